Source: an optimization exercise on an open RTL-to-GDS flow (aim: small area). Production flows keep margins and buffers that such runs may drop. Where RTL was checked, it was by simulation tests only, not by an equivalence proof against the original. Order is by start time. A run may have started before the one above it ended, and the first run may already hold edits. Not every run is shown, and edits may drop behaviour that the tests do not exercise. The RTL of run 4 was laid out without a check of its function. Power figures rest on the tool's default switching activity, not on a simulated workload. The flow treats the clock pin as an ideal source, which a real chip does not have.

### run.sh
#!/bin/bash
# synth_recipe.tcl (not shown) runs the flow's synth.tcl, then flattens the netlist and writes it again
# the make line also repeats each setting of config.mk as NAME=value (left out here)
make -C /OpenROAD-flow-scripts/flow DESIGN_CONFIG=/design/flow/config.mk WORK_HOME=/design/flow/orfs CLKGATE_MAP_FILE= SYNTH_SCRIPT=/design/flow/synth_recipe.tcl finish
### config.mk
export PLATFORM = sky130hd
export DESIGN_NAME = pulse_peak_rate_detector_core
export DESIGN_NICKNAME = pulse_peak_rate_detector_core
export VERILOG_FILES = /design/flow/design.v
export SDC_FILE = /design/flow/constraint.sdc
export NUM_CORES = 4
export LEC_CHECK = 0
export CAP_MARGIN = 20
export CORE_MARGIN = 2
export CORE_UTILIZATION = 40
export SLEW_MARGIN = 20
### constraint.sdc
create_clock -name core_clock -period 7.5 [get_ports {aclk}]
set_input_delay 1.5000 -clock core_clock [delete_from_list [all_inputs] [get_ports {aclk}]]
set_output_delay 1.5000 -clock core_clock [all_outputs]
set_load 0.01 [all_outputs]
### design.v
package pprd_pkg;
    localparam int SAMPLE_W   = 18;
    localparam int RATE_W     = 21;
    localparam int POS_W      = 32;
    localparam int HYST_W     = 18;
    localparam int SPM_W      = 16;
    localparam int CFG_IDX_W  = 2;
    localparam int CFG_DATA_W = 18;
    localparam int STEP_W     = $clog2(RATE_W);
    localparam logic [HYST_W-1:0] HYST_RESET = HYST_W'(300);
    localparam logic [SPM_W-1:0]  SPM_RESET  = SPM_W'(6000);
    localparam int QUICK_COUNT = 5;
    localparam int QUICK_SPANS = 3;
    localparam int QUICK_ENTRY = 1;
    typedef enum logic [CFG_IDX_W-1:0] {
        REG_HYSTERESIS = 2'd0,
        REG_SPM        = 2'd1
    } cfg_reg_t;
    typedef enum logic [1:0] {
        EV_NONE = 2'd0,
        EV_MAX  = 2'd1,
        EV_MIN  = 2'd2
    } event_t;
    typedef enum logic [2:0] {
        ST_IDLE,
        ST_RING_OLD,
        ST_RING_ONE,
        ST_DIV,
        ST_OUT
    } state_t;
    typedef struct packed {
        logic              start;
        logic [RATE_W-1:0] dividend;
        logic [POS_W-1:0]  divisor;
    } div_req_t;
    typedef struct packed {
        logic              done;
        logic [RATE_W-1:0] quotient;
    } div_rsp_t;
endpackage
module pprd_ring_mem #(
    parameter int DEPTH  = 10,
    parameter int ADDR_W = $clog2(DEPTH)
) (
    input  logic                         aclk,
    input  logic                         aresetn,
    input  logic [ADDR_W-1:0]            rd_addr,
    output logic [pprd_pkg::POS_W-1:0]   rd_data,
    input  logic                         wr_en,
    input  logic [ADDR_W-1:0]            wr_addr,
    input  logic [pprd_pkg::POS_W-1:0]   wr_data
);
    logic [pprd_pkg::POS_W-1:0] mem [DEPTH];
    logic [DEPTH-1:0]           valid_reg;
    logic [pprd_pkg::POS_W-1:0] rd_data_reg;
    always_ff @(posedge aclk) begin
        if (wr_en) begin
            mem[wr_addr] <= wr_data;
        end
    end
    always_ff @(posedge aclk) begin
        if (!aresetn) begin
            valid_reg <= '0;
        end else if (wr_en) begin
            valid_reg[wr_addr] <= 1'b1;
        end
    end
    always_ff @(posedge aclk) begin
        rd_data_reg <= valid_reg[rd_addr] ? mem[rd_addr] : '0;
    end
    assign rd_data = rd_data_reg;
endmodule
module pprd_divider (
    input  logic               aclk,
    input  logic               aresetn,
    input  pprd_pkg::div_req_t req,
    output pprd_pkg::div_rsp_t rsp
);
    logic                          busy_reg;
    logic                          done_reg;
    logic [pprd_pkg::STEP_W-1:0]   step_reg;
    logic [pprd_pkg::POS_W-1:0]    rem_reg;
    logic [pprd_pkg::POS_W-1:0]    den_reg;
    logic [pprd_pkg::RATE_W-1:0]   quo_reg;
    logic [pprd_pkg::POS_W:0]      trial;
    logic [pprd_pkg::POS_W:0]      diff;
    logic                          fits;
    always_comb begin
        trial = {rem_reg, quo_reg[pprd_pkg::RATE_W-1]};
        diff  = trial - {1'b0, den_reg};
        fits  = trial >= {1'b0, den_reg};
    end
    always_ff @(posedge aclk) begin
        if (!aresetn) begin
            busy_reg <= 1'b0;
            done_reg <= 1'b0;
            step_reg <= '0;
        end else begin
            done_reg <= 1'b0;
            if (req.start) begin
                busy_reg <= 1'b1;
                step_reg <= pprd_pkg::STEP_W'(pprd_pkg::RATE_W - 1);
            end else if (busy_reg) begin
                if (step_reg == '0) begin
                    busy_reg <= 1'b0;
                    done_reg <= 1'b1;
                end else begin
                    step_reg <= step_reg - pprd_pkg::STEP_W'(1);
                end
            end
        end
    end
    always_ff @(posedge aclk) begin
        if (req.start) begin
            rem_reg <= '0;
            den_reg <= req.divisor;
            quo_reg <= req.dividend;
        end else if (busy_reg) begin
            rem_reg <= fits ? diff[pprd_pkg::POS_W-1:0] : trial[pprd_pkg::POS_W-1:0];
            quo_reg <= {quo_reg[pprd_pkg::RATE_W-2:0], fits};
        end
    end
    assign rsp.done     = done_reg;
    assign rsp.quotient = quo_reg;
endmodule
module pulse_peak_rate_detector_core #(
    parameter int RING_DEPTH = 10
) (
    input  logic                               aclk,
    input  logic                               aresetn,
    input  logic                               s_valid,
    output logic                               s_ready,
    input  logic [pprd_pkg::SAMPLE_W-1:0]      s_sample,
    output logic                               m_valid,
    input  logic                               m_ready,
    output logic [pprd_pkg::RATE_W-1:0]        m_rate,
    output logic [1:0]                         m_event_res,
    output logic [pprd_pkg::SAMPLE_W-1:0]      m_extreme_value,
    output logic                               m_falling_phase,
    input  logic                               cfg_wr_en,
    input  logic [pprd_pkg::CFG_IDX_W-1:0]     cfg_index,
    input  logic [pprd_pkg::CFG_DATA_W-1:0]    cfg_wdata
);
    localparam int ADDR_W    = $clog2(RING_DEPTH);
    localparam int COUNT_MAX = RING_DEPTH + 2;
    localparam int CNT_W     = $clog2(RING_DEPTH + 3);
    logic [pprd_pkg::HYST_W-1:0]   hyst_reg;
    logic [pprd_pkg::SPM_W-1:0]    spm_reg;
    pprd_pkg::state_t              state_reg, state_next;
    logic                          rising_reg;
    logic [pprd_pkg::SAMPLE_W-1:0] max_reg;
    logic [pprd_pkg::SAMPLE_W-1:0] min_reg;
    logic [pprd_pkg::POS_W-1:0]    index_reg;
    logic [pprd_pkg::POS_W-1:0]    max_pos_reg;
    logic [ADDR_W-1:0]             ptr_reg;
    logic [CNT_W-1:0]              count_reg;
    logic [pprd_pkg::POS_W-1:0]    old_pos_reg;
    logic [pprd_pkg::RATE_W-1:0]   res_rate_reg;
    pprd_pkg::event_t              res_event_reg;
    logic [pprd_pkg::SAMPLE_W-1:0] res_extreme_reg;
    logic                          m_valid_reg;
    logic [pprd_pkg::RATE_W-1:0]   m_rate_reg;
    pprd_pkg::event_t              m_event_reg;
    logic [pprd_pkg::SAMPLE_W-1:0] m_extreme_reg;
    logic                          m_falling_reg;
    logic [ADDR_W-1:0]             ring_rd_addr;
    logic [pprd_pkg::POS_W-1:0]    ring_rd_data;
    logic                          ring_wr_en;
    pprd_pkg::div_req_t            div_req;
    pprd_pkg::div_rsp_t            div_rsp;
    logic                          accept;
    logic                          load_out;
    logic [pprd_pkg::POS_W-1:0]    index_inc;
    logic                          new_max;
    logic                          peak_hit;
    logic                          new_min;
    logic                          valley_hit;
    logic                          quick_rate;
    logic                          full_rate;
    logic [pprd_pkg::POS_W-1:0]    span;
    logic [pprd_pkg::RATE_W-1:0]   spm_ext;
    logic [pprd_pkg::RATE_W-1:0]   numerator;
    logic                          do_div;
    logic [ADDR_W-1:0]             ptr_inc;
    assign s_ready  = aresetn && (state_reg == pprd_pkg::ST_IDLE);
    assign accept   = s_valid && s_ready;
    assign load_out = (state_reg == pprd_pkg::ST_OUT) && (!m_valid_reg || m_ready);
    always_comb begin
        index_inc  = index_reg + pprd_pkg::POS_W'(1);
        new_max    = s_sample > max_reg;
        peak_hit   = !new_max && ((max_reg - s_sample) > hyst_reg);
        new_min    = s_sample < min_reg;
        valley_hit = !new_min && ((s_sample - min_reg) > hyst_reg);
        ptr_inc    = (ptr_reg == ADDR_W'(RING_DEPTH - 1)) ? '0 : ptr_reg + ADDR_W'(1);
    end
    always_comb begin
        quick_rate = (count_reg == CNT_W'(pprd_pkg::QUICK_COUNT));
        full_rate  = (count_reg == CNT_W'(COUNT_MAX));
        span       = max_pos_reg - (quick_rate ? ring_rd_data : old_pos_reg);
        spm_ext    = pprd_pkg::RATE_W'(spm_reg);
        numerator  = quick_rate ? spm_ext * pprd_pkg::RATE_W'(pprd_pkg::QUICK_SPANS)
                                : spm_ext * pprd_pkg::RATE_W'(RING_DEPTH);
        do_div     = (state_reg == pprd_pkg::ST_RING_ONE) && (quick_rate || full_rate)
                     && (span != '0);
    end
    assign div_req.start    = do_div;
    assign div_req.dividend = numerator;
    assign div_req.divisor  = span;
    assign ring_rd_addr = (state_reg == pprd_pkg::ST_IDLE)
                          ? ptr_reg : ADDR_W'(pprd_pkg::QUICK_ENTRY);
    assign ring_wr_en   = (state_reg == pprd_pkg::ST_RING_OLD);
    always_comb begin
        state_next = state_reg;
        unique case (state_reg)
            pprd_pkg::ST_IDLE: begin
                if (accept) begin
                    state_next = (rising_reg && peak_hit) ? pprd_pkg::ST_RING_OLD
                                                          : pprd_pkg::ST_OUT;
                end
            end
            pprd_pkg::ST_RING_OLD: state_next = pprd_pkg::ST_RING_ONE;
            pprd_pkg::ST_RING_ONE: state_next = do_div ? pprd_pkg::ST_DIV : pprd_pkg::ST_OUT;
            pprd_pkg::ST_DIV: begin
                if (div_rsp.done) begin
                    state_next = pprd_pkg::ST_OUT;
                end
            end
            pprd_pkg::ST_OUT: begin
                if (load_out) begin
                    state_next = pprd_pkg::ST_IDLE;
                end
            end
            default: state_next = pprd_pkg::ST_IDLE;
        endcase
    end
    always_ff @(posedge aclk) begin
        if (!aresetn) begin
            state_reg <= pprd_pkg::ST_IDLE;
        end else begin
            state_reg <= state_next;
        end
    end
    always_ff @(posedge aclk) begin
        if (!aresetn) begin
            hyst_reg <= pprd_pkg::HYST_RESET;
            spm_reg  <= pprd_pkg::SPM_RESET;
        end else if (cfg_wr_en) begin
            unique case (cfg_index)
                pprd_pkg::REG_HYSTERESIS: hyst_reg <= cfg_wdata[pprd_pkg::HYST_W-1:0];
                pprd_pkg::REG_SPM:        spm_reg  <= cfg_wdata[pprd_pkg::SPM_W-1:0];
                default: ;
            endcase
        end
    end
    always_ff @(posedge aclk) begin
        if (!aresetn) begin
            rising_reg  <= 1'b1;
            max_reg     <= '0;
            min_reg     <= '1;
            index_reg   <= '0;
            max_pos_reg <= '0;
            ptr_reg     <= '0;
            count_reg   <= '0;
        end else begin
            if (accept) begin
                index_reg <= index_inc;
                if (rising_reg) begin
                    if (new_max) begin
                        max_reg     <= s_sample;
                        max_pos_reg <= index_inc;
                    end else if (peak_hit) begin
                        rising_reg <= 1'b0;
                        min_reg    <= max_reg;
                        if (count_reg != CNT_W'(COUNT_MAX)) begin
                            count_reg <= count_reg + CNT_W'(1);
                        end
                    end
                end else begin
                    if (new_min) begin
                        min_reg <= s_sample;
                    end else if (valley_hit) begin
                        rising_reg <= 1'b1;
                        max_reg    <= min_reg;
                    end
                end
            end
            if (ring_wr_en) begin
                ptr_reg <= ptr_inc;
            end
        end
    end
    always_ff @(posedge aclk) begin
        if (accept) begin
            res_rate_reg    <= '0;
            res_event_reg   <= pprd_pkg::EV_NONE;
            res_extreme_reg <= '0;
            if (rising_reg && !new_max && peak_hit) begin
                res_event_reg   <= pprd_pkg::EV_MAX;
                res_extreme_reg <= max_reg;
            end else if (!rising_reg && !new_min && valley_hit) begin
                res_event_reg   <= pprd_pkg::EV_MIN;
                res_extreme_reg <= min_reg;
            end
        end
        if (state_reg == pprd_pkg::ST_RING_OLD) begin
            old_pos_reg <= ring_rd_data;
        end
        if ((state_reg == pprd_pkg::ST_DIV) && div_rsp.done) begin
            res_rate_reg <= div_rsp.quotient;
        end
    end
    always_ff @(posedge aclk) begin
        if (!aresetn) begin
            m_valid_reg <= 1'b0;
        end else if (load_out) begin
            m_valid_reg <= 1'b1;
        end else if (m_ready) begin
            m_valid_reg <= 1'b0;
        end
    end
    always_ff @(posedge aclk) begin
        if (load_out) begin
            m_rate_reg    <= res_rate_reg;
            m_event_reg   <= res_event_reg;
            m_extreme_reg <= res_extreme_reg;
            m_falling_reg <= !rising_reg;
        end
    end
    assign m_valid         = m_valid_reg;
    assign m_rate          = m_rate_reg;
    assign m_event_res     = m_event_reg;
    assign m_extreme_value = m_extreme_reg;
    assign m_falling_phase = m_falling_reg;
    pprd_ring_mem #(
        .DEPTH   (RING_DEPTH),
        .ADDR_W  (ADDR_W)
    ) u_ring (
        .aclk    (aclk),
        .aresetn (aresetn),
        .rd_addr (ring_rd_addr),
        .rd_data (ring_rd_data),
        .wr_en   (ring_wr_en),
        .wr_addr (ptr_reg),
        .wr_data (max_pos_reg)
    );
    pprd_divider u_div (
        .aclk    (aclk),
        .aresetn (aresetn),
        .req     (div_req),
        .rsp     (div_rsp)
    );
endmodule
==> impl_metrics.py, run 1 <==
metrics = {
    "finish": {
        "final-seq-area_mm2": 0.0192,
        "layout.cells.most_common": "sky130_fd_sc_hd__edfxtp_1",
        "area_taken_by_multi_input_logic_gates_mm2": 0.0150,
        "largest_register_ff_count": 320,
        "syn_to_final_growth_pct": 13.2,
        "layout.filler_cells": 8238,
        "layout-drive-gt1-share_pct": 6.51,
        "finalNetCount": 3602,
        "max_flop_register": "u_ring.mem",
        "layout.cells.most_common_list": "488 x sky130_fd_sc_hd__edfxtp_1, 373 x sky130_fd_sc_hd__nand2_1, 235 x sky130_fd_sc_hd__nor2_1",
        "n_antenna_cell": 0,
    },
    "critical_path": {
        "critical_path.endpoint_type": "register",
        "most_repeated_library_cell_on_the_critical_path": "sky130_fd_sc_hd__buf_4",
        "cp_slowest_stage_delay_ns": 0.69,
        "r2r_cells": 18,
        "cpMaxStageDelayCell": "sky130_fd_sc_hd__or4_1",
        "crit_path_start_kind": "register",
        "worstSetupPathType": "reg2reg",
        "critical_path.cell_chain": "inv_1 -> ha_1 -> nand3b_1 -> buf_4 -> mux2i_1 -> ha_1 -> a21oi_1 -> o21ai_1 -> a221o_1 -> a2111oi_0 -> a21oi_1 -> nor3_1 -> o2111ai_1 -> or4_1 -> o31a_2 -> buf_4 -> buf_4 -> mux2i_1",
        "worstPathMaxFanout": 72,
        "critical_path_required_ns": 7.84,
        "arrival_ns": 6.58,
    },
    "place": {
        "weighted_congestion_at_the_end_of_routability_driven_global_placement": 0.870,
        "hpwl_after_dpl_um": 58800,
        "portBuffers": 86,
    },
    "run_status": {
        "run_status": "timing/DRC/antenna clean",
    },
    "clock_network": {
        "cts_made_buffers": 80,
        "clock_insertion_delay_worst_skew_ns": 0.65,
        "cts_repair_resize_count": 0,
        "cts_sinks": 716,
        "post_cts.repair.setup_buffers": 0,
        "cts_hold_buf": 0,
        "cts_root_buffer": "sky130_fd_sc_hd__clkbuf_16",
        "cts_tree": "done",
        "ctsLongestPathBuffers": 3,
        "clk_pin_slew_worst_paths_ns": 0.06,
        "htree_levels": 3,
    },
    "synthesis": {
        "ys_async_sr_fraction_pct": 0,
        "synth_top_cells_by_area": "sky130_fd_sc_hd__edfxtp_1 41%, sky130_fd_sc_hd__dfxtp_1 13%, sky130_fd_sc_hd__ha_1 6.8%",
        "synth-edff-count": 488,
        "synth_largest_area_cell": "sky130_fd_sc_hd__edfxtp_1",
        "synth.lib_cells_used.distinct": 75,
        "synth-warning-count": 3,
        "synth_area_per_cell_um2": 10.6,
        "ys_seq_area_share_pct": 54.4,
        "synth_cells": 3319,
        "synth_top_area_share_pct": 41.5,
        "flip_flop_and_latch_count_after_synthesis": 716,
        "postSynth.topFlopCell": "sky130_fd_sc_hd__edfxtp_1",
        "syn_area_mm2": 0.0353,
        "net_count_after_synthesis": 3559,
    },
    "route": {
        "drt_first_iter_violations": 1944,
        "ant_nets": 0,
        "avgViaCountPerCell": 5.53,
        "dr_total_vias": 25400,
        "detail_route.drc_violations": 0,
        "pre_antenna_drt_iters": 6,
        "detail_route.wl_per_cell_um": 19.7,
        "total_detailed_routing_wirelength_um": 90300,
    },
    "die": {
        "die_y_um": 301,
        "floorplan.rows": 109,
        "top_level_ports": 87,
        "die_w_um": 301,
        "coreArea_mm2": 0.0880,
        "design.die.area_mm2": 0.0908,
        "floorplan.initialDensity_pct": 40.2,
    },
    "sta": {
        "worstMarginPinSlew_ns": 1.01,
        "worst_slew_margin_rel_pct": 32.7,
        "period_needed_ns": 6.24,
        "report.final.slew_viol_count": 0,
        "grt_setup_unrepaired": "false",
        "final_critical_path_share_of_the_clock_period_pct": 83.2,
        "setup_viol": 0,
        "fmax_ghz": 0.160,
        "report.final.hold_viol_count": 0,
        "final.setup.tns_ns": 0,
        "timing.clock.skew_ns": 0.0370,
    },
    "global_route": {
        "number_of_antenna_violations_at_the_first_check_in_global_routing": 2,
        "grt_overflow_total": 0,
        "global_route.usage.total_pct": 19.6,
        "grt_pass1_wl_um": 140000,
        "first_global_vias": 24200,
        "grt_start_max_net_pins": 80,
    },
    "power_and_ir_drop": {
        "powerDensity_mw_per_mm2": 227,
        "vdd_drop_max_v": 0.000158,
        "totalPowerFinal_mw": 9.09,
        "leakagePower_nw": 15.2,
    },
    "min_path": {
        "hold_path_depth": 0,
        "timing.hold.worst.class": "reg2reg",
    },
    "flow_run": {
        "maxCapViolations": 0,
    },
}
-- worst paths after layout --
| path | startpoint | endpoint | slack, ns |
|---|---|---|---|
| min reg2reg | res_extreme_reg[8] | m_extreme_reg[8] | 0.41 |
| max reg2reg | count_reg[1] | u_div.quo_reg[0] | 1.26 |
| min | res_extreme_reg[8] | m_extreme_reg[8] | 0.41 |
| max | count_reg[1] | u_div.quo_reg[0] | 1.26 |
-- logic make-up (layout without fill, tap and decap cells) --
logic type | after synthesis | count (layout) | share of synthesized area [%]
flops | 716 | 716 | 54.4
fa+ha+maj | 197 | 197 | 7.10
buf+inv | 325 | 434 | 3.52
xor+xnor | 140 | 140 | 3.47
mux | 88 | 88 | 2.66
simple gates | 1086 | 1086 | 14.2
compound gates | 767 | 767 | 14.7
-- synthesized netlist by cell type, types with 5 or more instances --
library cell / count
sky130_fd_sc_hd__nor2b_1: 30
sky130_fd_sc_hd__a22o_1: 21
sky130_fd_sc_hd__mux2_2: 7
sky130_fd_sc_hd__and2_1: 39
sky130_fd_sc_hd__nand3_1: 139
sky130_fd_sc_hd__a31oi_1: 24
sky130_fd_sc_hd__nor3_1: 95
sky130_fd_sc_hd__nor4_1: 12
sky130_fd_sc_hd__nor2_1: 243
sky130_fd_sc_hd__o22ai_1: 33
sky130_fd_sc_hd__a221oi_1: 40
sky130_fd_sc_hd__inv_1: 146
sky130_fd_sc_hd__o21bai_1: 17
sky130_fd_sc_hd__dfxtp_1: 228
sky130_fd_sc_hd__xnor2_1: 74
sky130_fd_sc_hd__a21boi_0: 6
sky130_fd_sc_hd__clkbuf_1: 159
sky130_fd_sc_hd__xor2_1: 66
sky130_fd_sc_hd__a211oi_1: 145
sky130_fd_sc_hd__a21o_1: 43
sky130_fd_sc_hd__o211a_1: 6
sky130_fd_sc_hd__and4_1: 6
sky130_fd_sc_hd__or2_2: 5
sky130_fd_sc_hd__buf_2: 5
sky130_fd_sc_hd__o31a_1: 6
sky130_fd_sc_hd__mux2i_1: 71
sky130_fd_sc_hd__a21oi_1: 174
sky130_fd_sc_hd__nand4_1: 27
sky130_fd_sc_hd__buf_1: 10
sky130_fd_sc_hd__o31ai_1: 17
sky130_fd_sc_hd__a311oi_1: 40
sky130_fd_sc_hd__ha_1: 191
sky130_fd_sc_hd__a211o_1: 6
sky130_fd_sc_hd__or3_1: 27
sky130_fd_sc_hd__nand3b_1: 5
sky130_fd_sc_hd__and3_1: 52
sky130_fd_sc_hd__o21a_1: 28
sky130_fd_sc_hd__nand2_1: 376
sky130_fd_sc_hd__o21ai_0: 107
sky130_fd_sc_hd__mux2_4: 10
sky130_fd_sc_hd__fa_1: 6
sky130_fd_sc_hd__o211ai_1: 18
sky130_fd_sc_hd__nand2b_1: 13
sky130_fd_sc_hd__edfxtp_1: 488
-- stage by stage --
step / instances / worst slack, ns / instance area [um^2] / hold slack [ns] / util (%)
2_1_floorplan: 3319 / 1.40 / 35300 / 0.400 / -
3_3_place_gp: 4445 / 0.798 / 37500 / 0.401 / 42.6
3_5_place_dp: 4445 / 0.750 / 37500 / 0.405 / 42.6
4_1_cts: 4593 / 1.27 / 40000 / 0.415 / 45.5
5_1_grt: 4593 / 0.615 / 40000 / 0.419 / 45.5
6_report: 4593 / 1.26 / 40000 / 0.414 / 45.5
-- worst max-delay path, delay by kind of cell (launching register included) --
kind | cells | cell delay, ns
AND/OR/NAND/NOR | 3 | 1.26
multiplexers | 2 | 0.44
AO/OA/AOI/OAI | 7 | 2.04
buffers and inverters | 4 | 1.19
adder cells (fa/ha/maj) | 2 | 0.58
flip-flops | 1 | 0.37
-- cell type report --
cell class              instances  area share [%]
clock inverters                36           0.757
repair buffers                138            3.15
inverters                     148            1.40
well taps                    1165            3.64
clock buffers                 112            5.43
multi-input cells            2278            37.6
flip-flops and latches        716            48.1
-- per-layer routing --
metal  vias to the layer above  routed length, um  global-route usage, %
met5                         -                 13                      0
met3                       108               4530                   2.69
li1                      12400                  -                      -
met1                     12300              41600                   26.9
met2                       575              42700                   32.6
met4                         2               1490                   4.82
-- power by group --
| part | switching [mW] | internal, mW |
|---|---|---|
| sequential | 0.114 | 4.32 |
| combinational | 0.573 | 0.371 |
| clock | 1.61 | 2.11 |
==> run 2, diff against run 1 <==
==> design.v (replaced) <==
package pprd_pkg;
    localparam int SAMPLE_W   = 18;
    localparam int RATE_W     = 21;
    localparam int POS_W      = 32;
    localparam int HYST_W     = 18;
    localparam int SPM_W      = 16;
    localparam int CFG_IDX_W  = 2;
    localparam int CFG_DATA_W = 18;
    localparam int DEPTH      = 10;
    localparam logic [HYST_W-1:0] HYST_RESET = HYST_W'(300);
    localparam logic [SPM_W-1:0]  SPM_RESET  = SPM_W'(6000);
endpackage
module pprd_ring_mem #(
    parameter int LEN = 32
) (
    input  logic aclk,
    input  logic din,
    output logic dout
);
    logic [LEN-1:0] sr;
    always_ff @(posedge aclk) begin
        sr <= {din, sr[LEN-1:1]};
    end
    assign dout = sr[0];
endmodule
module pprd_divider (
    input  logic aclk,
    input  logic run,       
    input  logic first,     
    input  logic last,      
    input  logic nbit,      
    input  logic dbit,      
    output logic qbit       
);
    logic rtap, rin, rd, sg, cy;
    logic a, b, cin, s;
    pprd_ring_mem #(.LEN(32)) u_rem (.aclk(aclk), .din(rin), .dout(rtap));
    always_comb begin
        a    = first ? nbit : rd;
        b    = dbit ^ ~sg;
        cin  = first ? ~sg : cy;
        s    = a ^ b ^ cin;
        rin  = run & s;
        qbit = ~s;
    end
    always_ff @(posedge aclk) begin
        rd <= rtap;
        cy <= (a & b) | (a & cin) | (b & cin);
        if (!run)      sg <= 1'b0;
        else if (last) sg <= s;
    end
endmodule
module pulse_peak_rate_detector_core #(
    parameter int RING_DEPTH = 10
) (
    input  logic                               aclk,
    input  logic                               aresetn,
    input  logic                               s_valid,
    output logic                               s_ready,
    input  logic [pprd_pkg::SAMPLE_W-1:0]      s_sample,
    output logic                               m_valid,
    input  logic                               m_ready,
    output logic [pprd_pkg::RATE_W-1:0]        m_rate,
    output logic [1:0]                         m_event_res,
    output logic [pprd_pkg::SAMPLE_W-1:0]      m_extreme_value,
    output logic                               m_falling_phase,
    input  logic                               cfg_wr_en,
    input  logic [pprd_pkg::CFG_IDX_W-1:0]     cfg_index,
    input  logic [pprd_pkg::CFG_DATA_W-1:0]    cfg_wdata
);
    localparam int SW = pprd_pkg::SAMPLE_W;
    typedef enum logic [2:0] {
        ST_INIT,    
        ST_IDLE,    
        ST_WAIT,    
        ST_INC,     
        ST_RING,    
        ST_ONE,     
        ST_DIV
    } state_t;
    state_t                        st;
    logic [4:0]                    ph;
    logic [3:0]                    rel;
    logic [3:0]                    count;
    logic [4:0]                    stp;
    logic                          rising;
    logic [SW-1:0]                 ext;
    logic [pprd_pkg::HYST_W-1:0]   hyst;
    logic [pprd_pkg::SPM_W-1:0]    spm;
    logic                          evf;
    logic                          m_valid_reg;
    logic [pprd_pkg::RATE_W-1:0]   q;
    logic                          cx, br, nz, hi, nmx;
    logic ph0, ph31, start, samp;
    logic ix_tap, ix_in, ix_nb, cx_eff;
    logic mp_tap, mp_in;
    logic rg_tap, rg_in, wr;
    logic dl_tap, dl_in, span_f, sb;
    logic cnt5, cnt12, div_run, nbit, qbit;
    logic [SW:0] d, t, e;
    logic newx, event_hit;
    logic [19:0] nvec;
    assign ph0  = (ph == 5'd0);
    assign ph31 = (ph == 5'd31);
    assign s_ready = (st == ST_IDLE) && (!m_valid_reg || m_ready);
    assign start   = s_ready && s_valid;
    assign samp    = (st == ST_INC);
    always_comb begin
        d = {1'b0, ext} - {1'b0, s_sample};
        t = rising ? d : ~d;
        e = t + {1'b1, ~hyst} + {{SW{1'b0}}, ~rising};
        newx = t[SW];
        event_hit = !t[SW] && !e[SW];
    end
    assign cx_eff = ph0 | cx;
    assign ix_nb  = ix_tap ^ (samp & cx_eff);
    assign ix_in  = (st != ST_INIT) & ix_nb;
    assign mp_in  = (st != ST_INIT) & ((samp & nmx) ? ix_nb : mp_tap);
    assign cnt5   = (count == 4'd5);
    assign cnt12  = (count == 4'd12);
    assign wr     = (st == ST_RING) && (rel == 4'd0);
    assign rg_in  = wr ? mp_tap : rg_tap;
    assign span_f = (wr && cnt12) || ((st == ST_ONE) && (rel == 4'd6));
    assign sb     = mp_tap ^ rg_tap ^ (!ph0 & br);
    assign dl_in  = span_f ? sb : dl_tap;
    assign nvec    = cnt5 ? ({spm, 1'b0} + {4'd0, spm}) : ({spm, 3'd0} + {spm, 1'b0});
    assign nbit    = nvec[stp];
    assign div_run = (st == ST_DIV);
    always_ff @(posedge aclk) begin
        if (!aresetn) begin
            ph <= '0;
        end else begin
            ph <= ph + 5'd1;
        end
    end
    always_ff @(posedge aclk) begin
        cx <= ix_tap & cx_eff;
        br <= (!mp_tap & (rg_tap | (!ph0 & br))) | (rg_tap & !ph0 & br);
        nz <= (!ph0 & nz) | sb;
        hi <= (!ph0 & hi) | (sb & ph[4] & ph[3]);
    end
    always_ff @(posedge aclk) begin
        if (!aresetn) begin
            hyst <= pprd_pkg::HYST_RESET;
            spm  <= pprd_pkg::SPM_RESET;
        end else if (cfg_wr_en) begin
            if (cfg_index == 2'd0) hyst <= cfg_wdata;
            if (cfg_index == 2'd1) spm  <= cfg_wdata[15:0];
        end
    end
    always_ff @(posedge aclk) begin
        if (!aresetn) begin
            st          <= ST_INIT;
            rel         <= '0;
            count       <= '0;
            rising      <= 1'b1;
            ext         <= '0;
            evf         <= 1'b0;
            m_valid_reg <= 1'b0;
        end else begin
            if (m_ready) m_valid_reg <= 1'b0;
            if (ph31 && !wr) rel <= (rel == 4'd9) ? 4'd0 : rel + 4'd1;
            unique case (st)
                ST_INIT: if (ph31) st <= ST_IDLE;
                ST_IDLE: if (start) begin
                    st  <= ph31 ? ST_INC : ST_WAIT;
                    evf <= event_hit;
                    nmx <= rising & newx;
                    if (newx) begin
                        ext <= s_sample;
                    end else if (event_hit) begin
                        rising <= !rising;
                    end
                    if (rising && event_hit && count != 4'd12) begin
                        count <= count + 4'd1;
                    end
                end
                ST_WAIT: if (ph31) st <= ST_INC;
                ST_INC: if (ph31) begin
                    if (evf && !rising) begin
                        st <= ST_RING;
                    end else begin
                        m_valid_reg <= 1'b1;
                        st <= ST_IDLE;
                    end
                end
                ST_RING: if (wr && ph31) begin
                    if (cnt5) begin
                        st <= ST_ONE;
                    end else if (cnt12 && nz && !hi && !sb) begin
                        st <= ST_DIV;
                    end else begin
                        m_valid_reg <= 1'b1;
                        st <= ST_IDLE;
                    end
                end
                ST_ONE: if (span_f && ph31) begin
                    if (nz && !hi && !sb) begin
                        st <= ST_DIV;
                    end else begin
                        m_valid_reg <= 1'b1;
                        st <= ST_IDLE;
                    end
                end
                ST_DIV: if (ph31 && stp == 5'd0) begin
                    m_valid_reg <= 1'b1;
                    st <= ST_IDLE;
                end
                default: st <= ST_IDLE;
            endcase
        end
    end
    always_ff @(posedge aclk) begin
        if (!div_run) stp <= 5'd19;
        else if (ph31) stp <= stp - 5'd1;
    end
    always_ff @(posedge aclk) begin
        if (samp || (div_run && ph31)) begin
            q <= {q[pprd_pkg::RATE_W-2:0], div_run & qbit};
        end
    end
    assign m_valid         = m_valid_reg;
    assign m_rate          = q;
    assign m_event_res     = {evf & rising, evf & !rising};
    assign m_extreme_value = evf ? ext : '0;
    assign m_falling_phase = !rising;
    pprd_ring_mem #(.LEN(32)) u_ix (.aclk(aclk), .din(ix_in), .dout(ix_tap));
    pprd_ring_mem #(.LEN(32)) u_mp (.aclk(aclk), .din(mp_in), .dout(mp_tap));
    pprd_ring_mem #(.LEN(32)) u_dl (.aclk(aclk), .din(dl_in), .dout(dl_tap));
    pprd_ring_mem #(.LEN(32 * RING_DEPTH)) u_ring (.aclk(aclk), .din(rg_in), .dout(rg_tap));
    pprd_divider u_div (
        .aclk  (aclk),
        .run   (div_run),
        .first (ph0),
        .last  (ph31),
        .nbit  (nbit),
        .dbit  (dl_tap),
        .qbit  (qbit)
    );
endmodule
==> run 2 against run 1 <==
  * Still clean on timing, DRC and antenna
  * Register-to-register slack gained 1.8 ns
  * Clock skew shrank 0.026 ns
  * Combinational power shrank 52%
  * Sequential power shrank 29%
  * Clock-buffer cell count shrank 33
  * Cell count shrank 56%
  * Synthesized area shrank 54%
  * Fmax grew 12%
  * Core utilization grew 3.5 points
  * Critical path type is now in2reg
  * Highest routed layer is now met4
==> impl_metrics.py, run 2 <==
metrics = {
    "sta": {
        "grt_setup_unrepaired": "false",
        "setup_viol": 0,
        "worstMarginPinSlew_ns": 1.07,
        "worst_slew_margin_rel_pct": 28.0,
        "timing.hold.ws_ns": 0.316,
        "report.final.hold_viol_count": 0,
        "report.final.slew_viol_count": 0,
        "period_needed_ns": 5.55,
        "final_critical_path_share_of_the_clock_period_pct": 74.0,
        "fmax_ghz": 0.180,
        "final.setup.tns_ns": 0,
        "setup_ws_ns": 1.95,
        "timing.clock.skew_ns": 0.0110,
    },
    "global_route": {
        "number_of_antenna_violations_at_the_first_check_in_global_routing": 0,
        "first_global_vias": 9201,
        "global_route.usage.total_pct": 13.6,
        "grt_overflow_total": 0,
        "grt_pass1_wl_um": 46600,
        "grt_start_max_net_pins": 58,
    },
    "clock_network": {
        "cts_sinks": 553,
        "clk_pin_slew_worst_paths_ns": 0.06,
        "clock_insertion_delay_worst_skew_ns": 0.56,
        "cts_made_buffers": 51,
        "post_cts.repair.setup_buffers": 0,
        "cts_hold_buf": 0,
        "ctsLongestPathBuffers": 3,
        "cts_root_buffer": "sky130_fd_sc_hd__clkbuf_16",
        "cts_repair_resize_count": 0,
        "cts_tree": "done",
        "htree_levels": 2,
    },
    "route": {
        "drt_first_iter_violations": 427,
        "pre_antenna_drt_iters": 5,
        "avgViaCountPerCell": 4.62,
        "detail_route.wl_per_cell_um": 13.9,
        "dr_total_vias": 9365,
        "ant_nets": 0,
        "detail_route.drc_violations": 0,
        "total_detailed_routing_wirelength_um": 28200,
    },
    "die": {
        "die_w_um": 206,
        "die_y_um": 206,
        "top_level_ports": 87,
        "design.die.area_mm2": 0.0424,
        "floorplan.rows": 73,
        "coreArea_mm2": 0.0400,
        "floorplan.initialDensity_pct": 40.8,
    },
    "power_and_ir_drop": {
        "totalPowerFinal_mw": 6.30,
        "leakagePower_nw": 7.76,
        "powerDensity_mw_per_mm2": 322,
        "vdd_drop_max_v": 0.000182,
    },
    "synthesis": {
        "synth-warning-count": 4,
        "synth.cells.most_frequent": "531 x sky130_fd_sc_hd__dfxtp_1, 150 x sky130_fd_sc_hd__nand2_1, 84 x sky130_fd_sc_hd__a21oi_1",
        "syn_area_mm2": 0.0163,
        "synth_largest_area_cell": "sky130_fd_sc_hd__dfxtp_1",
        "net_count_after_synthesis": 1476,
        "post-synth-top-count-cell": "sky130_fd_sc_hd__dfxtp_1",
        "synth_top_cells_by_area": "sky130_fd_sc_hd__dfxtp_1 65%, sky130_fd_sc_hd__ha_1 5.6%, sky130_fd_sc_hd__edfxtp_1 4.0%",
        "postSynth.topFlopCell": "sky130_fd_sc_hd__dfxtp_1",
        "synth_area_per_cell_um2": 12.0,
        "synth_cells": 1356,
        "ys_seq_area_share_pct": 69.2,
        "synth-edff-count": 22,
        "synth.lib_cells_used.distinct": 68,
        "flip_flop_and_latch_count_after_synthesis": 553,
        "ys_async_sr_fraction_pct": 0,
        "synth_top_area_share_pct": 65.1,
    },
    "finish": {
        "layout-drive-gt1-share_pct": 6.92,
        "largest_register_ff_count": 320,
        "layout.filler_cells": 3574,
        "final_util_pct": 48.9,
        "finalNetCount": 1585,
        "n_antenna_cell": 0,
        "syn_to_final_growth_pct": 20.0,
        "layout.cells.most_common_list": "531 x sky130_fd_sc_hd__dfxtp_1, 150 x sky130_fd_sc_hd__nand2_1, 86 x sky130_fd_sc_hd__clkdlybuf4s50_1",
        "max_flop_register": "u_ring.sr",
        "layout.cells.most_common": "sky130_fd_sc_hd__dfxtp_1",
    },
    "critical_path": {
        "arrival_ns": 6.00,
        "cp.buffers_inverters": 2,
        "most_repeated_library_cell_on_the_critical_path": "sky130_fd_sc_hd__a21oi_1",
        "r2r_cells": 22,
        "cp_slowest_stage_delay_ns": 0.48,
        "crit_path_start_kind": "primary input",
        "worstPathMaxFanout": 4,
        "worst-path-stages": 22,
        "critical_path.endpoint_type": "register",
        "worstSetupPathType": "in2reg",
        "cpMaxStageDelayCell": "sky130_fd_sc_hd__clkdlybuf4s50_1",
        "worstReg2RegStart": "ext[0]",
        "cpLargestDelayFamily": "compound AO/OA/AOI/OAI gates",
        "critical_path_required_ns": 7.95,
        "setup.worst_path.start": "s_sample[0]",
        "critical_path.cell_chain": "clkdlybuf4s50_1 -> ha_1 -> inv_1 -> fa_1 -> a21o_1 -> a21oi_1 -> o211ai_1 -> a31oi_1 -> a21oi_1 -> o21ai_0 -> nand2b_1 -> a21oi_1 -> xnor2_1 -> ha_1 -> a211o_1 -> a21oi_1 -> or3_1 -> or3_1 -> nor3_2 -> nand2_1 -> xnor2_1 -> and2_1",
    },
    "run_status": {
        "run_status": "timing/DRC/antenna clean",
    },
    "min_path": {
        "timing.hold.worst.class": "reg2reg",
        "worstHoldStart": "u_mp.sr[12]",
        "hold_path_depth": 0,
    },
    "flow_run": {
        "maxCapViolations": 0,
    },
    "place": {
        "hpwl_after_dpl_um": 18400,
        "portBuffers": 86,
        "dp_slack_ns": 1.39,
        "weighted_congestion_at_the_end_of_routability_driven_global_placement": 0.830,
    },
}
-- run 2: cell types whose count changed in the layout (fill, tap and decap cells not counted), moves of 69 or more --
cell,previous run,this run
sky130_fd_sc_hd__ha_1,191,73
sky130_fd_sc_hd__nor2_1,235,49
sky130_fd_sc_hd__nand2_1,373,150
sky130_fd_sc_hd__inv_1,145,59
sky130_fd_sc_hd__dfxtp_1,225,531
sky130_fd_sc_hd__edfxtp_1,488,22
sky130_fd_sc_hd__nor3_1,89,20
sky130_fd_sc_hd__o21ai_0,107,37
sky130_fd_sc_hd__nand3_1,139,27
sky130_fd_sc_hd__a21oi_1,173,84
sky130_fd_sc_hd__a211oi_1,145,5
-- run 2: logic make-up (layout without fill, tap and decap cells) --
kind of cell | after synthesis | in the layout | synth area share, %
flops | 553 | 553 | 69.2
buf+inv | 94 | 241 | 2.19
mux | 10 | 10 | 0.636
xor+xnor | 72 | 72 | 3.86
simple gates | 339 | 339 | 9.91
compound gates | 211 | 211 | 8.11
fa+ha+maj | 77 | 77 | 6.09
-- run 2: area by class of cell --
cell class / instances / area [um^2] / share of cell area, %
repair buffers: 91 / 898 / 4.59
flip-flops and latches: 553 / 11300 / 57.7
multi-input cells: 709 / 4680 / 23.9
well taps: 525 / 657 / 3.35
inverters: 59 / 221 / 1.13
clock inverters: 12 / 253 / 1.29
clock buffers: 79 / 1580 / 8.05
-- run 2: path summary, 6_finish.rpt --
kind | end | slack [ns]
worst max-delay path | count[2] | 1.95
worst min-delay path | u_mp.sr[11] | 0.32
worst max register to register | count[2] | 3.02
worst min register to register | u_mp.sr[11] | 0.32
-- run 2: per-layer routing --
layer  vias to the layer above  GRT usage, %  wire [um]
met2                       208          20.7      11800
met3                        55          2.98       1410
met5                         -             0          0
met1                      4331          18.9      14200
li1                       4771             -          -
met4                         0          5.20        769
-- run 2: power by group --
part	internal, mW	switching (mW)
sequential	3.08	0.0719
combinational	0.209	0.246
clock	1.66	1.04
total	4.94	1.36
-- run 2: through the flow --
step                std cells  area [um^2]
floorplan                1356        16300
global placement         1937        17700
detailed placement       1937        17700
CTS                      2028        19600
global route             2028        19600
finish                   2028        19600
==> run 3, diff against run 2 <==
--- a/config.mk
+++ b/config.mk
@@ -8,4 +8,5 @@
 export CAP_MARGIN = 20
 export CORE_MARGIN = 2
-export CORE_UTILIZATION = 40
+export CORE_UTILIZATION = 50
+export CTS_BUF_LIST = sky130_fd_sc_hd__clkbuf_2 sky130_fd_sc_hd__clkbuf_4 sky130_fd_sc_hd__clkbuf_8
 export SLEW_MARGIN = 20
==> run 3 against run 2 <==
  * Register-to-register slack got worse by 0.07 ns
  * Cell count decreased by 1.0%
  * Cell area decreased by 0.42%
  * Critical path depth stayed put
  * Global-route usage increased by 3.7 points
  * Sequential share of layout area up 0.24 points
  * Synthesized cell count unchanged
  * Routed wire length rose by 0.75%
  * Worst hold slack lost 0.023 ns
  * Via count rose by 1.4%
  * Largest cell class unchanged
==> impl_metrics.py, run 3 <==
metrics = {
    "finish": {
        "finalNetCount": 1619,
        "layout-drive-gt1-share_pct": 11.4,
        "layout.cells.most_common": "sky130_fd_sc_hd__dfxtp_1",
        "largest_register_ff_count": 320,
        "n_antenna_cell": 0,
        "layout.cells.most_common_list": "531 x sky130_fd_sc_hd__dfxtp_1, 150 x sky130_fd_sc_hd__nand2_1, 106 x sky130_fd_sc_hd__clkbuf_8",
        "max_flop_register": "u_ring.sr",
        "syn_to_final_growth_pct": 19.5,
    },
    "sta": {
        "period_needed_ns": 5.58,
        "setup_ws_ns": 1.92,
        "fmax_ghz": 0.179,
        "timing.clock.skew_ns": 0.0504,
        "final_critical_path_share_of_the_clock_period_pct": 74.4,
        "report.final.hold_viol_count": 0,
        "report.final.slew_viol_count": 0,
        "grt_setup_unrepaired": "false",
        "final.setup.tns_ns": 0,
        "worstMarginPinSlew_ns": 1.07,
        "setup_viol": 0,
        "worst_slew_margin_rel_pct": 28.4,
    },
    "synthesis": {
        "synth.lib_cells_used.distinct": 68,
        "synth.cells.most_frequent": "531 x sky130_fd_sc_hd__dfxtp_1, 150 x sky130_fd_sc_hd__nand2_1, 84 x sky130_fd_sc_hd__a21oi_1",
        "synth-warning-count": 4,
        "synth_cells": 1356,
        "flip_flop_and_latch_count_after_synthesis": 553,
        "syn_area_mm2": 0.0163,
        "postSynth.topFlopCell": "sky130_fd_sc_hd__dfxtp_1",
        "synth_largest_area_cell": "sky130_fd_sc_hd__dfxtp_1",
        "ys_async_sr_fraction_pct": 0,
        "net_count_after_synthesis": 1476,
        "synth_area_per_cell_um2": 12.0,
        "synth_top_cells_by_area": "sky130_fd_sc_hd__dfxtp_1 65%, sky130_fd_sc_hd__ha_1 5.6%, sky130_fd_sc_hd__edfxtp_1 4.0%",
        "synth-edff-count": 22,
        "synth_top_area_share_pct": 65.1,
        "post-synth-top-count-cell": "sky130_fd_sc_hd__dfxtp_1",
        "ys_seq_area_share_pct": 69.2,
    },
    "global_route": {
        "first_global_vias": 9501,
        "grt_util_met1_pct": 24.5,
        "grt_pass1_wl_um": 47000,
        "grt_start_max_net_pins": 57,
        "globalRouteMet3Util_pct": 4.43,
        "number_of_antenna_violations_at_the_first_check_in_global_routing": 1,
        "global_route.peak_usage_layer": "met2",
        "grt_overflow_total": 0,
        "global_route.usage.total_pct": 17.3,
        "grt_util_met2_pct": 25.1,
    },
    "die": {
        "floorplan.initialDensity_pct": 50.4,
        "design.die.area_mm2": 0.0341,
        "top_level_ports": 87,
        "coreArea_mm2": 0.0324,
        "die_w_um": 185,
        "die_y_um": 185,
        "floorplan.rows": 66,
    },
    "route": {
        "detail_route.wl_per_cell_um": 14.1,
        "detail_route.drc_violations": 0,
        "dr_total_vias": 9498,
        "ant_nets": 0,
        "drt_first_iter_violations": 428,
        "total_detailed_routing_wirelength_um": 28400,
        "avgViaCountPerCell": 4.73,
        "pre_antenna_drt_iters": 5,
    },
    "flow_run": {
        "maxCapViolations": 0,
    },
    "clock_network": {
        "cts_repair_resize_count": 0,
        "ctsLongestPathBuffers": 3,
        "htree_levels": 3,
        "cts_hold_buf": 0,
        "clk_pin_slew_worst_paths_ns": 0.06,
        "post_cts.repair.setup_buffers": 0,
        "cts_tree": "done",
        "cts_made_buffers": 84,
        "clock_insertion_delay_worst_skew_ns": 0.61,
        "cts_sinks": 553,
        "cts_root_buffer": "sky130_fd_sc_hd__clkbuf_8",
    },
    "place": {
        "hpwl_after_dpl_um": 18100,
        "dp_slack_ns": 1.36,
        "weighted_congestion_at_the_end_of_routability_driven_global_placement": 0.831,
        "portBuffers": 86,
    },
    "power_and_ir_drop": {
        "vdd_drop_max_v": 0.000207,
        "leakagePower_nw": 7.87,
        "powerDensity_mw_per_mm2": 317,
    },
    "critical_path": {
        "r2r_cells": 22,
        "r2r_setup_slack_ns": 2.95,
        "arrival_ns": 6.04,
        "setup.worst_path.start": "s_sample[0]",
        "critical_path.endpoint_type": "register",
        "critPathCapture": "count[2]",
        "worstReg2RegStart": "ext[0]",
        "crit_path_start_kind": "primary input",
        "critical_path_required_ns": 7.95,
        "worstPathMaxFanout": 4,
        "reg2reg_to": "count[2]",
        "worstSetupPathType": "in2reg",
    },
    "min_path": {
        "timing.hold.worst.class": "reg2reg",
    },
    "run_status": {
        "run_status": "timing/DRC/antenna clean",
    },
}
==> run 3: how the worst min path moves through the flow <==
stage,startpoint,to,slack (ns),cells after the start
finish,u_mp.sr[7],u_mp.sr[6],0.29,0
detailed placement,u_ring.sr[268],u_ring.sr[267],0.31,0
CTS,u_mp.sr[7],u_mp.sr[6],0.29,0
global placement,u_ring.sr[137],u_ring.sr[136],0.31,0
global route,u_mp.sr[7],u_mp.sr[6],0.30,0
floorplan,u_div.u_rem.sr[0],u_div.rd,0.31,0
==> run 3: final cells by class <==
cell class / instances / area [um^2]
inverter: 59 / 221
fill: 2700 / 12900
tap: 442 / 553
timing repair buffer: 92 / 906
clock buffer: 138 / 1700
clock inverter: 14 / 150
sequential: 553 / 11300
multi-input combinational: 709 / 4680
==> run 3: power breakdown <==
part | internal, mW | leakage, nW | switching, mW | total, mW
registers | 3.08 | 4.48 | 0.0717 | 3.15
clock network | 1.51 | 0.989 | 1.08 | 2.59
logic | 0.209 | 2.39 | 0.245 | 0.454
==> run 3: cell families after synthesis <==
kind of cell	Yosys count	synth area share, %
flops	553	69.2
simple gates	339	9.91
compound gates	211	8.11
buf+inv	94	2.19
fa+ha+maj	77	6.09
xor+xnor	72	3.86
mux	10	0.636
==> run 3: stage by stage <==
stage	power, mW	cells	hold slack (ns)	instance area [um^2]	util (%)
floorplan	3.52	1356	0.310	16300	-
global placement	3.66	1855	0.310	17600	54.5
detailed placement	3.66	1855	0.312	17600	54.5
CTS	6.29	2007	0.285	19500	60.2
global route	6.48	2007	0.297	19500	60.2
finish	6.19	2007	0.294	19500	60.2
==> run 3: critical path: stages <==
cell and delay [ns]:
sky130_fd_sc_hd__clkdlybuf4s50_1 0.49, sky130_fd_sc_hd__ha_1 0.18, sky130_fd_sc_hd__inv_1 0.05, sky130_fd_sc_hd__fa_1 0.40
sky130_fd_sc_hd__a21o_1 0.18, sky130_fd_sc_hd__a21oi_1 0.26, sky130_fd_sc_hd__o211ai_1 0.20, sky130_fd_sc_hd__a31oi_1 0.23
sky130_fd_sc_hd__a21oi_1 0.13, sky130_fd_sc_hd__o21ai_0 0.16, sky130_fd_sc_hd__nand2b_1 0.07, sky130_fd_sc_hd__a21oi_1 0.22
sky130_fd_sc_hd__xnor2_1 0.10, sky130_fd_sc_hd__ha_1 0.30, sky130_fd_sc_hd__a211o_1 0.15, sky130_fd_sc_hd__a21oi_1 0.05
sky130_fd_sc_hd__or3_1 0.36, sky130_fd_sc_hd__or3_1 0.33, sky130_fd_sc_hd__nor3_2 0.27, sky130_fd_sc_hd__nand2_1 0.13
sky130_fd_sc_hd__xnor2_1 0.13, sky130_fd_sc_hd__and2_1 0.15
==> run 3: metal layers <==
metal	vias up	wire, um	share of wire [%]
met3	44	1600	5.6
met1	4359	14700	52
li1	4860	-	-
met2	233	11400	40
met5	-	13	0.046
met4	2	690	2.4
==> run 4, diff against run 3 <==
--- a/design.v
+++ b/design.v
@@ -25,28 +25,53 @@
 endmodule
 module pprd_divider (
-    input  logic aclk,
-    input  logic run,       
-    input  logic first,     
-    input  logic last,      
-    input  logic nbit,      
-    input  logic dbit,      
-    output logic qbit       
+    input  logic        aclk,
+    input  logic        run,       
+    input  logic [4:0]  ph,        
+    input  logic [15:0] spm,
+    input  logic        k10,       
+    input  logic        dbit,      
+    output logic        qstep,     
+    output logic        qbit,
+    output logic        done       
 );
-    logic rtap, rin, rd, sg, cy;
-    logic a, b, cin, s;
+    logic [4:0] stp;
+    logic       rtap, rin, rd, cy, sg, sk, ska, inw;
+    logic       d1, d2, d3;
+    logic       ph0, top, inw_e, act, sbit, a, b, cin, s;
     pprd_ring_mem #(.LEN(32)) u_rem (.aclk(aclk), .din(rin), .dout(rtap));
     always_comb begin
-        a    = first ? nbit : rd;
-        b    = dbit ^ ~sg;
-        cin  = first ? ~sg : cy;
-        s    = a ^ b ^ cin;
-        rin  = run & s;
-        qbit = ~s;
-    end
-    always_ff @(posedge aclk) begin
-        rd <= rtap;
-        cy <= (a & b) | (a & cin) | (b & cin);
-        if (!run)      sg <= 1'b0;
-        else if (last) sg <= s;
+        ph0   = (ph == 5'd0);
+        top   = ((ph ^ stp) == 5'd31);
+        inw_e = ph0 | inw;
+        act   = run & inw_e & !sk;
+        sbit  = !ph[4] & spm[ph[3:0]];
+        a     = run ? rd : (k10 ? d1 : sbit);
+        b     = run ? (dbit ^ !sg) : (k10 ? d3 : d1);
+        cin   = ph0 ? (run & !sg) : cy;
+        s     = a ^ b ^ cin;
+        rin   = (!run || act) ? s : rd;
+        qstep = run & top;
+        qbit  = act & !s;
+        done  = run & (ph == 5'd31) & (stp == 5'd0);
+    end
+    always_ff @(posedge aclk) begin
+        rd  <= (ph == 5'd31) ? rin : rtap;
+        cy  <= (a & b) | (a & cin) | (b & cin);
+        d1  <= sbit;
+        d2  <= d1;
+        d3  <= d2;
+        inw <= inw_e & !top;
+        ska <= (!ph0 & ska) | (dbit & (top | !inw_e));
+        if (!run) begin
+            stp <= 5'd31;
+            sg  <= 1'b0;
+            sk  <= 1'b1;
+        end else begin
+            if (act && top) sg <= s;
+            if (ph == 5'd31) begin
+                stp <= stp - 5'd1;
+                sk  <= (!ph0 & ska) | (dbit & (top | !inw_e));
+            end
+        end
     end
 endmodule
@@ -83,5 +108,4 @@
     logic [3:0]                    rel;
     logic [3:0]                    count;
-    logic [4:0]                    stp;
     logic                          rising;
     logic [SW-1:0]                 ext;
@@ -90,6 +114,6 @@
     logic                          evf;
     logic                          m_valid_reg;
-    logic [pprd_pkg::RATE_W-1:0]   q;
-    logic                          cx, br, nz, hi, nmx;
+    logic [pprd_pkg::RATE_W-2:0]   q;    
+    logic                          cx, br, nz, nmx;
     logic ph0, ph31, start, samp;
     logic ix_tap, ix_in, ix_nb, cx_eff;
@@ -97,19 +121,36 @@
     logic rg_tap, rg_in, wr;
     logic dl_tap, dl_in, span_f, sb;
-    logic cnt5, cnt12, div_run, nbit, qbit;
-    logic [SW:0] d, t, e;
-    logic newx, event_hit;
-    logic [19:0] nvec;
+    logic cnt5, cnt12, div_run, qstep, qbit, div_done;
+    logic xb, eb, hb, db, tb, ph18;
+    logic bd, ce, pass_ok, ready, newx, event_hit;
     assign ph0  = (ph == 5'd0);
     assign ph31 = (ph == 5'd31);
-    assign s_ready = (st == ST_IDLE) && (!m_valid_reg || m_ready);
+    assign s_ready = ready && (st == ST_IDLE) && (!m_valid_reg || m_ready);
     assign start   = s_ready && s_valid;
     assign samp    = (st == ST_INC);
     always_comb begin
-        d = {1'b0, ext} - {1'b0, s_sample};
-        t = rising ? d : ~d;
-        e = t + {1'b1, ~hyst} + {{SW{1'b0}}, ~rising};
-        newx = t[SW];
-        event_hit = !t[SW] && !e[SW];
+        ph18 = (ph == 5'd18);
+        xb   = s_sample[ph];
+        eb   = ext[ph];
+        hb   = hyst[ph];
+        db   = eb ^ xb ^ (!ph0 & bd);
+        tb   = db ^ !rising;
+    end
+    always_ff @(posedge aclk) begin
+        bd <= (!eb & (xb | (!ph0 & bd))) | (xb & !ph0 & bd);
+        ce <= (tb & !hb) | ((ph0 ? !rising : ce) & (tb | !hb));
+        if (ph18) begin
+            newx      <= rising ? bd : !bd;
+            event_hit <= (rising ? !bd : bd) & ce;
+        end
+    end
+    always_ff @(posedge aclk) begin
+        if (!aresetn || start) begin
+            ready   <= 1'b0;
+            pass_ok <= 1'b0;
+        end else begin
+            pass_ok <= ph0 ? s_valid : pass_ok;
+            if (ph18 && pass_ok) ready <= 1'b1;
+        end
     end
     assign cx_eff = ph0 | cx;
@@ -124,6 +165,4 @@
     assign sb     = mp_tap ^ rg_tap ^ (!ph0 & br);
     assign dl_in  = span_f ? sb : dl_tap;
-    assign nvec    = cnt5 ? ({spm, 1'b0} + {4'd0, spm}) : ({spm, 3'd0} + {spm, 1'b0});
-    assign nbit    = nvec[stp];
     assign div_run = (st == ST_DIV);
     always_ff @(posedge aclk) begin
@@ -138,5 +177,4 @@
         br <= (!mp_tap & (rg_tap | (!ph0 & br))) | (rg_tap & !ph0 & br);
         nz <= (!ph0 & nz) | sb;
-        hi <= (!ph0 & hi) | (sb & ph[4] & ph[3]);
     end
     always_ff @(posedge aclk) begin
@@ -188,5 +226,5 @@
                     if (cnt5) begin
                         st <= ST_ONE;
-                    end else if (cnt12 && nz && !hi && !sb) begin
+                    end else if (cnt12 && (nz || sb)) begin
                         st <= ST_DIV;
                     end else begin
@@ -196,5 +234,5 @@
                 end
                 ST_ONE: if (span_f && ph31) begin
-                    if (nz && !hi && !sb) begin
+                    if (nz || sb) begin
                         st <= ST_DIV;
                     end else begin
@@ -203,5 +241,5 @@
                     end
                 end
-                ST_DIV: if (ph31 && stp == 5'd0) begin
+                ST_DIV: if (div_done) begin
                     m_valid_reg <= 1'b1;
                     st <= ST_IDLE;
@@ -212,14 +250,10 @@
     end
     always_ff @(posedge aclk) begin
-        if (!div_run) stp <= 5'd19;
-        else if (ph31) stp <= stp - 5'd1;
-    end
-    always_ff @(posedge aclk) begin
-        if (samp || (div_run && ph31)) begin
-            q <= {q[pprd_pkg::RATE_W-2:0], div_run & qbit};
+        if (samp || qstep) begin
+            q <= {q[pprd_pkg::RATE_W-3:0], qbit};
         end
     end
     assign m_valid         = m_valid_reg;
-    assign m_rate          = q;
+    assign m_rate          = {1'b0, q};
     assign m_event_res     = {evf & rising, evf & !rising};
     assign m_extreme_value = evf ? ext : '0;
@@ -232,9 +266,11 @@
         .aclk  (aclk),
         .run   (div_run),
-        .first (ph0),
-        .last  (ph31),
-        .nbit  (nbit),
+        .ph    (ph),
+        .spm   (spm),
+        .k10   (!cnt5),
         .dbit  (dl_tap),
-        .qbit  (qbit)
+        .qstep (qstep),
+        .qbit  (qbit),
+        .done  (div_done)
     );
 endmodule
--- a/config.mk
+++ b/config.mk
@@ -8,5 +8,7 @@
 export CAP_MARGIN = 20
 export CORE_MARGIN = 2
-export CORE_UTILIZATION = 50
-export CTS_BUF_LIST = sky130_fd_sc_hd__clkbuf_2 sky130_fd_sc_hd__clkbuf_4 sky130_fd_sc_hd__clkbuf_8
+export CORE_UTILIZATION = 60
+export CTS_BUF_LIST = sky130_fd_sc_hd__clkbuf_16
+export CTS_CLUSTER_DIAMETER = 100
+export CTS_CLUSTER_SIZE = 32
 export SLEW_MARGIN = 20
==> run 4 against run 3 <==
  * Still clean on timing, DRC and antenna
  * Total power shrank 26%
  * Sequential cell count up 10
  * Fmax grew 21%
  * Die area is 24% lower
  * Clock-buffer cell count decreased by 117
  * Worst hold slack better by 0.030 ns
  * Synthesized area shrank 9.8%
  * Synthesized cell count shrank 21%
  * Sequential power decreased by 1%
  * Cell count is 27% lower
  * Combinational power decreased by 69%
  * Global-route usage decreased by 0.76 points
  * Largest cell class unchanged
  * Largest power group unchanged
==> impl_metrics.py, run 4 <==
metrics = {
    "run_status": {
        "run_status": "timing/DRC/antenna clean",
    },
    "die": {
        "die_w_um": 161,
        "floorplan.initialDensity_pct": 60.9,
        "floorplan.rows": 57,
        "coreArea_mm2": 0.0242,
        "top_level_ports": 87,
        "die_y_um": 161,
        "design.die.area_mm2": 0.0258,
    },
    "clock_network": {
        "cts_root_buffer": "sky130_fd_sc_hd__clkbuf_16",
        "cts_made_buffers": 21,
        "ctsLongestPathBuffers": 3,
        "cts_sinks": 563,
        "post_cts.repair.setup_buffers": 0,
        "cts_hold_buf": 0,
        "clock_insertion_delay_worst_skew_ns": 0.54,
        "cts_tree": "done",
        "htree_levels": 1,
        "clk_pin_slew_worst_paths_ns": 0.11,
        "cts_repair_resize_count": 0,
    },
    "critical_path": {
        "worstSetupPathType": "in2out",
        "setup.worst_path.start": "m_ready",
        "critical_path.endpoint_type": "output pin",
        "crit_path_start_kind": "primary input",
        "cp_slowest_stage_delay_ns": 0.56,
        "most_repeated_library_cell_on_the_critical_path": "sky130_fd_sc_hd__clkdlybuf4s50_1",
        "cpMaxStageDelayCell": "sky130_fd_sc_hd__clkdlybuf4s50_1",
        "critical_path_required_ns": 6.00,
        "arrival_ns": 3.10,
        "worstPathMaxFanout": 7,
        "worstReg2RegStart": "ph[1]",
        "critical_path.cell_chain": "clkdlybuf4s50_1 -> nor2b_1 -> nor4b_2 -> clkdlybuf4s50_1",
    },
    "route": {
        "avgViaCountPerCell": 4.82,
        "dr_total_vias": 7051,
        "drt_first_iter_violations": 435,
        "pre_antenna_drt_iters": 4,
        "total_detailed_routing_wirelength_um": 21000,
        "detail_route.wl_per_cell_um": 14.4,
        "detail_route.drc_violations": 0,
        "ant_nets": 0,
    },
    "synthesis": {
        "flip_flop_and_latch_count_after_synthesis": 563,
        "largest_family_of_logic_cells_by_synthesized_area": "simple AND/OR/NAND/NOR gates",
        "synth_mux_area_share_pct": 3.84,
        "synth_cells": 1068,
        "synth-edff-count": 23,
        "ys_seq_area_share_pct": 78.2,
        "synth-warning-count": 4,
        "synth_largest_area_cell": "sky130_fd_sc_hd__dfxtp_1",
        "synth_top_cells_by_area": "sky130_fd_sc_hd__dfxtp_1 73%, sky130_fd_sc_hd__edfxtp_1 4.7%, sky130_fd_sc_hd__nand2_1 3.0%",
        "synth_top_area_share_pct": 73.5,
        "syn_area_mm2": 0.0147,
        "synth.cells.most_frequent": "540 x sky130_fd_sc_hd__dfxtp_1, 118 x sky130_fd_sc_hd__nand2_1, 44 x sky130_fd_sc_hd__a21boi_0",
        "net_count_after_synthesis": 1120,
        "synth-compound-area-share_pct": 5.24,
        "post-synth-top-count-cell": "sky130_fd_sc_hd__dfxtp_1",
        "yosys.area_share.xor_xnor_pct": 1.19,
        "synth_area_per_cell_um2": 13.8,
        "postSynth.topFlopCell": "sky130_fd_sc_hd__dfxtp_1",
        "synth_simple_gate_area_share_pct": 9.01,
        "synth.lib_cells_used.distinct": 67,
        "adder_cell_fraction_of_synth_area_pct": 0.816,
        "ys_async_sr_fraction_pct": 0,
    },
    "sta": {
        "setup_viol": 0,
        "final_critical_path_share_of_the_clock_period_pct": 61.3,
        "fmax_ghz": 0.217,
        "report.final.hold_viol_count": 0,
        "grt_setup_unrepaired": "false",
        "timing.clock.skew_ns": 0.0153,
        "final.setup.tns_ns": 0,
        "report.final.slew_viol_count": 0,
        "worst_slew_margin_rel_pct": 31.4,
        "worstMarginPinSlew_ns": 1.03,
        "period_needed_ns": 4.60,
        "setup_ws_ns": 2.90,
    },
    "finish": {
        "largest_register_ff_count": 320,
        "layout-drive-gt1-share_pct": 4.22,
        "finalNetCount": 1185,
        "layout.cells.most_common": "sky130_fd_sc_hd__dfxtp_1",
        "syn_to_final_growth_pct": 11.4,
        "max_flop_register": "u_ring.sr",
        "n_antenna_cell": 0,
        "layout.cells.most_common_list": "540 x sky130_fd_sc_hd__dfxtp_1, 118 x sky130_fd_sc_hd__nand2_1, 84 x sky130_fd_sc_hd__clkdlybuf4s50_1",
        "final_util_pct": 67.8,
    },
    "global_route": {
        "grt_start_max_net_pins": 41,
        "grt_pass1_wl_um": 34800,
        "first_global_vias": 6870,
        "global_route.usage.total_pct": 16.5,
        "grt_overflow_total": 0,
        "number_of_antenna_violations_at_the_first_check_in_global_routing": 0,
    },
    "place": {
        "dp_slack_ns": 2.90,
        "portBuffers": 85,
        "weighted_congestion_at_the_end_of_routability_driven_global_placement": 0.782,
        "hpwl_after_dpl_um": 12800,
    },
    "power_and_ir_drop": {
        "p_int_mw": 3.67,
        "power.combinational.fraction_pct": 3.1,
        "p_sw_mw": 0.919,
        "clock_power_share_pct": 29.2,
        "switching_share_pct": 20.0,
        "powerDensity_mw_per_mm2": 280,
        "leakagePower_nw": 6.24,
        "sequentialPowerShare_pct": 67.8,
        "vdd_drop_max_v": 0.000237,
    },
    "min_path": {
        "worstHoldStart": "u_mp.sr[6]",
        "timing.hold.worst.class": "reg2reg",
    },
    "flow_run": {
        "maxCapViolations": 0,
    },
}
run 4: area by class of cell:
class / instances / area, um^2
Fill cell: 1782 / 7790
Tap cell: 324 / 405
Clock inverter: 7 / 41.3
Multi-Input combinational cell: 446 / 2980
Timing Repair Buffer: 88 / 881
Sequential cell: 563 / 11500
Inverter: 13 / 48.8
Clock buffer: 21 / 526
run 4: per-stage QoR:
step	instance area [um^2]	instances	hold slack [ns]	total power, mW
6_report	16400	1462	0.324	4.59
5_1_grt	16400	1462	0.332	4.75
4_1_cts	16400	1462	0.325	4.64
3_5_place_dp	15800	1434	0.312	3.32
3_3_place_gp	15800	1433	0.310	3.32
2_1_floorplan	14700	1068	0.310	3.27
run 4: worst max-delay path, delay by kind of cell:
family                 cells  cell delay (ns)
buffers and inverters      2             0.99
AND/OR/NAND/NOR            2             0.61
run 4: layer usage:
| layer | vias to the layer above | global-route usage [%] | part of all wire [%] |
|---|---|---|---|
| met2 | 96 | 25.0 | 42 |
| met4 | 0 | 4.34 | 2.3 |
| met5 | - | 0 | 0 |
| met3 | 32 | 2.45 | 3.5 |
| li1 | 3637 | - | - |
| met1 | 3286 | 25.1 | 52 |
run 4: cell families (layout without fill, tap and decap cells):
| kind of cell | after synthesis | after routing |
|---|---|---|
| DFF | 563 | 563 |
| and+or+nand+nor | 266 | 266 |
| AOI/OAI and AO/OA | 111 | 111 |
| buffers and inverters | 59 | 129 |
| muxes | 39 | 39 |
| xor gates and xnor gates | 20 | 20 |
| adders and majority gates | 9 | 9 |
| other | 1 | 1 |
run 4: worst paths after layout:
| path | end | slack [ns] | cells after the start |
|---|---|---|---|
| worst min register to register | u_mp.sr[5] | 0.32 | 0 |
| worst max-delay path | s_ready | 2.90 | 4 |
| worst max register to register | u_div.rd | 3.88 | 8 |
| worst min-delay path | u_mp.sr[5] | 0.32 | 0 |
run 4: power by group through the flow:
stage	clock, mW	combinational [mW]	sequential, mW
after floorplan	0	0.106	3.16
after global placement	0	0.138	3.18
after detailed placement	0	0.140	3.18
after CTS	1.38	0.141	3.11
after global routing	1.48	0.155	3.12
final	1.34	0.141	3.11
==> run 5, diff against run 4 <==
--- a/design.v
+++ b/design.v
@@ -116,4 +116,5 @@
     logic [pprd_pkg::RATE_W-2:0]   q;    
     logic                          cx, br, nz, nmx;
+    logic                          ext0, hdef, sdef;    
     logic ph0, ph31, start, samp;
     logic ix_tap, ix_in, ix_nb, cx_eff;
@@ -132,6 +133,6 @@
         ph18 = (ph == 5'd18);
         xb   = s_sample[ph];
-        eb   = ext[ph];
-        hb   = hyst[ph];
+        eb   = !ext0 & ext[ph];
+        hb   = hdef ? pprd_pkg::HYST_RESET[ph] : hyst[ph];
         db   = eb ^ xb ^ (!ph0 & bd);
         tb   = db ^ !rising;
@@ -180,7 +181,11 @@
     always_ff @(posedge aclk) begin
         if (!aresetn) begin
-            hyst <= pprd_pkg::HYST_RESET;
-            spm  <= pprd_pkg::SPM_RESET;
+            hdef <= 1'b1;
+            sdef <= 1'b1;
         end else if (cfg_wr_en) begin
+            if (cfg_index == 2'd0) hdef <= 1'b0;
+            if (cfg_index == 2'd1) sdef <= 1'b0;
+        end
+        if (cfg_wr_en && aresetn) begin
             if (cfg_index == 2'd0) hyst <= cfg_wdata;
             if (cfg_index == 2'd1) spm  <= cfg_wdata[15:0];
@@ -193,5 +198,5 @@
             count       <= '0;
             rising      <= 1'b1;
-            ext         <= '0;
+            ext0        <= 1'b1;
             evf         <= 1'b0;
             m_valid_reg <= 1'b0;
@@ -206,5 +211,5 @@
                     nmx <= rising & newx;
                     if (newx) begin
-                        ext <= s_sample;
+                        ext0 <= 1'b0;
                     end else if (event_hit) begin
                         rising <= !rising;
@@ -248,4 +253,7 @@
             endcase
         end
+    end
+    always_ff @(posedge aclk) begin
+        if (start && newx) ext <= s_sample;
     end
     always_ff @(posedge aclk) begin
@@ -267,5 +275,5 @@
         .run   (div_run),
         .ph    (ph),
-        .spm   (spm),
+        .spm   (sdef ? pprd_pkg::SPM_RESET : spm),
         .k10   (!cnt5),
         .dbit  (dl_tap),
==> run 5 against run 4 <==
  * Still clean
  * Combinational power down 18%
  * Total power grew 1.0%
  * Register-to-register slack better by 0.05 ns
  * Clock skew grew 0.0094 ns
  * Cell count decreased by 8.3%
  * Synthesized cell count fell by 13%
  * Worst hold slack got worse by 0.00092 ns
  * Critical path type unchanged
  * Largest power group unchanged
==> impl_metrics.py, run 5 <==
metrics = {
    "die": {
        "die_y_um": 159,
        "top_level_ports": 87,
        "coreArea_mm2": 0.0236,
        "design.die.area_mm2": 0.0254,
        "die_w_um": 159,
        "floorplan.initialDensity_pct": 61.3,
        "floorplan.rows": 56,
    },
    "finish": {
        "max_flop_register": "u_ring.sr",
        "n_antenna_cell": 0,
        "syn_to_final_growth_pct": 12.0,
        "layout-drive-gt1-share_pct": 4.79,
        "largest_register_ff_count": 320,
        "finalNetCount": 1066,
        "layout.cells.most_common": "sky130_fd_sc_hd__dfxtp_1",
        "layout.cells.most_common_list": "490 x sky130_fd_sc_hd__dfxtp_1, 85 x sky130_fd_sc_hd__clkdlybuf4s50_1, 75 x sky130_fd_sc_hd__edfxtp_1",
        "layout.filler_cells": 1594,
    },
    "power_and_ir_drop": {
        "sequentialPowerShare_pct": 68.2,
        "p_int_mw": 3.74,
        "leakagePower_nw": 6.18,
        "p_sw_mw": 0.902,
        "power.combinational.fraction_pct": 2.5,
        "totalPowerFinal_mw": 4.64,
        "clock_power_share_pct": 29.3,
        "switching_share_pct": 19.5,
        "vdd_drop_max_v": 0.000223,
        "powerDensity_mw_per_mm2": 286,
    },
    "place": {
        "portBuffers": 85,
        "weighted_congestion_at_the_end_of_routability_driven_global_placement": 0.780,
        "hpwl_after_dpl_um": 12800,
    },
    "global_route": {
        "grt_util_met1_pct": 23.1,
        "global_route.usage.total_pct": 16.0,
        "first_global_vias": 6556,
        "number_of_antenna_violations_at_the_first_check_in_global_routing": 0,
        "grt_pass1_wl_um": 33400,
        "grt_util_met2_pct": 25.2,
        "grt_start_max_net_pins": 39,
        "global_route.peak_usage_layer": "met2",
        "grt_overflow_total": 0,
        "globalRouteMet3Util_pct": 2.60,
    },
    "route": {
        "dr_total_vias": 6489,
        "detail_route.wl_per_cell_um": 15.1,
        "pre_antenna_drt_iters": 4,
        "detail_route.drc_violations": 0,
        "drt_first_iter_violations": 417,
        "total_detailed_routing_wirelength_um": 20300,
        "avgViaCountPerCell": 4.84,
        "ant_nets": 0,
    },
    "sta": {
        "timing.clock.skew_ns": 0.0248,
        "report.final.slew_viol_count": 0,
        "grt_setup_unrepaired": "false",
        "fmax_ghz": 0.229,
        "period_needed_ns": 4.36,
        "report.final.hold_viol_count": 0,
        "final_critical_path_share_of_the_clock_period_pct": 58.1,
        "setup_viol": 0,
        "final.setup.tns_ns": 0,
        "worstMarginPinSlew_ns": 0.907,
        "worst_slew_margin_rel_pct": 39.5,
    },
    "synthesis": {
        "ys_seq_area_share_pct": 83.4,
        "synth.lib_cells_used.distinct": 68,
        "net_count_after_synthesis": 982,
        "synth.cells.most_frequent": "491 x sky130_fd_sc_hd__dfxtp_1, 75 x sky130_fd_sc_hd__edfxtp_1, 40 x sky130_fd_sc_hd__nor2_1",
        "synth_cells": 929,
        "syn_area_mm2": 0.0145,
        "synth_top_cells_by_area": "sky130_fd_sc_hd__dfxtp_1 68%, sky130_fd_sc_hd__edfxtp_1 16%, sky130_fd_sc_hd__mux2i_1 1.9%",
        "synth-edff-count": 75,
        "ys_async_sr_fraction_pct": 0,
        "synth_area_per_cell_um2": 15.6,
        "post-synth-top-count-cell": "sky130_fd_sc_hd__dfxtp_1",
        "postSynth.topFlopCell": "sky130_fd_sc_hd__dfxtp_1",
        "synth-warning-count": 4,
        "synth_largest_area_cell": "sky130_fd_sc_hd__dfxtp_1",
        "synth_top_area_share_pct": 67.9,
        "flip_flop_and_latch_count_after_synthesis": 566,
    },
    "critical_path": {
        "critical_path.cell_chain": "clkdlybuf4s50_1 -> nand2b_1 -> and3_1 -> clkdlybuf4s50_1",
        "arrival_ns": 2.86,
        "worstPathMaxFanout": 5,
        "critical_path_required_ns": 6.00,
        "r2r_cells": 10,
        "worstSetupPathType": "in2out",
        "cpMaxStageDelayCell": "sky130_fd_sc_hd__clkdlybuf4s50_1",
        "crit_path_start_kind": "primary input",
        "most_repeated_library_cell_on_the_critical_path": "sky130_fd_sc_hd__clkdlybuf4s50_1",
        "cp_slowest_stage_delay_ns": 0.53,
        "critical_path.endpoint_type": "output pin",
    },
    "min_path": {
        "hold_path_depth": 0,
        "timing.hold.worst.class": "reg2reg",
    },
    "clock_network": {
        "cts_tree": "done",
        "post_cts.repair.setup_buffers": 0,
        "clock_insertion_delay_worst_skew_ns": 0.54,
        "cts_made_buffers": 21,
        "ctsLongestPathBuffers": 3,
        "clk_pin_slew_worst_paths_ns": 0.11,
        "cts_repair_resize_count": 0,
        "htree_levels": 1,
        "cts_sinks": 566,
        "cts_hold_buf": 0,
        "cts_root_buffer": "sky130_fd_sc_hd__clkbuf_16",
    },
    "flow_run": {
        "maxCapViolations": 0,
    },
    "run_status": {
        "run_status": "timing/DRC/antenna clean",
    },
}
-- run 5: routing by layer --
layer / part of all wire [%] / up-vias / wire, um
met5: 0 / - / 0
met4: 2.4 / 0 / 496
met3: 4.9 / 38 / 1000
met2: 44 / 138 / 8980
met1: 48 / 3055 / 9820
li1: - / 3258 / -
-- run 5: cell families after synthesis --
kind of cell / Yosys count / share of synthesized area [%]
flops: 566 / 83.4
simple gates: 169 / 6.31
compound gates: 81 / 3.56
buf+inv: 42 / 1.43
mux: 36 / 2.72
xor+xnor: 22 / 1.48
fa+ha+maj: 12 / 1.06
other cells: 1 / 0.0259
-- run 5: power groups by stage --
stage	Combinational (mW)	Sequential [mW]	Clock, mW
6_report	0.115	3.17	1.36
5_1_grt	0.126	3.17	1.49
4_1_cts	0.115	3.17	1.39
3_5_place_dp	0.115	3.23	0
2_1_floorplan	0.0828	3.22	0
3_3_place_gp	0.112	3.23	0
-- run 5: worst paths after layout --
path / slack (ns) / from / end
worst min register to register: 0.32 / u_mp.sr[31] / u_mp.sr[30]
worst max-delay path: 3.14 / m_ready / s_ready
worst max register to register: 3.93 / ph[1] / st[1]
worst min-delay path: 0.32 / u_mp.sr[31] / u_mp.sr[30]
-- run 5: per-stage QoR --
step,utilization (%),cells,instance area [um^2],setup slack (ns),hold WS (ns)
after floorplan,-,929,14500,2.98,0.310
after global placement,66.1,1309,15600,3.15,0.312
after detailed placement,66.1,1309,15600,3.15,0.312
after CTS,68.7,1341,16200,3.13,0.329
after global routing,68.7,1341,16200,3.08,0.336
final,68.7,1341,16200,3.14,0.323
-- run 5: layout make-up --
cell class	instances	area, um^2	share of cell area, %
repair buffers	87	866	5.34
clock buffers	22	551	3.39
multi-input cells	321	2210	13.6
well taps	319	399	2.46
clock inverters	10	47.5	0.293
flip-flops and latches	566	12100	74.5
inverters	16	60.1	0.370
-- run 5: worst max-delay path: cells and delay by family --
family | cells | cell delay [ns]
AND/OR/NAND/NOR | 2 | 0.38
buffers and inverters | 2 | 0.98
==> run 6, diff against run 5 <==
--- a/config.mk
+++ b/config.mk
@@ -9,6 +9,6 @@
 export CORE_MARGIN = 2
 export CORE_UTILIZATION = 60
-export CTS_BUF_LIST = sky130_fd_sc_hd__clkbuf_16
-export CTS_CLUSTER_DIAMETER = 100
-export CTS_CLUSTER_SIZE = 32
+export CTS_BUF_LIST = sky130_fd_sc_hd__clkbuf_8
+export CTS_CLUSTER_DIAMETER = 70
+export CTS_CLUSTER_SIZE = 18
 export SLEW_MARGIN = 20
==> run 6 against run 5 <==
  * Cell count up 1.3%
  * Via count grew 1.9%
  * Clock skew up 0.014 ns
  * Critical path type unchanged
  * Global-route usage rose by 0.52 points
  * Critical path depth stayed put
  * Sequential share of layout area barely moved
  * Core utilization about the same
==> impl_metrics.py, run 6 <==
metrics = {
    "critical_path": {
        "arrival_ns": 2.85,
        "worst-path-stages": 4,
        "critical_path_required_ns": 6.00,
        "critical_path.cell_chain": "clkdlybuf4s50_1 -> nand2b_1 -> and3_1 -> clkdlybuf4s50_1",
        "cpLargestDelayFamily": "buffers and inverters",
        "cp_slowest_stage_delay_ns": 0.53,
        "worstReg2RegStart": "ph[0]",
        "cpMaxStageDelayCell": "sky130_fd_sc_hd__clkdlybuf4s50_1",
        "worstPathMaxFanout": 5,
        "critical_path.endpoint_type": "output pin",
        "crit_path_start_kind": "primary input",
        "cp.buffers_inverters": 2,
        "r2r_cells": 11,
        "worstSetupPathType": "in2out",
        "r2r_setup_slack_ns": 3.97,
        "most_repeated_library_cell_on_the_critical_path": "sky130_fd_sc_hd__clkdlybuf4s50_1",
        "reg2reg_to": "u_div.rd",
    },
    "sta": {
        "final_critical_path_share_of_the_clock_period_pct": 58.0,
        "worstMarginPinSlew_ns": 0.900,
        "timing.clock.skew_ns": 0.0392,
        "worst_slew_margin_rel_pct": 40.0,
        "final.setup.tns_ns": 0,
        "report.final.slew_viol_count": 0,
        "period_needed_ns": 4.35,
        "report.final.hold_viol_count": 0,
        "grt_setup_unrepaired": "false",
        "setup_viol": 0,
        "fmax_ghz": 0.230,
    },
    "route": {
        "dr.max_layer_used": "met4",
        "detail_route.drc_violations": 0,
        "met1_length_um": 9700,
        "ant_nets": 0,
        "dr_total_vias": 6615,
        "pre_antenna_drt_iters": 4,
        "met3RoutedLength_um": 1040,
        "total_detailed_routing_wirelength_um": 20500,
        "avgViaCountPerCell": 4.87,
        "met2WireLength_um": 9190,
        "detail_route.wl_per_cell_um": 15.1,
        "drt_first_iter_violations": 421,
    },
    "synthesis": {
        "syn_area_mm2": 0.0145,
        "synth_mux_area_share_pct": 2.72,
        "synth_area_per_cell_um2": 15.6,
        "yosys.area_share.xor_xnor_pct": 1.48,
        "flip_flop_and_latch_count_after_synthesis": 566,
        "synth_top_area_share_pct": 67.9,
        "synth-edff-count": 75,
        "synth-compound-area-share_pct": 3.56,
        "adder_cell_fraction_of_synth_area_pct": 1.06,
        "largest_family_of_logic_cells_by_synthesized_area": "simple AND/OR/NAND/NOR gates",
        "synth_cells": 929,
        "ys_seq_area_share_pct": 83.4,
        "ys_async_sr_fraction_pct": 0,
        "synth_top_cells_by_area": "sky130_fd_sc_hd__dfxtp_1 68%, sky130_fd_sc_hd__edfxtp_1 16%, sky130_fd_sc_hd__mux2i_1 1.9%",
        "synth-warning-count": 4,
        "post-synth-top-count-cell": "sky130_fd_sc_hd__dfxtp_1",
        "synth.lib_cells_used.distinct": 68,
        "postSynth.topFlopCell": "sky130_fd_sc_hd__dfxtp_1",
        "synth_simple_gate_area_share_pct": 6.31,
        "synth.cells.most_frequent": "491 x sky130_fd_sc_hd__dfxtp_1, 75 x sky130_fd_sc_hd__edfxtp_1, 40 x sky130_fd_sc_hd__nor2_1",
        "net_count_after_synthesis": 982,
        "synth_largest_area_cell": "sky130_fd_sc_hd__dfxtp_1",
    },
    "die": {
        "coreArea_mm2": 0.0236,
        "design.die.area_mm2": 0.0254,
        "die_w_um": 159,
        "floorplan.rows": 56,
        "floorplan.initialDensity_pct": 61.3,
        "top_level_ports": 87,
        "die_y_um": 159,
    },
    "min_path": {
        "worstHoldStart": "u_mp.sr[27]",
        "whs_endpoint": "u_mp.sr[26]",
        "timing.hold.worst.class": "reg2reg",
        "hold_path_depth": 0,
    },
    "finish": {
        "finalNetCount": 1082,
        "largest_register_ff_count": 320,
        "layout.cells.most_common_list": "490 x sky130_fd_sc_hd__dfxtp_1, 85 x sky130_fd_sc_hd__clkdlybuf4s50_1, 75 x sky130_fd_sc_hd__edfxtp_1",
        "n_antenna_cell": 0,
        "max_flop_register": "u_ring.sr",
        "layout.cells.most_common": "sky130_fd_sc_hd__dfxtp_1",
        "final_cell_count_no_fill": 1359,
        "syn_to_final_growth_pct": 12.0,
        "layout-drive-gt1-share_pct": 6.54,
    },
    "clock_network": {
        "cts_root_buffer": "sky130_fd_sc_hd__clkbuf_8",
        "cts_sinks": 566,
        "cts_hold_buf": 0,
        "post_cts.repair.setup_buffers": 0,
        "cts_repair_resize_count": 0,
        "cts_tree": "done",
        "clk_pin_slew_worst_paths_ns": 0.12,
        "cts_made_buffers": 37,
        "clock_insertion_delay_worst_skew_ns": 0.58,
        "htree_levels": 2,
        "ctsLongestPathBuffers": 3,
    },
    "global_route": {
        "grt_start_max_net_pins": 39,
        "number_of_antenna_violations_at_the_first_check_in_global_routing": 0,
        "first_global_vias": 6758,
        "grt_overflow_total": 0,
        "grt_pass1_wl_um": 34100,
        "global_route.usage.total_pct": 16.5,
    },
    "place": {
        "portBuffers": 85,
        "dpl.cell_count": 1309,
        "weighted_congestion_at_the_end_of_routability_driven_global_placement": 0.780,
        "hpwl_after_dpl_um": 12800,
    },
    "run_status": {
        "run_status": "timing/DRC/antenna clean",
    },
    "power_and_ir_drop": {
        "powerDensity_mw_per_mm2": 284,
        "leakagePower_nw": 6.20,
        "vdd_drop_max_v": 0.000170,
    },
    "flow_run": {
        "maxCapViolations": 0,
    },
}
==> run 6: cell count changes in the layout (fill, tap and decap cells not counted), sizes merged <==
cell,change
inv,+1
clkbuf,+18
clkinv,-1
==> run 6: cell families (layout without fill, tap and decap cells) <==
family / count (synthesis) / in the layout
mux: 36 / 36
fa+ha+maj: 12 / 12
compound gates: 81 / 81
other cells: 1 / 1
buf+inv: 42 / 153
xor+xnor: 22 / 22
flops: 566 / 566
simple gates: 169 / 169
==> run 6: power by group <==
part	switching, mW	internal [mW]	total (mW)	leakage (nW)
Combinational	0.0542	0.0605	0.115	1.22
Sequential	0.0305	3.13	3.16	4.64
Clock	0.833	0.493	1.33	0.340
==> run 6: stage by stage <==
| stage | utilization [%] | hold slack (ns) | setup slack (ns) | power, mW | cell area, um^2 |
|---|---|---|---|---|---|
| global route | 68.7 | 0.325 | 3.08 | 4.78 | 16200 |
| CTS | 68.7 | 0.317 | 3.13 | 4.66 | 16200 |
| floorplan | - | 0.310 | 2.98 | 3.30 | 14500 |
| finish | 68.7 | 0.304 | 3.15 | 4.61 | 16200 |
| detailed placement | 66.1 | 0.312 | 3.15 | 3.35 | 15600 |
| global placement | 66.1 | 0.312 | 3.15 | 3.34 | 15600 |
==> run 6: area by class of cell <==
class / count / area, um^2
repair buffers: 87 / 866
fillers: 1602 / 7390
clock buffers: 40 / 551
well taps: 319 / 399
clock inverters: 10 / 52.6
flip-flops and latches: 566 / 12100
multi-input cells: 321 / 2210
inverters: 16 / 60.1
==> run 6: worst max path at each step <==
| stage | endpoint | startpoint | slack [ns] |
|---|---|---|---|
| 2_1_floorplan | hyst[0] | aresetn | 2.98 |
| 4_1_cts | s_ready | m_ready | 3.13 |
| 5_1_grt | s_ready | m_ready | 3.08 |
| 3_3_place_gp | s_ready | m_ready | 3.15 |
| 3_5_place_dp | s_ready | m_ready | 3.15 |
| 6_report | s_ready | m_ready | 3.15 |
==> run 6: metal layers <==
metal	vias to the layer above	global-route usage [%]
li1	3287	-
met5	-	0
met2	157	25.5
met1	3125	23.2
met4	0	6.65
met3	46	3.41
==> run 7, diff against run 6 <==
==> flow/run.sh (new file) <==
#!/bin/bash
# Layout flow: the standard ORFS flow (standard.sh) with two changes:
#  - the port buffers that global placement inserts are the smallest buffer
#    (buf_1) rather than the resizer's default choice;
#  - clock tree synthesis uses clkbuf_16 with sink clusters of up to 32 and no
#    dummy loads at the leaves.
# make's output goes to flow.log here; ORFS keeps each step's log under orfs/logs.
set -euo pipefail
export BUFFER_PORTS_ARGS="-buffer_cell sky130_fd_sc_hd__buf_1"
export CTS_ARGS="-sink_clustering_enable -repair_clock_nets -sink_clustering_size 32 -sink_clustering_max_diameter 100 -buf_list sky130_fd_sc_hd__clkbuf_16 -dont_use_dummy_load"
bash standard.sh > flow.log 2>&1
==> standard.sh (new file) <==
#!/bin/bash
# synth_recipe.tcl (not shown) runs the flow's synth.tcl, then flattens the netlist and writes it again
# the make line also repeats each setting of config.mk as NAME=value (left out here)
make -C /OpenROAD-flow-scripts/flow DESIGN_CONFIG=/design/flow/config.mk WORK_HOME=/design/flow/orfs CLKGATE_MAP_FILE= SYNTH_SCRIPT=/design/flow/synth_recipe.tcl "${@:-finish}"
--- a/config.mk
+++ b/config.mk
@@ -9,6 +9,6 @@
 export CORE_MARGIN = 2
 export CORE_UTILIZATION = 60
-export CTS_BUF_LIST = sky130_fd_sc_hd__clkbuf_8
-export CTS_CLUSTER_DIAMETER = 70
-export CTS_CLUSTER_SIZE = 18
+export CTS_BUF_LIST = sky130_fd_sc_hd__clkbuf_16
+export CTS_CLUSTER_DIAMETER = 100
+export CTS_CLUSTER_SIZE = 32
 export SLEW_MARGIN = 20
removed: run.sh
==> run 7 against run 6 <==
  * Still clean
  * Sequential cell count is the same
  * Clock skew down 0.0072 ns
  * Core utilization down 2.6 points
  * Non-clock buffer count down 1
  * Die area is the same
  * Worst setup slack better by 0.66 ns
  * Combinational power fell by 18%
  * Register-to-register slack lost 0.17 ns
  * Total power shrank 0.95%
  * Sequential power about the same
==> impl_metrics.py, run 7 <==
metrics = {
    "run_status": {
        "run_status": "timing/DRC/antenna clean",
    },
    "route": {
        "met3RoutedLength_um": 725,
        "dr_total_vias": 6442,
        "pre_antenna_drt_iters": 4,
        "met1_length_um": 9940,
        "detail_route.drc_violations": 0,
        "drt_first_iter_violations": 334,
        "avgViaCountPerCell": 4.85,
        "detail_route.wl_per_cell_um": 14.9,
        "met2WireLength_um": 8580,
        "ant_nets": 0,
        "total_detailed_routing_wirelength_um": 19800,
        "dr.max_layer_used": "met4",
    },
    "finish": {
        "max_flop_register": "u_ring.sr",
        "layout.cells.most_common_list": "490 x sky130_fd_sc_hd__dfxtp_1, 85 x sky130_fd_sc_hd__buf_1, 75 x sky130_fd_sc_hd__edfxtp_1",
        "postLayoutCellArea_mm2": 0.0156,
        "largest_register_ff_count": 320,
        "layout.filler_cells": 1683,
        "n_antenna_cell": 0,
        "syn_to_final_growth_pct": 7.75,
        "layout-drive-gt1-share_pct": 4.46,
        "layout.cells.most_common": "sky130_fd_sc_hd__dfxtp_1",
        "finalNetCount": 1065,
    },
    "synthesis": {
        "synth.lib_cells_used.distinct": 68,
        "synth_top_area_share_pct": 67.9,
        "post-synth-top-count-cell": "sky130_fd_sc_hd__dfxtp_1",
        "ys_seq_area_share_pct": 83.4,
        "syn_area_mm2": 0.0145,
        "net_count_after_synthesis": 982,
        "synth.cells.most_frequent": "491 x sky130_fd_sc_hd__dfxtp_1, 75 x sky130_fd_sc_hd__edfxtp_1, 40 x sky130_fd_sc_hd__nor2_1",
        "synth-warning-count": 4,
        "synth_cells": 929,
        "flip_flop_and_latch_count_after_synthesis": 566,
        "synth-edff-count": 75,
        "synth_largest_area_cell": "sky130_fd_sc_hd__dfxtp_1",
        "synth_top_cells_by_area": "sky130_fd_sc_hd__dfxtp_1 68%, sky130_fd_sc_hd__edfxtp_1 16%, sky130_fd_sc_hd__mux2i_1 1.9%",
        "synth_area_per_cell_um2": 15.6,
        "ys_async_sr_fraction_pct": 0,
        "postSynth.topFlopCell": "sky130_fd_sc_hd__dfxtp_1",
    },
    "clock_network": {
        "cts_hold_buf": 0,
        "clock_insertion_delay_worst_skew_ns": 0.54,
        "cts_sinks": 566,
        "htree_levels": 1,
        "cts_repair_resize_count": 0,
        "cts_made_buffers": 21,
        "ctsLongestPathBuffers": 3,
        "cts_root_buffer": "sky130_fd_sc_hd__clkbuf_16",
        "post_cts.repair.setup_buffers": 0,
        "clk_pin_slew_worst_paths_ns": 0.12,
        "cts_tree": "done",
    },
    "sta": {
        "setup_ws_ns": 3.80,
        "worst_slew_margin_rel_pct": 29.0,
        "worstMarginPinSlew_ns": 1.06,
        "report.final.slew_viol_count": 0,
        "timing.hold.ws_ns": 0.325,
        "fmax_ghz": 0.271,
        "timing.clock.skew_ns": 0.0319,
        "final_critical_path_share_of_the_clock_period_pct": 49.3,
        "period_needed_ns": 3.70,
        "setup_viol": 0,
        "grt_setup_unrepaired": "false",
        "report.final.hold_viol_count": 0,
        "final.setup.tns_ns": 0,
    },
    "power_and_ir_drop": {
        "powerDensity_mw_per_mm2": 292,
        "power.combinational.fraction_pct": 2.1,
        "switching_share_pct": 19.1,
        "vdd_drop_max_v": 0.000272,
        "clock_power_share_pct": 28.5,
        "p_int_mw": 3.69,
        "sequentialPowerShare_pct": 69.5,
        "leakagePower_nw": 5.89,
        "p_sw_mw": 0.873,
    },
    "critical_path": {
        "cp.buffers_inverters": 1,
        "cpLargestDelayFamily": "simple AND/OR/NAND/NOR gates",
        "critical_path.cell_chain": "ha_1 -> and3_1 -> ha_1 -> inv_2 -> nor4_1 -> nand2_1 -> mux2i_1 -> o211ai_2 -> or4_1 -> a31oi_1",
        "crit_path_start_kind": "register",
        "cp_slowest_stage_delay_ns": 1.05,
        "critical_path.endpoint_type": "register",
        "worstPathMaxFanout": 42,
        "worstSetupPathType": "reg2reg",
        "most_repeated_library_cell_on_the_critical_path": "sky130_fd_sc_hd__ha_1",
        "arrival_ns": 4.15,
        "cpMaxStageDelayCell": "sky130_fd_sc_hd__dfxtp_2",
        "critical_path_required_ns": 7.95,
    },
    "die": {
        "top_level_ports": 87,
        "floorplan.initialDensity_pct": 61.3,
        "floorplan.rows": 56,
        "die_w_um": 159,
        "die_y_um": 159,
        "design.die.area_mm2": 0.0254,
        "coreArea_mm2": 0.0236,
    },
    "flow_run": {
        "maxCapViolations": 0,
    },
    "global_route": {
        "number_of_antenna_violations_at_the_first_check_in_global_routing": 0,
        "grt_start_max_net_pins": 43,
        "first_global_vias": 6507,
        "grt_pass1_wl_um": 32600,
        "global_route.usage.total_pct": 15.6,
        "grt_overflow_total": 0,
    },
    "place": {
        "dpl-instance-area_mm2": 0.0151,
        "hpwl_after_dpl_um": 12200,
        "portBuffers": 85,
        "dp_slack_ns": 3.84,
        "weighted_congestion_at_the_end_of_routability_driven_global_placement": 0.841,
    },
    "min_path": {
        "timing.hold.worst.class": "reg2reg",
    },
}
[run 7: cell types whose count changed in the layout (fill, tap and decap cells not counted)]
cell	before	now
sky130_fd_sc_hd__buf_1	0	85
sky130_fd_sc_hd__clkdlybuf4s50_1	85	0
sky130_fd_sc_hd__clkbuf_8	40	0
sky130_fd_sc_hd__clkbuf_16	0	21
sky130_fd_sc_hd__inv_1	20	13
sky130_fd_sc_hd__buf_4	2	1
sky130_fd_sc_hd__inv_4	1	0
sky130_fd_sc_hd__inv_6	1	0
sky130_fd_sc_hd__inv_8	1	0
[run 7: through the flow]
step / utilization, % / cells / power, mW
after detailed placement: 63.8 / 1308 / 3.33
after floorplan: - / 929 / 3.30
after global placement: 63.8 / 1308 / 3.33
after CTS: 66.1 / 1329 / 4.61
final: 66.1 / 1329 / 4.56
after global routing: 66.1 / 1329 / 4.73
[run 7: metal layers]
| layer | up-vias | track usage, % |
|---|---|---|
| met2 | 112 | 24.2 |
| met3 | 33 | 2.76 |
| met1 | 3050 | 22.6 |
| met4 | 0 | 4.67 |
| met5 | - | 0 |
| li1 | 3247 | - |
[run 7: power by group through the flow]
stage | clock [mW] | combinational (mW) | sequential, mW
floorplan | 0 | 0.0828 | 3.22
global route | 1.44 | 0.105 | 3.18
CTS | 1.34 | 0.0942 | 3.17
detailed placement | 0 | 0.0936 | 3.24
finish | 1.30 | 0.0939 | 3.17
global placement | 0 | 0.0899 | 3.24
[run 7: worst paths after layout]
path	start	endpoint	slack, ns	cells after the start
setup / recovery	ph[0]	st[1]	3.80	10
hold / removal	u_ix.sr[19]	u_ix.sr[18]	0.33	0
setup reg to reg	ph[0]	st[1]	3.80	10
hold reg to reg	u_ix.sr[19]	u_ix.sr[18]	0.33	0
[run 7: cell families (layout without fill, tap and decap cells)]
| group | after synthesis | count (layout) | synth area share (%) |
|---|---|---|---|
| DFF | 566 | 566 | 83.4 |
| and+or+nand+nor | 169 | 169 | 6.31 |
| AOI/OAI and AO/OA | 81 | 81 | 3.56 |
| buffers and inverters | 42 | 123 | 1.43 |
| muxes | 36 | 36 | 2.72 |
| xor gates and xnor gates | 22 | 22 | 1.48 |
| adders and majority gates | 12 | 12 | 1.06 |
| other | 1 | 1 | 0.0259 |
[run 7: final cells by class]
cell class | count | area, um^2 | area share [%]
Timing Repair Buffer | 86 | 327 | 2.09
Tap cell | 319 | 399 | 2.56
Clock buffer | 21 | 526 | 3.37
Multi-Input combinational cell | 321 | 2210 | 14.2
Inverter | 16 | 60.1 | 0.385
Sequential cell | 566 | 12100 | 77.4
==> run 8, diff against run 7 <==
--- a/design.v
+++ b/design.v
@@ -102,5 +102,6 @@
         ST_RING,    
         ST_ONE,     
-        ST_DIV
+        ST_DIV,
+        ST_REST     
     } state_t;
     state_t                        st;
@@ -121,5 +122,5 @@
     logic mp_tap, mp_in;
     logic rg_tap, rg_in, wr;
-    logic dl_tap, dl_in, span_f, sb;
+    logic span_f, sb, rest_f;
     logic cnt5, cnt12, div_run, qstep, qbit, div_done;
     logic xb, eb, hb, db, tb, ph18;
@@ -158,5 +159,11 @@
     assign ix_nb  = ix_tap ^ (samp & cx_eff);
     assign ix_in  = (st != ST_INIT) & ix_nb;
-    assign mp_in  = (st != ST_INIT) & ((samp & nmx) ? ix_nb : mp_tap);
+    always_comb begin
+        if (st == ST_INIT)    mp_in = 1'b0;
+        else if (samp && nmx) mp_in = ix_nb;
+        else if (span_f)      mp_in = sb;
+        else if (rest_f)      mp_in = rg_tap;
+        else                  mp_in = mp_tap;
+    end
     assign cnt5   = (count == 4'd5);
     assign cnt12  = (count == 4'd12);
@@ -165,5 +172,5 @@
     assign span_f = (wr && cnt12) || ((st == ST_ONE) && (rel == 4'd6));
     assign sb     = mp_tap ^ rg_tap ^ (!ph0 & br);
-    assign dl_in  = span_f ? sb : dl_tap;
+    assign rest_f = (st == ST_REST) && (rel == 4'd9);
     assign div_run = (st == ST_DIV);
     always_ff @(posedge aclk) begin
@@ -231,6 +238,6 @@
                     if (cnt5) begin
                         st <= ST_ONE;
-                    end else if (cnt12 && (nz || sb)) begin
-                        st <= ST_DIV;
+                    end else if (cnt12) begin
+                        st <= (nz || sb) ? ST_DIV : ST_REST;
                     end else begin
                         m_valid_reg <= 1'b1;
@@ -239,12 +246,10 @@
                 end
                 ST_ONE: if (span_f && ph31) begin
-                    if (nz || sb) begin
-                        st <= ST_DIV;
-                    end else begin
-                        m_valid_reg <= 1'b1;
-                        st <= ST_IDLE;
-                    end
+                    st <= (nz || sb) ? ST_DIV : ST_REST;
                 end
                 ST_DIV: if (div_done) begin
+                    st <= ST_REST;
+                end
+                ST_REST: if (rest_f && ph31) begin
                     m_valid_reg <= 1'b1;
                     st <= ST_IDLE;
@@ -269,5 +274,4 @@
     pprd_ring_mem #(.LEN(32)) u_ix (.aclk(aclk), .din(ix_in), .dout(ix_tap));
     pprd_ring_mem #(.LEN(32)) u_mp (.aclk(aclk), .din(mp_in), .dout(mp_tap));
-    pprd_ring_mem #(.LEN(32)) u_dl (.aclk(aclk), .din(dl_in), .dout(dl_tap));
     pprd_ring_mem #(.LEN(32 * RING_DEPTH)) u_ring (.aclk(aclk), .din(rg_in), .dout(rg_tap));
     pprd_divider u_div (
@@ -277,5 +281,5 @@
         .spm   (sdef ? pprd_pkg::SPM_RESET : spm),
         .k10   (!cnt5),
-        .dbit  (dl_tap),
+        .dbit  (mp_tap),
         .qstep (qstep),
         .qbit  (qbit),
==> run.sh (new file) <==
#!/bin/bash
# synth_recipe.tcl (not shown) runs the flow's synth.tcl, then flattens the netlist and writes it again
# the make line also repeats each setting of config.mk as NAME=value (left out here)
make -C /OpenROAD-flow-scripts/flow DESIGN_CONFIG=/design/flow/config.mk WORK_HOME=/design/flow/orfs CLKGATE_MAP_FILE= SYNTH_SCRIPT=/design/flow/synth_recipe.tcl finish
removed: flow/run.sh
removed: standard.sh
==> run 8 against run 7 <==
  * First-iteration DRC count shrank 3.3%
  * Sequential power shrank 4%
  * Critical endpoint is now s_ready
  * Worst setup slack lost 0.62 ns
  * Cell area shrank 0.61%
  * Largest cell class unchanged
  * Routed wire length grew 1.9%
  * Register-to-register slack gained 0.30 ns
  * Critical path depth shrank 6
  * Clock-buffer cell count shrank 1
==> impl_metrics.py, run 8 <==
metrics = {
    "clock_network": {
        "clock_insertion_delay_worst_skew_ns": 0.54,
        "cts_sinks": 534,
        "htree_levels": 1,
        "cts_tree": "done",
        "cts_hold_buf": 0,
        "cts_repair_resize_count": 0,
        "ctsLongestPathBuffers": 3,
        "clk_pin_slew_worst_paths_ns": 0.11,
        "cts_made_buffers": 20,
        "cts_root_buffer": "sky130_fd_sc_hd__clkbuf_16",
        "post_cts.repair.setup_buffers": 0,
    },
    "critical_path": {
        "crit_path_start_kind": "primary input",
        "cpMaxStageDelayCell": "sky130_fd_sc_hd__clkdlybuf4s50_1",
        "critical_path.endpoint_type": "output pin",
        "worstSetupPathType": "in2out",
        "most_repeated_library_cell_on_the_critical_path": "sky130_fd_sc_hd__clkdlybuf4s50_1",
        "r2r_setup_slack_ns": 4.10,
        "reg2reg_to": "u_div.rd",
        "worstPathMaxFanout": 3,
        "arrival_ns": 2.81,
        "r2r_cells": 11,
        "cp.buffers_inverters": 2,
        "critical_path_required_ns": 6.00,
        "cp_slowest_stage_delay_ns": 0.54,
        "critical_path.cell_chain": "clkdlybuf4s50_1 -> nand2b_1 -> and3_1 -> clkdlybuf4s50_1",
        "cpLargestDelayFamily": "buffers and inverters",
        "worstReg2RegStart": "ph[0]",
    },
    "synthesis": {
        "synth_area_per_cell_um2": 15.3,
        "ys_async_sr_fraction_pct": 0,
        "synth-edff-count": 75,
        "synth_top_area_share_pct": 66.4,
        "flip_flop_and_latch_count_after_synthesis": 534,
        "ys_seq_area_share_pct": 82.7,
        "synth_top_cells_by_area": "sky130_fd_sc_hd__dfxtp_1 66%, sky130_fd_sc_hd__edfxtp_1 16%, sky130_fd_sc_hd__mux2i_1 1.2%",
        "synth-warning-count": 4,
        "postSynth.topFlopCell": "sky130_fd_sc_hd__dfxtp_1",
        "synth_cells": 902,
        "syn_area_mm2": 0.0138,
        "synth.lib_cells_used.distinct": 63,
        "post-synth-top-count-cell": "sky130_fd_sc_hd__dfxtp_1",
        "net_count_after_synthesis": 955,
        "synth_largest_area_cell": "sky130_fd_sc_hd__dfxtp_1",
        "synth.cells.most_frequent": "459 x sky130_fd_sc_hd__dfxtp_1, 75 x sky130_fd_sc_hd__edfxtp_1, 42 x sky130_fd_sc_hd__nor2_1",
    },
    "place": {
        "portBuffers": 85,
        "weighted_congestion_at_the_end_of_routability_driven_global_placement": 0.793,
        "hpwl_after_dpl_um": 12500,
    },
    "min_path": {
        "timing.hold.worst.class": "reg2reg",
        "hold_path_depth": 0,
        "worstHoldStart": "u_div.u_rem.sr[24]",
        "whs_endpoint": "u_div.u_rem.sr[23]",
    },
    "sta": {
        "worstMarginPinSlew_ns": 0.788,
        "fmax_ghz": 0.232,
        "timing.clock.skew_ns": 0.0100,
        "period_needed_ns": 4.31,
        "grt_setup_unrepaired": "false",
        "report.final.hold_viol_count": 0,
        "report.final.slew_viol_count": 0,
        "setup_viol": 0,
        "worst_slew_margin_rel_pct": 47.4,
        "final_critical_path_share_of_the_clock_period_pct": 57.5,
        "final.setup.tns_ns": 0,
    },
    "route": {
        "total_detailed_routing_wirelength_um": 20200,
        "drt_first_iter_violations": 323,
        "avgViaCountPerCell": 5.01,
        "detail_route.wl_per_cell_um": 15.7,
        "detail_route.drc_violations": 0,
        "pre_antenna_drt_iters": 5,
        "ant_nets": 0,
        "dr_total_vias": 6437,
    },
    "finish": {
        "n_antenna_cell": 0,
        "final_util_pct": 68.5,
        "largest_register_ff_count": 320,
        "syn_to_final_growth_pct": 12.2,
        "layout.cells.most_common": "sky130_fd_sc_hd__dfxtp_1",
        "max_flop_register": "u_ring.sr",
        "finalNetCount": 1045,
        "layout-drive-gt1-share_pct": 5.09,
        "layout.cells.most_common_list": "459 x sky130_fd_sc_hd__dfxtp_1, 85 x sky130_fd_sc_hd__clkdlybuf4s50_1, 75 x sky130_fd_sc_hd__edfxtp_1",
    },
    "global_route": {
        "global_route.usage.total_pct": 17.0,
        "number_of_antenna_violations_at_the_first_check_in_global_routing": 0,
        "grt_start_max_net_pins": 38,
        "grt_overflow_total": 0,
        "first_global_vias": 6509,
        "grt_pass1_wl_um": 33400,
    },
    "die": {
        "die_y_um": 156,
        "top_level_ports": 87,
        "coreArea_mm2": 0.0226,
        "design.die.area_mm2": 0.0243,
        "floorplan.rows": 55,
        "die_w_um": 156,
        "floorplan.initialDensity_pct": 61.1,
    },
    "power_and_ir_drop": {
        "p_int_mw": 3.57,
        "leakagePower_nw": 5.89,
        "powerDensity_mw_per_mm2": 288,
        "totalPowerFinal_mw": 4.47,
        "clock_power_share_pct": 28.6,
        "vdd_drop_max_v": 0.000217,
        "p_sw_mw": 0.895,
        "switching_share_pct": 20.0,
        "power.combinational.fraction_pct": 3.1,
        "sequentialPowerShare_pct": 68.2,
    },
    "run_status": {
        "run_status": "timing/DRC/antenna clean",
    },
    "flow_run": {
        "maxCapViolations": 0,
    },
}
[run 8: cell types whose count changed after synthesis, sizes merged, moves of 4 or more]
cell,change
o21ai,-7
o22ai,+4
a21oi,+8
mux2i,-11
a22oi,-7
dfxtp,-32
inv,+6
clkbuf,-5
mux2,+4
nor2b,-4
nand3,+6
[run 8: kinds of logic after synthesis]
logic type	synth area share [%]
AO/OA/AOI/OAI	4.01
other	0.0271
AND/OR/NAND/NOR	6.24
adder cells (fa/ha/maj)	1.03
multiplexers	2.95
flip-flops	82.7
buffers and inverters	1.63
XOR/XNOR	1.39
[run 8: worst reg2reg max path, stage by stage (launching register included)]
cell and delay, ns:
sky130_fd_sc_hd__dfxtp_1 0.32, sky130_fd_sc_hd__buf_4 0.42, sky130_fd_sc_hd__mux2_2 0.28, sky130_fd_sc_hd__nand2_1 0.06, sky130_fd_sc_hd__a21oi_1 0.13, sky130_fd_sc_hd__o21ai_0 0.12
sky130_fd_sc_hd__a311oi_1 0.59, sky130_fd_sc_hd__mux2i_1 0.14, sky130_fd_sc_hd__a21oi_1 0.23, sky130_fd_sc_hd__fa_1 0.46, sky130_fd_sc_hd__mux2_2 0.29, sky130_fd_sc_hd__mux2_2 0.26
[run 8: per-stage QoR]
stage / hold WS, ns / setup WS (ns) / cells / cell area, um^2
4_1_cts: 0.328 / 3.18 / 1286 / 15500
6_report: 0.330 / 3.19 / 1286 / 15500
5_1_grt: 0.340 / 3.15 / 1286 / 15500
3_5_place_dp: 0.312 / 3.19 / 1255 / 15000
3_3_place_gp: 0.311 / 3.18 / 1255 / 15000
2_1_floorplan: 0.310 / 2.99 / 902 / 13800
[run 8: power by group through the flow]
stage / registers [mW] / logic (mW) / clock network [mW]
after CTS: 3.05 / 0.140 / 1.31
after floorplan: 3.09 / 0.0981 / 0
after global routing: 3.06 / 0.157 / 1.41
after global placement: 3.11 / 0.135 / 0
after detailed placement: 3.11 / 0.139 / 0
final: 3.05 / 0.140 / 1.28
[run 8: layout make-up]
class	count	area, um^2
Sequential cell	534	11400
Inverter	22	82.6
Clock inverter	11	61.3
Clock buffer	20	500
Timing Repair Buffer	91	896
Tap cell	285	357
Fill cell	1598	7130
Multi-Input combinational cell	323	2170
[run 8: metal layers]
metal	vias up	global-route usage (%)	part of all wire, %
met1	3076	24.8	48
li1	3200	-	-
met3	36	2.83	4.1
met4	0	4.76	1.8
met5	-	0	0
met2	125	26.7	46
[run 8: how the worst max path moves through the flow]
| stage | from | end | slack (ns) | cells past startpoint |
|---|---|---|---|---|
| 6_report | m_ready | s_ready | 3.19 | 4 |
| 3_5_place_dp | m_ready | s_ready | 3.19 | 4 |
| 5_1_grt | m_ready | s_ready | 3.15 | 4 |
| 2_1_floorplan | aresetn | hyst[0] | 2.99 | 3 |
| 3_3_place_gp | m_ready | s_ready | 3.18 | 4 |
| 4_1_cts | m_ready | s_ready | 3.18 | 4 |
==> run 9, diff against run 8 <==
==> flow/run.sh (new file) <==
#!/bin/bash
# Layout flow: the standard ORFS flow (standard.sh) with two changes:
#  - the port buffers that global placement inserts are the smallest buffer
#    (buf_1) rather than the resizer's default choice;
#  - clock tree synthesis uses clkbuf_16 with sink clusters of up to 32 and no
#    dummy loads at the leaves.
# make's output goes to flow.log here; ORFS keeps each step's log under orfs/logs.
set -euo pipefail
export BUFFER_PORTS_ARGS="-buffer_cell sky130_fd_sc_hd__buf_1"
export CTS_ARGS="-sink_clustering_enable -repair_clock_nets -sink_clustering_size 32 -sink_clustering_max_diameter 100 -buf_list sky130_fd_sc_hd__clkbuf_16 -dont_use_dummy_load"
bash standard.sh > flow.log 2>&1
==> standard.sh (new file) <==
#!/bin/bash
# synth_recipe.tcl (not shown) runs the flow's synth.tcl, then flattens the netlist and writes it again
# the make line also repeats each setting of config.mk as NAME=value (left out here)
make -C /OpenROAD-flow-scripts/flow DESIGN_CONFIG=/design/flow/config.mk WORK_HOME=/design/flow/orfs CLKGATE_MAP_FILE= SYNTH_SCRIPT=/design/flow/synth_recipe.tcl "${@:-finish}"
--- a/config.mk
+++ b/config.mk
@@ -9,6 +9,3 @@
 export CORE_MARGIN = 2
 export CORE_UTILIZATION = 60
-export CTS_BUF_LIST = sky130_fd_sc_hd__clkbuf_16
-export CTS_CLUSTER_DIAMETER = 100
-export CTS_CLUSTER_SIZE = 32
 export SLEW_MARGIN = 20
removed: run.sh
==> run 9 against run 8 <==
  * Still clean
  * Die area unchanged
  * Register-to-register slack got worse by 0.04 ns
  * Cell count fell by 0.86%
  * Total power shrank 1.6%
  * Synthesized area stayed put
  * Synthesized cell count is the same
  * Highest routed layer unchanged
==> impl_metrics.py, run 9 <==
metrics = {
    "critical_path": {
        "reg2reg_to": "u_div.rd",
        "cpMaxStageDelayCell": "sky130_fd_sc_hd__dfxtp_1",
        "arrival_ns": 2.08,
        "critical_path_required_ns": 6.00,
        "critical_path.cell_chain": "nor3b_1 -> and3_1 -> buf_1",
        "cp.buffers_inverters": 1,
        "cp_slowest_stage_delay_ns": 0.66,
        "r2r_setup_slack_ns": 4.06,
        "r2r_cells": 8,
        "worstReg2RegStart": "ph[0]",
        "cpLargestDelayFamily": "simple AND/OR/NAND/NOR gates",
        "crit_path_start_kind": "register",
        "critical_path.endpoint_type": "output pin",
        "worstSetupPathType": "reg2out",
        "worstPathMaxFanout": 17,
    },
    "place": {
        "weighted_congestion_at_the_end_of_routability_driven_global_placement": 0.834,
        "dpl-instance-area_mm2": 0.0144,
        "dpl.cell_count": 1255,
        "hpwl_after_dpl_um": 12000,
        "portBuffers": 85,
    },
    "synthesis": {
        "synth_top_area_share_pct": 66.4,
        "synth.lib_cells_used.distinct": 63,
        "synth_area_per_cell_um2": 15.3,
        "synth.cells.most_frequent": "459 x sky130_fd_sc_hd__dfxtp_1, 75 x sky130_fd_sc_hd__edfxtp_1, 42 x sky130_fd_sc_hd__nor2_1",
        "net_count_after_synthesis": 955,
        "post-synth-top-count-cell": "sky130_fd_sc_hd__dfxtp_1",
        "ys_async_sr_fraction_pct": 0,
        "syn_area_mm2": 0.0138,
        "synth_top_cells_by_area": "sky130_fd_sc_hd__dfxtp_1 66%, sky130_fd_sc_hd__edfxtp_1 16%, sky130_fd_sc_hd__mux2i_1 1.2%",
        "flip_flop_and_latch_count_after_synthesis": 534,
        "synth_cells": 902,
        "synth-edff-count": 75,
        "synth-warning-count": 4,
        "postSynth.topFlopCell": "sky130_fd_sc_hd__dfxtp_1",
        "synth_largest_area_cell": "sky130_fd_sc_hd__dfxtp_1",
        "ys_seq_area_share_pct": 82.7,
    },
    "route": {
        "pre_antenna_drt_iters": 5,
        "dr_total_vias": 6400,
        "detail_route.drc_violations": 0,
        "ant_nets": 0,
        "detail_route.wl_per_cell_um": 15.1,
        "drt_first_iter_violations": 404,
        "avgViaCountPerCell": 5.02,
        "total_detailed_routing_wirelength_um": 19300,
    },
    "global_route": {
        "grt_overflow_total": 0,
        "grt_pass1_wl_um": 32200,
        "global_route.usage.total_pct": 16.4,
        "first_global_vias": 6439,
        "grt_start_max_net_pins": 35,
        "number_of_antenna_violations_at_the_first_check_in_global_routing": 0,
    },
    "sta": {
        "report.final.slew_viol_count": 0,
        "setup_viol": 0,
        "timing.hold.ws_ns": 0.302,
        "grt_setup_unrepaired": "false",
        "timing.clock.skew_ns": 0.0534,
        "worstMarginPinSlew_ns": 0.824,
        "final_critical_path_share_of_the_clock_period_pct": 47.7,
        "final.setup.tns_ns": 0,
        "worst_slew_margin_rel_pct": 44.3,
        "period_needed_ns": 3.58,
        "fmax_ghz": 0.279,
        "report.final.hold_viol_count": 0,
    },
    "finish": {
        "n_antenna_cell": 0,
        "layout.cells.most_common": "sky130_fd_sc_hd__dfxtp_1",
        "final-seq-area_mm2": 0.0114,
        "finalNetCount": 1045,
        "area_taken_by_multi_input_logic_gates_mm2": 0.00217,
        "syn_to_final_growth_pct": 7.87,
        "final_util_pct": 65.9,
        "final_cell_count_no_fill": 1275,
        "layout.filler_cells": 1631,
        "layout-drive-gt1-share_pct": 4.95,
        "layout.cells.most_common_list": "459 x sky130_fd_sc_hd__dfxtp_1, 85 x sky130_fd_sc_hd__buf_1, 75 x sky130_fd_sc_hd__edfxtp_1",
        "largest_register_ff_count": 320,
        "max_flop_register": "u_ring.sr",
        "postLayoutCellArea_mm2": 0.0149,
    },
    "die": {
        "design.die.area_mm2": 0.0243,
        "die_y_um": 156,
        "top_level_ports": 87,
        "die_w_um": 156,
        "floorplan.rows": 55,
        "floorplan.initialDensity_pct": 61.1,
        "coreArea_mm2": 0.0226,
    },
    "clock_network": {
        "htree_levels": 1,
        "cts_hold_buf": 0,
        "cts_tree": "done",
        "cts_root_buffer": "sky130_fd_sc_hd__clkbuf_16",
        "clock_insertion_delay_worst_skew_ns": 0.54,
        "post_cts.repair.setup_buffers": 0,
        "cts_repair_resize_count": 0,
        "ctsLongestPathBuffers": 3,
        "cts_sinks": 534,
        "clk_pin_slew_worst_paths_ns": 0.11,
        "cts_made_buffers": 20,
    },
    "run_status": {
        "run_status": "timing/DRC/antenna clean",
    },
    "min_path": {
        "worstHoldStart": "u_ring.sr[211]",
        "hold_path_depth": 0,
        "timing.hold.worst.class": "reg2reg",
        "whs_endpoint": "u_ring.sr[210]",
    },
    "power_and_ir_drop": {
        "powerDensity_mw_per_mm2": 294,
        "leakagePower_nw": 5.61,
        "vdd_drop_max_v": 0.000212,
    },
    "flow_run": {
        "maxCapViolations": 0,
    },
}
## run 9: logic make-up (layout without fill, tap and decap cells)
kind of cell    count (synthesis)  in the layout  synth area share, %
compound gates                 87             87                 4.01
simple gates                  170            170                 6.24
flops                         534            534                 82.7
mux                            32             32                 2.95
other cells                     1              1               0.0271
buf+inv                        45            133                 1.63
xor+xnor                       22             22                 1.39
fa+ha+maj                      11             11                 1.03
## run 9: final cells by class
cell class	count	area share, %
inverters	22	0.554
flip-flops and latches	534	76.7
multi-input cells	323	14.6
well taps	285	2.39
repair buffers	91	2.44
clock buffers	20	3.35
## run 9: through the flow
step           power [mW]  setup slack (ns)
6_report             4.39              3.92
3_3_place_gp         3.23              3.92
2_1_floorplan        3.19              2.99
3_5_place_dp         3.23              3.92
4_1_cts              4.44              3.86
5_1_grt              4.56              3.76
## run 9: where the power goes
part | internal (mW) | switching (mW) | leakage [nW]
Combinational | 0.0542 | 0.0726 | 0.973
Sequential | 3.00 | 0.0405 | 4.39
Clock | 0.484 | 0.739 | 0.246
Total | 3.54 | 0.852 | 5.61
## run 9: metal layers
layer | wire length [um] | global-route usage [%]
met1 | 9510 | 24.1
met2 | 8640 | 25.9
met3 | 734 | 2.56
met4 | 394 | 4.24
met5 | 0 | 0
## run 9: worst max-delay path by stage
stage / start / to / slack [ns] / cells past startpoint
2_1_floorplan: aresetn / hyst[0] / 2.99 / 3
3_3_place_gp: m_ready / s_ready / 3.92 / 4
3_5_place_dp: m_ready / s_ready / 3.92 / 4
4_1_cts: st[0] / s_ready / 3.86 / 3
5_1_grt: ph[0] / u_div.rd / 3.76 / 11
6_report: st[0] / s_ready / 3.92 / 3
==> run 10, diff against run 9 <==
--- a/flow/run.sh
+++ b/flow/run.sh
@@ -8,4 +8,4 @@
 set -euo pipefail
 export BUFFER_PORTS_ARGS="-buffer_cell sky130_fd_sc_hd__buf_1"
-export CTS_ARGS="-sink_clustering_enable -repair_clock_nets -sink_clustering_size 32 -sink_clustering_max_diameter 100 -buf_list sky130_fd_sc_hd__clkbuf_16 -dont_use_dummy_load"
+export CTS_ARGS="-sink_clustering_enable -repair_clock_nets -sink_clustering_size 18 -sink_clustering_max_diameter 70 -buf_list sky130_fd_sc_hd__clkbuf_8 -dont_use_dummy_load"
 bash standard.sh > flow.log 2>&1
==> run 10 against run 9 <==
  * Register-to-register slack barely moved
  * Synthesized area stayed put
  * Non-clock buffer count unchanged
  * Largest cell class unchanged
  * Largest power group unchanged
==> impl_metrics.py, run 10 <==
metrics = {
    "die": {
        "floorplan.initialDensity_pct": 61.1,
        "floorplan.rows": 55,
        "design.die.area_mm2": 0.0243,
        "coreArea_mm2": 0.0226,
        "die_w_um": 156,
        "die_y_um": 156,
        "top_level_ports": 87,
    },
    "power_and_ir_drop": {
        "p_sw_mw": 0.860,
        "leakagePower_nw": 5.62,
        "sequentialPowerShare_pct": 70.1,
        "powerDensity_mw_per_mm2": 291,
        "vdd_drop_max_v": 0.000213,
        "switching_share_pct": 19.8,
        "power.combinational.fraction_pct": 2.9,
        "clock_power_share_pct": 27.0,
        "p_int_mw": 3.48,
    },
    "clock_network": {
        "cts_repair_resize_count": 0,
        "clock_insertion_delay_worst_skew_ns": 0.53,
        "cts_root_buffer": "sky130_fd_sc_hd__clkbuf_8",
        "ctsLongestPathBuffers": 3,
        "cts_sinks": 534,
        "post_cts.repair.setup_buffers": 0,
        "htree_levels": 2,
        "clk_pin_slew_worst_paths_ns": 0.10,
        "cts_hold_buf": 0,
        "cts_made_buffers": 35,
        "cts_tree": "done",
    },
    "sta": {
        "final_critical_path_share_of_the_clock_period_pct": 47.7,
        "period_needed_ns": 3.58,
        "worstMarginPinSlew_ns": 0.762,
        "fmax_ghz": 0.280,
        "report.final.slew_viol_count": 0,
        "setup_viol": 0,
        "grt_setup_unrepaired": "false",
        "timing.clock.skew_ns": 0.0260,
        "report.final.hold_viol_count": 0,
        "worst_slew_margin_rel_pct": 48.5,
        "final.setup.tns_ns": 0,
    },
    "finish": {
        "final_cell_count_no_fill": 1290,
        "layout.cells.most_common": "sky130_fd_sc_hd__dfxtp_1",
        "largest_register_ff_count": 320,
        "max_flop_register": "u_ring.sr",
        "layout.filler_cells": 1639,
        "layout.cells.most_common_list": "459 x sky130_fd_sc_hd__dfxtp_1, 85 x sky130_fd_sc_hd__buf_1, 75 x sky130_fd_sc_hd__edfxtp_1",
        "layout-drive-gt1-share_pct": 6.37,
        "finalNetCount": 1060,
        "n_antenna_cell": 0,
        "syn_to_final_growth_pct": 7.73,
    },
    "synthesis": {
        "net_count_after_synthesis": 955,
        "synth_top_cells_by_area": "sky130_fd_sc_hd__dfxtp_1 66%, sky130_fd_sc_hd__edfxtp_1 16%, sky130_fd_sc_hd__mux2i_1 1.2%",
        "synth-edff-count": 75,
        "synth_area_per_cell_um2": 15.3,
        "synth_cells": 902,
        "synth-warning-count": 4,
        "synth.cells.most_frequent": "459 x sky130_fd_sc_hd__dfxtp_1, 75 x sky130_fd_sc_hd__edfxtp_1, 42 x sky130_fd_sc_hd__nor2_1",
        "ys_async_sr_fraction_pct": 0,
        "syn_area_mm2": 0.0138,
        "synth_largest_area_cell": "sky130_fd_sc_hd__dfxtp_1",
        "synth.lib_cells_used.distinct": 63,
        "ys_seq_area_share_pct": 82.7,
        "post-synth-top-count-cell": "sky130_fd_sc_hd__dfxtp_1",
        "postSynth.topFlopCell": "sky130_fd_sc_hd__dfxtp_1",
        "flip_flop_and_latch_count_after_synthesis": 534,
        "synth_top_area_share_pct": 66.4,
    },
    "critical_path": {
        "cp_slowest_stage_delay_ns": 0.21,
        "worstSetupPathType": "in2out",
        "critical_path.endpoint_type": "output pin",
        "crit_path_start_kind": "primary input",
        "most_repeated_library_cell_on_the_critical_path": "sky130_fd_sc_hd__buf_1",
        "cpMaxStageDelayCell": "sky130_fd_sc_hd__and3_1",
        "arrival_ns": 2.08,
        "critical_path_required_ns": 6.00,
        "critical_path.cell_chain": "buf_1 -> nand2b_1 -> and3_1 -> buf_1",
        "worstPathMaxFanout": 3,
    },
    "route": {
        "pre_antenna_drt_iters": 5,
        "detail_route.drc_violations": 0,
        "avgViaCountPerCell": 4.97,
        "dr_total_vias": 6417,
        "total_detailed_routing_wirelength_um": 19300,
        "ant_nets": 0,
        "detail_route.wl_per_cell_um": 15.0,
        "drt_first_iter_violations": 402,
    },
    "place": {
        "portBuffers": 85,
        "dpl.cell_count": 1255,
        "hpwl_after_dpl_um": 12000,
        "weighted_congestion_at_the_end_of_routability_driven_global_placement": 0.834,
    },
    "global_route": {
        "grt_pass1_wl_um": 32500,
        "first_global_vias": 6597,
        "number_of_antenna_violations_at_the_first_check_in_global_routing": 0,
        "global_route.usage.total_pct": 16.6,
        "grt_start_max_net_pins": 35,
        "grt_overflow_total": 0,
    },
    "run_status": {
        "run_status": "timing/DRC/antenna clean",
    },
    "min_path": {
        "timing.hold.worst.class": "reg2reg",
    },
    "flow_run": {
        "maxCapViolations": 0,
    },
}
## run 10: cell types whose count changed in the layout (fill, tap and decap cells not counted)
cell and delta:
sky130_fd_sc_hd__clkbuf_16 -20, sky130_fd_sc_hd__clkbuf_8 +35
## run 10: area by class of cell
| type | instances | area [um^2] | area share, % |
|---|---|---|---|
| inverters | 22 | 82.6 | 0.554 |
| flip-flops and latches | 534 | 11400 | 76.8 |
| well taps | 285 | 357 | 2.39 |
| multi-input cells | 323 | 2170 | 14.6 |
| repair buffers | 91 | 364 | 2.44 |
| clock buffers | 35 | 482 | 3.23 |
## run 10: logic make-up (layout without fill, tap and decap cells)
logic type | Yosys count | in the layout | synth area share (%)
flip-flops | 534 | 534 | 82.7
AND/OR/NAND/NOR | 170 | 170 | 6.24
AO/OA/AOI/OAI | 87 | 87 | 4.01
buffers and inverters | 45 | 148 | 1.63
multiplexers | 32 | 32 | 2.95
XOR/XNOR | 22 | 22 | 1.39
adder cells (fa/ha/maj) | 11 | 11 | 1.03
other | 1 | 1 | 0.0271
## run 10: stage by stage
stage | hold WS, ns | area [um^2] | setup slack (ns) | power [mW] | utilization [%]
floorplan | 0.310 | 13800 | 2.99 | 3.19 | -
global placement | 0.313 | 14400 | 3.92 | 3.23 | 63.7
detailed placement | 0.312 | 14400 | 3.92 | 3.23 | 63.7
CTS | 0.325 | 14900 | 3.91 | 4.39 | 65.8
global route | 0.328 | 14900 | 3.75 | 4.52 | 65.8
finish | 0.324 | 14900 | 3.92 | 4.34 | 65.8
## run 10: worst max-delay path: cells and delay by family
family        cells  cell delay [ns]
buf+inv           2             0.19
simple gates      2             0.39
## run 10: worst paths after layout
check	from	to	slack, ns	cells after the start
hold / removal	u_ring.sr[211]	u_ring.sr[210]	0.32	0
hold reg to reg	u_ring.sr[211]	u_ring.sr[210]	0.32	0
setup / recovery	m_ready	s_ready	3.92	4
setup reg to reg	ph[0]	u_div.rd	4.06	11
## run 10: metal layers
metal / part of all wire, % / up-vias / wire length [um] / GRT usage (%)
li1: - / 3213 / - / -
met1: 49 / 3059 / 9490 / 24.2
met2: 45 / 117 / 8600 / 25.5
met3: 4.2 / 28 / 820 / 3.33
met4: 2.1 / 0 / 412 / 5.24
met5: 0 / - / 0 / 0
## run 10: power groups by stage
stage	clock [mW]	sequential (mW)	combinational (mW)
final	1.17	3.04	0.127
after floorplan	0	3.09	0.0981
after global routing	1.32	3.06	0.142
after CTS	1.22	3.05	0.127
after global placement	0	3.11	0.122
after detailed placement	0	3.11	0.126
==> run 11, diff against run 10 <==
--- a/flow/run.sh
+++ b/flow/run.sh
@@ -8,4 +8,4 @@
 set -euo pipefail
 export BUFFER_PORTS_ARGS="-buffer_cell sky130_fd_sc_hd__buf_1"
-export CTS_ARGS="-sink_clustering_enable -repair_clock_nets -sink_clustering_size 18 -sink_clustering_max_diameter 70 -buf_list sky130_fd_sc_hd__clkbuf_8 -dont_use_dummy_load"
+export CTS_ARGS="-sink_clustering_enable -repair_clock_nets -sink_clustering_size 35 -sink_clustering_max_diameter 90 -buf_list sky130_fd_sc_hd__clkbuf_16 -dont_use_dummy_load"
 bash standard.sh > flow.log 2>&1
==> run 11 against run 10 <==
  * Non-clock buffer count did not move
  * Clock skew grew 0.031 ns
  * Critical path depth is 1 lower
  * Synthesized cell count unchanged
  * Fmax down 0.39%
  * Largest power group unchanged
==> impl_metrics.py, run 11 <==
metrics = {
    "run_status": {
        "run_status": "timing/DRC/antenna clean",
    },
    "synthesis": {
        "synth-edff-count": 75,
        "ys_async_sr_fraction_pct": 0,
        "syn_area_mm2": 0.0138,
        "synth-warning-count": 4,
        "net_count_after_synthesis": 955,
        "synth_top_cells_by_area": "sky130_fd_sc_hd__dfxtp_1 66%, sky130_fd_sc_hd__edfxtp_1 16%, sky130_fd_sc_hd__mux2i_1 1.2%",
        "synth.cells.most_frequent": "459 x sky130_fd_sc_hd__dfxtp_1, 75 x sky130_fd_sc_hd__edfxtp_1, 42 x sky130_fd_sc_hd__nor2_1",
        "synth_top_area_share_pct": 66.4,
        "ys_seq_area_share_pct": 82.7,
        "synth_largest_area_cell": "sky130_fd_sc_hd__dfxtp_1",
        "post-synth-top-count-cell": "sky130_fd_sc_hd__dfxtp_1",
        "postSynth.topFlopCell": "sky130_fd_sc_hd__dfxtp_1",
        "synth_area_per_cell_um2": 15.3,
        "synth_cells": 902,
        "synth.lib_cells_used.distinct": 63,
        "flip_flop_and_latch_count_after_synthesis": 534,
    },
    "route": {
        "total_detailed_routing_wirelength_um": 19300,
        "ant_nets": 0,
        "detail_route.drc_violations": 0,
        "detail_route.wl_per_cell_um": 15.1,
        "pre_antenna_drt_iters": 5,
        "drt_first_iter_violations": 410,
        "avgViaCountPerCell": 5.00,
        "dr_total_vias": 6364,
    },
    "finish": {
        "largest_register_ff_count": 320,
        "syn_to_final_growth_pct": 7.69,
        "layout-drive-gt1-share_pct": 4.85,
        "layout.filler_cells": 1634,
        "layout.cells.most_common": "sky130_fd_sc_hd__dfxtp_1",
        "finalNetCount": 1044,
        "area_taken_by_multi_input_logic_gates_mm2": 0.00217,
        "n_antenna_cell": 0,
        "final-seq-area_mm2": 0.0114,
        "layout.cells.most_common_list": "459 x sky130_fd_sc_hd__dfxtp_1, 85 x sky130_fd_sc_hd__buf_1, 75 x sky130_fd_sc_hd__edfxtp_1",
        "postLayoutCellArea_mm2": 0.0149,
        "max_flop_register": "u_ring.sr",
    },
    "sta": {
        "timing.clock.skew_ns": 0.0570,
        "final_critical_path_share_of_the_clock_period_pct": 47.9,
        "report.final.hold_viol_count": 0,
        "report.final.slew_viol_count": 0,
        "final.setup.tns_ns": 0,
        "timing.hold.ws_ns": 0.312,
        "worstMarginPinSlew_ns": 0.816,
        "worst_slew_margin_rel_pct": 44.9,
        "fmax_ghz": 0.278,
        "setup_viol": 0,
        "grt_setup_unrepaired": "false",
        "period_needed_ns": 3.59,
    },
    "die": {
        "die_y_um": 156,
        "die_w_um": 156,
        "coreArea_mm2": 0.0226,
        "floorplan.rows": 55,
        "design.die.area_mm2": 0.0243,
        "top_level_ports": 87,
        "floorplan.initialDensity_pct": 61.1,
    },
    "global_route": {
        "grt_overflow_total": 0,
        "grt_start_max_net_pins": 36,
        "first_global_vias": 6402,
        "grt_pass1_wl_um": 32100,
        "global_route.usage.total_pct": 16.3,
        "number_of_antenna_violations_at_the_first_check_in_global_routing": 0,
    },
    "critical_path": {
        "arrival_ns": 2.09,
        "cp.buffers_inverters": 1,
        "worstSetupPathType": "reg2out",
        "crit_path_start_kind": "register",
        "worstPathMaxFanout": 17,
        "critical_path_required_ns": 6.00,
        "critical_path.cell_chain": "nor3b_1 -> and3_1 -> buf_1",
        "critical_path.endpoint_type": "output pin",
        "cpMaxStageDelayCell": "sky130_fd_sc_hd__dfxtp_1",
        "cpLargestDelayFamily": "simple AND/OR/NAND/NOR gates",
        "cp_slowest_stage_delay_ns": 0.67,
    },
    "clock_network": {
        "cts_repair_resize_count": 0,
        "clock_insertion_delay_worst_skew_ns": 0.54,
        "post_cts.repair.setup_buffers": 0,
        "clk_pin_slew_worst_paths_ns": 0.11,
        "cts_made_buffers": 19,
        "cts_hold_buf": 0,
        "cts_tree": "done",
        "htree_levels": 1,
        "cts_sinks": 534,
        "ctsLongestPathBuffers": 3,
        "cts_root_buffer": "sky130_fd_sc_hd__clkbuf_16",
    },
    "place": {
        "dpl-instance-area_mm2": 0.0144,
        "portBuffers": 85,
        "hpwl_after_dpl_um": 12000,
        "weighted_congestion_at_the_end_of_routability_driven_global_placement": 0.834,
    },
    "power_and_ir_drop": {
        "leakagePower_nw": 5.60,
        "totalPowerFinal_mw": 4.37,
        "powerDensity_mw_per_mm2": 293,
        "vdd_drop_max_v": 0.000239,
    },
    "flow_run": {
        "maxCapViolations": 0,
    },
    "min_path": {
        "timing.hold.worst.class": "reg2reg",
    },
}
[run 11: cell types whose count changed in the layout (fill, tap and decap cells not counted)]
cell,before,now
sky130_fd_sc_hd__clkbuf_16,0,19
sky130_fd_sc_hd__clkbuf_8,35,0
[run 11: worst reg2reg max path, delay by kind of cell, from the launching register on]
| kind | cells | cell delay, ns |
|---|---|---|
| simple gates | 1 | 0.78 |
| fa+ha+maj | 2 | 0.71 |
| buf+inv | 2 | 0.59 |
| mux | 2 | 0.55 |
| flops | 1 | 0.37 |
| compound gates | 1 | 0.35 |
[run 11: through the flow]
step,worst slack [ns],cells,util [%]
after floorplan,2.99,902,-
after global placement,3.92,1255,63.7
after detailed placement,3.92,1255,63.7
after CTS,3.89,1274,65.8
after global routing,3.77,1274,65.8
final,3.91,1274,65.8
[run 11: path summary, 6_finish.rpt]
kind / from / end / slack (ns) / cells after the start
max reg2reg: ph[0] / u_div.rd / 4.06 / 8
min reg2reg: u_ring.sr[203] / u_ring.sr[202] / 0.31 / 0
min: u_ring.sr[203] / u_ring.sr[202] / 0.31 / 0
max: st[0] / s_ready / 3.91 / 3
[run 11: cell families after synthesis]
logic type | Yosys count | share of synthesized area [%]
buf+inv | 45 | 1.63
compound gates | 87 | 4.01
simple gates | 170 | 6.24
fa+ha+maj | 11 | 1.03
mux | 32 | 2.95
xor+xnor | 22 | 1.39
other cells | 1 | 0.0271
flops | 534 | 82.7
[run 11: routing by layer]
layer	GRT usage, %	routed length [um]	vias to the layer above
met2	25.7	8520	110
met5	0	0	-
met3	2.42	676	31
li1	-	-	3182
met4	4.28	430	0
met1	24.1	9630	3041
[run 11: power breakdown]
group / internal, mW / switching, mW / leakage, nW / total, mW
Combinational: 0.0541 / 0.0725 / 0.973 / 0.127
Clock: 0.462 / 0.735 / 0.234 / 1.20
Sequential: 3.00 / 0.0406 / 4.39 / 3.04
Total: 3.52 / 0.848 / 5.60 / 4.37
[run 11: layout make-up]
| type | count | area share [%] |
|---|---|---|
| Tap cell | 285 | 2.39 |
| Sequential cell | 534 | 76.8 |
| Clock buffer | 19 | 3.19 |
| Multi-Input combinational cell | 323 | 14.6 |
| Inverter | 22 | 0.554 |
| Timing Repair Buffer | 91 | 2.44 |
==> run 12, diff against run 11 <==
--- a/config.mk
+++ b/config.mk
@@ -6,6 +6,6 @@
 export NUM_CORES = 4
 export LEC_CHECK = 0
-export CAP_MARGIN = 20
+export CAP_MARGIN = 0
 export CORE_MARGIN = 2
 export CORE_UTILIZATION = 60
-export SLEW_MARGIN = 20
+export SLEW_MARGIN = 0
==> run 12 against run 11 <==
  * Routed wire length unchanged
  * Cell area unchanged
  * Total power unchanged
  * Sequential share of layout area unchanged
  * Still clean
  * Core utilization unchanged
  * Synthesized cell count unchanged
  * Critical path type unchanged
==> impl_metrics.py, run 12 <==
metrics = {
    "place": {
        "hpwl_after_dpl_um": 12000,
        "dp_slack_ns": 3.92,
        "portBuffers": 85,
        "weighted_congestion_at_the_end_of_routability_driven_global_placement": 0.834,
    },
    "finish": {
        "largest_register_ff_count": 320,
        "finalNetCount": 1044,
        "n_antenna_cell": 0,
        "syn_to_final_growth_pct": 7.69,
        "max_flop_register": "u_ring.sr",
        "layout-drive-gt1-share_pct": 4.85,
        "final_util_pct": 65.8,
        "layout.cells.most_common_list": "459 x sky130_fd_sc_hd__dfxtp_1, 85 x sky130_fd_sc_hd__buf_1, 75 x sky130_fd_sc_hd__edfxtp_1",
        "layout.cells.most_common": "sky130_fd_sc_hd__dfxtp_1",
    },
    "die": {
        "die_y_um": 156,
        "design.die.area_mm2": 0.0243,
        "coreArea_mm2": 0.0226,
        "floorplan.initialDensity_pct": 61.1,
        "die_w_um": 156,
        "top_level_ports": 87,
        "floorplan.rows": 55,
    },
    "route": {
        "drt_first_iter_violations": 410,
        "pre_antenna_drt_iters": 5,
        "ant_nets": 0,
        "total_detailed_routing_wirelength_um": 19300,
        "dr_total_vias": 6364,
        "avgViaCountPerCell": 5.00,
        "detail_route.drc_violations": 0,
        "detail_route.wl_per_cell_um": 15.1,
    },
    "critical_path": {
        "critical_path.cell_chain": "nor3b_1 -> and3_1 -> buf_1",
        "critical_path.endpoint_type": "output pin",
        "critical_path_required_ns": 6.00,
        "cp_slowest_stage_delay_ns": 0.67,
        "cpMaxStageDelayCell": "sky130_fd_sc_hd__dfxtp_1",
        "worstSetupPathType": "reg2out",
        "arrival_ns": 2.09,
        "r2r_setup_slack_ns": 4.06,
        "crit_path_start_kind": "register",
        "cpLargestDelayFamily": "simple AND/OR/NAND/NOR gates",
        "worstPathMaxFanout": 17,
        "cp.buffers_inverters": 1,
    },
    "clock_network": {
        "clk_pin_slew_worst_paths_ns": 0.11,
        "cts_made_buffers": 19,
        "clock_insertion_delay_worst_skew_ns": 0.54,
        "post_cts.repair.setup_buffers": 0,
        "cts_hold_buf": 0,
        "cts_tree": "done",
        "cts_root_buffer": "sky130_fd_sc_hd__clkbuf_16",
        "ctsLongestPathBuffers": 3,
        "cts_sinks": 534,
        "cts_repair_resize_count": 0,
        "htree_levels": 1,
    },
    "power_and_ir_drop": {
        "vdd_drop_max_v": 0.000239,
        "leakagePower_nw": 5.60,
        "totalPowerFinal_mw": 4.37,
        "powerDensity_mw_per_mm2": 293,
    },
    "sta": {
        "report.final.hold_viol_count": 0,
        "fmax_ghz": 0.278,
        "worst_slew_margin_rel_pct": 44.9,
        "report.final.slew_viol_count": 0,
        "period_needed_ns": 3.59,
        "timing.clock.skew_ns": 0.0570,
        "timing.hold.ws_ns": 0.312,
        "grt_setup_unrepaired": "false",
        "setup_ws_ns": 3.91,
        "setup_viol": 0,
        "final.setup.tns_ns": 0,
        "worstMarginPinSlew_ns": 0.816,
        "final_critical_path_share_of_the_clock_period_pct": 47.9,
    },
    "synthesis": {
        "postSynth.topFlopCell": "sky130_fd_sc_hd__dfxtp_1",
        "ys_seq_area_share_pct": 82.7,
        "flip_flop_and_latch_count_after_synthesis": 534,
        "syn_area_mm2": 0.0138,
        "ys_async_sr_fraction_pct": 0,
        "synth-edff-count": 75,
        "synth_largest_area_cell": "sky130_fd_sc_hd__dfxtp_1",
        "synth_top_cells_by_area": "sky130_fd_sc_hd__dfxtp_1 66%, sky130_fd_sc_hd__edfxtp_1 16%, sky130_fd_sc_hd__mux2i_1 1.2%",
        "synth_area_per_cell_um2": 15.3,
        "synth.lib_cells_used.distinct": 63,
        "post-synth-top-count-cell": "sky130_fd_sc_hd__dfxtp_1",
        "synth-warning-count": 4,
        "synth_cells": 902,
        "synth.cells.most_frequent": "459 x sky130_fd_sc_hd__dfxtp_1, 75 x sky130_fd_sc_hd__edfxtp_1, 42 x sky130_fd_sc_hd__nor2_1",
        "synth_top_area_share_pct": 66.4,
        "net_count_after_synthesis": 955,
    },
    "global_route": {
        "number_of_antenna_violations_at_the_first_check_in_global_routing": 0,
        "grt_start_max_net_pins": 36,
        "grt_pass1_wl_um": 32100,
        "grt_overflow_total": 0,
        "first_global_vias": 6402,
        "global_route.usage.total_pct": 16.3,
    },
    "run_status": {
        "run_status": "timing/DRC/antenna clean",
    },
    "flow_run": {
        "maxCapViolations": 0,
    },
    "min_path": {
        "timing.hold.worst.class": "reg2reg",
    },
}
## run 12: path summary, 6_finish.rpt
path / from / to / depth (start not counted)
max: st[0] / s_ready / 3
min: u_ring.sr[203] / u_ring.sr[202] / 0
max reg2reg: ph[0] / u_div.rd / 8
min reg2reg: u_ring.sr[203] / u_ring.sr[202] / 0
## run 12: final cells by class
| type | count | area, um^2 |
|---|---|---|
| multi-input cells | 323 | 2170 |
| inverters | 22 | 82.6 |
| repair buffers | 91 | 364 |
| well taps | 285 | 357 |
| clock buffers | 19 | 475 |
| flip-flops and latches | 534 | 11400 |
| fillers | 1634 | 7750 |
## run 12: worst register-to-register path: cells and delay by family (launching register included)
family	cells	cell delay [ns]
mux	2	0.55
simple gates	1	0.78
fa+ha+maj	2	0.71
compound gates	1	0.35
buf+inv	2	0.59
flops	1	0.37
## run 12: cell families (layout without fill, tap and decap cells)
kind of cell	Yosys count	after routing	synth area share, %
xor+xnor	22	22	1.39
compound gates	87	87	4.01
fa+ha+maj	11	11	1.03
other cells	1	1	0.0271
mux	32	32	2.95
flops	534	534	82.7
buf+inv	45	132	1.63
simple gates	170	170	6.24
## run 12: report_power, final
part | switching (mW) | total [mW] | internal (mW)
registers | 0.0406 | 3.04 | 3.00
logic | 0.0725 | 0.127 | 0.0541
clock network | 0.735 | 1.20 | 0.462
## run 12: metrics by stage
stage          cells  area [um^2]
2_1_floorplan    902        13800
3_3_place_gp    1255        14400
3_5_place_dp    1255        14400
4_1_cts         1274        14900
5_1_grt         1274        14900
6_report        1274        14900
## run 12: layer usage
layer | wire, um | vias up | GRT usage [%]
li1 | - | 3182 | -
met5 | 0 | - | 0
met2 | 8520 | 110 | 25.7
met3 | 676 | 31 | 2.42
met1 | 9630 | 3041 | 24.1
met4 | 430 | 0 | 4.28
==> run 13, diff against run 12 <==
--- a/config.mk
+++ b/config.mk
@@ -9,3 +9,4 @@
 export CORE_MARGIN = 2
 export CORE_UTILIZATION = 60
+export GPL_TIMING_DRIVEN = 0
 export SLEW_MARGIN = 0
==> run 13 against run 12 <==
  * Critical path type is now reg2reg
  * Die area stayed put
  * Combinational power is 9% higher
  * Via count is 1.5% higher
  * Non-clock buffer count is 19 higher
  * Clock power hardly changed
  * Register-to-register slack worse by 0.19 ns
  * Clock skew is 0.019 ns lower
==> impl_metrics.py, run 13 <==
metrics = {
    "global_route": {
        "grt_pass1_wl_um": 32800,
        "grt_overflow_total": 0,
        "number_of_antenna_violations_at_the_first_check_in_global_routing": 0,
        "grt_start_max_net_pins": 36,
        "global_route.usage.total_pct": 16.8,
        "first_global_vias": 6502,
    },
    "critical_path": {
        "arrival_ns": 4.05,
        "r2r_cells": 11,
        "reg2reg_to": "u_div.rd",
        "critical_path_required_ns": 7.92,
        "crit_path_start_kind": "register",
        "r2r_setup_slack_ns": 3.87,
        "critical_path.endpoint_type": "register",
        "worstSetupPathType": "reg2reg",
        "worstPathMaxFanout": 10,
        "worstReg2RegStart": "ph[1]",
    },
    "place": {
        "hpwl_after_dpl_um": 12900,
        "weighted_congestion_at_the_end_of_routability_driven_global_placement": 0.845,
        "dp_slack_ns": 3.81,
        "dpl-instance-area_mm2": 0.0145,
        "portBuffers": 84,
    },
    "sta": {
        "report.final.slew_viol_count": 0,
        "timing.clock.skew_ns": 0.0382,
        "final.setup.tns_ns": 0,
        "worst_slew_margin_rel_pct": 32.0,
        "final_critical_path_share_of_the_clock_period_pct": 48.4,
        "grt_setup_unrepaired": "false",
        "fmax_ghz": 0.276,
        "report.final.hold_viol_count": 0,
        "worstMarginPinSlew_ns": 1.01,
        "setup_ws_ns": 3.87,
        "timing.hold.ws_ns": 0.320,
        "period_needed_ns": 3.63,
        "setup_viol": 0,
    },
    "die": {
        "die_y_um": 156,
        "die_w_um": 156,
        "floorplan.initialDensity_pct": 61.1,
        "coreArea_mm2": 0.0226,
        "design.die.area_mm2": 0.0243,
        "floorplan.rows": 55,
        "top_level_ports": 87,
    },
    "clock_network": {
        "cts_tree": "done",
        "cts_root_buffer": "sky130_fd_sc_hd__clkbuf_16",
        "clk_pin_slew_worst_paths_ns": 0.12,
        "post_cts.repair.setup_buffers": 0,
        "htree_levels": 1,
        "cts_made_buffers": 19,
        "cts_hold_buf": 0,
        "cts_sinks": 534,
        "ctsLongestPathBuffers": 3,
        "cts_repair_resize_count": 0,
        "clock_insertion_delay_worst_skew_ns": 0.53,
    },
    "finish": {
        "layout.filler_cells": 1611,
        "largest_register_ff_count": 320,
        "max_flop_register": "u_ring.sr",
        "final_util_pct": 66.3,
        "layout.cells.most_common_list": "459 x sky130_fd_sc_hd__dfxtp_1, 85 x sky130_fd_sc_hd__buf_1, 75 x sky130_fd_sc_hd__edfxtp_1",
        "area_taken_by_multi_input_logic_gates_mm2": 0.00218,
        "layout.cells.most_common": "sky130_fd_sc_hd__dfxtp_1",
        "final-seq-area_mm2": 0.0114,
        "finalNetCount": 1063,
        "postLayoutCellArea_mm2": 0.0150,
        "syn_to_final_growth_pct": 8.60,
        "n_antenna_cell": 0,
        "layout-drive-gt1-share_pct": 5.75,
    },
    "route": {
        "ant_nets": 0,
        "met1_length_um": 9670,
        "dr.max_layer_used": "met4",
        "met3RoutedLength_um": 749,
        "pre_antenna_drt_iters": 5,
        "dr_total_vias": 6457,
        "drt_first_iter_violations": 314,
        "avgViaCountPerCell": 4.99,
        "met2WireLength_um": 9260,
        "detail_route.wl_per_cell_um": 15.5,
        "detail_route.drc_violations": 0,
        "total_detailed_routing_wirelength_um": 20100,
    },
    "synthesis": {
        "synth_area_per_cell_um2": 15.3,
        "syn_area_mm2": 0.0138,
        "synth_top_area_share_pct": 66.4,
        "synth.lib_cells_used.distinct": 63,
        "synth-warning-count": 4,
        "postSynth.topFlopCell": "sky130_fd_sc_hd__dfxtp_1",
        "ys_async_sr_fraction_pct": 0,
        "synth_top_cells_by_area": "sky130_fd_sc_hd__dfxtp_1 66%, sky130_fd_sc_hd__edfxtp_1 16%, sky130_fd_sc_hd__mux2i_1 1.2%",
        "flip_flop_and_latch_count_after_synthesis": 534,
        "post-synth-top-count-cell": "sky130_fd_sc_hd__dfxtp_1",
        "synth.cells.most_frequent": "459 x sky130_fd_sc_hd__dfxtp_1, 75 x sky130_fd_sc_hd__edfxtp_1, 42 x sky130_fd_sc_hd__nor2_1",
        "synth_cells": 902,
        "net_count_after_synthesis": 955,
        "synth-edff-count": 75,
        "ys_seq_area_share_pct": 82.7,
        "synth_largest_area_cell": "sky130_fd_sc_hd__dfxtp_1",
    },
    "power_and_ir_drop": {
        "leakagePower_nw": 5.66,
        "p_sw_mw": 0.858,
        "powerDensity_mw_per_mm2": 292,
        "p_int_mw": 3.52,
        "clock_power_share_pct": 27.4,
        "power.combinational.fraction_pct": 3.2,
        "sequentialPowerShare_pct": 69.4,
        "vdd_drop_max_v": 0.000227,
        "switching_share_pct": 19.6,
    },
    "flow_run": {
        "maxCapViolations": 0,
    },
    "run_status": {
        "run_status": "timing/DRC/antenna clean",
    },
    "min_path": {
        "worstHoldStart": "u_ix.sr[25]",
        "whs_endpoint": "u_ix.sr[24]",
        "hold_path_depth": 0,
        "timing.hold.worst.class": "reg2reg",
    },
}
-- run 13: stage by stage --
stage	instances	total power [mW]
floorplan	902	3.19
global placement	1271	3.24
detailed placement	1274	3.24
CTS	1293	4.42
global route	1293	4.53
finish	1293	4.38
-- run 13: area by class of cell --
cell class              count  area share [%]
flip-flops and latches    534            76.2
multi-input cells         323            14.5
inverters                  22           0.550
repair buffers             87            2.30
clock buffers              19            3.17
well taps                 285            2.37
plain buffers              23           0.950
-- run 13: worst max-delay path by stage --
stage          slack [ns]  cells past startpoint       end  startpoint
5_1_grt              3.68                     11  u_div.rd       ph[1]
4_1_cts              3.81                     11  u_div.rd       ph[1]
6_report             3.87                     11  u_div.rd       ph[1]
3_5_place_dp         3.81                      4    ext[5]     m_ready
2_1_floorplan        2.99                      3   hyst[0]     aresetn
3_3_place_gp         1.71                      3  hyst[16]     aresetn
-- run 13: cells by family (layout without fill, tap and decap cells) --
group                    Yosys count  in the layout  synth area share, %
multiplexers                      32             32                 2.95
adder cells (fa/ha/maj)           11             11                 1.03
AO/OA/AOI/OAI                     87             87                 4.01
XOR/XNOR                          22             22                 1.39
other                              1              1               0.0271
flip-flops                       534            534                 82.7
buffers and inverters             45            151                 1.63
AND/OR/NAND/NOR                  170            170                 6.24
-- run 13: power by group through the flow --
stage | registers (mW) | logic (mW) | clock network, mW
2_1_floorplan | 3.09 | 0.0981 | 0
4_1_cts | 3.05 | 0.139 | 1.23
3_3_place_gp | 3.10 | 0.132 | 0
3_5_place_dp | 3.11 | 0.138 | 0
6_report | 3.04 | 0.139 | 1.20
5_1_grt | 3.05 | 0.154 | 1.32
-- run 13: critical path: stages, from the launching register on --
cell,delay (ns)
sky130_fd_sc_hd__dfxtp_1,0.52
sky130_fd_sc_hd__clkbuf_1,0.44
sky130_fd_sc_hd__buf_2,0.34
sky130_fd_sc_hd__nand2_1,0.09
sky130_fd_sc_hd__a21oi_1,0.14
sky130_fd_sc_hd__o21ai_0,0.10
sky130_fd_sc_hd__a311oi_1,0.52
sky130_fd_sc_hd__mux2i_1,0.16
sky130_fd_sc_hd__a21oi_1,0.23
sky130_fd_sc_hd__fa_1,0.46
sky130_fd_sc_hd__mux2_2,0.30
sky130_fd_sc_hd__mux2_2,0.26
-- run 13: per-layer routing --
layer | vias up | global-route usage, %
li1 | 3218 | -
met1 | 3086 | 24.1
met2 | 123 | 27.4
met3 | 30 | 2.44
met4 | 0 | 3.89
met5 | - | 0
==> run 14, diff against run 13 <==
--- a/design.v
+++ b/design.v
@@ -128,5 +128,5 @@
     assign ph0  = (ph == 5'd0);
     assign ph31 = (ph == 5'd31);
-    assign s_ready = ready && (st == ST_IDLE) && (!m_valid_reg || m_ready);
+    assign s_ready = aresetn && ready && (st == ST_IDLE) && (!m_valid_reg || m_ready);
     assign start   = s_ready && s_valid;
     assign samp    = (st == ST_INC);
--- a/flow/run.sh
+++ b/flow/run.sh
@@ -3,5 +3,5 @@
 #  - the port buffers that global placement inserts are the smallest buffer
 #    (buf_1) rather than the resizer's default choice;
-#  - clock tree synthesis uses clkbuf_16 with sink clusters of up to 32 and no
+#  - clock tree synthesis uses clkbuf_16 with sink clusters of up to 35 and no
 #    dummy loads at the leaves.
 # make's output goes to flow.log here; ORFS keeps each step's log under orfs/logs.
--- a/config.mk
+++ b/config.mk
@@ -6,7 +6,6 @@
 export NUM_CORES = 4
 export LEC_CHECK = 0
-export CAP_MARGIN = 0
+export CAP_MARGIN = 20
 export CORE_MARGIN = 2
 export CORE_UTILIZATION = 60
-export GPL_TIMING_DRIVEN = 0
-export SLEW_MARGIN = 0
+export SLEW_MARGIN = 20
==> run 14 against run 13 <==
  * Still clean on timing, DRC and antenna
  * Clock skew shrank 0.0047 ns
  * Synthesized cell count shrank 0.67%
  * Global-route usage shrank 0.73 points
  * Clock-buffer cell count is the same
  * Combinational power shrank 38%
  * Via count shrank 2.2%
  * First-iteration DRC count grew 27%
  * Critical endpoint is now s_ready
==> impl_metrics.py, run 14 <==
metrics = {
    "route": {
        "drt_first_iter_violations": 400,
        "pre_antenna_drt_iters": 4,
        "dr_total_vias": 6312,
        "detail_route.drc_violations": 0,
        "ant_nets": 0,
        "detail_route.wl_per_cell_um": 15.1,
        "total_detailed_routing_wirelength_um": 19000,
        "avgViaCountPerCell": 5.01,
    },
    "synthesis": {
        "synth-warning-count": 4,
        "post-synth-top-count-cell": "sky130_fd_sc_hd__dfxtp_1",
        "synth_area_per_cell_um2": 15.5,
        "synth_top_cells_by_area": "sky130_fd_sc_hd__dfxtp_1 66%, sky130_fd_sc_hd__edfxtp_1 16%, sky130_fd_sc_hd__mux2i_1 1.4%",
        "synth.lib_cells_used.distinct": 68,
        "synth_top_area_share_pct": 66.3,
        "synth.cells.most_frequent": "459 x sky130_fd_sc_hd__dfxtp_1, 75 x sky130_fd_sc_hd__edfxtp_1, 35 x sky130_fd_sc_hd__nand2_1",
        "synth-edff-count": 75,
        "synth_cells": 896,
        "flip_flop_and_latch_count_after_synthesis": 534,
        "ys_seq_area_share_pct": 82.6,
        "synth_largest_area_cell": "sky130_fd_sc_hd__dfxtp_1",
        "ys_async_sr_fraction_pct": 0,
        "net_count_after_synthesis": 949,
        "syn_area_mm2": 0.0139,
        "postSynth.topFlopCell": "sky130_fd_sc_hd__dfxtp_1",
    },
    "place": {
        "dpl.cell_count": 1239,
        "hpwl_after_dpl_um": 11800,
        "weighted_congestion_at_the_end_of_routability_driven_global_placement": 0.825,
        "portBuffers": 85,
    },
    "critical_path": {
        "crit_path_start_kind": "primary input",
        "reg2reg_to": "u_div.rd",
        "r2r_cells": 10,
        "critPathCapture": "s_ready",
        "critical_path.endpoint_type": "output pin",
        "worstSetupPathType": "in2out",
        "critical_path_required_ns": 6.00,
        "arrival_ns": 2.50,
        "critical_path.cell_chain": "buf_1 -> buf_4 -> nand2_1 -> nor4_1 -> buf_1",
        "cp_slowest_stage_delay_ns": 0.30,
        "r2r_setup_slack_ns": 3.86,
        "most_repeated_library_cell_on_the_critical_path": "sky130_fd_sc_hd__buf_1",
        "worstPathMaxFanout": 26,
        "worstReg2RegStart": "ph[0]",
        "cp.buffers_inverters": 3,
        "cpLargestDelayFamily": "buffers and inverters",
        "setup.worst_path.start": "aresetn",
        "cpMaxStageDelayCell": "sky130_fd_sc_hd__nor4_1",
        "worst-path-stages": 5,
    },
    "min_path": {
        "timing.hold.worst.class": "reg2reg",
        "worstHoldStart": "u_ix.sr[15]",
    },
    "global_route": {
        "first_global_vias": 6358,
        "number_of_antenna_violations_at_the_first_check_in_global_routing": 1,
        "global_route.peak_usage_layer": "met2",
        "grt_start_max_net_pins": 41,
        "global_route.usage.total_pct": 16.0,
        "grt_util_met1_pct": 23.3,
        "grt_pass1_wl_um": 31700,
        "globalRouteMet3Util_pct": 2.33,
        "grt_overflow_total": 0,
        "grt_util_met2_pct": 25.1,
    },
    "clock_network": {
        "cts_sinks": 534,
        "cts_tree": "done",
        "htree_levels": 1,
        "ctsLongestPathBuffers": 3,
        "post_cts.repair.setup_buffers": 0,
        "cts_root_buffer": "sky130_fd_sc_hd__clkbuf_16",
        "clock_insertion_delay_worst_skew_ns": 0.52,
        "cts_hold_buf": 0,
        "cts_repair_resize_count": 0,
        "cts_made_buffers": 19,
        "clk_pin_slew_worst_paths_ns": 0.11,
    },
    "sta": {
        "fmax_ghz": 0.250,
        "final_critical_path_share_of_the_clock_period_pct": 53.4,
        "grt_setup_unrepaired": "false",
        "setup_viol": 0,
        "timing.hold.ws_ns": 0.326,
        "timing.clock.skew_ns": 0.0336,
        "worst_slew_margin_rel_pct": 22.3,
        "period_needed_ns": 4.00,
        "report.final.hold_viol_count": 0,
        "report.final.slew_viol_count": 0,
        "final.setup.tns_ns": 0,
        "worstMarginPinSlew_ns": 1.15,
    },
    "die": {
        "floorplan.initialDensity_pct": 61.2,
        "coreArea_mm2": 0.0226,
        "design.die.area_mm2": 0.0243,
        "top_level_ports": 87,
        "floorplan.rows": 55,
        "die_y_um": 156,
        "die_w_um": 156,
    },
    "finish": {
        "syn_to_final_growth_pct": 7.68,
        "final_cell_count_no_fill": 1260,
        "layout.cells.most_common": "sky130_fd_sc_hd__dfxtp_1",
        "largest_register_ff_count": 320,
        "finalNetCount": 1029,
        "layout.filler_cells": 1642,
        "max_flop_register": "u_ring.sr",
        "layout-drive-gt1-share_pct": 5.34,
        "layout.cells.most_common_list": "458 x sky130_fd_sc_hd__dfxtp_1, 85 x sky130_fd_sc_hd__buf_1, 75 x sky130_fd_sc_hd__edfxtp_1",
    },
    "run_status": {
        "run_status": "timing/DRC/antenna clean",
    },
    "power_and_ir_drop": {
        "totalPowerFinal_mw": 4.27,
        "powerDensity_mw_per_mm2": 286,
        "vdd_drop_max_v": 0.000214,
        "leakagePower_nw": 5.51,
    },
    "flow_run": {
        "maxCapViolations": 0,
    },
}
## run 14: through the flow
step	setup slack [ns]	utilization (%)	instance area, um^2
finish	3.50	65.9	14900
floorplan	3.64	-	13900
global placement	3.58	63.7	14400
global route	3.38	65.9	14900
CTS	3.49	65.8	14900
detailed placement	3.50	63.7	14400
## run 14: where the power goes
part / internal, mW / leakage [nW] / switching, mW
sequential: 2.95 / 4.32 / 0.0319
clock: 0.462 / 0.234 / 0.738
combinational: 0.0416 / 0.963 / 0.0444
## run 14: layer usage
metal	up-vias	part of all wire, %
li1	3156	-
met2	92	45
met4	0	2.8
met3	33	3.0
met1	3031	50
met5	-	0
## run 14: cells by family (layout without fill, tap and decap cells)
group | count (synthesis) | in the layout | synth area share (%)
other | 1 | 2 | 0.0271
and+or+nand+nor | 175 | 175 | 6.98
adders and majority gates | 11 | 11 | 1.03
DFF | 534 | 534 | 82.6
muxes | 32 | 32 | 2.74
buffers and inverters | 40 | 118 | 1.27
xor gates and xnor gates | 20 | 20 | 1.32
AOI/OAI and AO/OA | 83 | 83 | 4.06
## run 14: worst min path at each step
stage                   to  slack (ns)  cells after the start
5_1_grt         u_mp.sr[9]        0.33                      0
6_report       u_ix.sr[14]        0.33                      0
4_1_cts        u_ix.sr[14]        0.32                      0
3_3_place_gp   u_mp.sr[30]        0.31                      0
2_1_floorplan     u_div.d3        0.31                      0
3_5_place_dp   u_ix.sr[18]        0.31                      0
## run 14: area by class of cell
cell class	count	area (um^2)	share of cell area, %
diodes	1	2.50	0.0168
clock buffers	19	475	3.19
inverters	12	45.0	0.302
multi-input cells	322	2260	15.2
flip-flops and latches	534	11400	76.7
well taps	285	357	2.39
repair buffers	87	338	2.26
==> run 15, diff against run 14 <==
--- a/design.v
+++ b/design.v
@@ -128,5 +128,5 @@
     assign ph0  = (ph == 5'd0);
     assign ph31 = (ph == 5'd31);
-    assign s_ready = aresetn && ready && (st == ST_IDLE) && (!m_valid_reg || m_ready);
+    assign s_ready = ready && (st == ST_IDLE) && (!m_valid_reg || m_ready);
     assign start   = s_ready && s_valid;
     assign samp    = (st == ST_INC);
==> flow/run.sh (replaced) <==
#!/bin/bash
# Layout flow: the standard ORFS flow (standard.sh) with two changes:
#  - the port buffers that global placement inserts are the smallest buffer
#    (buf_1) rather than the resizer's default choice;
#  - clock tree synthesis uses clkbuf_16 with sink clusters of up to 32 and no
#    dummy loads at the leaves.
# make's output goes to flow.log here; ORFS keeps each step's log under orfs/logs.
set -euo pipefail
export BUFFER_PORTS_ARGS="-buffer_cell sky130_fd_sc_hd__buf_1"
export CTS_ARGS="-sink_clustering_enable -repair_clock_nets -sink_clustering_size 32 -sink_clustering_max_diameter 100 -buf_list sky130_fd_sc_hd__clkbuf_16 -dont_use_dummy_load -root_buf sky130_fd_sc_hd__clkbuf_8"
bash standard.sh > flow.log 2>&1
==> run 15 against run 14 <==
  * Still clean on timing, DRC and antenna
  * Worst setup slack improved by 0.33 ns
  * Cell count rose by 1.2%
  * Critical endpoint unchanged
  * Synthesized cell count rose by 0.67%
  * Routed wire length rose by 1.3%
  * Die area fell by 0.19%
  * Clock skew rose by 0.040 ns
  * Clock-buffer cell count rose by 1
  * Total power rose by 2.0%
  * Sequential cell count did not move
  * Sequential power rose by 2%
  * Fmax rose by 9.1%
  * Non-clock buffer count rose by 4
==> impl_metrics.py, run 15 <==
metrics = {
    "run_status": {
        "run_status": "timing/DRC/antenna clean",
    },
    "power_and_ir_drop": {
        "leakagePower_nw": 5.60,
        "clock_power_share_pct": 27.2,
        "power.combinational.fraction_pct": 2.9,
        "powerDensity_mw_per_mm2": 292,
        "totalPowerFinal_mw": 4.35,
        "vdd_drop_max_v": 0.000212,
        "p_int_mw": 3.50,
        "sequentialPowerShare_pct": 69.9,
        "p_sw_mw": 0.852,
        "switching_share_pct": 19.6,
    },
    "finish": {
        "layout-drive-gt1-share_pct": 4.95,
        "layout.cells.most_common": "sky130_fd_sc_hd__dfxtp_1",
        "final_cell_count_no_fill": 1275,
        "max_flop_register": "u_ring.sr",
        "n_antenna_cell": 0,
        "finalNetCount": 1045,
        "syn_to_final_growth_pct": 7.63,
        "layout.cells.most_common_list": "459 x sky130_fd_sc_hd__dfxtp_1, 85 x sky130_fd_sc_hd__buf_1, 75 x sky130_fd_sc_hd__edfxtp_1",
        "postLayoutCellArea_mm2": 0.0149,
        "largest_register_ff_count": 320,
        "layout.filler_cells": 1634,
        "final-seq-area_mm2": 0.0114,
        "area_taken_by_multi_input_logic_gates_mm2": 0.00217,
    },
    "sta": {
        "report.final.slew_viol_count": 0,
        "grt_setup_unrepaired": "false",
        "setup_viol": 0,
        "fmax_ghz": 0.273,
        "final_critical_path_share_of_the_clock_period_pct": 48.9,
        "final.setup.tns_ns": 0,
        "period_needed_ns": 3.67,
        "report.final.hold_viol_count": 0,
        "timing.clock.skew_ns": 0.0735,
        "worstMarginPinSlew_ns": 0.838,
        "worst_slew_margin_rel_pct": 43.3,
    },
    "synthesis": {
        "synth.lib_cells_used.distinct": 63,
        "post-synth-top-count-cell": "sky130_fd_sc_hd__dfxtp_1",
        "synth_top_area_share_pct": 66.4,
        "ys_async_sr_fraction_pct": 0,
        "ys_seq_area_share_pct": 82.7,
        "synth_top_cells_by_area": "sky130_fd_sc_hd__dfxtp_1 66%, sky130_fd_sc_hd__edfxtp_1 16%, sky130_fd_sc_hd__mux2i_1 1.2%",
        "flip_flop_and_latch_count_after_synthesis": 534,
        "synth-warning-count": 4,
        "synth_area_per_cell_um2": 15.3,
        "synth.cells.most_frequent": "459 x sky130_fd_sc_hd__dfxtp_1, 75 x sky130_fd_sc_hd__edfxtp_1, 42 x sky130_fd_sc_hd__nor2_1",
        "synth-edff-count": 75,
        "synth_cells": 902,
        "net_count_after_synthesis": 955,
        "syn_area_mm2": 0.0138,
        "synth_largest_area_cell": "sky130_fd_sc_hd__dfxtp_1",
        "postSynth.topFlopCell": "sky130_fd_sc_hd__dfxtp_1",
    },
    "min_path": {
        "timing.hold.worst.class": "reg2reg",
        "worstHoldStart": "u_ring.sr[211]",
    },
    "flow_run": {
        "maxCapViolations": 0,
    },
    "global_route": {
        "grt_pass1_wl_um": 32100,
        "number_of_antenna_violations_at_the_first_check_in_global_routing": 0,
        "first_global_vias": 6441,
        "grt_overflow_total": 0,
        "grt_start_max_net_pins": 35,
        "global_route.usage.total_pct": 16.3,
    },
    "die": {
        "die_y_um": 156,
        "floorplan.initialDensity_pct": 61.1,
        "coreArea_mm2": 0.0226,
        "design.die.area_mm2": 0.0243,
        "top_level_ports": 87,
        "die_w_um": 156,
        "floorplan.rows": 55,
    },
    "critical_path": {
        "worstSetupPathType": "reg2out",
        "setup.worst_path.start": "st[0]",
        "cp_slowest_stage_delay_ns": 0.66,
        "r2r_setup_slack_ns": 4.07,
        "worstReg2RegStart": "ph[0]",
        "arrival_ns": 2.17,
        "cpMaxStageDelayCell": "sky130_fd_sc_hd__dfxtp_1",
        "critical_path_required_ns": 6.00,
        "critical_path.endpoint_type": "output pin",
        "critical_path.cell_chain": "nor3b_1 -> and3_1 -> buf_1",
        "crit_path_start_kind": "register",
        "worstPathMaxFanout": 17,
    },
    "route": {
        "total_detailed_routing_wirelength_um": 19300,
        "detail_route.wl_per_cell_um": 15.1,
        "pre_antenna_drt_iters": 4,
        "detail_route.drc_violations": 0,
        "dr_total_vias": 6367,
        "ant_nets": 0,
        "drt_first_iter_violations": 388,
        "avgViaCountPerCell": 4.99,
    },
    "clock_network": {
        "cts_tree": "done",
        "cts_made_buffers": 20,
        "htree_levels": 1,
        "cts_repair_resize_count": 0,
        "clock_insertion_delay_worst_skew_ns": 0.63,
        "cts_sinks": 534,
        "clk_pin_slew_worst_paths_ns": 0.12,
        "cts_root_buffer": "sky130_fd_sc_hd__clkbuf_8",
        "ctsLongestPathBuffers": 3,
        "cts_hold_buf": 0,
        "post_cts.repair.setup_buffers": 0,
    },
    "place": {
        "portBuffers": 85,
        "hpwl_after_dpl_um": 12000,
        "weighted_congestion_at_the_end_of_routability_driven_global_placement": 0.834,
        "dpl.cell_count": 1255,
        "dpl-instance-area_mm2": 0.0144,
    },
}
==> run 15: routing by layer <==
metal | global-route usage (%) | share of wire (%)
met1 | 24.1 | 49
met3 | 2.31 | 3.5
met4 | 3.98 | 2.1
met2 | 25.9 | 45
met5 | 0 | 0
==> run 15: layout make-up <==
| type | instances | area share (%) |
|---|---|---|
| Sequential cell | 534 | 76.9 |
| Tap cell | 285 | 2.40 |
| Inverter | 22 | 0.555 |
| Clock buffer | 20 | 3.14 |
| Multi-Input combinational cell | 323 | 14.6 |
| Timing Repair Buffer | 91 | 2.45 |
==> run 15: power by group through the flow <==
| stage | logic (mW) | clock network (mW) | registers [mW] |
|---|---|---|---|
| 6_report | 0.126 | 1.18 | 3.04 |
| 3_3_place_gp | 0.122 | 0 | 3.11 |
| 2_1_floorplan | 0.0981 | 0 | 3.09 |
| 4_1_cts | 0.127 | 1.22 | 3.05 |
| 5_1_grt | 0.142 | 1.31 | 3.06 |
| 3_5_place_dp | 0.126 | 0 | 3.11 |
==> run 15: logic make-up (layout without fill, tap and decap cells) <==
group                      count (synthesis)  in the layout  share of synthesized area, %
xor gates and xnor gates                  22             22                          1.39
AOI/OAI and AO/OA                         87             87                          4.01
adders and majority gates                 11             11                          1.03
and+or+nand+nor                          170            170                          6.24
buffers and inverters                     45            133                          1.63
muxes                                     32             32                          2.95
DFF                                      534            534                          82.7
other                                      1              1                        0.0271
==> run 15: per-stage QoR <==
step	worst slack [ns]	utilization [%]	hold WS (ns)
after floorplan	2.99	-	0.310
after global placement	3.92	63.7	0.313
after detailed placement	3.92	63.7	0.312
after CTS	3.78	65.7	0.281
after global routing	3.72	65.7	0.290
final	3.83	65.7	0.286
==> run 15: final timing paths <==
path / end / depth (start not counted)
min: u_ring.sr[210] / 0
max reg2reg: u_div.rd / 8
max: s_ready / 3
min reg2reg: u_ring.sr[210] / 0
==> run 15: worst max-delay path, delay by kind of cell, from the launching register on <==
kind          cells  cell delay (ns)
simple gates      2             0.73
flops             1             0.66
buf+inv           1             0.15
==> run 16, diff against run 15 <==
--- a/flow/run.sh
+++ b/flow/run.sh
@@ -8,4 +8,4 @@
 set -euo pipefail
 export BUFFER_PORTS_ARGS="-buffer_cell sky130_fd_sc_hd__buf_1"
-export CTS_ARGS="-sink_clustering_enable -repair_clock_nets -sink_clustering_size 32 -sink_clustering_max_diameter 100 -buf_list sky130_fd_sc_hd__clkbuf_16 -dont_use_dummy_load -root_buf sky130_fd_sc_hd__clkbuf_8"
+export CTS_ARGS="-sink_clustering_enable -repair_clock_nets -sink_clustering_size 32 -sink_clustering_max_diameter 100 -buf_list sky130_fd_sc_hd__clkbuf_8 -sink_clustering_buffer sky130_fd_sc_hd__clkbuf_16 -root_buf sky130_fd_sc_hd__clkbuf_8 -dont_use_dummy_load"
 bash standard.sh > flow.log 2>&1
==> run 16 against run 15 <==
  * Still clean
  * Clock power barely moved
  * Non-clock buffer count did not move
  * Clock-buffer cell count did not move
  * Global-route usage did not move
  * Clock skew did not move
  * Routed wire length did not move
  * Critical path depth did not move
  * Largest cell class unchanged
  * Largest power group unchanged
==> impl_metrics.py, run 16 <==
metrics = {
    "sta": {
        "grt_setup_unrepaired": "false",
        "final_critical_path_share_of_the_clock_period_pct": 48.9,
        "worst_slew_margin_rel_pct": 43.3,
        "report.final.hold_viol_count": 0,
        "worstMarginPinSlew_ns": 0.838,
        "final.setup.tns_ns": 0,
        "timing.clock.skew_ns": 0.0735,
        "report.final.slew_viol_count": 0,
        "period_needed_ns": 3.67,
        "setup_viol": 0,
        "fmax_ghz": 0.273,
        "setup_ws_ns": 3.83,
    },
    "global_route": {
        "global_route.usage.total_pct": 16.3,
        "first_global_vias": 6441,
        "grt_start_max_net_pins": 35,
        "grt_pass1_wl_um": 32100,
        "grt_overflow_total": 0,
        "number_of_antenna_violations_at_the_first_check_in_global_routing": 0,
    },
    "finish": {
        "max_flop_register": "u_ring.sr",
        "largest_register_ff_count": 320,
        "layout.cells.most_common_list": "459 x sky130_fd_sc_hd__dfxtp_1, 85 x sky130_fd_sc_hd__buf_1, 75 x sky130_fd_sc_hd__edfxtp_1",
        "layout.cells.most_common": "sky130_fd_sc_hd__dfxtp_1",
        "n_antenna_cell": 0,
        "finalNetCount": 1045,
        "layout-drive-gt1-share_pct": 4.95,
        "final_util_pct": 65.7,
        "syn_to_final_growth_pct": 7.63,
    },
    "power_and_ir_drop": {
        "p_sw_mw": 0.852,
        "sequentialPowerShare_pct": 69.9,
        "power.combinational.fraction_pct": 2.9,
        "switching_share_pct": 19.6,
        "p_int_mw": 3.50,
        "vdd_drop_max_v": 0.000212,
        "clock_power_share_pct": 27.2,
        "leakagePower_nw": 5.60,
        "powerDensity_mw_per_mm2": 292,
    },
    "clock_network": {
        "cts_sinks": 534,
        "cts_repair_resize_count": 0,
        "cts_root_buffer": "sky130_fd_sc_hd__clkbuf_8",
        "clock_insertion_delay_worst_skew_ns": 0.63,
        "cts_made_buffers": 20,
        "clk_pin_slew_worst_paths_ns": 0.12,
        "ctsLongestPathBuffers": 3,
        "cts_hold_buf": 0,
        "cts_tree": "done",
        "post_cts.repair.setup_buffers": 0,
        "htree_levels": 1,
    },
    "critical_path": {
        "worstPathMaxFanout": 17,
        "reg2reg_to": "u_div.rd",
        "worstSetupPathType": "reg2out",
        "critical_path_required_ns": 6.00,
        "crit_path_start_kind": "register",
        "critical_path.endpoint_type": "output pin",
        "worstReg2RegStart": "ph[0]",
        "arrival_ns": 2.17,
        "r2r_setup_slack_ns": 4.07,
        "r2r_cells": 8,
    },
    "place": {
        "portBuffers": 85,
        "weighted_congestion_at_the_end_of_routability_driven_global_placement": 0.834,
        "dp_slack_ns": 3.92,
        "hpwl_after_dpl_um": 12000,
    },
    "synthesis": {
        "synth_largest_area_cell": "sky130_fd_sc_hd__dfxtp_1",
        "post-synth-top-count-cell": "sky130_fd_sc_hd__dfxtp_1",
        "synth.cells.most_frequent": "459 x sky130_fd_sc_hd__dfxtp_1, 75 x sky130_fd_sc_hd__edfxtp_1, 42 x sky130_fd_sc_hd__nor2_1",
        "net_count_after_synthesis": 955,
        "synth_area_per_cell_um2": 15.3,
        "syn_area_mm2": 0.0138,
        "synth_cells": 902,
        "synth_top_area_share_pct": 66.4,
        "synth.lib_cells_used.distinct": 63,
        "ys_async_sr_fraction_pct": 0,
        "postSynth.topFlopCell": "sky130_fd_sc_hd__dfxtp_1",
        "synth-warning-count": 4,
        "synth-edff-count": 75,
        "synth_top_cells_by_area": "sky130_fd_sc_hd__dfxtp_1 66%, sky130_fd_sc_hd__edfxtp_1 16%, sky130_fd_sc_hd__mux2i_1 1.2%",
        "flip_flop_and_latch_count_after_synthesis": 534,
        "ys_seq_area_share_pct": 82.7,
    },
    "route": {
        "detail_route.drc_violations": 0,
        "pre_antenna_drt_iters": 4,
        "avgViaCountPerCell": 4.99,
        "drt_first_iter_violations": 388,
        "total_detailed_routing_wirelength_um": 19300,
        "detail_route.wl_per_cell_um": 15.1,
        "dr_total_vias": 6367,
        "ant_nets": 0,
    },
    "die": {
        "top_level_ports": 87,
        "die_w_um": 156,
        "floorplan.initialDensity_pct": 61.1,
        "design.die.area_mm2": 0.0243,
        "die_y_um": 156,
        "floorplan.rows": 55,
        "coreArea_mm2": 0.0226,
    },
    "min_path": {
        "whs_endpoint": "u_ring.sr[210]",
        "hold_path_depth": 0,
        "worstHoldStart": "u_ring.sr[211]",
        "timing.hold.worst.class": "reg2reg",
    },
    "run_status": {
        "run_status": "timing/DRC/antenna clean",
    },
    "flow_run": {
        "maxCapViolations": 0,
    },
}
## run 16: cell counts after synthesis
No cell type changed its count.
## run 16: per-layer routing
layer	global-route usage [%]	part of all wire (%)	wire (um)	vias up
met5	0	0	0	-
met4	3.98	2.1	399	0
met3	2.31	3.5	668	26
met2	25.9	45	8680	105
met1	24.1	49	9510	3054
li1	-	-	-	3182
## run 16: stage by stage
stage	std cells	area (um^2)	hold slack [ns]	power (mW)
4_1_cts	1275	14900	0.281	4.39
3_5_place_dp	1255	14400	0.312	3.23
3_3_place_gp	1255	14400	0.313	3.23
6_report	1275	14900	0.286	4.35
2_1_floorplan	902	13800	0.310	3.19
5_1_grt	1275	14900	0.290	4.52
## run 16: logic make-up (layout without fill, tap and decap cells)
| kind of cell | after synthesis | after routing | share of synthesized area [%] |
|---|---|---|---|
| compound gates | 87 | 87 | 4.01 |
| xor+xnor | 22 | 22 | 1.39 |
| fa+ha+maj | 11 | 11 | 1.03 |
| buf+inv | 45 | 133 | 1.63 |
| flops | 534 | 534 | 82.7 |
| mux | 32 | 32 | 2.95 |
| other cells | 1 | 1 | 0.0271 |
| simple gates | 170 | 170 | 6.24 |
## run 16: power groups by stage
stage | Clock, mW | Combinational (mW) | Sequential, mW
floorplan | 0 | 0.0981 | 3.09
global placement | 0 | 0.122 | 3.11
detailed placement | 0 | 0.126 | 3.11
CTS | 1.22 | 0.127 | 3.05
global route | 1.31 | 0.142 | 3.06
finish | 1.18 | 0.126 | 3.04
## run 16: worst max-delay path, stage by stage (launching register included)
cell and delay (ns):
sky130_fd_sc_hd__dfxtp_1 0.66, sky130_fd_sc_hd__nor3b_1 0.49, sky130_fd_sc_hd__and3_1 0.24, sky130_fd_sc_hd__buf_1 0.15
## run 16: worst max path at each step
stage               startpoint       to  slack (ns)  cells past startpoint
finish                   st[0]  s_ready        3.83                      3
global route             st[0]  s_ready        3.72                      3
CTS                      st[0]  s_ready        3.78                      3
detailed placement     m_ready  s_ready        3.92                      4
global placement       m_ready  s_ready        3.92                      4
floorplan              aresetn  hyst[0]        2.99                      3
## run 16: area by class of cell
class / instances / area, um^2
well taps: 285 / 357
multi-input cells: 323 / 2170
clock buffers: 20 / 467
repair buffers: 91 / 364
inverters: 22 / 82.6
flip-flops and latches: 534 / 11400
fillers: 1634 / 7750
==> run 17, diff against run 16 <==
--- a/design.v
+++ b/design.v
@@ -128,5 +128,5 @@
     assign ph0  = (ph == 5'd0);
     assign ph31 = (ph == 5'd31);
-    assign s_ready = ready && (st == ST_IDLE) && (!m_valid_reg || m_ready);
+    assign s_ready = aresetn && ready && (st == ST_IDLE) && (!m_valid_reg || m_ready);
     assign start   = s_ready && s_valid;
     assign samp    = (st == ST_INC);
==> flow/run.sh (replaced) <==
#!/bin/bash
# Layout flow: the standard ORFS flow (standard.sh) with two changes:
#  - the port buffers that global placement inserts are the smallest buffer
#    (buf_1) rather than the resizer's default choice;
#  - clock tree synthesis uses clkbuf_16 with sink clusters of up to 35 and no
#    dummy loads at the leaves.
# make's output goes to flow.log here; ORFS keeps each step's log under orfs/logs.
set -euo pipefail
export BUFFER_PORTS_ARGS="-buffer_cell sky130_fd_sc_hd__buf_1"
export CTS_ARGS="-sink_clustering_enable -repair_clock_nets -sink_clustering_size 34 -sink_clustering_max_diameter 100 -buf_list sky130_fd_sc_hd__clkbuf_16 -root_buf sky130_fd_sc_hd__clkbuf_8 -dont_use_dummy_load"
bash standard.sh > flow.log 2>&1
==> run 17 against run 16 <==
  * Sequential power fell by 2%
  * Cell count shrank 1.2%
  * First-iteration DRC count is 12% lower
  * Critical endpoint unchanged
  * Clock skew fell by 0.034 ns
  * Still clean
  * Largest power group unchanged
  * Sequential cell count is the same
  * Non-clock buffer count down 4
  * Critical path depth rose by 2
  * Critical path type is now in2out
  * Via count down 1.4%
==> impl_metrics.py, run 17 <==
metrics = {
    "run_status": {
        "run_status": "timing/DRC/antenna clean",
    },
    "power_and_ir_drop": {
        "vdd_drop_max_v": 0.000220,
        "leakagePower_nw": 5.50,
        "powerDensity_mw_per_mm2": 284,
        "totalPowerFinal_mw": 4.23,
    },
    "finish": {
        "largest_register_ff_count": 320,
        "syn_to_final_growth_pct": 7.44,
        "max_flop_register": "u_ring.sr",
        "final_util_pct": 65.8,
        "layout-drive-gt1-share_pct": 5.34,
        "layout.cells.most_common_list": "458 x sky130_fd_sc_hd__dfxtp_1, 85 x sky130_fd_sc_hd__buf_1, 75 x sky130_fd_sc_hd__edfxtp_1",
        "finalNetCount": 1029,
        "layout.filler_cells": 1644,
        "postLayoutCellArea_mm2": 0.0149,
        "layout.cells.most_common": "sky130_fd_sc_hd__dfxtp_1",
    },
    "global_route": {
        "grt_pass1_wl_um": 31700,
        "first_global_vias": 6354,
        "grt_util_met2_pct": 25.0,
        "global_route.peak_usage_layer": "met2",
        "number_of_antenna_violations_at_the_first_check_in_global_routing": 1,
        "global_route.usage.total_pct": 16.0,
        "grt_start_max_net_pins": 41,
        "grt_util_met1_pct": 23.3,
        "globalRouteMet3Util_pct": 2.25,
        "grt_overflow_total": 0,
    },
    "critical_path": {
        "critical_path_required_ns": 6.00,
        "r2r_cells": 10,
        "crit_path_start_kind": "primary input",
        "critical_path.endpoint_type": "output pin",
        "arrival_ns": 2.50,
        "worstSetupPathType": "in2out",
        "worstPathMaxFanout": 26,
    },
    "sta": {
        "period_needed_ns": 4.00,
        "report.final.slew_viol_count": 0,
        "timing.clock.skew_ns": 0.0395,
        "setup_viol": 0,
        "final.setup.tns_ns": 0,
        "worstMarginPinSlew_ns": 1.03,
        "report.final.hold_viol_count": 0,
        "fmax_ghz": 0.250,
        "worst_slew_margin_rel_pct": 30.4,
        "final_critical_path_share_of_the_clock_period_pct": 53.3,
        "timing.hold.ws_ns": 0.320,
        "grt_setup_unrepaired": "false",
    },
    "synthesis": {
        "synth_top_cells_by_area": "sky130_fd_sc_hd__dfxtp_1 66%, sky130_fd_sc_hd__edfxtp_1 16%, sky130_fd_sc_hd__mux2i_1 1.4%",
        "ys_async_sr_fraction_pct": 0,
        "synth_area_per_cell_um2": 15.5,
        "post-synth-top-count-cell": "sky130_fd_sc_hd__dfxtp_1",
        "synth_top_area_share_pct": 66.3,
        "ys_seq_area_share_pct": 82.6,
        "synth-edff-count": 75,
        "synth.lib_cells_used.distinct": 68,
        "postSynth.topFlopCell": "sky130_fd_sc_hd__dfxtp_1",
        "synth_cells": 896,
        "synth.cells.most_frequent": "459 x sky130_fd_sc_hd__dfxtp_1, 75 x sky130_fd_sc_hd__edfxtp_1, 35 x sky130_fd_sc_hd__nand2_1",
        "flip_flop_and_latch_count_after_synthesis": 534,
        "syn_area_mm2": 0.0139,
        "net_count_after_synthesis": 949,
        "synth_largest_area_cell": "sky130_fd_sc_hd__dfxtp_1",
        "synth-warning-count": 4,
    },
    "route": {
        "dr_total_vias": 6280,
        "drt_first_iter_violations": 340,
        "detail_route.drc_violations": 0,
        "avgViaCountPerCell": 4.98,
        "detail_route.wl_per_cell_um": 15.0,
        "total_detailed_routing_wirelength_um": 18900,
        "pre_antenna_drt_iters": 4,
        "ant_nets": 0,
    },
    "clock_network": {
        "cts_root_buffer": "sky130_fd_sc_hd__clkbuf_8",
        "ctsLongestPathBuffers": 3,
        "cts_tree": "done",
        "cts_sinks": 534,
        "cts_hold_buf": 0,
        "htree_levels": 1,
        "post_cts.repair.setup_buffers": 0,
        "cts_made_buffers": 19,
        "clk_pin_slew_worst_paths_ns": 0.11,
        "clock_insertion_delay_worst_skew_ns": 0.59,
        "cts_repair_resize_count": 0,
    },
    "place": {
        "weighted_congestion_at_the_end_of_routability_driven_global_placement": 0.825,
        "portBuffers": 85,
        "dpl-instance-area_mm2": 0.0144,
        "hpwl_after_dpl_um": 11800,
    },
    "die": {
        "design.die.area_mm2": 0.0243,
        "die_y_um": 156,
        "die_w_um": 156,
        "coreArea_mm2": 0.0226,
        "top_level_ports": 87,
        "floorplan.initialDensity_pct": 61.2,
        "floorplan.rows": 55,
    },
    "flow_run": {
        "maxCapViolations": 0,
    },
    "min_path": {
        "hold_path_depth": 0,
        "timing.hold.worst.class": "reg2reg",
    },
}
run 17: changes by cell type after synthesis, sizes merged, moves of 4 or more:
cell    delta
and2       +6
o21ai      +5
nor2b     +12
nor2      -21
mux2i      +4
clkbuf     +5
a21oi      -9
inv        -9
nand3      +7
run 17: path summary, 6_finish.rpt:
| check | from | to | slack (ns) |
|---|---|---|---|
| max | aresetn | s_ready | 3.50 |
| min | u_ring.sr[216] | u_ring.sr[215] | 0.32 |
| min reg2reg | u_ring.sr[216] | u_ring.sr[215] | 0.32 |
| max reg2reg | ph[0] | u_div.rd | 3.83 |
run 17: worst max-delay path: stages:
cell                      delay (ns)
sky130_fd_sc_hd__buf_1          0.08
sky130_fd_sc_hd__buf_4          0.26
sky130_fd_sc_hd__nand2_1        0.12
sky130_fd_sc_hd__nor4_1         0.30
sky130_fd_sc_hd__buf_1          0.24
run 17: area by class of cell:
| type | count | area (um^2) | share of cell area, % |
|---|---|---|---|
| well taps | 285 | 357 | 2.40 |
| multi-input cells | 322 | 2260 | 15.2 |
| diodes | 1 | 2.50 | 0.0168 |
| flip-flops and latches | 534 | 11400 | 76.9 |
| repair buffers | 87 | 338 | 2.27 |
| inverters | 12 | 45.0 | 0.303 |
| clock buffers | 19 | 442 | 2.97 |
run 17: metal layers:
| layer | part of all wire, % | wire [um] |
|---|---|---|
| met3 | 3.0 | 568 |
| met1 | 50 | 9390 |
| met5 | 0 | 0 |
| met4 | 2.8 | 524 |
| met2 | 45 | 8450 |
run 17: metrics by stage:
step           instances  setup slack [ns]
2_1_floorplan        896              3.64
3_3_place_gp        1239              3.58
3_5_place_dp        1239              3.50
4_1_cts             1258              3.49
5_1_grt             1260              3.38
6_report            1260              3.50
run 17: cells by family after synthesis:
group	synth area share (%)
buffers and inverters	1.27
XOR/XNOR	1.32
adder cells (fa/ha/maj)	1.03
flip-flops	82.6
AO/OA/AOI/OAI	4.06
other	0.0271
multiplexers	2.74
AND/OR/NAND/NOR	6.98
run 17: power breakdown:
part | switching (mW) | total, mW | internal (mW)
Clock | 0.734 | 1.16 | 0.422
Combinational | 0.0442 | 0.0858 | 0.0416
Sequential | 0.0324 | 2.98 | 2.95
Total | 0.811 | 4.23 | 3.41
==> run 18, diff against run 17 <==
--- a/flow/run.sh
+++ b/flow/run.sh
@@ -8,4 +8,4 @@
 set -euo pipefail
 export BUFFER_PORTS_ARGS="-buffer_cell sky130_fd_sc_hd__buf_1"
-export CTS_ARGS="-sink_clustering_enable -repair_clock_nets -sink_clustering_size 34 -sink_clustering_max_diameter 100 -buf_list sky130_fd_sc_hd__clkbuf_16 -root_buf sky130_fd_sc_hd__clkbuf_8 -dont_use_dummy_load"
+export CTS_ARGS="-sink_clustering_enable -repair_clock_nets -sink_clustering_size 32 -sink_clustering_max_diameter 100 -buf_list sky130_fd_sc_hd__clkbuf_4 -sink_clustering_buffer sky130_fd_sc_hd__clkbuf_16 -root_buf sky130_fd_sc_hd__clkbuf_4 -dont_use_dummy_load"
 bash standard.sh > flow.log 2>&1
==> run 18 against run 17 <==
  * Clock power about the same
  * Combinational power about the same
  * Critical path depth unchanged
  * Non-clock buffer count unchanged
  * Register-to-register slack better by 0.02 ns
  * Synthesized cell count unchanged
  * Die area unchanged
  * Worst hold slack worse by 0.049 ns
  * Largest cell class unchanged
==> impl_metrics.py, run 18 <==
metrics = {
    "critical_path": {
        "most_repeated_library_cell_on_the_critical_path": "sky130_fd_sc_hd__buf_1",
        "cpMaxStageDelayCell": "sky130_fd_sc_hd__nor4_1",
        "worstPathMaxFanout": 26,
        "critical_path_required_ns": 6.00,
        "cp_slowest_stage_delay_ns": 0.29,
        "arrival_ns": 2.49,
        "crit_path_start_kind": "primary input",
        "critical_path.cell_chain": "buf_1 -> buf_4 -> nand2_1 -> nor4_1 -> buf_1",
        "critical_path.endpoint_type": "output pin",
        "worstSetupPathType": "in2out",
    },
    "sta": {
        "fmax_ghz": 0.251,
        "report.final.slew_viol_count": 0,
        "timing.hold.ws_ns": 0.271,
        "worst_slew_margin_rel_pct": 28.0,
        "final_critical_path_share_of_the_clock_period_pct": 53.2,
        "period_needed_ns": 3.99,
        "setup_ws_ns": 3.51,
        "final.setup.tns_ns": 0,
        "worstMarginPinSlew_ns": 1.07,
        "timing.clock.skew_ns": 0.0638,
        "setup_viol": 0,
        "report.final.hold_viol_count": 0,
        "grt_setup_unrepaired": "false",
    },
    "route": {
        "dr_total_vias": 6315,
        "total_detailed_routing_wirelength_um": 18900,
        "pre_antenna_drt_iters": 6,
        "detail_route.drc_violations": 0,
        "avgViaCountPerCell": 5.00,
        "detail_route.wl_per_cell_um": 15.0,
        "drt_first_iter_violations": 354,
        "ant_nets": 0,
    },
    "die": {
        "floorplan.initialDensity_pct": 61.2,
        "top_level_ports": 87,
        "design.die.area_mm2": 0.0243,
        "coreArea_mm2": 0.0226,
        "floorplan.rows": 55,
        "die_y_um": 156,
        "die_w_um": 156,
    },
    "clock_network": {
        "cts_root_buffer": "sky130_fd_sc_hd__clkbuf_4",
        "ctsLongestPathBuffers": 3,
        "cts_repair_resize_count": 0,
        "cts_hold_buf": 0,
        "cts_tree": "done",
        "clk_pin_slew_worst_paths_ns": 0.11,
        "cts_sinks": 534,
        "clock_insertion_delay_worst_skew_ns": 0.76,
        "htree_levels": 1,
        "cts_made_buffers": 20,
        "post_cts.repair.setup_buffers": 0,
    },
    "synthesis": {
        "synth.lib_cells_used.distinct": 68,
        "syn_area_mm2": 0.0139,
        "synth_area_per_cell_um2": 15.5,
        "flip_flop_and_latch_count_after_synthesis": 534,
        "synth_cells": 896,
        "ys_async_sr_fraction_pct": 0,
        "synth_largest_area_cell": "sky130_fd_sc_hd__dfxtp_1",
        "synth-warning-count": 4,
        "post-synth-top-count-cell": "sky130_fd_sc_hd__dfxtp_1",
        "net_count_after_synthesis": 949,
        "synth_top_cells_by_area": "sky130_fd_sc_hd__dfxtp_1 66%, sky130_fd_sc_hd__edfxtp_1 16%, sky130_fd_sc_hd__mux2i_1 1.4%",
        "synth.cells.most_frequent": "459 x sky130_fd_sc_hd__dfxtp_1, 75 x sky130_fd_sc_hd__edfxtp_1, 35 x sky130_fd_sc_hd__nand2_1",
        "ys_seq_area_share_pct": 82.6,
        "synth-edff-count": 75,
        "postSynth.topFlopCell": "sky130_fd_sc_hd__dfxtp_1",
        "synth_top_area_share_pct": 66.3,
    },
    "finish": {
        "largest_register_ff_count": 320,
        "max_flop_register": "u_ring.sr",
        "syn_to_final_growth_pct": 7.50,
        "layout.cells.most_common_list": "458 x sky130_fd_sc_hd__dfxtp_1, 85 x sky130_fd_sc_hd__buf_1, 75 x sky130_fd_sc_hd__edfxtp_1",
        "layout-drive-gt1-share_pct": 5.44,
        "final-seq-area_mm2": 0.0114,
        "area_taken_by_multi_input_logic_gates_mm2": 0.00226,
        "postLayoutCellArea_mm2": 0.0149,
        "layout.cells.most_common": "sky130_fd_sc_hd__dfxtp_1",
        "finalNetCount": 1030,
        "layout.filler_cells": 1645,
    },
    "power_and_ir_drop": {
        "sequentialPowerShare_pct": 70.5,
        "switching_share_pct": 19.3,
        "clock_power_share_pct": 27.5,
        "totalPowerFinal_mw": 4.23,
        "leakagePower_nw": 5.50,
        "p_int_mw": 3.41,
        "vdd_drop_max_v": 0.000248,
        "power.combinational.fraction_pct": 2.0,
        "p_sw_mw": 0.817,
        "powerDensity_mw_per_mm2": 284,
    },
    "place": {
        "dpl-instance-area_mm2": 0.0144,
        "portBuffers": 85,
        "weighted_congestion_at_the_end_of_routability_driven_global_placement": 0.825,
        "dp_slack_ns": 3.50,
        "hpwl_after_dpl_um": 11800,
    },
    "flow_run": {
        "maxCapViolations": 0,
    },
    "min_path": {
        "timing.hold.worst.class": "reg2reg",
    },
    "global_route": {
        "grt_start_max_net_pins": 41,
        "number_of_antenna_violations_at_the_first_check_in_global_routing": 2,
        "grt_overflow_total": 0,
        "global_route.usage.total_pct": 16.0,
        "first_global_vias": 6368,
        "grt_pass1_wl_um": 31700,
    },
    "run_status": {
        "run_status": "timing/DRC/antenna clean",
    },
}
-- run 18: cell counts after synthesis --
No cell type changed its count.
-- run 18: cells by family (layout without fill, tap and decap cells) --
| group | after synthesis | count (layout) | synth area share [%] |
|---|---|---|---|
| AO/OA/AOI/OAI | 83 | 83 | 4.06 |
| buffers and inverters | 40 | 119 | 1.27 |
| adder cells (fa/ha/maj) | 11 | 11 | 1.03 |
| other | 1 | 3 | 0.0271 |
| AND/OR/NAND/NOR | 175 | 175 | 6.98 |
| flip-flops | 534 | 534 | 82.6 |
| XOR/XNOR | 20 | 20 | 1.32 |
| multiplexers | 32 | 32 | 2.74 |
-- run 18: power groups by stage --
stage / sequential, mW / combinational, mW / clock, mW
floorplan: 3.03 / 0.0721 / 0
global placement: 3.05 / 0.0831 / 0
detailed placement: 3.05 / 0.0858 / 0
CTS: 2.98 / 0.0864 / 1.20
global route: 2.99 / 0.0975 / 1.29
finish: 2.98 / 0.0858 / 1.16
-- run 18: path summary, 6_finish.rpt --
check              startpoint           to  slack [ns]  cells past startpoint
setup / recovery      aresetn      s_ready        3.51                      5
hold / removal    u_ix.sr[30]  u_ix.sr[29]        0.27                      0
setup reg to reg        ph[0]     u_div.rd        3.85                     10
hold reg to reg   u_ix.sr[30]  u_ix.sr[29]        0.27                      0
-- run 18: per-stage QoR --
stage | cells | utilization [%]
finish | 1262 | 65.8
floorplan | 896 | -
CTS | 1259 | 65.7
global route | 1262 | 65.8
detailed placement | 1239 | 63.7
global placement | 1239 | 63.7
-- run 18: routing by layer --
layer,routed length [um],global-route usage (%)
met2,8470,25.2
met1,9420,23.2
met3,524,2.33
met4,535,4.98
met5,0,0
-- run 18: final cells by class --
type / count / share of cell area, %
Antenna cell: 2 / 0.0336
Clock buffer: 20 / 3.01
Inverter: 12 / 0.302
Multi-Input combinational cell: 322 / 15.2
Sequential cell: 534 / 76.8
Tap cell: 285 / 2.39
Timing Repair Buffer: 87 / 2.27
-- run 18: critical path: cells and delay by family --
family | cells | cell delay, ns
buf+inv | 3 | 0.57
simple gates | 2 | 0.41
==> run 19, diff against run 18 <==
==> flow/run.sh (replaced) <==
#!/bin/bash
# Layout flow: the standard ORFS flow (standard.sh) with two changes:
#  - the port buffers that global placement inserts are the smallest buffer
#    (buf_1) rather than the resizer's default choice;
#  - clock tree synthesis uses clkbuf_16 with sink clusters of up to 32, a
#    clkbuf_8 at the root, and no
#    dummy loads at the leaves.
# make's output goes to flow.log here; ORFS keeps each step's log under orfs/logs.
set -euo pipefail
export BUFFER_PORTS_ARGS="-buffer_cell sky130_fd_sc_hd__buf_1"
export CTS_ARGS="-sink_clustering_enable -repair_clock_nets -sink_clustering_size 32 -sink_clustering_max_diameter 100 -buf_list sky130_fd_sc_hd__clkbuf_16 -root_buf sky130_fd_sc_hd__clkbuf_8 -dont_use_dummy_load"
bash standard.sh > flow.log 2>&1
==> run 19 against run 18 <==
  * Still clean on timing, DRC and antenna
  * Sequential share of layout area is 0.084 points lower
  * Total power increased by 0.51%
  * Clock-buffer cell count stayed put
  * Sequential power barely moved
  * Synthesized area is the same
  * Cell area is 0.11% higher
  * Critical path depth stayed put
==> impl_metrics.py, run 19 <==
metrics = {
    "min_path": {
        "timing.hold.worst.class": "reg2reg",
    },
    "global_route": {
        "grt_overflow_total": 0,
        "number_of_antenna_violations_at_the_first_check_in_global_routing": 1,
        "first_global_vias": 6374,
        "grt_start_max_net_pins": 41,
        "global_route.usage.total_pct": 15.9,
        "grt_pass1_wl_um": 31700,
    },
    "power_and_ir_drop": {
        "powerDensity_mw_per_mm2": 285,
        "leakagePower_nw": 5.51,
        "totalPowerFinal_mw": 4.25,
        "vdd_drop_max_v": 0.000249,
    },
    "synthesis": {
        "syn_area_mm2": 0.0139,
        "yosys.area_share.xor_xnor_pct": 1.32,
        "synth.lib_cells_used.distinct": 68,
        "post-synth-top-count-cell": "sky130_fd_sc_hd__dfxtp_1",
        "synth_largest_area_cell": "sky130_fd_sc_hd__dfxtp_1",
        "synth_simple_gate_area_share_pct": 6.98,
        "synth-edff-count": 75,
        "synth_cells": 896,
        "ys_seq_area_share_pct": 82.6,
        "ys_async_sr_fraction_pct": 0,
        "synth_top_area_share_pct": 66.3,
        "synth_mux_area_share_pct": 2.74,
        "postSynth.topFlopCell": "sky130_fd_sc_hd__dfxtp_1",
        "flip_flop_and_latch_count_after_synthesis": 534,
        "synth_top_cells_by_area": "sky130_fd_sc_hd__dfxtp_1 66%, sky130_fd_sc_hd__edfxtp_1 16%, sky130_fd_sc_hd__mux2i_1 1.4%",
        "synth_area_per_cell_um2": 15.5,
        "synth-warning-count": 4,
        "synth-compound-area-share_pct": 4.06,
        "adder_cell_fraction_of_synth_area_pct": 1.03,
        "synth.cells.most_frequent": "459 x sky130_fd_sc_hd__dfxtp_1, 75 x sky130_fd_sc_hd__edfxtp_1, 35 x sky130_fd_sc_hd__nand2_1",
        "largest_family_of_logic_cells_by_synthesized_area": "simple AND/OR/NAND/NOR gates",
        "net_count_after_synthesis": 949,
    },
    "die": {
        "die_w_um": 156,
        "coreArea_mm2": 0.0226,
        "design.die.area_mm2": 0.0243,
        "die_y_um": 156,
        "floorplan.rows": 55,
        "top_level_ports": 87,
        "floorplan.initialDensity_pct": 61.2,
    },
    "finish": {
        "largest_register_ff_count": 320,
        "syn_to_final_growth_pct": 7.62,
        "layout.cells.most_common": "sky130_fd_sc_hd__dfxtp_1",
        "postLayoutCellArea_mm2": 0.0149,
        "layout-drive-gt1-share_pct": 5.44,
        "layout.cells.most_common_list": "458 x sky130_fd_sc_hd__dfxtp_1, 85 x sky130_fd_sc_hd__buf_1, 75 x sky130_fd_sc_hd__edfxtp_1",
        "max_flop_register": "u_ring.sr",
        "final_cell_count_no_fill": 1261,
        "finalNetCount": 1030,
    },
    "clock_network": {
        "clk_pin_slew_worst_paths_ns": 0.11,
        "post_cts.repair.setup_buffers": 0,
        "cts_hold_buf": 0,
        "clock_insertion_delay_worst_skew_ns": 0.60,
        "cts_tree": "done",
        "ctsLongestPathBuffers": 3,
        "cts_root_buffer": "sky130_fd_sc_hd__clkbuf_8",
        "cts_repair_resize_count": 0,
        "htree_levels": 1,
        "cts_made_buffers": 20,
        "cts_sinks": 534,
    },
    "sta": {
        "report.final.hold_viol_count": 0,
        "final.setup.tns_ns": 0,
        "period_needed_ns": 3.99,
        "grt_setup_unrepaired": "false",
        "worst_slew_margin_rel_pct": 27.5,
        "report.final.slew_viol_count": 0,
        "timing.clock.skew_ns": 0.0549,
        "final_critical_path_share_of_the_clock_period_pct": 53.2,
        "timing.hold.ws_ns": 0.279,
        "setup_viol": 0,
        "worstMarginPinSlew_ns": 1.07,
        "fmax_ghz": 0.251,
    },
    "critical_path": {
        "cp_slowest_stage_delay_ns": 0.29,
        "worstPathMaxFanout": 26,
        "cpLargestDelayFamily": "buffers and inverters",
        "worstSetupPathType": "in2out",
        "cpMaxStageDelayCell": "sky130_fd_sc_hd__nor4_1",
        "crit_path_start_kind": "primary input",
        "critical_path.endpoint_type": "output pin",
        "critical_path_required_ns": 6.00,
        "r2r_setup_slack_ns": 3.84,
        "cp.buffers_inverters": 3,
        "critical_path.cell_chain": "buf_1 -> buf_4 -> nand2_1 -> nor4_1 -> buf_1",
        "arrival_ns": 2.49,
        "most_repeated_library_cell_on_the_critical_path": "sky130_fd_sc_hd__buf_1",
    },
    "route": {
        "dr_total_vias": 6303,
        "avgViaCountPerCell": 5.00,
        "drt_first_iter_violations": 349,
        "detail_route.drc_violations": 0,
        "detail_route.wl_per_cell_um": 15.0,
        "total_detailed_routing_wirelength_um": 18900,
        "ant_nets": 0,
        "pre_antenna_drt_iters": 5,
    },
    "run_status": {
        "run_status": "timing/DRC/antenna clean",
    },
    "place": {
        "weighted_congestion_at_the_end_of_routability_driven_global_placement": 0.825,
        "dpl.cell_count": 1239,
        "dpl-instance-area_mm2": 0.0144,
        "portBuffers": 85,
        "hpwl_after_dpl_um": 11800,
    },
    "flow_run": {
        "maxCapViolations": 0,
    },
}
run 19: layout make-up:
cell class                      count  area [um^2]
Multi-Input combinational cell    322         2260
Clock buffer                       20          467
Tap cell                          285          357
Antenna cell                        1         2.50
Sequential cell                   534        11400
Fill cell                        1639         7730
Inverter                           12         45.0
Timing Repair Buffer               87          338
run 19: kinds of logic (layout without fill, tap and decap cells):
logic type / Yosys count / in the layout
other: 1 / 2
and+or+nand+nor: 175 / 175
DFF: 534 / 534
muxes: 32 / 32
AOI/OAI and AO/OA: 83 / 83
xor gates and xnor gates: 20 / 20
adders and majority gates: 11 / 11
buffers and inverters: 40 / 119
run 19: stage by stage:
| stage | worst slack [ns] | utilization [%] |
|---|---|---|
| 6_report | 3.51 | 65.9 |
| 5_1_grt | 3.38 | 65.9 |
| 4_1_cts | 3.49 | 65.8 |
| 3_5_place_dp | 3.50 | 63.7 |
| 3_3_place_gp | 3.58 | 63.7 |
| 2_1_floorplan | 3.64 | - |
run 19: metal layers:
metal	part of all wire [%]	GRT usage, %
met3	2.7	2.17
met1	50	23.2
met5	0	0
met4	2.6	4.98
met2	45	25.2
run 19: worst register-to-register path: stages, from the launching register on:
cell,delay (ns)
sky130_fd_sc_hd__dfxtp_2,1.01
sky130_fd_sc_hd__nor2b_1,0.11
sky130_fd_sc_hd__a2111oi_0,0.49
sky130_fd_sc_hd__a31oi_1,0.08
sky130_fd_sc_hd__a221oi_1,0.33
sky130_fd_sc_hd__a311oi_1,0.14
sky130_fd_sc_hd__mux2i_1,0.22
sky130_fd_sc_hd__a21oi_1,0.11
sky130_fd_sc_hd__fa_1,0.53
sky130_fd_sc_hd__mux2_2,0.29
sky130_fd_sc_hd__mux2_2,0.26
run 19: worst paths after layout:
path / start / endpoint / cells after the start
worst max-delay path: aresetn / s_ready / 5
worst min-delay path: u_ix.sr[30] / u_ix.sr[29] / 0
worst max register to register: ph[0] / u_div.rd / 10
worst min register to register: u_ix.sr[30] / u_ix.sr[29] / 0
run 19: where the power goes:
| group | total (mW) | internal, mW | switching [mW] |
|---|---|---|---|
| Sequential | 2.98 | 2.95 | 0.0322 |
| Clock | 1.18 | 0.444 | 0.739 |
| Combinational | 0.0860 | 0.0416 | 0.0443 |
==> run 20, diff against run 19 <==
--- a/design.v
+++ b/design.v
@@ -46,6 +46,6 @@
         act   = run & inw_e & !sk;
         sbit  = !ph[4] & spm[ph[3:0]];
-        a     = run ? rd : (k10 ? d1 : sbit);
-        b     = run ? (dbit ^ !sg) : (k10 ? d3 : d1);
+        a     = run ? rd : d1;
+        b     = run ? (dbit ^ !sg) : (k10 ? d3 : sbit);
         cin   = ph0 ? (run & !sg) : cy;
         s     = a ^ b ^ cin;
@@ -116,5 +116,5 @@
     logic                          m_valid_reg;
     logic [pprd_pkg::RATE_W-2:0]   q;    
-    logic                          cx, br, nz, nmx;
+    logic                          cb, nz, nmx;    
     logic                          ext0, hdef, sdef;    
     logic ph0, ph31, start, samp;
@@ -156,5 +156,5 @@
         end
     end
-    assign cx_eff = ph0 | cx;
+    assign cx_eff = ph0 | cb;
     assign ix_nb  = ix_tap ^ (samp & cx_eff);
     assign ix_in  = (st != ST_INIT) & ix_nb;
@@ -171,5 +171,5 @@
     assign rg_in  = wr ? mp_tap : rg_tap;
     assign span_f = (wr && cnt12) || ((st == ST_ONE) && (rel == 4'd6));
-    assign sb     = mp_tap ^ rg_tap ^ (!ph0 & br);
+    assign sb     = mp_tap ^ rg_tap ^ (!ph0 & cb);
     assign rest_f = (st == ST_REST) && (rel == 4'd9);
     assign div_run = (st == ST_DIV);
@@ -182,6 +182,6 @@
     end
     always_ff @(posedge aclk) begin
-        cx <= ix_tap & cx_eff;
-        br <= (!mp_tap & (rg_tap | (!ph0 & br))) | (rg_tap & !ph0 & br);
+        if (samp) cb <= ix_tap & cx_eff;
+        else      cb <= (!mp_tap & (rg_tap | (!ph0 & cb))) | (rg_tap & !ph0 & cb);
         nz <= (!ph0 & nz) | sb;
     end
==> run 20 against run 19 <==
  * Still clean on timing, DRC and antenna
  * Clock power about the same
  * Global-route usage increased by 0.58 points
  * Synthesized area fell by 0.17%
  * Total power barely moved
  * Critical endpoint unchanged
  * Largest cell class unchanged
  * Highest routed layer unchanged
==> impl_metrics.py, run 20 <==
metrics = {
    "global_route": {
        "number_of_antenna_violations_at_the_first_check_in_global_routing": 0,
        "grt_start_max_net_pins": 41,
        "grt_pass1_wl_um": 32300,
        "global_route.usage.total_pct": 16.5,
        "grt_overflow_total": 0,
        "first_global_vias": 6360,
    },
    "synthesis": {
        "synth-compound-area-share_pct": 3.95,
        "synth.lib_cells_used.distinct": 67,
        "synth-edff-count": 75,
        "synth_cells": 890,
        "net_count_after_synthesis": 943,
        "synth_simple_gate_area_share_pct": 6.68,
        "ys_async_sr_fraction_pct": 0,
        "synth_top_area_share_pct": 66.3,
        "postSynth.topFlopCell": "sky130_fd_sc_hd__dfxtp_1",
        "synth-warning-count": 4,
        "largest_family_of_logic_cells_by_synthesized_area": "simple AND/OR/NAND/NOR gates",
        "post-synth-top-count-cell": "sky130_fd_sc_hd__dfxtp_1",
        "synth_area_per_cell_um2": 15.5,
        "synth.cells.most_frequent": "458 x sky130_fd_sc_hd__dfxtp_1, 75 x sky130_fd_sc_hd__edfxtp_1, 36 x sky130_fd_sc_hd__nand2_1",
        "synth_mux_area_share_pct": 2.89,
        "adder_cell_fraction_of_synth_area_pct": 1.03,
        "synth_top_cells_by_area": "sky130_fd_sc_hd__dfxtp_1 66%, sky130_fd_sc_hd__edfxtp_1 16%, sky130_fd_sc_hd__mux2i_1 1.6%",
        "ys_seq_area_share_pct": 82.6,
        "flip_flop_and_latch_count_after_synthesis": 533,
        "yosys.area_share.xor_xnor_pct": 1.38,
        "synth_largest_area_cell": "sky130_fd_sc_hd__dfxtp_1",
        "syn_area_mm2": 0.0138,
    },
    "clock_network": {
        "cts_root_buffer": "sky130_fd_sc_hd__clkbuf_8",
        "post_cts.repair.setup_buffers": 0,
        "cts_hold_buf": 0,
        "ctsLongestPathBuffers": 3,
        "htree_levels": 1,
        "cts_tree": "done",
        "clk_pin_slew_worst_paths_ns": 0.11,
        "cts_made_buffers": 20,
        "cts_sinks": 533,
        "clock_insertion_delay_worst_skew_ns": 0.61,
        "cts_repair_resize_count": 0,
    },
    "critical_path": {
        "r2r_cells": 10,
        "crit_path_start_kind": "primary input",
        "critical_path.endpoint_type": "output pin",
        "worstSetupPathType": "in2out",
        "worstPathMaxFanout": 27,
        "critical_path_required_ns": 6.00,
        "arrival_ns": 2.36,
    },
    "route": {
        "pre_antenna_drt_iters": 4,
        "total_detailed_routing_wirelength_um": 19800,
        "drt_first_iter_violations": 350,
        "detail_route.drc_violations": 0,
        "detail_route.wl_per_cell_um": 15.8,
        "avgViaCountPerCell": 5.01,
        "ant_nets": 0,
        "dr_total_vias": 6294,
    },
    "power_and_ir_drop": {
        "sequentialPowerShare_pct": 69.9,
        "vdd_drop_max_v": 0.000221,
        "clock_power_share_pct": 28.0,
        "powerDensity_mw_per_mm2": 286,
        "p_sw_mw": 0.823,
        "p_int_mw": 3.43,
        "power.combinational.fraction_pct": 2.0,
        "leakagePower_nw": 5.51,
        "switching_share_pct": 19.3,
    },
    "finish": {
        "final-seq-area_mm2": 0.0114,
        "finalNetCount": 1026,
        "n_antenna_cell": 0,
        "area_taken_by_multi_input_logic_gates_mm2": 0.00223,
        "layout-drive-gt1-share_pct": 4.43,
        "syn_to_final_growth_pct": 7.61,
        "largest_register_ff_count": 320,
        "max_flop_register": "u_ring.sr",
        "layout.cells.most_common_list": "457 x sky130_fd_sc_hd__dfxtp_1, 85 x sky130_fd_sc_hd__buf_1, 75 x sky130_fd_sc_hd__edfxtp_1",
        "layout.filler_cells": 1646,
        "layout.cells.most_common": "sky130_fd_sc_hd__dfxtp_1",
        "postLayoutCellArea_mm2": 0.0149,
    },
    "sta": {
        "report.final.slew_viol_count": 0,
        "setup_viol": 0,
        "setup_ws_ns": 3.64,
        "worstMarginPinSlew_ns": 1.03,
        "timing.clock.skew_ns": 0.0591,
        "final.setup.tns_ns": 0,
        "grt_setup_unrepaired": "false",
        "fmax_ghz": 0.259,
        "report.final.hold_viol_count": 0,
        "worst_slew_margin_rel_pct": 31.4,
        "final_critical_path_share_of_the_clock_period_pct": 51.5,
        "period_needed_ns": 3.86,
    },
    "place": {
        "dpl-instance-area_mm2": 0.0144,
        "portBuffers": 85,
        "hpwl_after_dpl_um": 12400,
        "dp_slack_ns": 3.62,
        "weighted_congestion_at_the_end_of_routability_driven_global_placement": 0.819,
    },
    "die": {
        "die_w_um": 156,
        "floorplan.initialDensity_pct": 61.1,
        "floorplan.rows": 55,
        "top_level_ports": 87,
        "coreArea_mm2": 0.0226,
        "design.die.area_mm2": 0.0243,
        "die_y_um": 156,
    },
    "min_path": {
        "hold_path_depth": 0,
        "timing.hold.worst.class": "reg2reg",
    },
    "flow_run": {
        "maxCapViolations": 0,
    },
    "run_status": {
        "run_status": "timing/DRC/antenna clean",
    },
}
[run 20: cell types whose count changed in the layout (fill, tap and decap cells not counted), sizes merged, moves of 3 or more]
cell,change
o21a,+3
nor2,-9
nor2b,-3
inv,+4
a21oi,-3
[run 20: power by group through the flow]
stage               logic [mW]  clock network [mW]  registers [mW]
floorplan               0.0699                   0            3.02
global placement        0.0822                   0            3.04
detailed placement      0.0856                   0            3.04
CTS                     0.0859                1.23            2.98
global route            0.0961                1.33            2.98
finish                  0.0857                1.19            2.98
[run 20: final cells by class]
| class | instances | area share, % |
|---|---|---|
| Sequential cell | 533 | 76.7 |
| Multi-Input combinational cell | 314 | 15.0 |
| Clock buffer | 20 | 3.14 |
| Tap cell | 285 | 2.40 |
| Timing Repair Buffer | 88 | 2.32 |
| Inverter | 16 | 0.403 |
[run 20: metal layers]
layer	vias to the layer above	share of wire (%)	wire length [um]	track usage, %
met4	0	2.5	489	5.11
met2	106	46	9150	26.5
met1	3006	48	9530	23.3
met5	-	0	0	0
li1	3147	-	-	-
met3	35	3.3	645	2.75
[run 20: worst max-delay path, stage by stage]
cell                      delay (ns)
sky130_fd_sc_hd__buf_1          0.07
sky130_fd_sc_hd__buf_4          0.26
sky130_fd_sc_hd__and3b_1        0.22
sky130_fd_sc_hd__and3b_1        0.16
sky130_fd_sc_hd__buf_1          0.16
[run 20: cell families after synthesis]
kind of cell,after synthesis
xor gates and xnor gates,21
buffers and inverters,43
adders and majority gates,11
and+or+nand+nor,165
muxes,33
DFF,533
AOI/OAI and AO/OA,83
other,1
[run 20: final timing paths]
check / start / to / slack (ns)
max: aresetn / s_ready / 3.64
min: u_ring.sr[276] / u_ring.sr[275] / 0.29
max reg2reg: ph[0] / u_div.sg / 3.68
min reg2reg: u_ring.sr[276] / u_ring.sr[275] / 0.29
[run 20: through the flow]
stage | power [mW] | std cells | hold slack, ns | util, %
2_1_floorplan | 3.09 | 890 | 0.310 | -
3_3_place_gp | 3.12 | 1235 | 0.311 | 63.6
3_5_place_dp | 3.13 | 1236 | 0.312 | 63.7
4_1_cts | 4.29 | 1256 | 0.286 | 65.7
5_1_grt | 4.41 | 1256 | 0.296 | 65.7
6_report | 4.25 | 1256 | 0.295 | 65.7

re-timing with driven ports:
Ports are ideal in the flow. The routed layouts listed here were re-timed in OpenROAD.
Step 1 (the two cells are an assumption about what drives the block):
set clk [get_ports {aclk}]
set_driving_cell -lib_cell sky130_fd_sc_hd__clkbuf_16 $clk
set_driving_cell -lib_cell sky130_fd_sc_hd__buf_2 [delete_from_list [all_inputs] $clk]
Step 2 moves the port delays by t, midway between the first and last clock arrival at a register: inputs arrive t later, outputs are due t later. That takes back most of the time a late clock gives input paths.
Three values: ideal, step 1, step 2; two values: the first two.
run | t, ns | setup slack, ns | pins driven straight from the clock port
run 1 | 0.689 | 1.261 / 1.261 / 0.643 | 1
run 2 | 0.607 | 1.948 / 1.972 / 1.365 | 1
run 3 | 0.625 | 1.916 / 1.939 / 1.314 | 1
run 4 | 0.581 | 2.899 / 2.867 / 2.867 | 1
run 5 | 0.577 | 3.141 / 3.120 / 3.120 | 1
run 6 | 0.599 | 3.150 / 3.128 / 3.128 | 1
run 7 | 0.568 | 3.805 / 3.805 / 3.805 | 1
run 8 | 0.583 | 3.189 / 3.161 / 3.161 | 1
run 9 | 0.565 | 3.919 / 3.872 / 3.905 | 1
run 10 | 0.565 | 3.923 / 3.898 / 3.904 | 1
run 11 | 0.555 | 3.909 / 3.861 / 3.903 | 1
run 12 | 0.555 | 3.909 / 3.861 / 3.903 | 1
run 13 | 0.557 | 3.872 / 3.872 / 3.805 | 1
run 14 | 0.559 | 3.496 / 3.466 / 3.466 | 1
run 15 | 0.631 | 3.830 / 3.789 / 3.908 | 1
run 16 | 0.631 | 3.830 / 3.789 / 3.908 | 1
run 17 | 0.612 | 3.502 / 3.472 / 3.472 | 1
run 18 | 0.772 | 3.511 / 3.481 / 3.481 | 1
run 19 | 0.616 | 3.509 / 3.479 / 3.479 | 1
run 20 | 0.625 | 3.639 / 3.617 / 3.617 | 1
After both steps every run listed still meets setup and hold. For run 1, which loses most, drivers alone change the setup slack by 0.000 ns; drivers and shift together by -0.618 ns.
